This is an optimization exercise on Yosys and OpenROAD, whose aim is small area, not a production implementation. Where RTL was checked, it was by simulation tests only, not by an equivalence proof against the original. The runs stand in the order in which they began. Some may have run side by side, so a run need not build on the results above it, and the first need not be the original design. Not every run is shown, and edits may drop behaviour that the tests do not exercise. No functional check of the RTL was part of run 16.

[flow/constraint.sdc]
create_clock -name core_clock -period 6.0 [get_ports {clk}]
set_input_delay 1.2000 -clock core_clock [delete_from_list [all_inputs] [get_ports {clk}]]
set_output_delay 1.2000 -clock core_clock [all_outputs]
set_load 0.01 [all_outputs]
[flow/config.mk]
export PLATFORM = sky130hd
export DESIGN_NAME = iot_filter
export DESIGN_NICKNAME = iot_filter
export VERILOG_FILES = /design/flow/design.v
export SDC_FILE = /design/flow/constraint.sdc
export NUM_CORES = 4
export LEC_CHECK = 0
export CAP_MARGIN = 20
export CORE_MARGIN = 2
export CORE_UTILIZATION = 40
export SLEW_MARGIN = 20
[flow/design.v]
package iot_pkg;
	localparam int BYTE_W = 8;    
	localparam int ITEM_W = 128;  
	localparam int CRC_W  = 3;    
	localparam int IDX_W  = 4;    
	typedef logic [BYTE_W-1:0] byte_t;
	typedef logic [ITEM_W-1:0] item_t;      
	typedef logic [CRC_W-1:0]  crc_t;
	typedef logic [IDX_W-1:0]  byte_idx_t;
	typedef enum logic [2:0] {
		fn_crc = 3'd3,  
		fn_max = 3'd4,  
		fn_min = 3'd5   
	} fn_e;
	localparam crc_t CRC_POLY = 3'b101;
endpackage
`timescale 1ns/1ps
module byte_collector #(
	parameter int ITEM_BYTES = 16
) (
	input  logic              clk,
	input  logic              rst,
	input  logic              in_en,
	input  iot_pkg::byte_t    iot_in,
	output logic              byte_stb,   
	output iot_pkg::byte_t    byte_q,     
	output iot_pkg::byte_idx_t byte_cnt,  
	output logic              item_done,  
	output iot_pkg::item_t    item_q
);
	logic last_byte;
	assign last_byte = (byte_cnt == iot_pkg::byte_idx_t'(ITEM_BYTES - 1));
	always_ff @(posedge clk or posedge rst) begin
		if (rst) begin
			byte_cnt  <= '0;
			byte_stb  <= 1'b0;
			item_done <= 1'b0;
		end else begin
			byte_stb  <= in_en;
			item_done <= in_en && last_byte;
			if (in_en) begin
				if (last_byte)
					byte_cnt <= '0;  
				else
					byte_cnt <= byte_cnt + 1'b1;
			end
		end
	end
	always_ff @(posedge clk) begin
		if (in_en) begin
			byte_q <= iot_in;
			item_q <= {item_q[iot_pkg::ITEM_W-iot_pkg::BYTE_W-1:0], iot_in};
		end
	end
endmodule
`timescale 1ns/1ps
module crc3_unit (
	input  logic           clk,
	input  logic           rst,
	input  logic           enable,
	input  logic           byte_stb,
	input  iot_pkg::byte_t byte_q,
	input  logic           item_done,
	output logic           crc_valid,
	output iot_pkg::crc_t  crc
);
	iot_pkg::crc_t rem_q;      
	iot_pkg::crc_t rem_byte;   
	iot_pkg::crc_t rem_final;  
	function automatic iot_pkg::crc_t crc_step(iot_pkg::crc_t r, logic b);
		iot_pkg::crc_t nxt;
		nxt = {r[iot_pkg::CRC_W-2:0], b};
		if (r[iot_pkg::CRC_W-1])
			nxt = nxt ^ iot_pkg::CRC_POLY;  
		crc_step = nxt;
	endfunction
	always_comb begin
		rem_byte = rem_q;
		if (byte_stb) begin
			for (int i = iot_pkg::BYTE_W - 1; i >= 0; i--)
				rem_byte = crc_step(rem_byte, byte_q[i]);
		end
		rem_final = rem_byte;
		for (int i = 0; i < iot_pkg::CRC_W; i++)
			rem_final = crc_step(rem_final, 1'b0);  
	end
	always_ff @(posedge clk or posedge rst) begin
		if (rst) begin
			rem_q     <= '0;
			crc_valid <= 1'b0;
		end else begin
			crc_valid <= enable && item_done;
			if (enable && item_done)
				rem_q <= '0;  
			else if (enable && byte_stb)
				rem_q <= rem_byte;
		end
	end
	always_ff @(posedge clk) begin
		if (enable && item_done)
			crc <= rem_final;
	end
endmodule
`timescale 1ns/1ps
module rank_unit #(
	parameter int ROUND_ITEMS = 8
) (
	input  logic               clk,
	input  logic               rst,
	input  logic               enable,
	input  logic               min_mode,   
	input  iot_pkg::byte_idx_t byte_cnt,
	input  logic               in_en,
	input  logic               item_done,
	input  iot_pkg::item_t     item_q,
	output logic               rank_valid,
	output iot_pkg::item_t     rank_item,
	output logic               rank_busy
);
	localparam int RW = (ROUND_ITEMS > 2) ? $clog2(ROUND_ITEMS) : 1;
	typedef enum logic [1:0] {
		rank_collect,
		rank_send_best,
		rank_send_second,
		rank_clear
	} rank_state_e;
	rank_state_e   state_q;
	logic [RW-1:0] round_cnt;  
	logic          last_item;  
	logic          last_byte;  
	iot_pkg::item_t best_q;
	iot_pkg::item_t second_q;
	iot_pkg::item_t ident;         
	logic  beats_best;    
	logic  beats_second;  
	assign last_item = (round_cnt == RW'(ROUND_ITEMS - 1));
	assign last_byte = &byte_cnt;
	always_comb begin
		ident = min_mode ? '1 : '0;
		if (min_mode) begin
			beats_best   = (item_q < best_q);
			beats_second = (item_q < second_q);
		end else begin
			beats_best   = (item_q > best_q);
			beats_second = (item_q > second_q);
		end
	end
	always_ff @(posedge clk or posedge rst) begin
		if (rst) begin
			state_q    <= rank_clear;
			round_cnt  <= '0;
			rank_busy  <= 1'b0;
			rank_valid <= 1'b0;
		end else begin
			rank_valid <= 1'b0;
			case (state_q)
				rank_collect: begin
					if (enable && in_en && last_byte && last_item)
						rank_busy <= 1'b1;
					if (enable && item_done) begin
						if (last_item) begin
							round_cnt <= '0;
							state_q   <= rank_send_best;
						end else begin
							round_cnt <= round_cnt + 1'b1;
						end
					end
				end
				rank_send_best: begin
					rank_valid <= 1'b1;  
					state_q    <= rank_send_second;
				end
				rank_send_second: begin
					rank_valid <= 1'b1;  
					state_q    <= rank_clear;
				end
				rank_clear: begin
					rank_busy <= 1'b0;  
					state_q   <= rank_collect;
				end
				default: state_q <= rank_clear;
			endcase
		end
	end
	always_ff @(posedge clk) begin
		case (state_q)
			rank_collect: begin
				if (enable && item_done) begin
					if (beats_best) begin
						second_q <= best_q;  
						best_q   <= item_q;
					end else if (beats_second) begin
						second_q <= item_q;
					end
				end
			end
			rank_send_best:   rank_item <= best_q;
			rank_send_second: rank_item <= second_q;
			rank_clear: begin
				best_q   <= ident;
				second_q <= ident;
			end
			default: ;
		endcase
	end
endmodule
`timescale 1ns/1ps
module iot_filter #(
	parameter int ITEM_BYTES  = 16,
	parameter int ROUND_ITEMS = 8
) (
	input  logic           clk,
	input  logic           rst,
	input  logic           in_en,
	input  iot_pkg::byte_t iot_in,
	input  logic [2:0]     fn_sel,
	output logic           busy,
	output logic           valid,
	output iot_pkg::item_t iot_out
);
	iot_pkg::fn_e fn_q;       
	logic crc_en;
	logic rank_en;
	logic min_mode;
	logic      byte_stb;
	iot_pkg::byte_t     byte_q;
	iot_pkg::byte_idx_t byte_cnt;
	logic      item_done;
	iot_pkg::item_t     item_q;
	logic  crc_valid;
	iot_pkg::crc_t  crc;
	logic  rank_valid;
	iot_pkg::item_t rank_item;
	logic  rank_busy;
	always_ff @(posedge clk) begin
		fn_q <= iot_pkg::fn_e'(fn_sel);
	end
	assign crc_en   = (fn_q == iot_pkg::fn_crc);
	assign rank_en  = (fn_q == iot_pkg::fn_max) || (fn_q == iot_pkg::fn_min);
	assign min_mode = (fn_q == iot_pkg::fn_min);
	byte_collector #(.ITEM_BYTES(ITEM_BYTES)) i_collect (
		.clk(clk), .rst(rst), .in_en(in_en), .iot_in(iot_in),
		.byte_stb(byte_stb), .byte_q(byte_q), .byte_cnt(byte_cnt),
		.item_done(item_done), .item_q(item_q)
	);
	crc3_unit i_crc (
		.clk(clk), .rst(rst), .enable(crc_en),
		.byte_stb(byte_stb), .byte_q(byte_q), .item_done(item_done),
		.crc_valid(crc_valid), .crc(crc)
	);
	rank_unit #(.ROUND_ITEMS(ROUND_ITEMS)) i_rank (
		.clk(clk), .rst(rst), .enable(rank_en), .min_mode(min_mode),
		.byte_cnt(byte_cnt), .in_en(in_en), .item_done(item_done),
		.item_q(item_q), .rank_valid(rank_valid), .rank_item(rank_item),
		.rank_busy(rank_busy)
	);
	assign busy = rank_busy;  
	always_ff @(posedge clk or posedge rst) begin
		if (rst)
			valid <= 1'b0;
		else
			valid <= crc_valid || rank_valid;  
	end
	always_ff @(posedge clk) begin
		if (crc_valid)
			iot_out <= iot_pkg::item_t'(crc);  
		else if (rank_valid)
			iot_out <= rank_item;
	end
endmodule
[flow/run.sh]
#!/bin/bash
# synth_recipe.tcl (not shown) runs the flow's synth.tcl, then flattens the netlist and writes it again
# the make line also repeats each setting of config.mk as NAME=value (left out here)
make -C /OpenROAD-flow-scripts/flow DESIGN_CONFIG=/design/flow/config.mk WORK_HOME=/design/flow/orfs CLKGATE_MAP_FILE= SYNTH_SCRIPT=/design/flow/synth_recipe.tcl finish
==> summary.md, run 1 <==
| Metric | Value |
|---|---|
| Clock Tree Buf Depth | 3 |
| Post-synth ARST share | 0.0271 |
| Slew @ Worst Pin | 1170 ps |
| Layout area overhead | 14.3% |
| Initial antenna violation count | 0 |
| Wire per inst | 19.8 um |
| H-tree levels | 3 |
| Row cnt | 104 |
| PortBufs | 143 |
| Register area share after synthesis | 0.569 |
| Clock Skew | 23.3 ps |
| Post-CTS Setup Repair Bufs | 0 |
| Req. time, crit path | 6250 ps |
| Hold Path End | iot_out[68] |
| Total GRT Usage | 0.198 |
| Min Hold Slack | 479 ps |
| Diodes inserted | 0 |
| Core ar. | slightly above 0.08 mm^2 |
| Synthesized cell area | between 0.03 and 0.04 mm^2 |
| Startpoint types | flip-flop |
| Hold Crit Depth | 2 |
| Sink Count | 664 |
| Die width | 290 um |
| Global route total overflow | 0 |
| Hold path start | i_rank.rank_item[68] |
| Yosys cell types | 61 |
| Post-synth EDFFs | between 500 and 600 |
| Commonest cells post-synth | 518 x edfxtp_1, 391 x inv_1, 374 x o21ai_0 |
| CTS Buf Count | 75 |
| Vias in the first global route | ~23000 |
| CP Class | flip-flop to flip-flop |
| Post-layout util | 0.462 |
| Final period utilization | 0.794 |
| FF-to-FF End | i_rank.second_q[40] |
| Max_cap viols | 0 |
| DRT Pass-1 Iters | 5 |
| Worst hold path type | flip-flop to flip-flop |
| Top cells by area, synth | edfxtp_1 48%, ha_1 10%, dfxtp_1 7.9%, o21ai_0 5.7%, inv_1 4.5% |
| Hpwl dp | ~50 mm |
| Residual DRC count | 0 |
| Vias per cell | roughly 5.4 |
| Max-slew violations | 0 |
| Outcome | timing/DRC/antenna clean |
| Synth Register Bits | 664 |
| Share of layout cells above drive strength 1 | 0.0530 |
| ANT nets after route | 0 |
| Critical Path AT | 5020 ps |
| Synthesized area per cell | between 10 and 15 um^2 |
| Synth Net Count | approximately 3300 |
| RSZ-0062 raised after global routing | no |
| Tmin final | 4770 ps |
| Ys Warns | 4 |
| CTS root buf | clkbuf_16 |
| Post-Route WL | 82.8 mm |
| Final hold violations | 0 |
| 1st-iter DRT viols | ~2000 |
| Final WS setup | around 1200 ps |
| Routability-driven placement congestion ratio | about 0.81 |
| Top FF cell, synth | edfxtp_1 |
| RR Startpoint | i_collect.item_q[125] |
| TritonCTS clock tree | built |
| First-pass GRT wire length | 130 mm |
| Post-cts resize count | 0 |
| Slowest-stage cell, CP | nor4_1 |
| Hold_buf cts | 0 |
| Rel. slew slack | 0.217 |
| Die ar. | 0.0839 mm^2 |
| I/O pin total | 144 |
| Top-count cell post-synth | edfxtp_1 |
| Largest net degree at the start of global routing | 232 |
| CP Max Fanout | 102 |
| CP most frequent cell | nand4_1 |
| Clk latency of the worst-skew pair | 640 ps |
| Count of endpoints failing setup in the final report | 0 |
| Max incr delay on CP | about 710 ps |
| Nets | 3346 |
| Pre-CTS setup slack | 1340 ps |
| Worst setup EP type | flip-flop |
| Maximum clock rate | 0.210 GHz |
| Gate Count Post-Synth | 2997 |
| Post-synth top area cell | edfxtp_1 |
| Clk slew on worst S/H paths | about 60 ps |
| Starting Density | 0.405 |
| Post-synth top area share | 0.477 |
| Via count | 22600 |
| Die Span Y | 290 um |
| R2r setup slk | 1230 ps |
| Cells along the critical path | ha_1 > nand4_1 > nor4_1 > nand4_1 > nor4_2 > nand3_1 > o21ai_4 > nor2_1 > a311oi_4 > buf_12 |
| R2R depth | 10 |
logic make-up (layout without fill, tap and decap cells):
kind of cell / count (synthesis) / after routing / synth area share
xor+xnor: 20 / 20 / 0.00537
simple gates: 493 / 493 / 0.0658
flops: 664 / 664 / 0.569
fa+ha+maj: 263 / 263 / 0.101
buf+inv: 559 / 693 / 0.0728
mux: 132 / 132 / 0.0407
compound gates: 866 / 866 / 0.146
cells in the final DEF (no fill, tap or decap), types with 8 or more instances in the layout:
master,synthesis,routed
a21o_1,33,33
a21oi_1,229,228
a31oi_1,132,132
buf_12,1,8
buf_4,2,12
clkbuf_1,85,22
clkbuf_16,0,81
clkbuf_8,0,12
clkdlybuf4s50_1,0,142
clkinv_2,0,13
dfrtp_1,16,14
dfxtp_1,128,128
edfxtp_1,518,518
ha_1,263,260
inv_1,391,391
mux2i_1,125,125
nand2_1,202,201
nand3_1,23,22
nand4_1,53,53
nor2_1,158,158
nor3_1,19,18
nor4_1,13,13
o21ai_0,374,373
o21ai_1,56,57
xnor2_1,13,13
area by class of cell:
class / instances / area (um^2)
flip-flops and latches: 664 / 18600
clock buffers: 115 / 2270
inverters: 391 / 1470
multi-input cells: 1774 / 11800
repair buffers: 163 / 1680
fillers: 7474 / 43400
well taps: 1060 / 1330
clock inverters: 24 / 185
metrics by stage:
| stage | std cells | setup TNS, ps | area, um^2 |
|---|---|---|---|
| 4_1_cts | 4191 | 0 | 37300 |
| 2_1_floorplan | 2997 | -712820 | 32700 |
| 5_1_grt | 4191 | 0 | 37300 |
| 3_3_place_gp | 4052 | 0 | 34800 |
| 3_5_place_dp | 4052 | 0 | 34800 |
| 6_report | 4191 | 0 | 37300 |
critical path: cells and delay by family (launching register included):
kind | cells | cell delay (ps)
AO/OA/AOI/OAI | 2 | 680
buffers and inverters | 1 | 580
AND/OR/NAND/NOR | 6 | 2230
adder cells (fa/ha/maj) | 1 | 350
flip-flops | 1 | 470
state kept, by name (all words and copies together), names as in the netlist:
name and count:
fn_q 3, i_collect.byte_cnt 4, i_collect.byte_stb 1, i_collect.item_done 1
i_collect.item_q 128, i_crc.crc 3, i_crc.crc_valid 1, i_crc.rem_q 3
i_rank.best_q 128, i_rank.rank_busy 1, i_rank.rank_item 128, i_rank.rank_valid 1
i_rank.round_cnt 3, i_rank.second_q 128, i_rank.state_q 2, iot_out 128
valid 1
layer usage:
| metal | global-route usage | up-vias | part of all wire |
|---|---|---|---|
| met3 | 0.0306 | 122 | 0.062 |
| li1 | - | 10900 | - |
| met4 | 0.0691 | 0 | 0.026 |
| met5 | 0 | - | 0 |
| met2 | 0.321 | 738 | 0.47 |
| met1 | 0.271 | 10800 | 0.45 |
worst max-delay path by stage:
| stage | to | slack, ps | depth (start not counted) | start |
|---|---|---|---|---|
| 2_1_floorplan | i_rank.best_q[0] | -3190 | 12 | i_collect.item_q[45] |
| 3_3_place_gp | i_rank.second_q[74] | 1330 | 10 | i_collect.item_q[126] |
| 3_5_place_dp | i_rank.second_q[37] | 1340 | 10 | i_collect.item_q[126] |
| 4_1_cts | i_rank.second_q[74] | 1290 | 10 | i_collect.item_q[125] |
| 5_1_grt | i_rank.second_q[37] | 1050 | 10 | i_collect.item_q[125] |
| 6_report | i_rank.second_q[40] | 1230 | 10 | i_collect.item_q[125] |
Power of run 1 is not shown: the default activity estimate is doubtful for this run.
==> inputs of run 2 (changes only) <==
==> flow/design.v (replaced) <==
package iot_pkg;
	localparam int BYTE_W = 8;    
	localparam int ITEM_W = 128;  
	localparam int CRC_W  = 3;    
	localparam int IDX_W  = 4;    
	typedef logic [BYTE_W-1:0] byte_t;
	typedef logic [ITEM_W-1:0] item_t;      
	typedef logic [CRC_W-1:0]  crc_t;
	typedef logic [IDX_W-1:0]  byte_idx_t;
	typedef enum logic [2:0] {
		fn_crc = 3'd3,  
		fn_max = 3'd4,  
		fn_min = 3'd5   
	} fn_e;
	localparam crc_t CRC_POLY = 3'b101;
endpackage
`timescale 1ns/1ps
`timescale 1ns/1ps
module crc3_unit (
	input  iot_pkg::crc_t  rem_in,   
	input  iot_pkg::byte_t byte_in,
	output iot_pkg::crc_t  rem_out,  
	output iot_pkg::crc_t  crc_out   
);
	function automatic iot_pkg::crc_t crc_step(iot_pkg::crc_t r, logic b);
		iot_pkg::crc_t nxt;
		nxt = {r[iot_pkg::CRC_W-2:0], b};
		if (r[iot_pkg::CRC_W-1])
			nxt = nxt ^ iot_pkg::CRC_POLY;  
		crc_step = nxt;
	endfunction
	always_comb begin
		rem_out = rem_in;
		for (int i = iot_pkg::BYTE_W - 1; i >= 0; i--)
			rem_out = crc_step(rem_out, byte_in[i]);
		crc_out = rem_out;
		for (int i = 0; i < iot_pkg::CRC_W; i++)
			crc_out = crc_step(crc_out, 1'b0);  
	end
endmodule
`timescale 1ns/1ps
module rank_unit (
	input  logic           clk,
	input  logic           min_mode,   
	input  logic           step_best,
	input  logic           step_second,
	input  logic           first_byte,  
	input  logic           first_item,  
	input  logic           second_item, 
	input  logic           in_en,
	input  iot_pkg::byte_t iot_in,
	input  iot_pkg::byte_t held_byte,   
	input  logic           use_held,
	input  logic           crc_mode,    
	input  iot_pkg::crc_t  crc_rem,     
	input  iot_pkg::crc_t  crc_res,     
	output iot_pkg::item_t best_q,
	output iot_pkg::item_t second_q
);
	iot_pkg::item_t best_n_q, second_n_q;
	assign best_q   = ~best_n_q;
	assign second_q = ~second_n_q;
	logic [1:0] cmp_best_q, cmp_second_q;
	logic [1:0] prev_best, prev_second, cmp_best, cmp_second;
	iot_pkg::byte_t top_best, top_second;
	iot_pkg::byte_t in_best, in_second;
	logic better_best, better_second;
	assign top_best   = best_q[iot_pkg::ITEM_W-1 -: iot_pkg::BYTE_W];
	assign top_second = second_q[iot_pkg::ITEM_W-1 -: iot_pkg::BYTE_W];
	always_comb begin
		if (min_mode) begin
			better_best   = (iot_in < top_best);
			better_second = (iot_in < top_second);
		end else begin
			better_best   = (iot_in > top_best);
			better_second = (iot_in > top_second);
		end
		prev_best   = first_byte ? 2'b00 : cmp_best_q;
		prev_second = second_item ? 2'b11 : (first_byte ? 2'b00 : cmp_second_q);
		cmp_best   = prev_best[1]   ? prev_best   : {iot_in != top_best,   better_best};
		cmp_second = prev_second[1] ? prev_second : {iot_in != top_second, better_second};
		if (use_held)
			in_best = held_byte;
		else if (!first_item && cmp_best == 2'b10)
			in_best = top_best;
		else
			in_best = iot_in;
		if (cmp_best == 2'b11)
			in_second = top_best;
		else if (cmp_second == 2'b10)
			in_second = top_second;
		else
			in_second = iot_in;
		if (crc_mode) begin
			in_best[iot_pkg::CRC_W-1:0]   = crc_rem;
			in_second[iot_pkg::CRC_W-1:0] = crc_res;
		end
	end
	always_ff @(posedge clk) begin
		if (in_en) begin
			cmp_best_q   <= cmp_best;
			cmp_second_q <= cmp_second;
		end
		if (step_best)
			best_n_q <= {best_n_q[iot_pkg::ITEM_W-iot_pkg::BYTE_W-1:0], ~in_best};
		if (step_second)
			second_n_q <= {second_n_q[iot_pkg::ITEM_W-iot_pkg::BYTE_W-1:0], ~in_second};
	end
endmodule
`timescale 1ns/1ps
module iot_filter (
	input  logic           clk,
	input  logic           rst,
	input  logic           in_en,
	input  iot_pkg::byte_t iot_in,
	input  logic [2:0]     fn_sel,
	output logic           busy,
	output logic           valid,
	output iot_pkg::item_t iot_out
);
	logic crc_mode, rank_mode, min_mode;
	assign crc_mode  = (fn_sel == iot_pkg::fn_crc);
	assign rank_mode = (fn_sel == iot_pkg::fn_max) || (fn_sel == iot_pkg::fn_min);
	assign min_mode  = (fn_sel == iot_pkg::fn_min);
	iot_pkg::byte_idx_t byte_cnt;   
	logic [2:0]         item_cnt;   
	logic [2:0]         phase_q;    
	logic first_byte, last_byte, last_item, start;
	assign first_byte = (byte_cnt == '0);
	assign last_byte  = (byte_cnt == '1);
	assign last_item  = (item_cnt == '1);
	assign start = in_en && last_byte && (crc_mode || (rank_mode && last_item));
	logic ph1, ph3, ph4, ph5;
	assign ph1 = phase_q[2] & ~phase_q[1];
	assign ph3 = phase_q[2] &  phase_q[0];
	assign ph4 = ~phase_q[2] & phase_q[1];
	assign ph5 = ~phase_q[1] & phase_q[0];
	always_ff @(posedge clk or posedge rst) begin
		if (rst) begin
			byte_cnt <= '0;
			item_cnt <= '0;
			phase_q  <= '0;
		end else begin
			if (in_en) begin
				byte_cnt <= byte_cnt + 1'b1;
				if (last_byte)
					item_cnt <= item_cnt + 1'b1;
			end
			phase_q <= {start | (~phase_q[0] & (phase_q[2] | phase_q[1])), phase_q[2], phase_q[1]};
		end
	end
	assign busy  = rank_mode & (phase_q[2] | phase_q[1]);
	assign valid = phase_q[0] & (phase_q[2] ? crc_mode : rank_mode);
	iot_pkg::byte_t held_q;
	logic use_held;
	always_ff @(posedge clk) begin
		if (ph1)
			held_q <= iot_in;
	end
	assign use_held = rank_mode & ph5 & (byte_cnt == iot_pkg::byte_idx_t'(1));
	iot_pkg::item_t best_q, second_q;
	iot_pkg::crc_t  crc_rem, crc_res;
	crc3_unit i_crc (
		.rem_in(first_byte ? '0 : best_q[iot_pkg::CRC_W-1:0]),
		.byte_in(iot_in),
		.rem_out(crc_rem),
		.crc_out(crc_res)
	);
	logic step_best, step_second, first_item, second_item;
	assign first_item  = (item_cnt == 3'd0);
	assign second_item = (item_cnt == 3'd1);
	assign step_best   = (in_en & ~(rank_mode & ph1)) | use_held;
	assign step_second = in_en & (crc_mode ? last_byte : ~first_item);
	rank_unit i_rank (
		.clk(clk), .min_mode(min_mode),
		.step_best(step_best), .step_second(step_second),
		.first_byte(first_byte), .first_item(first_item), .second_item(second_item),
		.in_en(in_en), .iot_in(iot_in), .held_byte(held_q), .use_held(use_held),
		.crc_mode(crc_mode), .crc_rem(crc_rem), .crc_res(crc_res),
		.best_q(best_q), .second_q(second_q)
	);
	logic sel_best, sel_second, sel_low;
	assign sel_best   = rank_mode & ph4;
	assign sel_second = rank_mode & ph5;
	assign sel_low    = sel_second | (crc_mode & ph3);
	assign iot_out[iot_pkg::ITEM_W-1:iot_pkg::CRC_W] =
		({(iot_pkg::ITEM_W-iot_pkg::CRC_W){sel_best}}   & best_q[iot_pkg::ITEM_W-1:iot_pkg::CRC_W]) |
		({(iot_pkg::ITEM_W-iot_pkg::CRC_W){sel_second}} & second_q[iot_pkg::ITEM_W-1:iot_pkg::CRC_W]);
	assign iot_out[iot_pkg::CRC_W-1:0] =
		({iot_pkg::CRC_W{sel_best}} & best_q[iot_pkg::CRC_W-1:0]) |
		({iot_pkg::CRC_W{sel_low}}  & second_q[iot_pkg::CRC_W-1:0]);
endmodule
--- a/flow/config.mk
+++ b/flow/config.mk
@@ -5,7 +5,8 @@
 export SDC_FILE = /design/flow/constraint.sdc
 export NUM_CORES = 4
 export LEC_CHECK = 0
+export ABC_AREA = 1
 export CAP_MARGIN = 20
 export CORE_MARGIN = 2
-export CORE_UTILIZATION = 40
+export CORE_UTILIZATION = 70
 export SLEW_MARGIN = 20
==> summary.md, run 2 <==
| Metric | Value |
|---|---|
| Maximum clock rate | ~0.19 GHz |
| Commonest cells post-synth | 268 x edfxtp_1, 128 x o22ai_1, 74 x nand2_1 |
| Startpoint types | input port |
| Vias per cell | around 6.7 |
| Global route total overflow | 0 |
| Routability-driven placement congestion ratio | 0.882 |
| Post-synth EDFFs | 268 |
| Clock Skew | around 17 ps |
| Synth Net Count | 762 |
| Top FF cell, synth | edfxtp_1 |
| PortBufs | about 140 |
| Total GRT Usage | 0.353 |
| Starting Density | 0.716 |
| Setup TNS | 0 ps |
| Yosys cell types | 32 |
| Synthesized cell area | 0.0108 mm^2 |
| Worst hold path type | flip-flop to flip-flop |
| Commonest non-fill, non-tap cell in the layout | edfxtp_1 |
| Post-layout util | 0.884 |
| Clock Tree Buf Depth | 3 |
| Post-synth ARST share | 0.0360 |
| Vias in the first global route | 7210 |
| Top cells by area, synth | edfxtp_1 74%, o22ai_1 7.4%, ha_1 2.7%, nand2_1 2.6%, dfrtp_1 2.3% |
| Ys Warns | 3 |
| TritonCTS clock tree | built |
| 1st-iter DRT viols | 883 |
| Outcome | timing/DRC/antenna clean |
| Top-count cell post-synth | edfxtp_1 |
| H-tree levels | 1 |
| Tmin final | 5340 ps |
| Multi-input logic area | 0.00230 mm^2 |
| CP Max Fanout | 93 |
| Nets | 908 |
| Post-synth top area share | 0.742 |
| Diodes inserted | 0 |
| Initial antenna violation count | 0 |
| Fillers | 604 |
| DRT Pass-1 Iters | 5 |
| Sink Count | 278 |
| Synth Register Bits | 278 |
| Largest net degree at the start of global routing | 94 |
| Req. time, crit path | 4800 ps |
| Share of layout cells above drive strength 1 | 0.0943 |
| Hold_buf cts | 0 |
| Row cnt | 45 |
| Residual DRC count | 0 |
| Final hold violations | 0 |
| First-pass GRT wire length | 42.7 mm |
| Synthesized area per cell | 15.0 um^2 |
| CTS root buf | clkbuf_16 |
| Die Span Y | 128 um |
| Seq. cell area | a little over 0.008 mm^2 |
| I/O pin total | 144 |
| Clk latency of the worst-skew pair | 530 ps |
| Clk slew on worst S/H paths | 60 ps |
| Slew @ Worst Pin | slightly above 1000 ps |
| Critical Path AT | 4140 ps |
| Via count | 7271 |
| Rel. slew slack | 0.309 |
| RSZ-0062 raised after global routing | no |
| CTS Buf Count | 27 |
| Max_cap viols | 0 |
| Worst setup EP type | output pin |
| Hpwl dp | around 17 mm |
| Post-CTS Setup Repair Bufs | 0 |
| Most frequent cells in the layout | 268 x edfxtp_1, 143 x clkdlybuf4s50_1, 128 x o22ai_1 |
| CP Class | input port to output pin |
| Register area share after synthesis | 0.765 |
| Core ar. | 0.0151 mm^2 |
| Gate Count Post-Synth | 725 |
| Final period utilization | 0.889 |
| ANT nets after route | 0 |
| Post-synth top area cell | edfxtp_1 |
| Count of endpoints failing setup in the final report | 0 |
| Post-Route WL | between 20 and 30 mm |
| Max-slew violations | 0 |
| Largest regs | i_rank.best_n_q x128, i_rank.second_n_q x128, held_q x8 |
| Post-cts resize count | 0 |
| Die ar. | 0.0165 mm^2 |
| Wire per inst | 26.8 um |
| Die width | 128 um |
| Layout area overhead | 23.4% |
run 2: area by class of cell:
type,count,area share
Clock buffer,30,0.0513
Inverter,43,0.0122
Tap cell,188,0.0176
Sequential cell,278,0.620
Clock inverter,19,0.0151
Timing Repair Buffer,150,0.113
Multi-Input combinational cell,371,0.172
run 2: per-stage QoR:
stage,instance area (um^2),worst slack (ps),hold slack (ps),cells
after floorplan,10900,453,415,725
after global placement,12500,1030,429,1030
after detailed placement,12500,750,435,1030
after CTS,13400,732,445,1079
after global routing,13400,454,458,1079
final,13400,663,445,1079
run 2: critical path, cell delays in order:
cell	delay [ps]
clkdlybuf4s50_1	460
inv_1	50
nor2_1	310
nand2_1	140
nor2_1	310
inv_4	370
buf_4	390
o22ai_1	190
clkdlybuf4s50_1	620
run 2: worst paths after layout:
check,from,endpoint,slack [ps],cells after the start
min reg2reg,i_rank.best_n_q[72],i_rank.best_n_q[80],450,0
min,i_rank.best_n_q[72],i_rank.best_n_q[80],450,0
min in group asynchronous,rst,byte_cnt[2],960,2
max,fn_sel[2],iot_out[55],660,9
max reg2reg,i_rank.best_n_q[121],i_rank.second_n_q[1],2760,15
max in group asynchronous,rst,phase_q[2],4750,2
run 2: cell families after synthesis:
group                    after synthesis  share of synthesized area
AO/OA/AOI/OAI                        185                      0.104
adder cells (fa/ha/maj)               23                     0.0265
XOR/XNOR                               7                    0.00692
buffers and inverters                 76                     0.0263
AND/OR/NAND/NOR                      155                     0.0708
multiplexers                           1                    0.00104
flip-flops                           278                      0.765
run 2: per-layer routing:
metal / vias up / share of wire / global-route usage
met5: - / 0 / 0
met4: 0 / 0.049 / 0.155
met3: 107 / 0.10 / 0.0778
met2: 565 / 0.49 / 0.581
met1: 3493 / 0.36 / 0.464
li1: 3106 / - / -
Power of run 2 is not shown: the default activity estimate is doubtful for this run.
==> inputs of run 3 (changes only) <==
--- a/flow/config.mk
+++ b/flow/config.mk
@@ -9,4 +9,6 @@
 export CAP_MARGIN = 20
 export CORE_MARGIN = 2
 export CORE_UTILIZATION = 70
+export CTS_BUF_LIST = sky130_fd_sc_hd__clkbuf_4
+export CTS_CLUSTER_SIZE = 20
 export SLEW_MARGIN = 20
==> summary.md, run 3 <==
| Metric | Value |
|---|---|
| Count of endpoints failing setup in the final report | 0 |
| Max_cap viols | 0 |
| Post-CTS Setup Repair Bufs | 0 |
| CP Class | input port to output pin |
| Multi-input logic area | 0.00230 mm^2 |
| Clk latency of the worst-skew pair | 670 ps |
| R2R depth | 15 |
| TritonCTS clock tree | built |
| ANT nets after route | 0 |
| CTS root buf | clkbuf_4 |
| FF-to-FF End | i_rank.second_n_q[1] |
| Gate Count Post-Synth | a little over 700 |
| Clk slew on worst S/H paths | around 70 ps |
| Core ar. | 0.0151 mm^2 |
| Total GRT Usage | 0.356 |
| Max-slew violations | 0 |
| Top FF cell, synth | edfxtp_1 |
| Hold Path End | i_rank.second_n_q[40] |
| Die width | ~130 um |
| Synthesized area per cell | roughly 15 um^2 |
| Crit path from | fn_sel[2] |
| Nets | 950 |
| Top Family by Delay on Critical Path | buffers and inverters |
| Outcome | timing/DRC/antenna clean |
| Residual DRC count | 0 |
| Max incr delay on CP | about 600 ps |
| Setup TNS | 0 ps |
| H-tree levels | 3 |
| Rel. slew slack | 0.325 |
| DRT Pass-1 Iters | 5 |
| Slowest-stage cell, CP | clkdlybuf4s50_1 |
| Final period utilization | 0.885 |
| Most frequent cells in the layout | 268 x edfxtp_1, 143 x clkdlybuf4s50_1, 128 x o22ai_1 |
| Buffers plus inverters on the worst setup path | 5 |
| Tmin final | 5310 ps |
| Critical Path AT | around 4100 ps |
| Largest net degree at the start of global routing | 94 |
| Post-cts resize count | 0 |
| Die ar. | 0.0165 mm^2 |
| Post-synth top area share | 0.742 |
| Vias in the first global route | 7481 |
| Via count | 7557 |
| Commonest cells post-synth | 268 x edfxtp_1, 128 x o22ai_1, 74 x nand2_1 |
| Synthesized cell area | around 0.011 mm^2 |
| PortBufs | 143 |
| Sink Count | 278 |
| RR Startpoint | i_rank.best_n_q[121] |
| Row cnt | 45 |
| Share of layout cells above drive strength 1 | 0.155 |
| Worst setup EP type | output pin |
| 1st-iter DRT viols | 1075 |
| Post-Route WL | 29.0 mm |
| CTS Buf Count | 69 |
| Critical path depth | 9 |
| Hold path start | i_rank.second_n_q[32] |
| Post-synth ARST share | 0.0360 |
| Wire per inst | 25.2 um |
| Final hold violations | 0 |
| Top-count cell post-synth | edfxtp_1 |
| Routability-driven placement congestion ratio | 0.882 |
| R2r setup slk | 2720 ps |
| CP Max Fanout | 93 |
| Die Span Y | between 100 and 150 um |
| Yosys cell types | 32 |
| Post-synth EDFFs | 268 |
| Worst hold path type | flip-flop to flip-flop |
| Initial antenna violation count | 0 |
| Hold Crit Depth | 0 |
| Largest regs | i_rank.best_n_q x128, i_rank.second_n_q x128, held_q x8 |
| Req. time, crit path | between 4000 and 5000 ps |
| Register area share after synthesis | 0.765 |
| I/O pin total | 144 |
| Seq. cell area | 0.00830 mm^2 |
| Fillers | ~600 |
| Diodes inserted | 0 |
| Vias per cell | ~6.6 |
| Post-synth top area cell | edfxtp_1 |
| Starting Density | 0.716 |
| Hold_buf cts | 0 |
| Global route total overflow | 0 |
| Clock Tree Buf Depth | 3 |
| Slew @ Worst Pin | 1010 ps |
| Ys Warns | 3 |
| Layout area overhead | 23.1% |
| Top cells by area, synth | edfxtp_1 74%, o22ai_1 7.4%, ha_1 2.7%, nand2_1 2.6%, dfrtp_1 2.3% |
| Startpoint types | input port |
| First-pass GRT wire length | 42.7 mm |
| Clock Skew | 56.7 ps |
| Commonest non-fill, non-tap cell in the layout | edfxtp_1 |
| Synth Register Bits | 278 |
| Synth Net Count | 762 |
| Hpwl dp | about 17 mm |
| Maximum clock rate | 0.188 GHz |
| RSZ-0062 raised after global routing | no |
| Cells along the critical path | clkdlybuf4s50_1 > inv_1 > nor2_1 > nand2_1 > nor2_1 > inv_4 > buf_4 > o22ai_1 > clkdlybuf4s50_1 |
[run 3: cell counts after synthesis]
No cell type changed its count.
[run 3: metal layers]
layer | routed length (um) | up-vias | track usage
li1 | - | 3228 | -
met4 | 1100 | 0 | 0.151
met2 | 14400 | 603 | 0.583
met5 | 0 | - | 0
met1 | 10200 | 3629 | 0.456
met3 | 3300 | 97 | 0.103
[run 3: worst max-delay path by stage]
stage / slack (ps) / to
global placement: 1030 / iot_out[46]
finish: 690 / iot_out[61]
CTS: 730 / iot_out[61]
global route: 510 / iot_out[65]
detailed placement: 750 / iot_out[62]
floorplan: 450 / i_rank.second_n_q[0]
[run 3: cell families (layout without fill, tap and decap cells)]
kind of cell    after synthesis  in the layout  share of synthesized area
fa+ha+maj                    23             23                     0.0265
simple gates                155            155                     0.0708
flops                       278            278                      0.765
xor+xnor                      7              7                    0.00692
buf+inv                      76            313                     0.0263
mux                           1              1                    0.00104
compound gates              185            185                      0.104
[run 3: layout make-up]
type | count | area share
Sequential cell | 278 | 0.621
Multi-Input combinational cell | 371 | 0.172
Timing Repair Buffer | 150 | 0.113
Clock buffer | 96 | 0.0540
Tap cell | 188 | 0.0176
Inverter | 43 | 0.0123
Clock inverter | 24 | 0.00956
[run 3: metrics by stage]
step | worst slack [ps] | cells | instance area (um^2) | hold WS [ps] | util
after floorplan | 453 | 725 | 10900 | 415 | -
after global placement | 1030 | 1030 | 12500 | 429 | 0.826
after detailed placement | 750 | 1030 | 12500 | 435 | 0.826
after CTS | 727 | 1150 | 13400 | 438 | 0.882
after global routing | 510 | 1150 | 13400 | 451 | 0.882
final | 690 | 1150 | 13400 | 445 | 0.882
Power of run 3 is not shown: the default activity estimate is doubtful for this run.
==> inputs of run 4 (changes only) <==
==> flow/flow/run.sh (new file) <==
#!/bin/bash
# The standard layout (standard.sh), with every port buffered by the smallest
# buffer, sky130_fd_sc_hd__buf_1, instead of the one buffer_ports picks itself.
set -euo pipefail
bash standard.sh "BUFFER_PORTS_ARGS=-buffer_cell sky130_fd_sc_hd__buf_1" finish > make_finish.log 2>&1
==> flow/standard.sh (new file) <==
#!/bin/bash
# synth_recipe.tcl (not shown) runs the flow's synth.tcl, then flattens the netlist and writes it again
# the make line also repeats each setting of config.mk as NAME=value (left out here)
make -C /OpenROAD-flow-scripts/flow DESIGN_CONFIG=/design/flow/config.mk WORK_HOME=/design/flow/orfs CLKGATE_MAP_FILE= SYNTH_SCRIPT=/design/flow/synth_recipe.tcl "${@:-finish}"
removed: flow/run.sh
==> summary.md, run 4 <==
| Metric | Value |
|---|---|
| Layout area overhead | 16.0% |
| Most frequent cells in the layout | 268 x edfxtp_1, 143 x buf_1, 128 x o22ai_1 |
| Cell count after placement | 1031 |
| Share of layout cells above drive strength 1 | 0.163 |
| Max-slew violations | 0 |
| Final period utilization | 0.771 |
| Synth Register Bits | 278 |
| Clk latency of the worst-skew pair | 660 ps |
| Post-cts resize count | 0 |
| Req. time, crit path | 4800 ps |
| H-tree levels | 3 |
| Post-layout util | 0.831 |
| Startpoint types | input port |
| Post-synth ARST share | 0.0360 |
| Tmin final | around 4600 ps |
| CTS Buf Count | 69 |
| Post-Route WL | 25.0 mm |
| Maximum clock rate | approximately 0.22 GHz |
| Clk slew on worst S/H paths | ~70 ps |
| GR Util met2 | 0.491 |
| Die Span Y | about 130 um |
| CP Max Fanout | 80 |
| TritonCTS clock tree | built |
| Sink Count | 278 |
| Routability-driven placement congestion ratio | 0.929 |
| Busiest grt layer | met2 |
| Top-count cell post-synth | edfxtp_1 |
| Global route total overflow | 0 |
| Yosys cell types | 32 |
| Commonest non-fill, non-tap cell in the layout | edfxtp_1 |
| Post-route insts no fill | 1152 |
| Core ar. | 0.0151 mm^2 |
| Hpwl dp | 15.6 mm |
| Vias per cell | about 6.3 |
| Largest net degree at the start of global routing | 81 |
| Synth Net Count | between 700 and 800 |
| Vias in the first global route | 7117 |
| PortBufs | roughly 140 |
| Ys Warns | 3 |
| CP Class | input port to output pin |
| Post-CTS Setup Repair Bufs | 0 |
| Wire per inst | 21.7 um |
| RSZ-0062 raised after global routing | no |
| I/O pin total | 144 |
| Initial antenna violation count | 1 |
| Fillers | 768 |
| Met1 Use GR | 0.418 |
| Post-synth top area share | 0.742 |
| Outcome | timing/DRC/antenna clean |
| Commonest cells post-synth | 268 x edfxtp_1, 128 x o22ai_1, 74 x nand2_1 |
| Total GRT Usage | 0.307 |
| Clock Tree Buf Depth | 3 |
| 1st-iter DRT viols | 752 |
| Critical Path AT | about 3400 ps |
| Die ar. | 0.0165 mm^2 |
| Top cells by area, synth | edfxtp_1 74%, o22ai_1 7.4%, ha_1 2.7%, nand2_1 2.6%, dfrtp_1 2.3% |
| Via count | 7253 |
| Gate Count Post-Synth | 725 |
| Die width | 128 um |
| CTS root buf | clkbuf_4 |
| Worst hold path type | flip-flop to flip-flop |
| Synthesized cell area | 0.0108 mm^2 |
| Register area share after synthesis | 0.765 |
| Final hold violations | 0 |
| ANT nets after route | 0 |
| Met3 Use GR | 0.0773 |
| Count of endpoints failing setup in the final report | 0 |
| Slew @ Worst Pin | 914 ps |
| R2r setup slk | 2910 ps |
| DRT Pass-1 Iters | 5 |
| Post-synth EDFFs | ~270 |
| Synthesized area per cell | 15.0 um^2 |
| Worst setup EP type | output pin |
| Setup TNS | 0 ps |
| Row cnt | 45 |
| Residual DRC count | 0 |
| Post-synth top area cell | edfxtp_1 |
| Hold_buf cts | 0 |
| Nets | 952 |
| Top FF cell, synth | edfxtp_1 |
| Rel. slew slack | 0.391 |
| Clock Skew | 48.9 ps |
| Max_cap viols | 0 |
| First-pass GRT wire length | 37.7 mm |
| Largest regs | i_rank.best_n_q x128, i_rank.second_n_q x128, held_q x8 |
| Starting Density | 0.716 |
==> run 4: cell counts after synthesis <==
Identical to the previous run, type by type.
==> run 4: logic make-up (layout without fill, tap and decap cells) <==
group / count (synthesis) / in the layout / synth area share
muxes: 1 / 1 / 0.00104
AOI/OAI and AO/OA: 185 / 185 / 0.104
and+or+nand+nor: 155 / 155 / 0.0708
other: 0 / 1 / 0
xor gates and xnor gates: 7 / 7 / 0.00692
adders and majority gates: 23 / 23 / 0.0265
DFF: 278 / 278 / 0.765
buffers and inverters: 76 / 314 / 0.0263
==> run 4: layout make-up <==
type	instances	area, um^2	area share
clock buffer	100	751	0.0597
tap	188	235	0.0187
clock inverter	19	196	0.0156
inverter	43	164	0.0130
multi-input combinational	371	2300	0.183
antenna	1	2.50	0.000199
timing repair buffer	152	637	0.0506
sequential	278	8300	0.660
==> run 4: per-layer routing <==
| metal | vias up | share of wire |
|---|---|---|
| met2 | 420 | 0.49 |
| met1 | 3544 | 0.39 |
| li1 | 3233 | - |
| met5 | - | 0 |
| met4 | 0 | 0.023 |
| met3 | 56 | 0.098 |
==> run 4: worst paths after layout <==
| kind | startpoint | end | cells past startpoint |
|---|---|---|---|
| worst min register to register | i_rank.best_n_q[67] | i_rank.best_n_q[75] | 0 |
| worst max-delay path | fn_sel[2] | iot_out[38] | 9 |
| min in group asynchronous | rst | byte_cnt[3] | 2 |
| max in group asynchronous | rst | byte_cnt[0] | 2 |
| worst min-delay path | i_rank.best_n_q[67] | i_rank.best_n_q[75] | 0 |
| worst max register to register | i_rank.best_n_q[121] | i_rank.second_n_q[1] | 15 |
==> run 4: critical path: stages <==
cell and delay [ps]:
buf_1 70, inv_1 50, nor2_1 320, nand2_1 110, nor2_1 300, inv_4 350, buf_4 440, o22ai_1 290
buf_1 190
==> run 4: stage by stage <==
stage	hold WS [ps]	worst slack, ps	area (um^2)
after global routing	430	1240	12600
after detailed placement	434	1500	11600
after global placement	431	1600	11600
after floorplan	415	453	10900
final	416	1380	12600
after CTS	431	1490	12600
Power of run 4 is not shown: the default activity estimate is doubtful for this run.
==> inputs of run 5 (changes only) <==
==> flow/flow/run.sh (replaced) <==
#!/bin/bash
# The standard layout (standard.sh), with two changes:
# every port is buffered by the smallest buffer, sky130_fd_sc_hd__buf_1, instead of the
# one buffer_ports picks itself; and clock tree synthesis uses larger sink clusters and
# inserts no dummy loads.
set -euo pipefail
bash standard.sh \
  "BUFFER_PORTS_ARGS=-buffer_cell sky130_fd_sc_hd__buf_1" \
  "CTS_ARGS=-sink_clustering_enable -repair_clock_nets -dont_use_dummy_load -buf_list sky130_fd_sc_hd__clkbuf_16 -sink_clustering_size 30 -sink_clustering_max_diameter 100" \
  finish > make_finish.log 2>&1
--- a/flow/config.mk
+++ b/flow/config.mk
@@ -9,6 +9,4 @@
 export CAP_MARGIN = 20
 export CORE_MARGIN = 2
 export CORE_UTILIZATION = 70
-export CTS_BUF_LIST = sky130_fd_sc_hd__clkbuf_4
-export CTS_CLUSTER_SIZE = 20
 export SLEW_MARGIN = 20
==> summary.md, run 5 <==
| Metric | Value |
|---|---|
| Core ar. | 0.0151 mm^2 |
| H-tree levels | 1 |
| Top-count cell post-synth | edfxtp_1 |
| Residual DRC count | 0 |
| Pre-CTS setup slack | 1500 ps |
| Post-synth top area share | 0.742 |
| Tmin final | 4620 ps |
| Cells along the critical path | buf_1 > inv_1 > nor2_1 > nand2_1 > nor2_1 > inv_4 > buf_4 > o22ai_1 > buf_1 |
| Yosys cell types | 32 |
| Clock Tree Buf Depth | 3 |
| Most frequent cells in the layout | 268 x edfxtp_1, 143 x buf_1, 128 x o22ai_1 |
| Total GRT Usage | 0.284 |
| ANT nets after route | 0 |
| Max incr delay on CP | around 430 ps |
| Synth Net Count | 762 |
| Final WS setup | around 1400 ps |
| Hpwl dp | approximately 16 mm |
| Critical path depth | 9 |
| First-pass GRT wire length | 35.2 mm |
| Wire per inst | between 20 and 25 um |
| Routability-driven placement congestion ratio | 0.929 |
| Initial antenna violation count | 0 |
| Layout area overhead | 10.2% |
| Clk slew on worst S/H paths | 110 ps |
| Global route total overflow | 0 |
| Slew @ Worst Pin | ~900 ps |
| Die Span Y | 128 um |
| Buffers plus inverters on the worst setup path | 5 |
| Post-cts resize count | 0 |
| Req. time, crit path | approximately 4800 ps |
| Startpoint types | input port |
| TritonCTS clock tree | built |
| Cell count after placement | 1031 |
| Hold Path End | i_rank.second_n_q[23] |
| Clock Skew | 33.5 ps |
| Largest net degree at the start of global routing | 81 |
| 1st-iter DRT viols | 786 |
| R2R depth | 15 |
| R2r setup slk | 2900 ps |
| Vias in the first global route | between 6000 and 7000 |
| Share of layout cells above drive strength 1 | 0.0688 |
| CP Max Fanout | 80 |
| I/O pin total | about 140 |
| Worst hold path type | flip-flop to flip-flop |
| Post-synth ARST share | 0.0360 |
| Top Family by Delay on Critical Path | buffers and inverters |
| CP Class | input port to output pin |
| Worst setup EP type | output pin |
| Synthesized area per cell | around 15 um^2 |
| Hold_buf cts | 0 |
| Post-layout util | 0.789 |
| Maximum clock rate | about 0.22 GHz |
| RR Startpoint | i_rank.best_n_q[121] |
| Synthesized cell area | 0.0108 mm^2 |
| Nets | ~900 |
| Outcome | timing/DRC/antenna clean |
| Ys Warns | 3 |
| Final period utilization | 0.770 |
| Largest regs | i_rank.best_n_q x128, i_rank.second_n_q x128, held_q x8 |
| Count of endpoints failing setup in the final report | 0 |
| Gate Count Post-Synth | 725 |
| Slowest-stage cell, CP | buf_4 |
| Max-slew violations | 0 |
| Synth Register Bits | 278 |
| Post-synth EDFFs | 268 |
| Post-synth top area cell | edfxtp_1 |
| Critical Path AT | 3420 ps |
| Clk latency of the worst-skew pair | 480 ps |
| CTS root buf | clkbuf_16 |
| Die ar. | approximately 0.017 mm^2 |
| Row cnt | between 40 and 50 |
| Vias per cell | 6.43 |
| CTS Buf Count | 13 |
| Sink Count | 278 |
| Max_cap viols | 0 |
| RSZ-0062 raised after global routing | no |
| Die width | 128 um |
| Post-CTS Setup Repair Bufs | 0 |
| Top FF cell, synth | edfxtp_1 |
| Post-route insts no fill | roughly 1000 |
| Commonest cells post-synth | 268 x edfxtp_1, 128 x o22ai_1, 74 x nand2_1 |
| Setup TNS | 0 ps |
| Starting Density | 0.716 |
| Hold Crit Depth | 0 |
| FF-to-FF End | i_rank.second_n_q[1] |
| Post-Route WL | 23.6 mm |
| Register area share after synthesis | 0.765 |
| Top cells by area, synth | edfxtp_1 74%, o22ai_1 7.4%, ha_1 2.7%, nand2_1 2.6%, dfrtp_1 2.3% |
| Rel. slew slack | 0.407 |
| Hold path start | i_rank.second_n_q[15] |
| DRT Pass-1 Iters | 6 |
| Commonest non-fill, non-tap cell in the layout | edfxtp_1 |
| Final hold violations | 0 |
| Via count | ~6700 |
| Diodes inserted | 0 |
| PortBufs | 143 |
run 5: cell counts after synthesis:
No cell type changed its count.
run 5: worst reg2reg max path: stages, from the launching register on:
cell and delay (ps):
edfxtp_1 500, ha_1 340, inv_1 60, nor2_1 30
o21ai_0 140, nand2_1 60, nand2_1 60, nand3_1 90
o21ai_0 80, o21ai_0 100, nand2_1 60, nand2_1 70
nor2_1 550, inv_1 170, o21ai_0 230, o21ai_0 230
run 5: how the worst max path moves through the flow:
stage                     startpoint  slack (ps)              endpoint
final                      fn_sel[2]        1380           iot_out[38]
after global routing       fn_sel[2]        1270           iot_out[38]
after CTS                  fn_sel[2]        1490           iot_out[38]
after detailed placement   fn_sel[2]        1500           iot_out[38]
after global placement     fn_sel[2]        1600           iot_out[55]
after floorplan                in_en         450  i_rank.second_n_q[0]
run 5: metal layers:
metal	part of all wire	vias to the layer above	GRT usage
li1	-	3058	-
met1	0.42	3321	0.415
met2	0.48	317	0.466
met3	0.083	24	0.0482
met4	0.017	0	0.0595
met5	0	-	0
run 5: cell type report:
cell class	instances	area, um^2
fillers	837	3190
multi-input cells	371	2300
clock buffers	13	325
inverters	43	164
repair buffers	152	637
flip-flops and latches	278	8300
well taps	188	235
run 5: stage by stage:
step           instance area (um^2)  hold WS (ps)
4_1_cts                       11900           427
3_3_place_gp                  11600           431
3_5_place_dp                  11600           434
2_1_floorplan                 10900           415
5_1_grt                       12000           433
6_report                      12000           424
run 5: cell families (layout without fill, tap and decap cells):
group / after synthesis / in the layout / synth area share
multiplexers: 1 / 1 / 0.00104
adder cells (fa/ha/maj): 23 / 23 / 0.0265
XOR/XNOR: 7 / 7 / 0.00692
buffers and inverters: 76 / 208 / 0.0263
AO/OA/AOI/OAI: 185 / 185 / 0.104
AND/OR/NAND/NOR: 155 / 155 / 0.0708
flip-flops: 278 / 278 / 0.765
Power of run 5 is not shown: the default activity estimate is doubtful for this run.
==> inputs of run 6 (changes only) <==
--- a/flow/flow/run.sh
+++ b/flow/flow/run.sh
@@ -6,5 +6,5 @@
 set -euo pipefail
 bash standard.sh \
   "BUFFER_PORTS_ARGS=-buffer_cell sky130_fd_sc_hd__buf_1" \
-  "CTS_ARGS=-sink_clustering_enable -repair_clock_nets -dont_use_dummy_load -buf_list sky130_fd_sc_hd__clkbuf_16 -sink_clustering_size 30 -sink_clustering_max_diameter 100" \
+  "CTS_ARGS=-sink_clustering_enable -repair_clock_nets -dont_use_dummy_load -buf_list sky130_fd_sc_hd__clkbuf_8 -sink_clustering_size 15 -sink_clustering_max_diameter 60" \
   finish > make_finish.log 2>&1
==> summary.md, run 6 <==
| Metric | Value |
|---|---|
| Routability-driven placement congestion ratio | 0.929 |
| Commonest cells post-synth | 268 x edfxtp_1, 128 x o22ai_1, 74 x nand2_1 |
| Post-CTS Setup Repair Bufs | 0 |
| Worst setup EP type | output pin |
| Post-cts resize count | 0 |
| Top-count cell post-synth | edfxtp_1 |
| H-tree levels | 1 |
| Max_cap viols | 0 |
| Post-synth top area cell | edfxtp_1 |
| First-pass GRT wire length | about 35 mm |
| Startpoint types | input port |
| Total GRT Usage | 0.286 |
| Row cnt | 45 |
| Top cells by area, synth | edfxtp_1 74%, o22ai_1 7.4%, ha_1 2.7%, nand2_1 2.6%, dfrtp_1 2.3% |
| Ys Warns | 3 |
| Tmin final | 4610 ps |
| Outcome | timing/DRC/antenna clean |
| CP Max Fanout | 80 |
| Post-synth top area share | 0.742 |
| Synthesized cell area | 0.0108 mm^2 |
| RSZ-0062 raised after global routing | no |
| PortBufs | 143 |
| Wire per inst | 22.4 um |
| Final hold violations | 0 |
| Share of layout cells above drive strength 1 | 0.0796 |
| Clock Skew | 43.6 ps |
| Starting Density | 0.716 |
| RR Startpoint | i_rank.best_n_q[121] |
| Crit path from | fn_sel[2] |
| Initial antenna violation count | 0 |
| Synthesized area per cell | 15.0 um^2 |
| Maximum clock rate | 0.217 GHz |
| Critical Path AT | about 3400 ps |
| Via count | 6771 |
| ANT nets after route | 0 |
| Hpwl dp | 15.6 mm |
| DRT Pass-1 Iters | 5 |
| Vias per cell | 6.42 |
| Die width | 128 um |
| Largest regs | i_rank.best_n_q x128, i_rank.second_n_q x128, held_q x8 |
| Busiest grt layer | met2 |
| Slew @ Worst Pin | 889 ps |
| Count of endpoints failing setup in the final report | 0 |
| Post-Route WL | approximately 24 mm |
| Worst hold path type | flip-flop to flip-flop |
| Met1 Use GR | 0.410 |
| Most frequent cells in the layout | 268 x edfxtp_1, 143 x buf_1, 128 x o22ai_1 |
| Largest net degree at the start of global routing | 81 |
| Yosys cell types | 32 |
| Core ar. | 0.0151 mm^2 |
| Vias in the first global route | 6512 |
| Global route total overflow | 0 |
| Rel. slew slack | 0.408 |
| Clk latency of the worst-skew pair | ~550 ps |
| Diodes inserted | 0 |
| Clk slew on worst S/H paths | 90 ps |
| Die ar. | around 0.017 mm^2 |
| Fillers | around 840 |
| Hold path start | i_rank.second_n_q[2] |
| Synth Register Bits | approximately 280 |
| Post-synth EDFFs | 268 |
| Max-slew violations | 0 |
| TritonCTS clock tree | built |
| Top FF cell, synth | edfxtp_1 |
| CTS root buf | clkbuf_8 |
| Req. time, crit path | 4800 ps |
| Die Span Y | 128 um |
| Commonest non-fill, non-tap cell in the layout | edfxtp_1 |
| Post-synth ARST share | 0.0360 |
| Hold_buf cts | 0 |
| CP Class | input port to output pin |
| Synth Net Count | 762 |
| Register area share after synthesis | 0.765 |
| 1st-iter DRT viols | 677 |
| CTS Buf Count | 23 |
| Nets | 906 |
| I/O pin total | 144 |
| GR Util met2 | 0.471 |
| Clock Tree Buf Depth | 3 |
| Final period utilization | 0.768 |
| Setup TNS | 0 ps |
| Residual DRC count | 0 |
| Gate Count Post-Synth | 725 |
| Sink Count | around 280 |
| Layout area overhead | 10.1% |
| Met3 Use GR | 0.0503 |
[run 6: critical path, stage by stage]
cell	delay, ps
buf_1	70
inv_1	50
nor2_1	330
nand2_1	120
nor2_1	300
inv_4	340
buf_4	430
o22ai_1	290
buf_1	190
[run 6: final cells by class]
cell class	count	area, um^2	share of cell area
clock buffer	23	317	0.0265
inverter	43	164	0.0137
multi-input combinational	371	2300	0.192
sequential	278	8300	0.695
tap	188	235	0.0197
timing repair buffer	152	637	0.0533
[run 6: stage by stage]
step	instance area (um^2)	hold WS (ps)	cells	utilization	setup WS, ps
final	11900	428	1055	0.789	1390
after CTS	11900	436	1054	0.787	1490
after global placement	11600	431	1031	0.766	1600
after floorplan	10900	415	725	-	453
after detailed placement	11600	434	1031	0.766	1500
after global routing	11900	443	1055	0.789	1260
[run 6: path summary, 6_finish.rpt]
path / to / slack [ps] / cells past startpoint
min: i_rank.second_n_q[10] / 430 / 0
max: iot_out[38] / 1390 / 9
min in group asynchronous: byte_cnt[1] / 580 / 2
max in group asynchronous: byte_cnt[2] / 5080 / 2
max reg2reg: i_rank.second_n_q[2] / 2930 / 17
min reg2reg: i_rank.second_n_q[10] / 430 / 0
[run 6: logic make-up (layout without fill, tap and decap cells)]
group / Yosys count / in the layout / synth area share
multiplexers: 1 / 1 / 0.00104
XOR/XNOR: 7 / 7 / 0.00692
flip-flops: 278 / 278 / 0.765
AO/OA/AOI/OAI: 185 / 185 / 0.104
buffers and inverters: 76 / 218 / 0.0263
adder cells (fa/ha/maj): 23 / 23 / 0.0265
AND/OR/NAND/NOR: 155 / 155 / 0.0708
[run 6: per-layer routing]
layer | share of wire | wire, um
met5 | 0 | 0
met1 | 0.41 | 9810
met3 | 0.085 | 2020
met2 | 0.48 | 11400
met4 | 0.017 | 401
Power of run 6 is not shown: the default activity estimate is doubtful for this run.
==> inputs of run 7 (changes only) <==
--- a/flow/config.mk
+++ b/flow/config.mk
@@ -8,5 +8,5 @@
 export ABC_AREA = 1
 export CAP_MARGIN = 20
 export CORE_MARGIN = 2
-export CORE_UTILIZATION = 70
+export CORE_UTILIZATION = 85
 export SLEW_MARGIN = 20
==> summary.md, run 7 <==
| Metric | Value |
|---|---|
| Outcome | timing/DRC/antenna clean |
| Die ar. | around 0.014 mm^2 |
| Hold Crit Depth | 0 |
| Sink Count | 278 |
| Clock Skew | 30.6 ps |
| Clock Tree Buf Depth | 3 |
| RSZ-0062 raised after global routing | no |
| Wire per inst | 30.8 um |
| Worst hold path type | flip-flop to flip-flop |
| CP Class | input port to output pin |
| Post-synth top area share | 0.742 |
| Via count | 7976 |
| Largest net degree at the start of global routing | 71 |
| Top-count cell post-synth | edfxtp_1 |
| Vias per cell | 7.69 |
| Top FF cell, synth | edfxtp_1 |
| Share of layout cells above drive strength 1 | 0.0764 |
| Die Span Y | about 120 um |
| Routability-driven placement congestion ratio | ~0.9 |
| Layout area overhead | 9.51% |
| Maximum clock rate | roughly 0.21 GHz |
| Slew @ Worst Pin | about 940 ps |
| Global route total overflow | 0 |
| Count of endpoints failing setup in the final report | 0 |
| Post-layout util | 0.949 |
| TritonCTS clock tree | built |
| FF-to-FF End | i_rank.second_n_q[2] |
| Synth Net Count | 762 |
| Starting Density | 0.867 |
| Startpoint types | input port |
| Final hold violations | 0 |
| Post-synth EDFFs | 268 |
| Ys Warns | 3 |
| Final period utilization | 0.791 |
| Initial antenna violation count | 2 |
| H-tree levels | 1 |
| Req. time, crit path | 4800 ps |
| PortBufs | 143 |
| ANT nets after route | 0 |
| Setup TNS | 0 ps |
| Rel. slew slack | 0.371 |
| Post-synth ARST share | 0.0360 |
| RR Startpoint | i_rank.best_n_q[121] |
| Hold Path End | i_rank.best_n_q[73] |
| Commonest cells post-synth | 268 x edfxtp_1, 128 x o22ai_1, 74 x nand2_1 |
| Largest regs | i_rank.best_n_q x128, i_rank.second_n_q x128, held_q x8 |
| First-pass GRT wire length | 46.1 mm |
| Worst setup EP type | output pin |
| Vias in the first global route | approximately 7600 |
| Nets | 903 |
| Hpwl dp | 19.4 mm |
| Core ar. | ~0.013 mm^2 |
| I/O pin total | ~140 |
| Post-cts resize count | 0 |
| Post-Route WL | 31.9 mm |
| Synthesized area per cell | 15.0 um^2 |
| Register area share after synthesis | 0.765 |
| Commonest non-fill, non-tap cell in the layout | edfxtp_1 |
| Gate Count Post-Synth | 725 |
| CP Max Fanout | 63 |
| DRT Pass-1 Iters | 7 |
| Most frequent cells in the layout | 268 x edfxtp_1, 143 x buf_1, 128 x o22ai_1 |
| Max_cap viols | 0 |
| CTS root buf | clkbuf_8 |
| Post-CTS Setup Repair Bufs | 0 |
| Post-synth top area cell | edfxtp_1 |
| Clk latency of the worst-skew pair | 540 ps |
| Clk slew on worst S/H paths | 100 ps |
| Hold_buf cts | 0 |
| Synthesized cell area | ~0.011 mm^2 |
| Hold path start | i_rank.best_n_q[65] |
| Top cells by area, synth | edfxtp_1 74%, o22ai_1 7.4%, ha_1 2.7%, nand2_1 2.6%, dfrtp_1 2.3% |
| Synth Register Bits | between 200 and 300 |
| Max-slew violations | 0 |
| Die width | 117 um |
| Critical Path AT | 3550 ps |
| Total GRT Usage | 0.476 |
| Row cnt | 41 |
| Fillers | about 300 |
| Yosys cell types | 32 |
| Tmin final | 4750 ps |
| Residual DRC count | 0 |
| R2R depth | 17 |
| CTS Buf Count | 22 |
| R2r setup slk | ~2300 ps |
| 1st-iter DRT viols | 1769 |
==> run 7: cell types whose count changed in the layout (fill, tap and decap cells not counted), sizes merged <==
cell	before	now
clkbuf	23	22
buf	152	150
diode	0	1
==> run 7: logic make-up (layout without fill, tap and decap cells) <==
family / Yosys count / count (layout) / synth area share
and+or+nand+nor: 155 / 155 / 0.0708
adders and majority gates: 23 / 23 / 0.0265
buffers and inverters: 76 / 215 / 0.0263
DFF: 278 / 278 / 0.765
muxes: 1 / 1 / 0.00104
other: 0 / 1 / 0
AOI/OAI and AO/OA: 185 / 185 / 0.104
xor gates and xnor gates: 7 / 7 / 0.00692
==> run 7: per-stage QoR <==
step                setup WS [ps]  cells  hold slack, ps  area, um^2
floorplan                     453    725             415       10900
global placement             1420   1014             429       11600
detailed placement           1360   1014             433       11600
CTS                          1330   1036             455       11900
global route                 1140   1036             467       11900
finish                       1250   1037             442       11900
==> run 7: per-layer routing <==
layer	routed length (um)	part of all wire	global-route usage
met1	9340	0.29	0.584
met2	15000	0.47	0.756
met3	4880	0.15	0.145
met4	2700	0.085	0.290
met5	13	0.00041	0
==> run 7: critical path, stage by stage <==
cell and delay [ps]:
buf_1 70, inv_1 50, nor2_1 310, nand3_4 690, buf_4 570, o22ai_1 420, buf_1 220
==> run 7: area by class of cell <==
cell class / instances / area (um^2) / area share
clock buffer: 22 / 303 / 0.0255
multi-input combinational: 371 / 2300 / 0.193
timing repair buffer: 150 / 602 / 0.0507
antenna: 1 / 2.50 / 0.000211
sequential: 278 / 8300 / 0.698
inverter: 43 / 164 / 0.0138
tap: 172 / 215 / 0.0181
==> run 7: worst max-delay path by stage <==
| stage | start | end | slack (ps) | cells past startpoint |
|---|---|---|---|---|
| after CTS | fn_sel[2] | iot_out[126] | 1330 | 7 |
| after floorplan | in_en | i_rank.second_n_q[0] | 450 | 3 |
| after global placement | fn_sel[2] | iot_out[5] | 1420 | 7 |
| final | fn_sel[2] | iot_out[126] | 1250 | 7 |
| after global routing | fn_sel[2] | iot_out[126] | 1140 | 7 |
| after detailed placement | fn_sel[2] | iot_out[5] | 1360 | 7 |
Power of run 7 is not shown: the default activity estimate is doubtful for this run.
==> inputs of run 8 (changes only) <==
--- a/flow/flow/run.sh
+++ b/flow/flow/run.sh
@@ -6,5 +6,5 @@
 set -euo pipefail
 bash standard.sh \
   "BUFFER_PORTS_ARGS=-buffer_cell sky130_fd_sc_hd__buf_1" \
-  "CTS_ARGS=-sink_clustering_enable -repair_clock_nets -dont_use_dummy_load -buf_list sky130_fd_sc_hd__clkbuf_8 -sink_clustering_size 15 -sink_clustering_max_diameter 60" \
+  "CTS_ARGS=-sink_clustering_enable -repair_clock_nets -dont_use_dummy_load -buf_list sky130_fd_sc_hd__clkbuf_8 -sink_clustering_size 18 -sink_clustering_max_diameter 70" \
   finish > make_finish.log 2>&1
--- a/flow/config.mk
+++ b/flow/config.mk
@@ -8,5 +8,5 @@
 export ABC_AREA = 1
 export CAP_MARGIN = 20
 export CORE_MARGIN = 2
-export CORE_UTILIZATION = 85
+export CORE_UTILIZATION = 70
 export SLEW_MARGIN = 20
==> summary.md, run 8 <==
| Metric | Value |
|---|---|
| Layout area overhead | 9.62% |
| Post-synth ARST share | 0.0360 |
| Startpoint types | input port |
| Core ar. | 0.0151 mm^2 |
| Cells along the critical path | buf_1 > inv_1 > nor2_1 > nand2_1 > nor2_1 > inv_4 > buf_4 > o22ai_1 > buf_1 |
| Multi-input logic area | roughly 0.0023 mm^2 |
| Top-count cell post-synth | edfxtp_1 |
| Commonest non-fill, non-tap cell in the layout | edfxtp_1 |
| Hold Path End | i_rank.best_n_q[116] |
| R2r setup slk | a little under 3000 ps |
| Synthesized area per cell | 15.0 um^2 |
| I/O pin total | approximately 140 |
| Starting Density | 0.716 |
| Post-synth top area cell | edfxtp_1 |
| Slew @ Worst Pin | 892 ps |
| Hold_buf cts | 0 |
| Synthesized cell area | 0.0108 mm^2 |
| Max-slew violations | 0 |
| Wire per inst | roughly 22 um |
| ANT nets after route | 0 |
| Post-synth EDFFs | 268 |
| R2R depth | 15 |
| Post-Route WL | 23.5 mm |
| Vias in the first global route | 6451 |
| PortBufs | between 100 and 150 |
| Clk slew on worst S/H paths | 100 ps |
| Residual DRC count | 0 |
| Clock Skew | 28.8 ps |
| Ys Warns | 3 |
| Largest regs | i_rank.best_n_q x128, i_rank.second_n_q x128, held_q x8 |
| Routability-driven placement congestion ratio | 0.929 |
| Most frequent cells in the layout | 268 x edfxtp_1, 143 x buf_1, 128 x o22ai_1 |
| Req. time, crit path | about 4800 ps |
| Tmin final | around 4500 ps |
| Final period utilization | 0.756 |
| Global route total overflow | 0 |
| Post-CTS Setup Repair Bufs | 0 |
| Vias per cell | 6.41 |
| Maximum clock rate | 0.221 GHz |
| Via count | 6739 |
| Sink Count | 278 |
| CP Max Fanout | 80 |
| Largest net degree at the start of global routing | 81 |
| Synth Net Count | 762 |
| Rel. slew slack | 0.405 |
| Worst hold path type | flip-flop to flip-flop |
| Top cells by area, synth | edfxtp_1 74%, o22ai_1 7.4%, ha_1 2.7%, nand2_1 2.6%, dfrtp_1 2.3% |
| Commonest cells post-synth | 268 x edfxtp_1, 128 x o22ai_1, 74 x nand2_1 |
| Clock Tree Buf Depth | 3 |
| Seq. cell area | 0.00830 mm^2 |
| Post-cts resize count | 0 |
| Critical Path AT | 3330 ps |
| Fillers | 845 |
| Die Span Y | 128 um |
| Total GRT Usage | 0.284 |
| Worst setup EP type | output pin |
| Synth Register Bits | 278 |
| Hold path start | i_rank.best_n_q[108] |
| Slowest-stage cell, CP | buf_4 |
| CP Class | input port to output pin |
| CTS Buf Count | 19 |
| H-tree levels | 1 |
| Max_cap viols | 0 |
| Top FF cell, synth | edfxtp_1 |
| Clk latency of the worst-skew pair | 510 ps |
| Count of endpoints failing setup in the final report | 0 |
| Final hold violations | 0 |
| Nets | approximately 900 |
| Post-synth top area share | 0.742 |
| Die ar. | between 0.015 and 0.02 mm^2 |
| FF-to-FF End | i_rank.second_n_q[1] |
| Initial antenna violation count | 0 |
| 1st-iter DRT viols | 675 |
| Setup TNS | 0 ps |
| RR Startpoint | i_rank.best_n_q[121] |
| Register area share after synthesis | 0.765 |
| Share of layout cells above drive strength 1 | 0.0753 |
| Crit path from | fn_sel[2] |
| TritonCTS clock tree | built |
| First-pass GRT wire length | 35.2 mm |
| Yosys cell types | 32 |
| Max incr delay on CP | 420 ps |
| Diodes inserted | 0 |
| Die width | 128 um |
| DRT Pass-1 Iters | 6 |
| Gate Count Post-Synth | between 700 and 800 |
| Hold Crit Depth | 0 |
| Hpwl dp | 15.6 mm |
| RSZ-0062 raised after global routing | no |
| Outcome | timing/DRC/antenna clean |
| Row cnt | between 40 and 50 |
| CTS root buf | clkbuf_8 |
## run 8: cell count changes in the layout (fill, tap and decap cells not counted), sizes merged
cell    delta
clkbuf     -3
buf        +2
diode      -1
## run 8: how the worst max path moves through the flow
stage	to	slack (ps)	depth (start not counted)
after floorplan	i_rank.second_n_q[0]	450	3
after global placement	iot_out[55]	1600	9
after detailed placement	iot_out[38]	1500	9
after CTS	iot_out[38]	1490	9
after global routing	iot_out[38]	1300	9
final	iot_out[38]	1470	9
## run 8: cell type report
| class | count | area share |
|---|---|---|
| Clock buffer | 19 | 0.0220 |
| Inverter | 43 | 0.0138 |
| Tap cell | 188 | 0.0198 |
| Timing Repair Buffer | 152 | 0.0536 |
| Sequential cell | 278 | 0.698 |
| Multi-Input combinational cell | 371 | 0.193 |
## run 8: kinds of logic after synthesis
| group | synth area share |
|---|---|
| DFF | 0.765 |
| muxes | 0.00104 |
| xor gates and xnor gates | 0.00692 |
| AOI/OAI and AO/OA | 0.104 |
| buffers and inverters | 0.0263 |
| and+or+nand+nor | 0.0708 |
| adders and majority gates | 0.0265 |
## run 8: per-stage QoR
| step | hold WS [ps] | setup slack, ps | util | std cells | cell area [um^2] |
|---|---|---|---|---|---|
| after floorplan | 415 | 453 | - | 725 | 10900 |
| after global routing | 441 | 1300 | 0.785 | 1051 | 11900 |
| after detailed placement | 434 | 1500 | 0.766 | 1031 | 11600 |
| after global placement | 431 | 1600 | 0.766 | 1031 | 11600 |
| after CTS | 425 | 1490 | 0.783 | 1050 | 11900 |
| final | 428 | 1470 | 0.785 | 1051 | 11900 |
## run 8: worst max-delay path, delay by kind of cell
| kind | cells | cell delay, ps |
|---|---|---|
| compound gates | 1 | 290 |
| buf+inv | 5 | 1080 |
| simple gates | 3 | 730 |
## run 8: per-layer routing
metal | track usage | vias up | share of wire
met4 | 0.0620 | 0 | 0.016
met3 | 0.0503 | 32 | 0.080
met5 | 0 | - | 0
li1 | - | 3067 | -
met2 | 0.472 | 316 | 0.49
met1 | 0.407 | 3324 | 0.41
Power of run 8 is not shown: the default activity estimate is doubtful for this run.
==> inputs of run 9 (changes only) <==
--- a/flow/design.v
+++ b/flow/design.v
@@ -17,26 +17,16 @@
 `timescale 1ns/1ps
 `timescale 1ns/1ps
 module crc3_unit (
-	input  iot_pkg::crc_t  rem_in,   
+	input  iot_pkg::crc_t  crc_in,   
 	input  iot_pkg::byte_t byte_in,
-	output iot_pkg::crc_t  rem_out,  
 	output iot_pkg::crc_t  crc_out   
 );
-	function automatic iot_pkg::crc_t crc_step(iot_pkg::crc_t r, logic b);
-		iot_pkg::crc_t nxt;
-		nxt = {r[iot_pkg::CRC_W-2:0], b};
-		if (r[iot_pkg::CRC_W-1])
-			nxt = nxt ^ iot_pkg::CRC_POLY;  
-		crc_step = nxt;
-	endfunction
-	always_comb begin
-		rem_out = rem_in;
-		for (int i = iot_pkg::BYTE_W - 1; i >= 0; i--)
-			rem_out = crc_step(rem_out, byte_in[i]);
-		crc_out = rem_out;
-		for (int i = 0; i < iot_pkg::CRC_W; i++)
-			crc_out = crc_step(crc_out, 1'b0);  
-	end
+	logic b07, b12;
+	assign b07 = byte_in[0] ^ byte_in[7];
+	assign b12 = byte_in[1] ^ byte_in[2];
+	assign crc_out[0] = crc_in[2] ^ b07 ^ b12 ^ byte_in[4];
+	assign crc_out[1] = crc_in[0] ^ b12 ^ byte_in[3] ^ byte_in[5];
+	assign crc_out[2] = crc_in[1] ^ crc_in[2] ^ b07 ^ byte_in[1] ^ byte_in[3] ^ byte_in[6];
 endmodule
 `timescale 1ns/1ps
 module rank_unit (
@@ -52,8 +42,7 @@
 	input  iot_pkg::byte_t held_byte,   
 	input  logic           use_held,
 	input  logic           crc_mode,    
-	input  iot_pkg::crc_t  crc_rem,     
-	input  iot_pkg::crc_t  crc_res,     
+	input  iot_pkg::crc_t  crc_val,     
 	output iot_pkg::item_t best_q,
 	output iot_pkg::item_t second_q
 );
@@ -92,8 +81,8 @@
 		else
 			in_second = iot_in;
 		if (crc_mode) begin
-			in_best[iot_pkg::CRC_W-1:0]   = crc_rem;
-			in_second[iot_pkg::CRC_W-1:0] = crc_res;
+			in_best[iot_pkg::CRC_W-1:0]   = crc_val;
+			in_second[iot_pkg::CRC_W-1:0] = crc_val;
 		end
 	end
 	always_ff @(posedge clk) begin
@@ -159,12 +148,11 @@
 	end
 	assign use_held = rank_mode & ph5 & (byte_cnt == iot_pkg::byte_idx_t'(1));
 	iot_pkg::item_t best_q, second_q;
-	iot_pkg::crc_t  crc_rem, crc_res;
+	iot_pkg::crc_t  crc_val;
 	crc3_unit i_crc (
-		.rem_in(first_byte ? '0 : best_q[iot_pkg::CRC_W-1:0]),
+		.crc_in(first_byte ? '0 : best_q[iot_pkg::CRC_W-1:0]),
 		.byte_in(iot_in),
-		.rem_out(crc_rem),
-		.crc_out(crc_res)
+		.crc_out(crc_val)
 	);
 	logic step_best, step_second, first_item, second_item;
 	assign first_item  = (item_cnt == 3'd0);
@@ -176,7 +164,7 @@
 		.step_best(step_best), .step_second(step_second),
 		.first_byte(first_byte), .first_item(first_item), .second_item(second_item),
 		.in_en(in_en), .iot_in(iot_in), .held_byte(held_q), .use_held(use_held),
-		.crc_mode(crc_mode), .crc_rem(crc_rem), .crc_res(crc_res),
+		.crc_mode(crc_mode), .crc_val(crc_val),
 		.best_q(best_q), .second_q(second_q)
 	);
 	logic sel_best, sel_second, sel_low;
==> summary.md, run 9 <==
| Metric | Value |
|---|---|
| ANT nets after route | 0 |
| Final period utilization | 0.779 |
| Row cnt | 45 |
| Ys Warns | 2 |
| Most frequent cells in the layout | 268 x edfxtp_1, 143 x buf_1, 128 x o22ai_1 |
| Post-Route WL | 23.4 mm |
| Die Span Y | 128 um |
| Critical Path AT | 3480 ps |
| Synthesized area per cell | 15.2 um^2 |
| Req. time, crit path | 4800 ps |
| Post-synth top area share | 0.749 |
| Slew @ Worst Pin | 1040 ps |
| CTS Buf Count | 19 |
| Top FF cell, synth | edfxtp_1 |
| Vias in the first global route | roughly 6300 |
| Post-synth top area cell | edfxtp_1 |
| Tmin final | 4680 ps |
| Final hold violations | 0 |
| Startpoint types | input port |
| Worst setup EP type | output pin |
| Pre-CTS setup slack | around 1400 ps |
| Share of layout cells above drive strength 1 | 0.0603 |
| R2R depth | 5 |
| Clk latency of the worst-skew pair | 510 ps |
| CP Class | input port to output pin |
| Max_cap viols | 0 |
| Post-cts resize count | 0 |
| First-pass GRT wire length | 34.9 mm |
| Count of endpoints failing setup in the final report | 0 |
| RR Startpoint | phase_q[0] |
| Commonest non-fill, non-tap cell in the layout | edfxtp_1 |
| FF-to-FF End | i_rank.best_n_q[114] |
| Synth Net Count | 743 |
| Routability-driven placement congestion ratio | about 0.87 |
| Hpwl dp | 15.6 mm |
| Register area share after synthesis | 0.773 |
| Hold_buf cts | 0 |
| CP Max Fanout | 82 |
| Final WS setup | 1320 ps |
| Top cells by area, synth | edfxtp_1 75%, o22ai_1 7.5%, nand2_1 2.7%, ha_1 2.7%, dfrtp_1 2.3% |
| Wire per inst | 22.7 um |
| R2r setup slk | 3340 ps |
| Sink Count | 278 |
| Synthesized cell area | around 0.011 mm^2 |
| Starting Density | 0.712 |
| Via count | 6675 |
| Maximum clock rate | 0.214 GHz |
| I/O pin total | between 100 and 150 |
| Nets | 885 |
| CP endpoint | iot_out[5] |
| Diodes inserted | 0 |
| Synth Register Bits | 278 |
| Top-count cell post-synth | edfxtp_1 |
| Die ar. | 0.0164 mm^2 |
| Largest regs | i_rank.best_n_q x128, i_rank.second_n_q x128, held_q x8 |
| Yosys cell types | 34 |
| Initial antenna violation count | 0 |
| PortBufs | approximately 140 |
| CTS root buf | clkbuf_8 |
| DRT Pass-1 Iters | 5 |
| Setup TNS | 0 ps |
| Clock Tree Buf Depth | 3 |
| Residual DRC count | 0 |
| Max-slew violations | 0 |
| 1st-iter DRT viols | 682 |
| H-tree levels | 1 |
| Layout area overhead | 9.55% |
| Gate Count Post-Synth | 706 |
| Global route total overflow | 0 |
| Core ar. | 0.0151 mm^2 |
| Outcome | timing/DRC/antenna clean |
| TritonCTS clock tree | built |
| Worst hold path type | flip-flop to flip-flop |
| Largest net degree at the start of global routing | between 100 and 150 |
| Commonest cells post-synth | 268 x edfxtp_1, 128 x o22ai_1, 78 x nand2_1 |
| Vias per cell | ~6.5 |
| Clk slew on worst S/H paths | 100 ps |
| Crit path from | fn_sel[1] |
| Rel. slew slack | 0.309 |
| Die width | between 100 and 150 um |
| Total GRT Usage | 0.287 |
| Post-synth ARST share | 0.0360 |
| Post-synth EDFFs | approximately 270 |
| Clock Skew | 39.4 ps |
| RSZ-0062 raised after global routing | no |
| Post-CTS Setup Repair Bufs | 0 |
-- run 9: cell types whose count changed after synthesis, moves of 3 or more --
cell,change
o21ai_0,-19
o211ai_1,-12
nand2_2,-11
nand4_1,+11
inv_1,+7
clkbuf_1,-4
nand2_1,+4
nand3_2,-4
nor2_1,-4
xnor2_1,+4
xor2_1,+4
a21oi_1,-3
nand3b_1,+3
-- run 9: metrics by stage --
stage               area [um^2]  utilization  hold WS [ps]  std cells
CTS                       11800        0.780           457       1034
global route              11800        0.780           467       1034
floorplan                 10800            -           427        706
detailed placement        11500        0.763           434       1015
global placement          11500        0.763           428       1015
finish                    11800        0.780           453       1034
-- run 9: critical path, cell delays in order --
cell and delay [ps]:
buf_1 110, nor2_4 190, nand3_4 760, buf_4 620
o22ai_1 340, buf_1 230
-- run 9: worst min path at each step --
stage	startpoint	endpoint	slack (ps)	cells past startpoint
6_report	i_rank.second_n_q[30]	i_rank.second_n_q[38]	450	0
5_1_grt	i_rank.second_n_q[56]	i_rank.second_n_q[64]	470	0
4_1_cts	i_rank.second_n_q[30]	i_rank.second_n_q[38]	460	0
3_5_place_dp	i_rank.second_n_q[54]	i_rank.second_n_q[62]	430	0
3_3_place_gp	i_rank.best_n_q[86]	i_rank.best_n_q[94]	430	0
2_1_floorplan	i_rank.best_n_q[92]	i_rank.best_n_q[100]	430	0
-- run 9: logic make-up after synthesis --
kind of cell    after synthesis  synth area share
compound gates              153            0.0882
xor+xnor                     15            0.0129
fa+ha+maj                    23            0.0268
buf+inv                      79            0.0278
flops                       278             0.773
mux                           1           0.00105
simple gates                157            0.0707
-- run 9: area by class of cell --
cell class,instances,area (um^2)
repair buffers,150,602
clock buffers,19,262
inverters,50,190
multi-input cells,349,2180
flip-flops and latches,278,8300
fillers,850,3320
well taps,188,235
-- run 9: metal layers --
layer / wire, um / track usage / share of wire / vias to the layer above
met5: 0 / 0 / 0 / -
met4: 544 / 0.0776 / 0.023 / 0
met3: 2230 / 0.0568 / 0.095 / 41
met2: 11200 / 0.458 / 0.48 / 393
met1: 9420 / 0.417 / 0.40 / 3257
li1: - / - / - / 2984
Power of run 9 is not shown: the default activity estimate is doubtful for this run.
==> inputs of run 10 (changes only) <==
--- a/flow/design.v
+++ b/flow/design.v
@@ -39,8 +39,8 @@
 	input  logic           second_item, 
 	input  logic           in_en,
 	input  iot_pkg::byte_t iot_in,
-	input  iot_pkg::byte_t held_byte,   
-	input  logic           use_held,
+	input  logic           hold_byte,   
+	input  logic           use_held,    
 	input  logic           crc_mode,    
 	input  iot_pkg::crc_t  crc_val,     
 	output iot_pkg::item_t best_q,
@@ -50,6 +50,9 @@
 	assign best_q   = ~best_n_q;
 	assign second_q = ~second_n_q;
 	logic [1:0] cmp_best_q, cmp_second_q;
+	logic [iot_pkg::BYTE_W/2-1:0] held_hi_q;
+	iot_pkg::byte_t held_byte;
+	assign held_byte = {held_hi_q, cmp_best_q, cmp_second_q};
 	logic [1:0] prev_best, prev_second, cmp_best, cmp_second;
 	iot_pkg::byte_t top_best, top_second;
 	iot_pkg::byte_t in_best, in_second;
@@ -87,8 +90,11 @@
 	end
 	always_ff @(posedge clk) begin
 		if (in_en) begin
-			cmp_best_q   <= cmp_best;
-			cmp_second_q <= cmp_second;
+			if (hold_byte)
+				{cmp_best_q, cmp_second_q} <= iot_in[iot_pkg::BYTE_W/2-1:0];
+			else
+				{cmp_best_q, cmp_second_q} <= {cmp_best, cmp_second};
+			held_hi_q <= iot_in[iot_pkg::BYTE_W-1:iot_pkg::BYTE_W/2];
 		end
 		if (step_best)
 			best_n_q <= {best_n_q[iot_pkg::ITEM_W-iot_pkg::BYTE_W-1:0], ~in_best};
@@ -140,12 +146,7 @@
 	end
 	assign busy  = rank_mode & (phase_q[2] | phase_q[1]);
 	assign valid = phase_q[0] & (phase_q[2] ? crc_mode : rank_mode);
-	iot_pkg::byte_t held_q;
 	logic use_held;
-	always_ff @(posedge clk) begin
-		if (ph1)
-			held_q <= iot_in;
-	end
 	assign use_held = rank_mode & ph5 & (byte_cnt == iot_pkg::byte_idx_t'(1));
 	iot_pkg::item_t best_q, second_q;
 	iot_pkg::crc_t  crc_val;
@@ -163,7 +164,7 @@
 		.clk(clk), .min_mode(min_mode),
 		.step_best(step_best), .step_second(step_second),
 		.first_byte(first_byte), .first_item(first_item), .second_item(second_item),
-		.in_en(in_en), .iot_in(iot_in), .held_byte(held_q), .use_held(use_held),
+		.in_en(in_en), .iot_in(iot_in), .hold_byte(ph1), .use_held(use_held),
 		.crc_mode(crc_mode), .crc_val(crc_val),
 		.best_q(best_q), .second_q(second_q)
 	);
==> summary.md, run 10 <==
| Metric | Value |
|---|---|
| PortBufs | 143 |
| Diodes inserted | 0 |
| Largest net degree at the start of global routing | roughly 130 |
| Maximum clock rate | roughly 0.23 GHz |
| Hold Crit Depth | 0 |
| ANT nets after route | 0 |
| Top-count cell post-synth | edfxtp_1 |
| CP Max Fanout | just under 90 |
| Final period utilization | 0.717 |
| Commonest non-fill, non-tap cell in the layout | edfxtp_1 |
| Gate Count Post-Synth | 717 |
| Residual DRC count | 0 |
| Post-Route WL | roughly 23 mm |
| RR Startpoint | phase_q[1] |
| 1st-iter DRT viols | 676 |
| Startpoint types | input port |
| Largest regs | i_rank.best_n_q x128, i_rank.second_n_q x128 |
| Global route total overflow | 0 |
| Req. time, crit path | 4800 ps |
| Register area share after synthesis | 0.765 |
| Tmin final | 4300 ps |
| RSZ-0062 raised after global routing | no |
| Layout area overhead | 9.37% |
| Clk slew on worst S/H paths | 100 ps |
| Hold_buf cts | 0 |
| Routability-driven placement congestion ratio | 0.910 |
| Die width | about 130 um |
| Synth Register Bits | between 200 and 300 |
| R2R depth | 4 |
| Synthesized area per cell | 14.9 um^2 |
| Crit path from | fn_sel[2] |
| Hold path start | i_rank.second_n_q[33] |
| Final hold violations | 0 |
| Starting Density | 0.711 |
| CTS Buf Count | 19 |
| Worst setup EP type | output pin |
| Synth Net Count | 754 |
| CP Class | input port to output pin |
| Rel. slew slack | 0.364 |
| Top cells by area, synth | edfxtp_1 74%, o22ai_1 7.5%, nand2_1 3.1%, ha_1 2.7%, dfrtp_1 2.3% |
| Total GRT Usage | 0.277 |
| Outcome | timing/DRC/antenna clean |
| Commonest cells post-synth | 264 x edfxtp_1, 128 x o22ai_1, 89 x nand2_1 |
| Nets | between 800 and 900 |
| Share of layout cells above drive strength 1 | 0.0596 |
| Wire per inst | 21.6 um |
| Most frequent cells in the layout | 264 x edfxtp_1, 143 x buf_1, 128 x o22ai_1 |
| Max-slew violations | 0 |
| Ys Warns | 2 |
| First-pass GRT wire length | 34.1 mm |
| Vias in the first global route | 6240 |
| Post-synth ARST share | 0.0365 |
| DRT Pass-1 Iters | 5 |
| Max_cap viols | 0 |
| Setup TNS | 0 ps |
| Die ar. | 0.0163 mm^2 |
| Core ar. | 0.0150 mm^2 |
| H-tree levels | 1 |
| Sink Count | 274 |
| Vias per cell | 6.31 |
| Slew @ Worst Pin | 953 ps |
| Clock Tree Buf Depth | 3 |
| Die Span Y | 128 um |
| Post-synth top area share | 0.742 |
| Clock Skew | about 21 ps |
| Clk latency of the worst-skew pair | about 500 ps |
| Post-synth top area cell | edfxtp_1 |
| Worst hold path type | flip-flop to flip-flop |
| Top FF cell, synth | edfxtp_1 |
| Post-synth EDFFs | 264 |
| Min Hold Slack | 455 ps |
| Hpwl dp | 15.1 mm |
| Count of endpoints failing setup in the final report | 0 |
| Post-cts resize count | 0 |
| CTS root buf | clkbuf_8 |
| I/O pin total | 144 |
| Via count | 6577 |
| Synthesized cell area | 0.0107 mm^2 |
| TritonCTS clock tree | built |
| Initial antenna violation count | 0 |
| Critical Path AT | approximately 3100 ps |
| Row cnt | 45 |
| Post-CTS Setup Repair Bufs | 0 |
| Yosys cell types | 31 |
[run 10: cell count changes after synthesis, moves of 4 or more]
cell,delta
nand2_1,+11
buf_2,+7
nand4_1,-5
edfxtp_1,-4
[run 10: stage by stage]
| stage | instance area (um^2) | setup slack [ps] | util | cells |
|---|---|---|---|---|
| 3_5_place_dp | 11400 | 1750 | 0.760 | 1024 |
| 4_1_cts | 11700 | 1750 | 0.777 | 1043 |
| 6_report | 11700 | 1700 | 0.777 | 1043 |
| 5_1_grt | 11700 | 1540 | 0.777 | 1043 |
| 2_1_floorplan | 10700 | 399 | - | 717 |
| 3_3_place_gp | 11400 | 1830 | 0.760 | 1024 |
[run 10: kinds of logic (layout without fill, tap and decap cells)]
| kind of cell | count (synthesis) | count (layout) | synth area share |
|---|---|---|---|
| AO/OA/AOI/OAI | 160 | 160 | 0.0913 |
| XOR/XNOR | 14 | 14 | 0.0115 |
| adder cells (fa/ha/maj) | 23 | 23 | 0.0269 |
| flip-flops | 274 | 274 | 0.765 |
| AND/OR/NAND/NOR | 160 | 160 | 0.0726 |
| buffers and inverters | 85 | 223 | 0.0312 |
| multiplexers | 1 | 1 | 0.00105 |
[run 10: worst paths after layout]
path,slack (ps),to
min in group asynchronous,620,byte_cnt[2]
max,1700,iot_out[116]
min reg2reg,460,i_rank.second_n_q[41]
max reg2reg,3230,i_rank.best_n_q[20]
max in group asynchronous,5100,phase_q[2]
min,460,i_rank.second_n_q[41]
[run 10: layout make-up]
class | count | area [um^2]
Inverter | 55 | 211
Fill cell | 856 | 3350
Multi-Input combinational cell | 358 | 2200
Sequential cell | 274 | 8180
Tap cell | 188 | 235
Clock buffer | 19 | 262
Timing Repair Buffer | 149 | 594
[run 10: layer usage]
metal / wire, um / vias up / global-route usage
li1: - / 2995 / -
met4: 377 / 0 / 0.0659
met1: 9230 / 3162 / 0.411
met2: 10800 / 386 / 0.438
met3: 2150 / 34 / 0.0507
met5: 0 / - / 0
[run 10: worst max-delay path: stages]
cell,delay (ps)
buf_1,70
inv_1,100
nor2_4,70
nand2_1,90
nor2_2,70
inv_4,660
buf_4,480
o22ai_1,140
buf_1,160
Power of run 10 is not shown: the default activity estimate is doubtful for this run.
==> inputs of run 11 (changes only) <==
==> flow/flow/run.sh (replaced) <==
#!/bin/bash
# The standard layout (standard.sh), with three changes:
# - synthesis is the standard flow's own (synth_recipe.tcl and ORFS's synth.tcl), except that ABC maps
#   the logic with flow/abc_area.script, a stronger area-only script; registers are untouched;
# - every port is buffered by the smallest buffer, sky130_fd_sc_hd__buf_1, instead of the
#   one buffer_ports picks itself;
# - clock tree synthesis uses larger sink clusters and inserts no dummy loads.
set -euo pipefail
here=$(pwd)

sed 's|^  log_cmd abc {\*}\$abc_args$|  log_cmd abc -script '"$here"'/flow/abc_area.script {*}[lrange $abc_args 2 end]|' \
  "$FLOW_HOME/scripts/synth.tcl" > synth_own.tcl
grep -q 'flow/abc_area.script' synth_own.tcl
sed 's|source \$::env(SCRIPTS_DIR)/synth.tcl|source '"$here"'/synth_own.tcl|' synth_recipe.tcl > synth_recipe_own.tcl
grep -q 'synth_own.tcl' synth_recipe_own.tcl

bash standard.sh \
  "SYNTH_SCRIPT=$here/synth_recipe_own.tcl" \
  "BUFFER_PORTS_ARGS=-buffer_cell sky130_fd_sc_hd__buf_1" \
  "CTS_ARGS=-sink_clustering_enable -repair_clock_nets -dont_use_dummy_load -buf_list sky130_fd_sc_hd__clkbuf_8 -sink_clustering_size 18 -sink_clustering_max_diameter 70" \
  finish > make_finish.log 2>&1
==> flow/flow/abc_area.script (new file) <==
strash
ifraig
dc2
strash
dch -f
map -a
topo
dnsize -c
==> summary.md, run 11 <==
| Metric | Value |
|---|---|
| Share of layout cells above drive strength 1 | 0.0434 |
| Post-Route WL | 20.1 mm |
| Clk slew on worst S/H paths | 100 ps |
| Post-route design area | 0.0113 mm^2 |
| Cell count after placement | 948 |
| Seq. cell area | 0.00818 mm^2 |
| Sink Count | 274 |
| Min Hold Slack | approximately 400 ps |
| Slew @ Worst Pin | 1020 ps |
| Die Span Y | around 120 um |
| Top FF cell, synth | edfxtp_1 |
| Hpwl dp | 12.8 mm |
| CTS Buf Count | 19 |
| Fillers | 840 |
| Maximum clock rate | 0.219 GHz |
| Req. time, crit path | 4800 ps |
| Layout area overhead | 11.0% |
| RSZ-0062 raised after global routing | no |
| Largest regs | i_rank.best_n_q x128, i_rank.second_n_q x128 |
| Post-synth top area cell | edfxtp_1 |
| I/O pin total | roughly 140 |
| Post-route insts no fill | 967 |
| Core ar. | 0.0144 mm^2 |
| Worst hold path type | flip-flop to flip-flop |
| Post-CTS Setup Repair Bufs | 0 |
| Multi-input logic area | 0.00197 mm^2 |
| Post-cts resize count | 0 |
| Routability-driven placement congestion ratio | 0.876 |
| Worst setup EP type | output pin |
| Global route total overflow | 0 |
| CP Max Fanout | 72 |
| Setup TNS | 0 ps |
| Largest net degree at the start of global routing | 129 |
| Hold_buf cts | 0 |
| Initial antenna violation count | 0 |
| ANT nets after route | 0 |
| Row cnt | 44 |
| CTS root buf | clkbuf_8 |
| TritonCTS clock tree | built |
| Synthesized cell area | 0.0102 mm^2 |
| Post-synth ARST share | 0.0365 |
| Wire per inst | 20.8 um |
| Count of endpoints failing setup in the final report | 0 |
| Residual DRC count | 0 |
| Post-synth EDFFs | 264 |
| Max_cap viols | 0 |
| Diodes inserted | 0 |
| DRT Pass-1 Iters | 5 |
| Most frequent cells in the layout | 264 x edfxtp_1, 143 x buf_1, 131 x o22ai_1 |
| PortBufs | around 140 |
| Max-slew violations | 0 |
| Post-synth top area share | 0.776 |
| Synth Register Bits | 274 |
| Via count | roughly 6200 |
| Top cells by area, synth | edfxtp_1 78%, o22ai_1 8.0%, ha_1 2.8%, dfrtp_1 2.4%, nand2_1 1.2% |
| Clk latency of the worst-skew pair | 500 ps |
| Max incr delay on CP | 450 ps |
| CP Class | input port to output pin |
| Dpl cell area | 0.0111 mm^2 |
| Starting Density | 0.709 |
| Die ar. | 0.0156 mm^2 |
| Cells along the critical path | buf_1 > clkinv_1 > nor2_1 > nand2_1 > nor2_1 > inv_4 > buf_4 > o22ai_1 > buf_1 |
| Clock Skew | ~53 ps |
| Tmin final | 4570 ps |
| 1st-iter DRT viols | approximately 650 |
| Commonest cells post-synth | 264 x edfxtp_1, 131 x o22ai_1, 33 x nand2_1 |
| Register area share after synthesis | 0.800 |
| Ys Warns | 2 |
| Slowest-stage cell, CP | buf_4 |
| Startpoint types | input port |
| Synthesized area per cell | 16.6 um^2 |
| H-tree levels | 1 |
| Outcome | timing/DRC/antenna clean |
| Critical Path AT | 3370 ps |
| Vias per cell | 6.40 |
| Yosys cell types | 25 |
| Commonest non-fill, non-tap cell in the layout | edfxtp_1 |
| Vias in the first global route | 5961 |
| First-pass GRT wire length | 31.6 mm |
| Die width | about 120 um |
| Final hold violations | 0 |
| Rel. slew slack | 0.317 |
| Top-count cell post-synth | edfxtp_1 |
| Gate Count Post-Synth | around 620 |
| Final period utilization | 0.762 |
| Clock Tree Buf Depth | 3 |
| Synth Net Count | 652 |
| Nets | 822 |
| Total GRT Usage | 0.253 |
[run 11: cell types whose count changed after synthesis, sizes merged, moves of 8 or more]
cell / delta
nand3: -19
buf: -12
inv: -55
a21oi: +12
nand2: -57
clkinv: +27
clkbuf: -18
nor2: +8
nand4: -9
[run 11: logic make-up after synthesis]
logic type / after synthesis / share of synthesized area
xor gates and xnor gates: 14 / 0.0120
and+or+nand+nor: 82 / 0.0329
adders and majority gates: 23 / 0.0282
AOI/OAI and AO/OA: 194 / 0.116
DFF: 274 / 0.800
buffers and inverters: 27 / 0.00992
muxes: 1 / 0.00110
[run 11: metal layers]
layer / GRT usage / up-vias / routed length [um] / part of all wire
li1: - / 2820 / - / -
met1: 0.399 / 3057 / 8600 / 0.43
met2: 0.389 / 289 / 9610 / 0.48
met3: 0.0361 / 25 / 1570 / 0.078
met4: 0.0575 / 0 / 297 / 0.015
met5: 0 / - / 0 / 0
[run 11: cell type report]
type	instances	share of cell area
flip-flops and latches	274	0.721
repair buffers	149	0.0535
well taps	184	0.0203
inverters	27	0.00915
multi-input cells	314	0.173
clock buffers	19	0.0230
[run 11: final timing paths]
check / slack, ps / start / cells after the start / endpoint
min in group asynchronous: 590 / rst / 2 / phase_q[1]
min reg2reg: 390 / i_rank.second_n_q[26] / 0 / i_rank.second_n_q[34]
max in group asynchronous: 5180 / rst / 2 / byte_cnt[2]
min: 390 / i_rank.second_n_q[26] / 0 / i_rank.second_n_q[34]
max reg2reg: 2520 / i_rank.best_n_q[123] / 13 / i_rank.second_n_q[2]
max: 1430 / fn_sel[2] / 9 / iot_out[64]
[run 11: per-stage QoR]
stage | worst slack (ps) | util
after floorplan | 201 | -
after global placement | 1630 | 0.768
after detailed placement | 1520 | 0.768
after CTS | 1500 | 0.787
after global routing | 1300 | 0.787
final | 1430 | 0.787
[run 11: worst max-delay path: cells and delay by family]
| family | cells | cell delay, ps |
|---|---|---|
| buf+inv | 5 | 1070 |
| simple gates | 3 | 730 |
| compound gates | 1 | 300 |
Power of run 11 is not shown: the default activity estimate is doubtful for this run.
==> inputs of run 12 (changes only) <==
--- a/flow/flow/run.sh
+++ b/flow/flow/run.sh
@@ -1,7 +1,9 @@
 #!/bin/bash
 # The standard layout (standard.sh), with three changes:
 # - synthesis is the standard flow's own (synth_recipe.tcl and ORFS's synth.tcl), except that ABC maps
-#   the logic with flow/abc_area.script, a stronger area-only script; registers are untouched;
+#   the logic with flow/abc_area.script, a stronger area-only script, and adders and
+#   comparators are left to ABC instead of being mapped to half adders first (ADDER_MAP_FILE
+#   empty); registers are untouched;
 # - every port is buffered by the smallest buffer, sky130_fd_sc_hd__buf_1, instead of the
 #   one buffer_ports picks itself;
 # - clock tree synthesis uses larger sink clusters and inserts no dummy loads.
@@ -16,6 +18,7 @@
 
 bash standard.sh \
   "SYNTH_SCRIPT=$here/synth_recipe_own.tcl" \
+  "ADDER_MAP_FILE=" \
   "BUFFER_PORTS_ARGS=-buffer_cell sky130_fd_sc_hd__buf_1" \
   "CTS_ARGS=-sink_clustering_enable -repair_clock_nets -dont_use_dummy_load -buf_list sky130_fd_sc_hd__clkbuf_8 -sink_clustering_size 18 -sink_clustering_max_diameter 70" \
   finish > make_finish.log 2>&1
==> flow/flow/abc_area.script (replaced) <==
strash
ifraig
dc2
strash
dch -f
amap
topo
dnsize -c
==> summary.md, run 12 <==
| Metric | Value |
|---|---|
| R2R depth | 19 |
| Row cnt | 43 |
| Sink Count | 274 |
| Top FF cell, synth | edfxtp_1 |
| Top Layer Used | met4 |
| ANT nets after route | 0 |
| Hpwl dp | 14.0 mm |
| Final period utilization | 0.743 |
| H-tree levels | 1 |
| Final WS setup | 1540 ps |
| Clk slew on worst S/H paths | around 110 ps |
| Pre-CTS setup slack | ~1100 ps |
| RSZ-0062 raised after global routing | no |
| Commonest cells post-synth | 264 x edfxtp_1, 143 x o22ai_1, 52 x nor2_1 |
| Post-synth EDFFs | 264 |
| Clock Skew | ~57 ps |
| TritonCTS clock tree | built |
| Hold_buf cts | 0 |
| Nets | 793 |
| CP Max Fanout | 10 |
| Diodes inserted | 0 |
| Worst hold path type | flip-flop to flip-flop |
| Most frequent cells in the layout | 264 x edfxtp_1, 143 x o22ai_1, 143 x buf_1 |
| Largest net degree at the start of global routing | 129 |
| Clock Tree Buf Depth | 3 |
| Met2 WL post-DR | between 10 and 15 mm |
| Synth Net Count | 619 |
| Req. time, crit path | 6260 ps |
| Die ar. | 0.0153 mm^2 |
| Global route total overflow | 0 |
| 1st-iter DRT viols | 877 |
| Final hold violations | 0 |
| Vias per cell | 6.65 |
| First-pass GRT wire length | 31.9 mm |
| Wire per inst | around 23 um |
| CP Class | input port to flip-flop |
| Post-synth ARST share | 0.0365 |
| Share of layout cells above drive strength 1 | 0.0425 |
| PortBufs | 143 |
| Top-count cell post-synth | edfxtp_1 |
| Yosys cell types | 33 |
| Vias in the first global route | 5955 |
| Setup TNS | 0 ps |
| Post-synth top area cell | edfxtp_1 |
| CTS root buf | clkbuf_8 |
| Starting Density | 0.720 |
| WL met3 | around 2.2 mm |
| Post-Route WL | 21.7 mm |
| Maximum clock rate | 0.224 GHz |
| M1 WL | 8.65 mm |
| Hold Path End | i_rank.second_n_q[16] |
| Residual DRC count | 0 |
| Initial antenna violation count | 0 |
| Gate Count Post-Synth | 605 |
| Core ar. | roughly 0.014 mm^2 |
| RR Startpoint | i_rank.best_n_q[123] |
| Tmin final | 4460 ps |
| R2r setup slk | 2160 ps |
| Commonest non-fill, non-tap cell in the layout | edfxtp_1 |
| FF-to-FF End | i_rank.best_n_q[1] |
| Register area share after synthesis | 0.815 |
| Hold Crit Depth | 0 |
| Post-synth top area share | 0.790 |
| Clk latency of the worst-skew pair | 520 ps |
| Max-slew violations | 0 |
| Via count | 6367 |
| Routability-driven placement congestion ratio | between 0.9 and 1 |
| Synthesized area per cell | 16.6 um^2 |
| CTS Buf Count | 19 |
| Largest regs | i_rank.best_n_q x128, i_rank.second_n_q x128 |
| Count of endpoints failing setup in the final report | 0 |
| I/O pin total | around 140 |
| Outcome | timing/DRC/antenna clean |
| Post-CTS Setup Repair Bufs | 0 |
| Rel. slew slack | 0.328 |
| Layout area overhead | 11.7% |
| Synthesized cell area | 0.0100 mm^2 |
| Total GRT Usage | 0.279 |
| Critical Path AT | 4720 ps |
| DRT Pass-1 Iters | 5 |
| Max_cap viols | 0 |
| Die Span Y | between 100 and 150 um |
| Top cells by area, synth | edfxtp_1 79%, o22ai_1 8.9%, dfrtp_1 2.5%, nor2_1 1.9%, clkinv_1 1.3% |
| Die width | 124 um |
| Worst setup EP type | flip-flop |
| Slew @ Worst Pin | 1010 ps |
| Ys Warns | 2 |
| Startpoint types | input port |
| Synth Register Bits | about 270 |
| Post-layout util | 0.804 |
| Post-cts resize count | 0 |
| Hold path start | i_rank.second_n_q[8] |
[run 12: worst max-delay path: stages]
cell,delay (ps)
buf_1,240
clkinv_1,260
nor2_1,210
nor2_1,60
o211ai_1,110
a21oi_1,60
nor3_1,140
nor2_1,50
a2111oi_0,500
a21oi_1,160
o22ai_1,130
buf_4,180
clkinv_1,230
nor3_1,210
buf_4,190
clkinv_1,250
o21ai_0,270
a21oi_1,60
a21oi_1,120
o21ai_0,90
[run 12: worst max path at each step]
| stage | startpoint | end | slack [ps] | cells past startpoint |
|---|---|---|---|---|
| floorplan | fn_sel[1] | i_rank.second_n_q[0] | 70 | 4 |
| CTS | fn_sel[1] | iot_out[43] | 1600 | 8 |
| finish | iot_in[3] | i_rank.best_n_q[1] | 1540 | 20 |
| global placement | iot_in[3] | i_rank.best_n_q[1] | 1150 | 20 |
| detailed placement | iot_in[3] | i_rank.best_n_q[1] | 1110 | 20 |
| global route | iot_in[3] | i_rank.best_n_q[1] | 1060 | 20 |
[run 12: kinds of logic (layout without fill, tap and decap cells)]
kind of cell,Yosys count,in the layout,synth area share
buffers and inverters,35,207,0.0131
flip-flops,274,274,0.815
AND/OR/NAND/NOR,84,84,0.0351
AO/OA/AOI/OAI,212,212,0.137
[run 12: final cells by class]
type                       instances  area, um^2
clock buffer                      19         262
fill                             730        2730
inverter                          35         134
multi-input combinational        296        1760
sequential                       274        8180
tap                              180         225
timing repair buffer             153         649
[run 12: stage by stage]
stage / hold WS (ps) / std cells / area (um^2)
2_1_floorplan: 382 / 605 / 10000
3_3_place_gp: 390 / 938 / 10900
3_5_place_dp: 410 / 938 / 10900
4_1_cts: 398 / 957 / 11200
5_1_grt: 410 / 957 / 11200
6_report: 400 / 957 / 11200
[run 12: metal layers]
| layer | track usage | up-vias |
|---|---|---|
| li1 | - | 2847 |
| met1 | 0.413 | 3109 |
| met2 | 0.434 | 369 |
| met3 | 0.0591 | 42 |
| met4 | 0.0703 | 0 |
| met5 | 0 | - |
Power of run 12 is not shown: the default activity estimate is doubtful for this run.
==> inputs of run 13 (changes only) <==
--- a/flow/config.mk
+++ b/flow/config.mk
@@ -8,5 +8,5 @@
 export ABC_AREA = 1
 export CAP_MARGIN = 20
 export CORE_MARGIN = 2
-export CORE_UTILIZATION = 70
+export CORE_UTILIZATION = 78
 export SLEW_MARGIN = 20
==> summary.md, run 13 <==
| Metric | Value |
|---|---|
| Top-count cell post-synth | edfxtp_1 |
| Simple-gate share of the synthesized area | 0.0351 |
| Core ar. | 0.0126 mm^2 |
| Nets | 794 |
| Post-synth ARST share | 0.0365 |
| Mux share of post-synthesis cell area | 0 |
| First-pass GRT wire length | 36.9 mm |
| Req. time, crit path | roughly 6300 ps |
| Post-CTS Setup Repair Bufs | 0 |
| Largest net degree at the start of global routing | 79 |
| Row cnt | 41 |
| Commonest cells post-synth | 264 x edfxtp_1, 143 x o22ai_1, 52 x nor2_1 |
| Critical Path AT | 4990 ps |
| Register area share after synthesis | 0.815 |
| CP Max Fanout | 10 |
| Die Span Y | 117 um |
| RSZ-0062 raised after global routing | no |
| Die width | 117 um |
| Cell count after placement | about 930 |
| R2R depth | 17 |
| Post-route design area | 0.0112 mm^2 |
| Via count | 6788 |
| Gate Count Post-Synth | 605 |
| Clk latency of the worst-skew pair | 540 ps |
| Largest family of logic cells by synthesized area | compound AO/OA/AOI/OAI gates |
| Setup TNS | 0 ps |
| Top cells by area, synth | edfxtp_1 79%, o22ai_1 8.9%, dfrtp_1 2.5%, nor2_1 1.9%, clkinv_1 1.3% |
| H-tree levels | 1 |
| Count of endpoints failing setup in the final report | 0 |
| Synth Register Bits | between 200 and 300 |
| CP Class | input port to flip-flop |
| Maximum clock rate | 0.213 GHz |
| Final period utilization | 0.783 |
| Diodes inserted | 0 |
| Max-slew violations | 0 |
| Total GRT Usage | 0.352 |
| TritonCTS clock tree | built |
| Hold Crit Depth | 0 |
| Slew @ Worst Pin | 1000 ps |
| Yosys cell types | 33 |
| I/O pin total | 144 |
| Wire per inst | 25.7 um |
| Min Hold Slack | 392 ps |
| Vias per cell | 7.15 |
| Synthesized cell area | 0.0100 mm^2 |
| Worst hold path type | flip-flop to flip-flop |
| DRT Pass-1 Iters | 7 |
| Xor/xnor cell area share of the yosys netlist | 0 |
| Routability-driven placement congestion ratio | 0.897 |
| Share of layout cells above drive strength 1 | 0.0437 |
| Tmin final | 4700 ps |
| Synthesized area per cell | 16.6 um^2 |
| Clock Skew | 63.1 ps |
| Fillers | 492 |
| Die ar. | 0.0138 mm^2 |
| Vias in the first global route | 6467 |
| Largest regs | i_rank.best_n_q x128, i_rank.second_n_q x128 |
| Post-synthesis adder-cell area fraction | 0 |
| Global route total overflow | 0 |
| ANT nets after route | 0 |
| CTS Buf Count | 19 |
| Post-synth top area share | 0.790 |
| Post-cts resize count | 0 |
| 1st-iter DRT viols | 1000 |
| Post-synth top area cell | edfxtp_1 |
| Commonest non-fill, non-tap cell in the layout | edfxtp_1 |
| Ys Warns | 2 |
| Post-Route WL | 24.4 mm |
| Rel. slew slack | 0.325 |
| Post-route insts no fill | 950 |
| Top FF cell, synth | edfxtp_1 |
| Hold_buf cts | 0 |
| Max_cap viols | 0 |
| Clock Tree Buf Depth | 3 |
| Post-synthesis compound-gate area fraction | 0.137 |
| Dpl cell area | 0.0109 mm^2 |
| Clk slew on worst S/H paths | 110 ps |
| Final hold violations | 0 |
| Outcome | timing/DRC/antenna clean |
| Sink Count | 274 |
| Post-synth EDFFs | 264 |
| Hpwl dp | 15.3 mm |
| Residual DRC count | 0 |
| Worst setup EP type | flip-flop |
| Starting Density | 0.798 |
| Initial antenna violation count | 0 |
| CTS root buf | clkbuf_8 |
| Synth Net Count | 619 |
| Most frequent cells in the layout | 264 x edfxtp_1, 143 x o22ai_1, 143 x buf_1 |
| Startpoint types | input port |
| PortBufs | around 140 |
| Layout area overhead | 11.6% |
==> run 13: cell families after synthesis <==
kind of cell,after synthesis
AND/OR/NAND/NOR,84
flip-flops,274
AO/OA/AOI/OAI,212
buffers and inverters,35
==> run 13: path summary, 6_finish.rpt <==
| kind | startpoint | endpoint | slack [ps] |
|---|---|---|---|
| max reg2reg | i_rank.best_n_q[127] | i_rank.best_n_q[1] | 1810 |
| max in group asynchronous | rst | byte_cnt[1] | 5220 |
| min reg2reg | i_rank.best_n_q[72] | i_rank.best_n_q[80] | 390 |
| min in group asynchronous | rst | phase_q[1] | 560 |
| min | i_rank.best_n_q[72] | i_rank.best_n_q[80] | 390 |
| max | iot_in[3] | i_rank.best_n_q[1] | 1300 |
==> run 13: area by class of cell <==
cell class	instances	area, um^2	area share
inverter	35	134	0.0120
clock buffer	19	262	0.0234
sequential	274	8180	0.731
tap	172	215	0.0192
timing repair buffer	154	644	0.0576
multi-input combinational	296	1760	0.157
==> run 13: stage by stage <==
| step | worst slack [ps] | util |
|---|---|---|
| 4_1_cts | 1480 | 0.890 |
| 5_1_grt | 999 | 0.890 |
| 2_1_floorplan | 70.4 | - |
| 3_5_place_dp | 1000 | 0.869 |
| 3_3_place_gp | 1280 | 0.869 |
| 6_report | 1300 | 0.890 |
==> run 13: layer usage <==
metal / track usage / wire, um / up-vias
met5: 0 / 0 / -
met4: 0.0881 / 616 / 0
met3: 0.0725 / 3110 / 73
met2: 0.582 / 12200 / 616
met1: 0.495 / 8470 / 3258
li1: - / - / 2841
==> run 13: worst max-delay path: stages <==
cell and delay [ps]:
buf_1 280, clkinv_1 250, nor2_1 230, nor2_1 80, o211ai_1 210, a21oi_1 80
nor3_1 170, nor2_1 60, a2111oi_0 420, a21oi_1 160, o22ai_1 140, buf_4 190
clkinv_1 270, nor3_1 310, clkinv_1 350, o21ai_0 300, a21oi_1 60, a21oi_1 130
o21ai_0 90
Power of run 13 is not shown: the default activity estimate is doubtful for this run.
==> inputs of run 14 (changes only) <==
--- a/flow/config.mk
+++ b/flow/config.mk
@@ -6,7 +6,7 @@
 export NUM_CORES = 4
 export LEC_CHECK = 0
 export ABC_AREA = 1
-export CAP_MARGIN = 20
+export CAP_MARGIN = 5
 export CORE_MARGIN = 2
-export CORE_UTILIZATION = 78
-export SLEW_MARGIN = 20
+export CORE_UTILIZATION = 70
+export SLEW_MARGIN = 5
==> summary.md, run 14 <==
| Metric | Value |
|---|---|
| Synthesized cell area | about 0.01 mm^2 |
| Met3 Use GR | 0.0591 |
| Final period utilization | 0.743 |
| Slew @ Worst Pin | 1010 ps |
| Maximum clock rate | between 0.2 and 0.25 GHz |
| Slowest-stage cell, CP | a2111oi_0 |
| CP Max Fanout | 10 |
| Synth Register Bits | 274 |
| Hold Path End | i_rank.second_n_q[16] |
| Top cells by area, synth | edfxtp_1 79%, o22ai_1 8.9%, dfrtp_1 2.5%, nor2_1 1.9%, clkinv_1 1.3% |
| Top FF cell, synth | edfxtp_1 |
| Ys Warns | 2 |
| Commonest cells post-synth | 264 x edfxtp_1, 143 x o22ai_1, 52 x nor2_1 |
| ANT nets after route | 0 |
| Global route total overflow | 0 |
| Row cnt | 43 |
| Wire per inst | roughly 23 um |
| Critical Path AT | around 4700 ps |
| Post-synth EDFFs | 264 |
| I/O pin total | 144 |
| Die Span Y | 124 um |
| Core ar. | 0.0139 mm^2 |
| Commonest non-fill, non-tap cell in the layout | edfxtp_1 |
| Clk latency of the worst-skew pair | 520 ps |
| Synth Net Count | 619 |
| Sink Count | about 270 |
| Max_cap viols | 0 |
| Residual DRC count | 0 |
| Hold Crit Depth | 0 |
| Total GRT Usage | 0.279 |
| Clock Tree Buf Depth | 3 |
| Starting Density | 0.720 |
| Post-Route WL | 21.7 mm |
| 1st-iter DRT viols | slightly below 900 |
| Top-count cell post-synth | edfxtp_1 |
| Clk slew on worst S/H paths | 110 ps |
| Setup TNS | 0 ps |
| Clock Skew | 56.9 ps |
| Layout area overhead | 11.7% |
| Final hold violations | 0 |
| Yosys cell types | 33 |
| Vias per cell | 6.65 |
| CTS root buf | clkbuf_8 |
| Most frequent cells in the layout | 264 x edfxtp_1, 143 x o22ai_1, 143 x buf_1 |
| PortBufs | 143 |
| Req. time, crit path | approximately 6300 ps |
| FF-to-FF End | i_rank.best_n_q[1] |
| Via count | 6367 |
| Synthesized area per cell | roughly 17 um^2 |
| Vias in the first global route | roughly 6000 |
| Largest regs | i_rank.best_n_q x128, i_rank.second_n_q x128 |
| Met1 Use GR | 0.413 |
| Die ar. | between 0.015 and 0.02 mm^2 |
| Max incr delay on CP | 500 ps |
| Largest net degree at the start of global routing | ~130 |
| Max-slew violations | 0 |
| Hpwl dp | 14.0 mm |
| Initial antenna violation count | 0 |
| Die width | 124 um |
| R2r setup slk | 2160 ps |
| Tmin final | between 4000 and 5000 ps |
| GR Util met2 | 0.434 |
| CP Class | input port to flip-flop |
| Busiest grt layer | met2 |
| TritonCTS clock tree | built |
| Worst setup EP type | flip-flop |
| Critical path depth | 20 |
| R2R depth | 19 |
| RR Startpoint | i_rank.best_n_q[123] |
| Hold_buf cts | 0 |
| Fillers | 730 |
| Count of endpoints failing setup in the final report | 0 |
| Buffers plus inverters on the worst setup path | 6 |
| Post-synth ARST share | 0.0365 |
| Seq. cell area | between 0.008 and 0.009 mm^2 |
| Gate Count Post-Synth | approximately 610 |
| CTS Buf Count | 19 |
| Post-synth top area share | 0.790 |
| DRT Pass-1 Iters | 5 |
| Post-synth top area cell | edfxtp_1 |
| Outcome | timing/DRC/antenna clean |
| First-pass GRT wire length | between 30 and 40 mm |
| H-tree levels | 1 |
| Startpoint types | input port |
| Register area share after synthesis | 0.815 |
| Post-cts resize count | 0 |
| Worst hold path type | flip-flop to flip-flop |
| Post-CTS Setup Repair Bufs | 0 |
| RSZ-0062 raised after global routing | no |
| Nets | a little under 800 |
| Routability-driven placement congestion ratio | 0.959 |
| Rel. slew slack | 0.328 |
| Cells along the critical path | buf_1 > clkinv_1 > nor2_1 > nor2_1 > o211ai_1 > a21oi_1 > nor3_1 > nor2_1 > a2111oi_0 > a21oi_1 > o22ai_1 > buf_4 > clkinv_1 > nor3_1 > buf_4 > clkinv_1 > o21ai_0 > a21oi_1 > a21oi_1 > o21ai_0 |
| Diodes inserted | 0 |
| CP most frequent cell | a21oi_1 |
| Multi-input logic area | 0.00176 mm^2 |
| Hold path start | i_rank.second_n_q[8] |
| Top Family by Delay on Critical Path | compound AO/OA/AOI/OAI gates |
| Share of layout cells above drive strength 1 | 0.0425 |
[run 14: cell count changes in the layout (fill, tap and decap cells not counted), sizes merged]
cell,change
buf,-1
[run 14: worst register-to-register path: stages (launching register included)]
cell,delay (ps)
edfxtp_1,490
clkinv_1,140
nor2_1,160
nor2_1,60
o211ai_1,110
a21oi_1,60
nor3_1,140
nor2_1,50
a2111oi_0,500
a21oi_1,160
o22ai_1,130
buf_4,180
clkinv_1,230
nor3_1,210
buf_4,190
clkinv_1,250
o21ai_0,270
a21oi_1,60
a21oi_1,130
o21ai_0,90
[run 14: layer usage]
metal	vias up	routed length, um
li1	2847	-
met1	3109	8650
met2	369	10300
met3	42	2240
met4	0	424
met5	-	0
[run 14: kinds of logic (layout without fill, tap and decap cells)]
group,after synthesis,after routing,share of synthesized area
buffers and inverters,35,207,0.0131
AOI/OAI and AO/OA,212,212,0.137
DFF,274,274,0.815
and+or+nand+nor,84,84,0.0351
[run 14: how the worst max path moves through the flow]
stage | slack [ps] | from | end
after floorplan | 70 | fn_sel[1] | i_rank.second_n_q[0]
after global placement | 1150 | iot_in[3] | i_rank.best_n_q[1]
after detailed placement | 1110 | iot_in[3] | i_rank.best_n_q[1]
after CTS | 1600 | fn_sel[1] | iot_out[43]
after global routing | 1060 | iot_in[3] | i_rank.best_n_q[1]
final | 1540 | iot_in[3] | i_rank.best_n_q[1]
[run 14: final cells by class]
| cell class | count | area share |
|---|---|---|
| Clock buffer | 19 | 0.0233 |
| Multi-Input combinational cell | 296 | 0.157 |
| Tap cell | 180 | 0.0201 |
| Inverter | 35 | 0.0119 |
| Sequential cell | 274 | 0.730 |
| Timing Repair Buffer | 153 | 0.0580 |
[run 14: through the flow]
step / hold slack [ps] / setup slack [ps] / instances / area [um^2] / util
final: 400 / 1540 / 957 / 11200 / 0.804
after global routing: 410 / 1060 / 957 / 11200 / 0.804
after CTS: 398 / 1600 / 957 / 11200 / 0.804
after detailed placement: 410 / 1110 / 938 / 10900 / 0.785
after global placement: 390 / 1150 / 938 / 10900 / 0.785
after floorplan: 382 / 70.4 / 605 / 10000 / -
Power of run 14 is not shown: the default activity estimate is doubtful for this run.
==> inputs of run 15 (changes only) <==
--- a/flow/flow/run.sh
+++ b/flow/flow/run.sh
@@ -20,5 +20,5 @@
   "SYNTH_SCRIPT=$here/synth_recipe_own.tcl" \
   "ADDER_MAP_FILE=" \
   "BUFFER_PORTS_ARGS=-buffer_cell sky130_fd_sc_hd__buf_1" \
-  "CTS_ARGS=-sink_clustering_enable -repair_clock_nets -dont_use_dummy_load -buf_list sky130_fd_sc_hd__clkbuf_8 -sink_clustering_size 18 -sink_clustering_max_diameter 70" \
+  "CTS_ARGS=-sink_clustering_enable -repair_clock_nets -dont_use_dummy_load -buf_list sky130_fd_sc_hd__clkbuf_4 -sink_clustering_size 10 -sink_clustering_max_diameter 50" \
   finish > make_finish.log 2>&1
--- a/flow/config.mk
+++ b/flow/config.mk
@@ -6,7 +6,7 @@
 export NUM_CORES = 4
 export LEC_CHECK = 0
 export ABC_AREA = 1
-export CAP_MARGIN = 5
+export CAP_MARGIN = 20
 export CORE_MARGIN = 2
 export CORE_UTILIZATION = 70
-export SLEW_MARGIN = 5
+export SLEW_MARGIN = 20
==> summary.md, run 15 <==
| Metric | Value |
|---|---|
| Outcome | timing/DRC/antenna clean |
| Req. time, crit path | 4800 ps |
| CP Max Fanout | 70 |
| Max_cap viols | 0 |
| Critical Path AT | 3210 ps |
| Yosys cell types | 33 |
| Commonest non-fill, non-tap cell in the layout | edfxtp_1 |
| Pre-CTS setup slack | 1110 ps |
| Die Span Y | 124 um |
| Worst hold path type | input port to async pin |
| Nets | 805 |
| Startpoint types | input port |
| Die width | ~120 um |
| Layout area overhead | 11.4% |
| Setup TNS | 0 ps |
| Post-synth top area share | 0.790 |
| Initial antenna violation count | 1 |
| Clk slew on worst S/H paths | roughly 100 ps |
| Clk latency of the worst-skew pair | 660 ps |
| Vias per cell | about 6.7 |
| Top-count cell post-synth | edfxtp_1 |
| Residual DRC count | 0 |
| Via count | ~6500 |
| Post-synth top area cell | edfxtp_1 |
| 1st-iter DRT viols | 959 |
| Vias in the first global route | 6031 |
| H-tree levels | 1 |
| Max-slew violations | 0 |
| Post-synth ARST share | 0.0365 |
| I/O pin total | 144 |
| Rel. slew slack | 0.318 |
| Top cells by area, synth | edfxtp_1 79%, o22ai_1 8.9%, dfrtp_1 2.5%, nor2_1 1.9%, clkinv_1 1.3% |
| Final WS setup | between 1500 and 2000 ps |
| Sink Count | 274 |
| Top FF cell, synth | edfxtp_1 |
| Cells along the critical path | buf_1 > clkinv_1 > nand2_1 > nor3_1 > inv_4 > buf_4 > o22ai_1 > buf_1 |
| Ys Warns | 2 |
| Crit path from | fn_sel[1] |
| Core ar. | approximately 0.014 mm^2 |
| Share of layout cells above drive strength 1 | 0.0570 |
| CP most frequent cell | buf_1 |
| First-pass GRT wire length | 32.6 mm |
| Maximum clock rate | 0.227 GHz |
| Post-synth EDFFs | 264 |
| Clock Tree Buf Depth | 3 |
| Routability-driven placement congestion ratio | 0.959 |
| Synthesized cell area | 0.0100 mm^2 |
| Slew @ Worst Pin | roughly 1000 ps |
| CTS root buf | clkbuf_4 |
| Diodes inserted | 0 |
| RSZ-0062 raised after global routing | no |
| Die ar. | 0.0153 mm^2 |
| Starting Density | 0.720 |
| Post-CTS Setup Repair Bufs | 0 |
| Post-layout util | 0.802 |
| TritonCTS clock tree | built |
| Synth Register Bits | 274 |
| Hold_buf cts | 0 |
| Hpwl dp | 14.0 mm |
| Tmin final | approximately 4400 ps |
| Worst setup EP type | output pin |
| Clock Skew | roughly 21 ps |
| PortBufs | 143 |
| Largest net degree at the start of global routing | 129 |
| DRT Pass-1 Iters | 6 |
| CTS Buf Count | 31 |
| Post-Route WL | 22.0 mm |
| Total GRT Usage | 0.285 |
| Synth Net Count | 619 |
| CP Class | input port to output pin |
| Most frequent cells in the layout | 264 x edfxtp_1, 143 x o22ai_1, 143 x buf_1 |
| Slowest-stage cell, CP | nor3_1 |
| Final hold violations | 0 |
| Commonest cells post-synth | 264 x edfxtp_1, 143 x o22ai_1, 52 x nor2_1 |
| Largest regs | i_rank.best_n_q x128, i_rank.second_n_q x128 |
| Final period utilization | 0.735 |
| Register area share after synthesis | 0.815 |
| RR Startpoint | i_rank.best_n_q[127] |
| ANT nets after route | 0 |
| Gate Count Post-Synth | 605 |
| Count of endpoints failing setup in the final report | 0 |
| Global route total overflow | 0 |
| Synthesized area per cell | roughly 17 um^2 |
| Row cnt | 43 |
| Wire per inst | 22.7 um |
| Post-cts resize count | 0 |
| Max incr delay on CP | 450 ps |
## run 15: metrics by stage
step / instance area [um^2] / cells / hold slack [ps]
after floorplan: 10000 / 605 / 382
after global placement: 10900 / 938 / 390
after detailed placement: 10900 / 938 / 410
after CTS: 11200 / 969 / 390
after global routing: 11200 / 969 / 380
final: 11200 / 969 / 428
## run 15: worst paths after layout
kind | to | slack [ps] | cells after the start
worst max-delay path | iot_out[43] | 1590 | 8
max in group asynchronous | phase_q[2] | 5350 | 2
worst max register to register | i_rank.best_n_q[1] | 2100 | 18
worst min-delay path | item_cnt[0] | 430 | 2
worst min register to register | phase_q[1] | 430 | 0
min in group core_clock | phase_q[1] | 430 | 0
## run 15: worst max-delay path: cells and delay by family
family	cells	cell delay, ps
and+or+nand+nor	2	580
AOI/OAI and AO/OA	1	300
buffers and inverters	5	1100
## run 15: area by class of cell
cell class | instances | area, um^2
Inverter | 35 | 134
Tap cell | 180 | 225
Sequential cell | 274 | 8180
Multi-Input combinational cell | 296 | 1760
Timing Repair Buffer | 153 | 649
Fill cell | 734 | 2760
Clock buffer | 31 | 233
## run 15: layer usage
layer	wire length, um	share of wire	vias to the layer above	track usage
met5	0	0	-	0
met4	397	0.018	0	0.0724
met3	2180	0.099	41	0.0604
met2	10400	0.47	389	0.436
met1	8980	0.41	3152	0.428
li1	-	-	2892	-
## run 15: cell families after synthesis
logic type	synth area share
DFF	0.815
buffers and inverters	0.0131
and+or+nand+nor	0.0351
AOI/OAI and AO/OA	0.137
Power of run 15 is not shown: the default activity estimate is doubtful for this run.
==> inputs of run 16 (changes only) <==
--- a/flow/design.v
+++ b/flow/design.v
@@ -41,6 +41,7 @@
 	input  iot_pkg::byte_t iot_in,
 	input  logic           hold_byte,   
 	input  logic           use_held,    
+	input  logic [iot_pkg::BYTE_W/2-1:0] held_hi,  
 	input  logic           crc_mode,    
 	input  iot_pkg::crc_t  crc_val,     
 	output iot_pkg::item_t best_q,
@@ -50,9 +51,8 @@
 	assign best_q   = ~best_n_q;
 	assign second_q = ~second_n_q;
 	logic [1:0] cmp_best_q, cmp_second_q;
-	logic [iot_pkg::BYTE_W/2-1:0] held_hi_q;
 	iot_pkg::byte_t held_byte;
-	assign held_byte = {held_hi_q, cmp_best_q, cmp_second_q};
+	assign held_byte = {held_hi, cmp_best_q, cmp_second_q};
 	logic [1:0] prev_best, prev_second, cmp_best, cmp_second;
 	iot_pkg::byte_t top_best, top_second;
 	iot_pkg::byte_t in_best, in_second;
@@ -94,7 +94,6 @@
 				{cmp_best_q, cmp_second_q} <= iot_in[iot_pkg::BYTE_W/2-1:0];
 			else
 				{cmp_best_q, cmp_second_q} <= {cmp_best, cmp_second};
-			held_hi_q <= iot_in[iot_pkg::BYTE_W-1:iot_pkg::BYTE_W/2];
 		end
 		if (step_best)
 			best_n_q <= {best_n_q[iot_pkg::ITEM_W-iot_pkg::BYTE_W-1:0], ~in_best};
@@ -130,6 +129,9 @@
 	assign ph3 = phase_q[2] &  phase_q[0];
 	assign ph4 = ~phase_q[2] & phase_q[1];
 	assign ph5 = ~phase_q[1] & phase_q[0];
+	logic hold, use_held;
+	assign hold     = rank_mode & ph1;
+	assign use_held = rank_mode & ph5 & byte_cnt[0];
 	always_ff @(posedge clk or posedge rst) begin
 		if (rst) begin
 			byte_cnt <= '0;
@@ -137,17 +139,23 @@
 			phase_q  <= '0;
 		end else begin
 			if (in_en) begin
-				byte_cnt <= byte_cnt + 1'b1;
-				if (last_byte)
-					item_cnt <= item_cnt + 1'b1;
+				if (hold) begin
+					byte_cnt    <= {iot_in[7:5], 1'b1};
+					item_cnt[0] <= iot_in[4];
+				end else begin
+					byte_cnt <= byte_cnt + 1'b1;
+					if (last_byte)
+						item_cnt <= item_cnt + 1'b1;
+				end
+			end else if (use_held) begin
+				byte_cnt <= iot_pkg::byte_idx_t'(1);
+				item_cnt <= '0;
 			end
 			phase_q <= {start | (~phase_q[0] & (phase_q[2] | phase_q[1])), phase_q[2], phase_q[1]};
 		end
 	end
 	assign busy  = rank_mode & (phase_q[2] | phase_q[1]);
 	assign valid = phase_q[0] & (phase_q[2] ? crc_mode : rank_mode);
-	logic use_held;
-	assign use_held = rank_mode & ph5 & (byte_cnt == iot_pkg::byte_idx_t'(1));
 	iot_pkg::item_t best_q, second_q;
 	iot_pkg::crc_t  crc_val;
 	crc3_unit i_crc (
@@ -164,7 +172,7 @@
 		.clk(clk), .min_mode(min_mode),
 		.step_best(step_best), .step_second(step_second),
 		.first_byte(first_byte), .first_item(first_item), .second_item(second_item),
-		.in_en(in_en), .iot_in(iot_in), .hold_byte(ph1), .use_held(use_held),
+		.in_en(in_en), .iot_in(iot_in), .hold_byte(ph1), .use_held(use_held), .held_hi({byte_cnt[3:1], item_cnt[0]}),
 		.crc_mode(crc_mode), .crc_val(crc_val),
 		.best_q(best_q), .second_q(second_q)
 	);
==> summary.md, run 16 <==
| Metric | Value |
|---|---|
| Top-count cell post-synth | edfxtp_1 |
| Share of layout cells above drive strength 1 | 0.0526 |
| Largest regs | i_rank.best_n_q x128, i_rank.second_n_q x128, byte_cnt x4 |
| Nets | between 800 and 900 |
| Die Span Y | 124 um |
| Commonest non-fill, non-tap cell in the layout | edfxtp_1 |
| Rel. slew slack | 0.284 |
| Count of endpoints failing setup in the final report | 0 |
| Cells along the critical path | buf_1 > clkinv_1 > nor2_1 > nor2_1 > o211ai_1 > a2111o_1 > a2111oi_0 > nor2_1 > o21ai_0 > nor2_1 > a21oi_1 > clkinv_1 > nor2_1 > nand2_1 > clkinv_1 > nor2_1 > o32a_1 > o21bai_1 |
| Post-synth EDFFs | 260 |
| Die width | roughly 120 um |
| Initial antenna violation count | 0 |
| Cell count after placement | 948 |
| Final period utilization | 0.791 |
| Post-Route WL | 21.5 mm |
| CP most frequent cell | nor2_1 |
| Outcome | timing/DRC/antenna clean |
| Setup TNS | 0 ps |
| Post-CTS Setup Repair Bufs | 0 |
| Critical Path AT | 5260 ps |
| Yosys cell types | 31 |
| Total GRT Usage | 0.274 |
| Slew @ Worst Pin | 1070 ps |
| Clk slew on worst S/H paths | 110 ps |
| Top FF cell, synth | edfxtp_1 |
| Post-cts resize count | 0 |
| Via count | 6521 |
| Pre-CTS setup slack | 785 ps |
| Global route total overflow | 0 |
| RSZ-0062 raised after global routing | no |
| Fillers | ~800 |
| Wire per inst | 21.9 um |
| Routability-driven placement congestion ratio | 0.918 |
| Core ar. | about 0.014 mm^2 |
| ANT nets after route | 0 |
| Clock Tree Buf Depth | 3 |
| Vias in the first global route | between 6000 and 7000 |
| Post-synth top area cell | edfxtp_1 |
| H-tree levels | 1 |
| Busiest grt layer | met2 |
| Row cnt | 43 |
| Hold_buf cts | 0 |
| Sink Count | 270 |
| Gate Count Post-Synth | 618 |
| Startpoint types | input port |
| 1st-iter DRT viols | 710 |
| Tmin final | 4750 ps |
| CTS root buf | clkbuf_4 |
| Most frequent cells in the layout | 260 x edfxtp_1, 144 x o22ai_1, 143 x buf_1 |
| Worst setup EP type | flip-flop |
| Top cells by area, synth | edfxtp_1 78%, o22ai_1 9.0%, dfrtp_1 2.5%, nor2_1 1.8%, clkinv_1 1.5% |
| Dpl cell area | 0.0109 mm^2 |
| Worst hold path type | flip-flop to flip-flop |
| Met3 Use GR | 0.0609 |
| First-pass GRT wire length | around 32 mm |
| Largest net degree at the start of global routing | 129 |
| Post-route design area | 0.0111 mm^2 |
| Commonest cells post-synth | 260 x edfxtp_1, 144 x o22ai_1, 49 x nor2_1 |
| Slowest-stage cell, CP | a21oi_1 |
| Max_cap viols | 0 |
| DRT Pass-1 Iters | 5 |
| Seq. cell area | approximately 0.0081 mm^2 |
| Multi-input logic area | 0.00185 mm^2 |
| Synth Register Bits | 270 |
| Post-synth ARST share | 0.0370 |
| TritonCTS clock tree | built |
| Final hold violations | 0 |
| Req. time, crit path | 6510 ps |
| Met1 Use GR | 0.391 |
| Residual DRC count | 0 |
| CP Max Fanout | 11 |
| GR Util met2 | 0.434 |
| Layout area overhead | 11.0% |
| Starting Density | 0.718 |
| CP Class | input port to flip-flop |
| Register area share after synthesis | 0.805 |
| Clk latency of the worst-skew pair | 650 ps |
| Final WS setup | 1250 ps |
| Max incr delay on CP | 630 ps |
| Clock Skew | roughly 60 ps |
| CTS Buf Count | 31 |
| Die ar. | roughly 0.015 mm^2 |
| Diodes inserted | 0 |
| Ys Warns | 2 |
| I/O pin total | approximately 140 |
| PortBufs | roughly 140 |
| Maximum clock rate | 0.211 GHz |
| Synthesized area per cell | 16.2 um^2 |
| Hpwl dp | 13.9 mm |
| Synthesized cell area | between 0.01 and 0.015 mm^2 |
| Vias per cell | 6.66 |
| Max-slew violations | 0 |
| Synth Net Count | 632 |
| Post-route insts no fill | 979 |
| Post-synth top area share | 0.780 |
## run 16: per-stage QoR
step | util | hold slack, ps
after detailed placement | 0.781 | 415
after floorplan | - | 382
final | 0.797 | 386
after CTS | 0.797 | 387
after global placement | 0.781 | 393
after global routing | 0.797 | 408
## run 16: cell families (layout without fill, tap and decap cells)
| family | after synthesis | in the layout | synth area share |
|---|---|---|---|
| flip-flops | 270 | 270 | 0.805 |
| AO/OA/AOI/OAI | 221 | 221 | 0.143 |
| AND/OR/NAND/NOR | 88 | 88 | 0.0370 |
| buffers and inverters | 39 | 220 | 0.0146 |
## run 16: area by class of cell
class	count	share of cell area
clock buffer	31	0.0209
timing repair buffer	150	0.0542
sequential	270	0.725
multi-input combinational	309	0.166
tap	180	0.0203
inverter	39	0.0134
## run 16: path summary, 6_finish.rpt
kind                                           start                   to  slack, ps  cells past startpoint
worst max-delay path                       iot_in[7]   i_rank.best_n_q[2]       1250                     18
worst min-delay path             i_rank.best_n_q[16]  i_rank.best_n_q[24]        390                      0
worst max register to register  i_rank.best_n_q[127]   i_rank.best_n_q[2]       1500                     17
worst min register to register   i_rank.best_n_q[16]  i_rank.best_n_q[24]        390                      0
max in group asynchronous                        rst          byte_cnt[0]       5320                      2
min in group asynchronous                        rst          byte_cnt[2]        450                      2
## run 16: per-layer routing
layer,routed length (um),vias up
li1,-,2920
met1,8600,3179
met2,10400,374
met3,1930,48
met4,513,0
met5,0,-
## run 16: worst max-delay path: cells and delay by family
| family | cells | cell delay, ps |
|---|---|---|
| AO/OA/AOI/OAI | 7 | 2290 |
| buffers and inverters | 4 | 960 |
| AND/OR/NAND/NOR | 7 | 800 |
Power of run 16 is not shown: the default activity estimate is doubtful for this run.
==> inputs of run 17 (changes only) <==
--- a/flow/design.v
+++ b/flow/design.v
@@ -31,30 +31,30 @@
 `timescale 1ns/1ps
 module rank_unit (
 	input  logic           clk,
-	input  logic           min_mode,   
-	input  logic           step_best,
-	input  logic           step_second,
-	input  logic           first_byte,  
-	input  logic           first_item,  
-	input  logic           second_item, 
+	input  logic           min_mode,     
+	input  logic           step_best_hi, 
+	input  logic           step_best_lo, 
+	input  logic           step_second,  
+	input  logic           first_byte,   
+	input  logic           first_item,   
+	input  logic           second_item,  
 	input  logic           in_en,
 	input  iot_pkg::byte_t iot_in,
-	input  logic           hold_byte,   
-	input  logic           use_held,    
-	input  logic [iot_pkg::BYTE_W/2-1:0] held_hi,  
-	input  logic           crc_mode,    
-	input  iot_pkg::crc_t  crc_val,     
+	input  logic           park,         
+	input  logic           crc_mode,     
+	input  iot_pkg::crc_t  crc_val,      
 	output iot_pkg::item_t best_q,
-	output iot_pkg::item_t second_q
+	output iot_pkg::item_t second_q,
+	output iot_pkg::byte_t top_best,     
+	output logic [iot_pkg::BYTE_W/2-1:0] parked_lo  
 );
 	iot_pkg::item_t best_n_q, second_n_q;
 	assign best_q   = ~best_n_q;
 	assign second_q = ~second_n_q;
 	logic [1:0] cmp_best_q, cmp_second_q;
-	iot_pkg::byte_t held_byte;
-	assign held_byte = {held_hi, cmp_best_q, cmp_second_q};
 	logic [1:0] prev_best, prev_second, cmp_best, cmp_second;
-	iot_pkg::byte_t top_best, top_second;
+	assign parked_lo = {cmp_best_q, cmp_second_q};
+	iot_pkg::byte_t top_second;
 	iot_pkg::byte_t in_best, in_second;
 	logic better_best, better_second;
 	assign top_best   = best_q[iot_pkg::ITEM_W-1 -: iot_pkg::BYTE_W];
@@ -71,9 +71,7 @@
 		prev_second = second_item ? 2'b11 : (first_byte ? 2'b00 : cmp_second_q);
 		cmp_best   = prev_best[1]   ? prev_best   : {iot_in != top_best,   better_best};
 		cmp_second = prev_second[1] ? prev_second : {iot_in != top_second, better_second};
-		if (use_held)
-			in_best = held_byte;
-		else if (!first_item && cmp_best == 2'b10)
+		if (!first_item && cmp_best == 2'b10)
 			in_best = top_best;
 		else
 			in_best = iot_in;
@@ -89,14 +87,14 @@
 		end
 	end
 	always_ff @(posedge clk) begin
-		if (in_en) begin
-			if (hold_byte)
-				{cmp_best_q, cmp_second_q} <= iot_in[iot_pkg::BYTE_W/2-1:0];
-			else
-				{cmp_best_q, cmp_second_q} <= {cmp_best, cmp_second};
-		end
-		if (step_best)
-			best_n_q <= {best_n_q[iot_pkg::ITEM_W-iot_pkg::BYTE_W-1:0], ~in_best};
+		if (park)
+			{cmp_best_q, cmp_second_q} <= top_best[iot_pkg::BYTE_W/2-1:0];
+		else if (in_en)
+			{cmp_best_q, cmp_second_q} <= {cmp_best, cmp_second};
+		if (step_best_hi)
+			best_n_q[iot_pkg::ITEM_W-1:iot_pkg::BYTE_W] <= best_n_q[iot_pkg::ITEM_W-iot_pkg::BYTE_W-1:0];
+		if (step_best_lo)
+			best_n_q[iot_pkg::BYTE_W-1:0] <= ~in_best;
 		if (step_second)
 			second_n_q <= {second_n_q[iot_pkg::ITEM_W-iot_pkg::BYTE_W-1:0], ~in_second};
 	end
@@ -129,27 +127,27 @@
 	assign ph3 = phase_q[2] &  phase_q[0];
 	assign ph4 = ~phase_q[2] & phase_q[1];
 	assign ph5 = ~phase_q[1] & phase_q[0];
-	logic hold, use_held;
-	assign hold     = rank_mode & ph1;
-	assign use_held = rank_mode & ph5 & byte_cnt[0];
+	logic park, unpark;
+	iot_pkg::byte_t top_best;
+	logic [iot_pkg::BYTE_W/2-1:0] parked_lo;
+	assign park   = rank_mode & ph1;
+	assign unpark = rank_mode & ph5;
 	always_ff @(posedge clk or posedge rst) begin
 		if (rst) begin
 			byte_cnt <= '0;
 			item_cnt <= '0;
 			phase_q  <= '0;
 		end else begin
-			if (in_en) begin
-				if (hold) begin
-					byte_cnt    <= {iot_in[7:5], 1'b1};
-					item_cnt[0] <= iot_in[4];
-				end else begin
-					byte_cnt <= byte_cnt + 1'b1;
-					if (last_byte)
-						item_cnt <= item_cnt + 1'b1;
-				end
-			end else if (use_held) begin
-				byte_cnt <= iot_pkg::byte_idx_t'(1);
-				item_cnt <= '0;
+			if (park) begin
+				byte_cnt    <= {top_best[7:5], in_en};
+				item_cnt[0] <= top_best[4];
+			end else if (unpark) begin
+				byte_cnt[3:1] <= '0;
+				item_cnt[0]   <= 1'b0;
+			end else if (in_en) begin
+				byte_cnt <= byte_cnt + 1'b1;
+				if (last_byte)
+					item_cnt <= item_cnt + 1'b1;
 			end
 			phase_q <= {start | (~phase_q[0] & (phase_q[2] | phase_q[1])), phase_q[2], phase_q[1]};
 		end
@@ -163,27 +161,31 @@
 		.byte_in(iot_in),
 		.crc_out(crc_val)
 	);
-	logic step_best, step_second, first_item, second_item;
-	assign first_item  = (item_cnt == 3'd0);
-	assign second_item = (item_cnt == 3'd1);
-	assign step_best   = (in_en & ~(rank_mode & ph1)) | use_held;
-	assign step_second = in_en & (crc_mode ? last_byte : ~first_item);
+	logic step_best_hi, step_best_lo, step_second, first_item, second_item;
+	assign first_item   = (item_cnt == 3'd0);
+	assign second_item  = (item_cnt == 3'd1);
+	assign step_best_lo = in_en | park;
+	assign step_best_hi = park | (in_en & ~(first_item & first_byte));
+	assign step_second  = in_en & (crc_mode ? last_byte : ~first_item);
 	rank_unit i_rank (
 		.clk(clk), .min_mode(min_mode),
-		.step_best(step_best), .step_second(step_second),
+		.step_best_hi(step_best_hi), .step_best_lo(step_best_lo), .step_second(step_second),
 		.first_byte(first_byte), .first_item(first_item), .second_item(second_item),
-		.in_en(in_en), .iot_in(iot_in), .hold_byte(ph1), .use_held(use_held), .held_hi({byte_cnt[3:1], item_cnt[0]}),
+		.in_en(in_en), .iot_in(iot_in), .park(park),
 		.crc_mode(crc_mode), .crc_val(crc_val),
-		.best_q(best_q), .second_q(second_q)
+		.best_q(best_q), .second_q(second_q), .top_best(top_best), .parked_lo(parked_lo)
 	);
 	logic sel_best, sel_second, sel_low;
+	iot_pkg::item_t best_out;
 	assign sel_best   = rank_mode & ph4;
 	assign sel_second = rank_mode & ph5;
 	assign sel_low    = sel_second | (crc_mode & ph3);
+	assign best_out   = {byte_cnt[3:1], item_cnt[0], parked_lo,
+	                     best_q[iot_pkg::ITEM_W-1:iot_pkg::BYTE_W]};
 	assign iot_out[iot_pkg::ITEM_W-1:iot_pkg::CRC_W] =
-		({(iot_pkg::ITEM_W-iot_pkg::CRC_W){sel_best}}   & best_q[iot_pkg::ITEM_W-1:iot_pkg::CRC_W]) |
+		({(iot_pkg::ITEM_W-iot_pkg::CRC_W){sel_best}}   & best_out[iot_pkg::ITEM_W-1:iot_pkg::CRC_W]) |
 		({(iot_pkg::ITEM_W-iot_pkg::CRC_W){sel_second}} & second_q[iot_pkg::ITEM_W-1:iot_pkg::CRC_W]);
 	assign iot_out[iot_pkg::CRC_W-1:0] =
-		({iot_pkg::CRC_W{sel_best}} & best_q[iot_pkg::CRC_W-1:0]) |
+		({iot_pkg::CRC_W{sel_best}} & best_out[iot_pkg::CRC_W-1:0]) |
 		({iot_pkg::CRC_W{sel_low}}  & second_q[iot_pkg::CRC_W-1:0]);
 endmodule
--- a/flow/flow/run.sh
+++ b/flow/flow/run.sh
@@ -20,5 +20,5 @@
   "SYNTH_SCRIPT=$here/synth_recipe_own.tcl" \
   "ADDER_MAP_FILE=" \
   "BUFFER_PORTS_ARGS=-buffer_cell sky130_fd_sc_hd__buf_1" \
-  "CTS_ARGS=-sink_clustering_enable -repair_clock_nets -dont_use_dummy_load -buf_list sky130_fd_sc_hd__clkbuf_4 -sink_clustering_size 10 -sink_clustering_max_diameter 50" \
+  "CTS_ARGS=-sink_clustering_enable -repair_clock_nets -dont_use_dummy_load -buf_list sky130_fd_sc_hd__clkbuf_4 -sink_clustering_size 9 -sink_clustering_max_diameter 45" \
   finish > make_finish.log 2>&1
==> summary.md, run 17 <==
| Metric | Value |
|---|---|
| Outcome | timing/DRC/antenna clean |
| Max-slew violations | 0 |
| H-tree levels | 2 |
| Critical Path AT | 3330 ps |
| DRT Pass-1 Iters | 5 |
| Slew @ Worst Pin | 962 ps |
| Diodes inserted | 0 |
| Ys Warns | 2 |
| Final hold violations | 0 |
| Clk slew on worst S/H paths | 90 ps |
| First-pass GRT wire length | 32.1 mm |
| Die ar. | between 0.015 and 0.02 mm^2 |
| I/O pin total | 144 |
| Gate Count Post-Synth | between 600 and 700 |
| Routability-driven placement congestion ratio | 0.897 |
| Post-synth ARST share | 0.0370 |
| Post-synthesis compound-gate area fraction | 0.142 |
| Wire per inst | 21.9 um |
| Total GRT Usage | 0.282 |
| Starting Density | 0.717 |
| Synthesized area per cell | 16.3 um^2 |
| Largest family of logic cells by synthesized area | compound AO/OA/AOI/OAI gates |
| Worst setup EP type | output pin |
| Top-count cell post-synth | edfxtp_1 |
| Post-Route WL | 21.6 mm |
| Clock Tree Buf Depth | 3 |
| Residual DRC count | 0 |
| Largest regs | i_rank.best_n_q x128, i_rank.second_n_q x128, byte_cnt x4 |
| Setup TNS | 0 ps |
| CTS root buf | clkbuf_4 |
| Post-synth top area share | 0.785 |
| Post-synth EDFFs | 260 |
| Share of layout cells above drive strength 1 | 0.0672 |
| Die width | 123 um |
| Clock Skew | 53.5 ps |
| Yosys cell types | 29 |
| Core ar. | 0.0139 mm^2 |
| Hpwl dp | 13.4 mm |
| Register area share after synthesis | 0.810 |
| Worst hold path type | flip-flop to flip-flop |
| Count of endpoints failing setup in the final report | 0 |
| Post-synth top area cell | edfxtp_1 |
| Xor/xnor cell area share of the yosys netlist | 0 |
| Simple-gate share of the synthesized area | 0.0328 |
| Synthesized cell area | 0.00995 mm^2 |
| Req. time, crit path | 4800 ps |
| CTS Buf Count | 38 |
| PortBufs | about 140 |
| Synth Register Bits | 270 |
| Most frequent cells in the layout | 260 x edfxtp_1, 149 x o22ai_1, 143 x buf_1 |
| Post-synthesis adder-cell area fraction | 0 |
| Row cnt | 43 |
| 1st-iter DRT viols | 625 |
| Top FF cell, synth | edfxtp_1 |
| Top cells by area, synth | edfxtp_1 78%, o22ai_1 9.4%, dfrtp_1 2.5%, clkinv_1 1.6%, o21ai_0 1.6% |
| Largest net degree at the start of global routing | a little under 80 |
| Global route total overflow | 0 |
| Final period utilization | 0.755 |
| CP Max Fanout | just under 80 |
| CP Class | input port to output pin |
| Initial antenna violation count | 0 |
| Synth Net Count | 625 |
| Max_cap viols | 0 |
| Post-cts resize count | 0 |
| RSZ-0062 raised after global routing | no |
| ANT nets after route | 0 |
| Hold_buf cts | 0 |
| Vias in the first global route | 6216 |
| Layout area overhead | 12.0% |
| Maximum clock rate | 0.221 GHz |
| Sink Count | 270 |
| Tmin final | 4530 ps |
| Post-CTS Setup Repair Bufs | 0 |
| Via count | 6455 |
| Vias per cell | about 6.6 |
| Die Span Y | 123 um |
| Mux share of post-synthesis cell area | 0 |
| TritonCTS clock tree | built |
| Fillers | 758 |
| Rel. slew slack | 0.359 |
| Clk latency of the worst-skew pair | 650 ps |
| Nets | 820 |
| Commonest non-fill, non-tap cell in the layout | edfxtp_1 |
| Commonest cells post-synth | 260 x edfxtp_1, 149 x o22ai_1, 42 x clkinv_1 |
| Startpoint types | input port |
run 17: cell types whose count changed in the layout (fill, tap and decap cells not counted), sizes merged, moves of 7 or more:
cell,change
o21ai,+10
nor2,-13
nand2,-8
a21oi,+8
clkbuf,+7
run 17: worst max-delay path: stages:
cell and delay, ps:
buf_1 80, clkinv_1 50, nand2_1 140, nor3_1 500, inv_4 390, buf_4 440
o22ai_1 330, buf_1 190
run 17: layout make-up:
cell class | count | area [um^2] | share of cell area
Inverter | 42 | 160 | 0.0144
Clock buffer | 38 | 285 | 0.0256
Tap cell | 180 | 225 | 0.0202
Timing Repair Buffer | 155 | 639 | 0.0574
Sequential cell | 270 | 8060 | 0.723
Multi-Input combinational cell | 299 | 1770 | 0.159
run 17: final timing paths:
| check | start | endpoint | slack [ps] | cells past startpoint |
|---|---|---|---|---|
| min in group asynchronous | rst | byte_cnt[1] | 440 | 2 |
| worst min-delay path | i_rank.best_n_q[38] | i_rank.best_n_q[46] | 410 | 0 |
| worst min register to register | i_rank.best_n_q[38] | i_rank.best_n_q[46] | 410 | 0 |
| worst max-delay path | fn_sel[1] | iot_out[127] | 1470 | 8 |
| max in group asynchronous | rst | phase_q[1] | 5320 | 2 |
| worst max register to register | i_rank.best_n_q[126] | i_rank.best_n_q[2] | 2340 | 14 |
run 17: cells by family after synthesis:
family,Yosys count
flops,270
compound gates,227
simple gates,72
buf+inv,42
run 17: stage by stage:
| stage | instances | utilization | setup slack, ps | area, um^2 | hold WS, ps |
|---|---|---|---|---|---|
| floorplan | 611 | - | 27.4 | 9970 | 400 |
| global placement | 946 | 0.782 | 1590 | 10900 | 404 |
| detailed placement | 946 | 0.782 | 1460 | 10900 | 408 |
| CTS | 984 | 0.803 | 1460 | 11100 | 411 |
| global route | 984 | 0.803 | 1310 | 11100 | 409 |
| finish | 984 | 0.803 | 1470 | 11100 | 407 |
run 17: metal layers:
layer	vias to the layer above	part of all wire	global-route usage
met1	3148	0.41	0.399
li1	2914	-	-
met2	345	0.48	0.439
met4	0	0.021	0.0909
met5	-	0	0
met3	48	0.090	0.0752
Power of run 17 is not shown: the default activity estimate is doubtful for this run.
==> inputs of run 18 (changes only) <==
--- a/flow/flow/run.sh
+++ b/flow/flow/run.sh
@@ -20,5 +20,5 @@
   "SYNTH_SCRIPT=$here/synth_recipe_own.tcl" \
   "ADDER_MAP_FILE=" \
   "BUFFER_PORTS_ARGS=-buffer_cell sky130_fd_sc_hd__buf_1" \
-  "CTS_ARGS=-sink_clustering_enable -repair_clock_nets -dont_use_dummy_load -buf_list sky130_fd_sc_hd__clkbuf_4 -sink_clustering_size 9 -sink_clustering_max_diameter 45" \
+  "CTS_ARGS=-sink_clustering_enable -repair_clock_nets -dont_use_dummy_load -buf_list sky130_fd_sc_hd__clkbuf_8 -sink_clustering_size 18 -sink_clustering_max_diameter 70" \
   finish > make_finish.log 2>&1
==> summary.md, run 18 <==
| Metric | Value |
|---|---|
| Post-synthesis adder-cell area fraction | 0 |
| Count of endpoints failing setup in the final report | 0 |
| Worst hold path type | flip-flop to flip-flop |
| CP Class | input port to output pin |
| Post-CTS Setup Repair Bufs | 0 |
| Initial antenna violation count | 0 |
| Gate Count Post-Synth | 611 |
| Via count | 6330 |
| Yosys cell types | 29 |
| Final period utilization | 0.756 |
| Outcome | timing/DRC/antenna clean |
| Register area share after synthesis | 0.810 |
| RSZ-0062 raised after global routing | no |
| Hold path start | i_rank.second_n_q[58] |
| Largest family of logic cells by synthesized area | compound AO/OA/AOI/OAI gates |
| Synthesized cell area | 0.00995 mm^2 |
| Post-cts resize count | 0 |
| Die ar. | 0.0152 mm^2 |
| Max_cap viols | 0 |
| Die width | 123 um |
| Vias per cell | 6.57 |
| Core ar. | between 0.01 and 0.015 mm^2 |
| Critical Path AT | between 3000 and 4000 ps |
| Maximum clock rate | 0.221 GHz |
| Hpwl dp | 13.4 mm |
| CTS Buf Count | 18 |
| PortBufs | 143 |
| Ys Warns | 2 |
| Crit path from | fn_sel[1] |
| CP most frequent cell | buf_1 |
| Synth Register Bits | 270 |
| Wire per inst | 21.8 um |
| Post-synth top area share | 0.785 |
| Row cnt | 43 |
| Commonest non-fill, non-tap cell in the layout | edfxtp_1 |
| Slew @ Worst Pin | 952 ps |
| Top-count cell post-synth | edfxtp_1 |
| Cells along the critical path | buf_1 > clkinv_1 > nand2_1 > nor3_1 > inv_4 > buf_4 > o22ai_1 > buf_1 |
| Layout area overhead | 11.6% |
| Post-Route WL | 21.0 mm |
| Final hold violations | 0 |
| Hold_buf cts | 0 |
| RR Startpoint | i_rank.best_n_q[127] |
| Max-slew violations | 0 |
| Post-synth EDFFs | 260 |
| Xor/xnor cell area share of the yosys netlist | 0 |
| Mux share of post-synthesis cell area | 0 |
| Total GRT Usage | 0.271 |
| Max incr delay on CP | 500 ps |
| Post-synthesis compound-gate area fraction | 0.142 |
| Largest net degree at the start of global routing | 78 |
| Global route total overflow | 0 |
| Commonest cells post-synth | 260 x edfxtp_1, 149 x o22ai_1, 42 x clkinv_1 |
| Synth Net Count | 625 |
| Post-synth ARST share | 0.0370 |
| Top cells by area, synth | edfxtp_1 78%, o22ai_1 9.4%, dfrtp_1 2.5%, clkinv_1 1.6%, o21ai_0 1.6% |
| Clk latency of the worst-skew pair | 530 ps |
| Setup TNS | 0 ps |
| Rel. slew slack | 0.365 |
| H-tree levels | 1 |
| Slowest-stage cell, CP | nor3_1 |
| Sink Count | 270 |
| Startpoint types | input port |
| Largest regs | i_rank.best_n_q x128, i_rank.second_n_q x128, byte_cnt x4 |
| Seq. cell area | 0.00806 mm^2 |
| Routability-driven placement congestion ratio | 0.897 |
| Residual DRC count | 0 |
| CTS root buf | clkbuf_8 |
| ANT nets after route | 0 |
| Most frequent cells in the layout | 260 x edfxtp_1, 149 x o22ai_1, 143 x buf_1 |
| Clock Tree Buf Depth | 3 |
| Clock Skew | around 33 ps |
| Tmin final | ~4500 ps |
| Nets | 800 |
| I/O pin total | 144 |
| Multi-input logic area | 0.00177 mm^2 |
| 1st-iter DRT viols | 697 |
| Fillers | roughly 760 |
| Vias in the first global route | ~6000 |
| Top FF cell, synth | edfxtp_1 |
| DRT Pass-1 Iters | 5 |
| Share of layout cells above drive strength 1 | 0.0434 |
| CP Max Fanout | between 70 and 80 |
| Die Span Y | roughly 120 um |
| Starting Density | 0.717 |
| TritonCTS clock tree | built |
| Simple-gate share of the synthesized area | 0.0328 |
| Clk slew on worst S/H paths | 120 ps |
| Diodes inserted | 0 |
| Post-synth top area cell | edfxtp_1 |
| Req. time, crit path | 4800 ps |
| Synthesized area per cell | 16.3 um^2 |
| Worst setup EP type | output pin |
| First-pass GRT wire length | between 30 and 40 mm |
## run 18: cell counts after synthesis
Identical to the previous run, type by type.
## run 18: routing by layer
| layer | global-route usage | up-vias | wire length, um |
|---|---|---|---|
| met3 | 0.0489 | 38 | 1840 |
| met5 | 0 | - | 0 |
| met2 | 0.432 | 344 | 10100 |
| met1 | 0.398 | 3096 | 8630 |
| met4 | 0.0732 | 0 | 421 |
| li1 | - | 2852 | - |
## run 18: worst max-delay path: cells and delay by family
kind                   cells  cell delay, ps
buffers and inverters      5            1140
AND/OR/NAND/NOR            2             650
AO/OA/AOI/OAI              1             340
## run 18: through the flow
step	hold WS, ps	area (um^2)	util	cells	setup WS (ps)
6_report	445	11100	0.800	964	1460
5_1_grt	460	11100	0.800	964	1320
3_5_place_dp	408	10900	0.782	946	1460
4_1_cts	438	11100	0.800	964	1460
2_1_floorplan	400	9970	-	611	27.4
3_3_place_gp	404	10900	0.782	946	1590
## run 18: final timing paths
path                                    endpoint  slack [ps]  cells past startpoint
max                                 iot_out[127]        1460                      8
min                        i_rank.second_n_q[66]         450                      0
max reg2reg                   i_rank.best_n_q[2]        2270                     14
min reg2reg                i_rank.second_n_q[66]         450                      0
max in group asynchronous             phase_q[1]        5200                      2
min in group asynchronous             phase_q[2]         550                      2
## run 18: cell families after synthesis
group / after synthesis
buffers and inverters: 42
AO/OA/AOI/OAI: 227
AND/OR/NAND/NOR: 72
flip-flops: 270
## run 18: final cells by class
type	count	area share
Sequential cell	270	0.726
Multi-Input combinational cell	299	0.160
Timing Repair Buffer	155	0.0576
Clock buffer	18	0.0223
Tap cell	180	0.0203
Inverter	42	0.0144
Power of run 18 is not shown: the default activity estimate is doubtful for this run.
==> inputs of run 19 (changes only) <==
--- a/flow/design.v
+++ b/flow/design.v
@@ -45,19 +45,20 @@
 	input  iot_pkg::crc_t  crc_val,      
 	output iot_pkg::item_t best_q,
 	output iot_pkg::item_t second_q,
-	output iot_pkg::byte_t top_best,     
-	output logic [iot_pkg::BYTE_W/2-1:0] parked_lo  
+	output iot_pkg::byte_t top_best_n,   
+	output logic [iot_pkg::BYTE_W/2-1:0] parked_lo_n  
 );
 	iot_pkg::item_t best_n_q, second_n_q;
 	assign best_q   = ~best_n_q;
 	assign second_q = ~second_n_q;
 	logic [1:0] cmp_best_q, cmp_second_q;
 	logic [1:0] prev_best, prev_second, cmp_best, cmp_second;
-	assign parked_lo = {cmp_best_q, cmp_second_q};
-	iot_pkg::byte_t top_second;
+	assign parked_lo_n = {cmp_best_q, cmp_second_q};
+	iot_pkg::byte_t top_best, top_second;
 	iot_pkg::byte_t in_best, in_second;
 	logic better_best, better_second;
 	assign top_best   = best_q[iot_pkg::ITEM_W-1 -: iot_pkg::BYTE_W];
+	assign top_best_n = best_n_q[iot_pkg::ITEM_W-1 -: iot_pkg::BYTE_W];
 	assign top_second = second_q[iot_pkg::ITEM_W-1 -: iot_pkg::BYTE_W];
 	always_comb begin
 		if (min_mode) begin
@@ -88,7 +89,7 @@
 	end
 	always_ff @(posedge clk) begin
 		if (park)
-			{cmp_best_q, cmp_second_q} <= top_best[iot_pkg::BYTE_W/2-1:0];
+			{cmp_best_q, cmp_second_q} <= top_best_n[iot_pkg::BYTE_W/2-1:0];
 		else if (in_en)
 			{cmp_best_q, cmp_second_q} <= {cmp_best, cmp_second};
 		if (step_best_hi)
@@ -128,8 +129,8 @@
 	assign ph4 = ~phase_q[2] & phase_q[1];
 	assign ph5 = ~phase_q[1] & phase_q[0];
 	logic park, unpark;
-	iot_pkg::byte_t top_best;
-	logic [iot_pkg::BYTE_W/2-1:0] parked_lo;
+	iot_pkg::byte_t top_best_n;
+	logic [iot_pkg::BYTE_W/2-1:0] parked_lo_n;
 	assign park   = rank_mode & ph1;
 	assign unpark = rank_mode & ph5;
 	always_ff @(posedge clk or posedge rst) begin
@@ -139,8 +140,8 @@
 			phase_q  <= '0;
 		end else begin
 			if (park) begin
-				byte_cnt    <= {top_best[7:5], in_en};
-				item_cnt[0] <= top_best[4];
+				byte_cnt    <= {top_best_n[7:5], in_en};
+				item_cnt[0] <= top_best_n[4];
 			end else if (unpark) begin
 				byte_cnt[3:1] <= '0;
 				item_cnt[0]   <= 1'b0;
@@ -173,14 +174,14 @@
 		.first_byte(first_byte), .first_item(first_item), .second_item(second_item),
 		.in_en(in_en), .iot_in(iot_in), .park(park),
 		.crc_mode(crc_mode), .crc_val(crc_val),
-		.best_q(best_q), .second_q(second_q), .top_best(top_best), .parked_lo(parked_lo)
+		.best_q(best_q), .second_q(second_q), .top_best_n(top_best_n), .parked_lo_n(parked_lo_n)
 	);
 	logic sel_best, sel_second, sel_low;
 	iot_pkg::item_t best_out;
 	assign sel_best   = rank_mode & ph4;
 	assign sel_second = rank_mode & ph5;
 	assign sel_low    = sel_second | (crc_mode & ph3);
-	assign best_out   = {byte_cnt[3:1], item_cnt[0], parked_lo,
+	assign best_out   = {~byte_cnt[3:1], ~item_cnt[0], ~parked_lo_n,
 	                     best_q[iot_pkg::ITEM_W-1:iot_pkg::BYTE_W]};
 	assign iot_out[iot_pkg::ITEM_W-1:iot_pkg::CRC_W] =
 		({(iot_pkg::ITEM_W-iot_pkg::CRC_W){sel_best}}   & best_out[iot_pkg::ITEM_W-1:iot_pkg::CRC_W]) |
--- a/flow/flow/run.sh
+++ b/flow/flow/run.sh
@@ -20,5 +20,5 @@
   "SYNTH_SCRIPT=$here/synth_recipe_own.tcl" \
   "ADDER_MAP_FILE=" \
   "BUFFER_PORTS_ARGS=-buffer_cell sky130_fd_sc_hd__buf_1" \
-  "CTS_ARGS=-sink_clustering_enable -repair_clock_nets -dont_use_dummy_load -buf_list sky130_fd_sc_hd__clkbuf_8 -sink_clustering_size 18 -sink_clustering_max_diameter 70" \
+  "CTS_ARGS=-sink_clustering_enable -repair_clock_nets -dont_use_dummy_load -buf_list sky130_fd_sc_hd__clkbuf_4 -sink_clustering_size 9 -sink_clustering_max_diameter 45" \
   finish > make_finish.log 2>&1
==> summary.md, run 19 <==
| Metric | Value |
|---|---|
| Largest family of logic cells by synthesized area | compound AO/OA/AOI/OAI gates |
| Max-slew violations | 0 |
| Top Family by Delay on Critical Path | simple AND/OR/NAND/NOR gates |
| Share of layout cells above drive strength 1 | 0.0650 |
| Max_cap viols | 0 |
| CP Max Fanout | 9 |
| Post-CTS Setup Repair Bufs | 0 |
| TritonCTS clock tree | built |
| Post-cts resize count | 0 |
| Commonest cells post-synth | 260 x edfxtp_1, 153 x o22ai_1, 40 x clkinv_1 |
| Commonest non-fill, non-tap cell in the layout | edfxtp_1 |
| Top FF cell, synth | edfxtp_1 |
| Initial antenna violation count | 0 |
| Max incr delay on CP | 660 ps |
| Final hold violations | 0 |
| Global route total overflow | 0 |
| Req. time, crit path | 4800 ps |
| Gate Count Post-Synth | between 500 and 600 |
| Nets | 801 |
| R2R depth | 15 |
| Vias per cell | between 6 and 7 |
| Row cnt | 43 |
| Clk latency of the worst-skew pair | 620 ps |
| Tmin final | approximately 4700 ps |
| I/O pin total | 144 |
| Synth Net Count | 610 |
| Top Layer Used | met4 |
| Mux share of post-synthesis cell area | 0 |
| RR Startpoint | i_rank.best_n_q[126] |
| Clock Tree Buf Depth | 3 |
| Post-synth top area share | 0.789 |
| Cell count after placement | between 900 and 1000 |
| Worst setup EP type | output pin |
| Slew @ Worst Pin | 942 ps |
| Setup TNS | 0 ps |
| Die width | 123 um |
| Die ar. | 0.0151 mm^2 |
| Buffers plus inverters on the worst setup path | 4 |
| ANT nets after route | 0 |
| Slowest-stage cell, CP | nor3_1 |
| CTS root buf | clkbuf_4 |
| Post-Route WL | 22.2 mm |
| Synthesized area per cell | approximately 17 um^2 |
| Total GRT Usage | 0.298 |
| Core ar. | 0.0138 mm^2 |
| Routability-driven placement congestion ratio | between 0.8 and 0.9 |
| Synthesized cell area | 0.00990 mm^2 |
| Hold_buf cts | 0 |
| CP endpoint | iot_out[2] |
| Critical Path AT | 3490 ps |
| Xor/xnor cell area share of the yosys netlist | 0 |
| Outcome | timing/DRC/antenna clean |
| H-tree levels | 2 |
| Pre-CTS setup slack | between 1000 and 1500 ps |
| Post-synthesis compound-gate area fraction | 0.142 |
| Layout area overhead | 12.0% |
| CP Class | input port to output pin |
| Fillers | 745 |
| Largest net degree at the start of global routing | around 130 |
| M1 WL | 8.83 mm |
| R2r setup slk | around 2100 ps |
| Crit path from | fn_sel[1] |
| Diodes inserted | 0 |
| Cells along the critical path | buf_1 > clkinv_1 > nor3_1 > clkinv_1 > nor3_1 > nor2_1 > o22ai_1 > buf_1 |
| Sink Count | 270 |
| Most frequent cells in the layout | 260 x edfxtp_1, 153 x o22ai_1, 143 x buf_1 |
| Die Span Y | 123 um |
| RSZ-0062 raised after global routing | no |
| 1st-iter DRT viols | 733 |
| Count of endpoints failing setup in the final report | 0 |
| Post-synth ARST share | 0.0370 |
| CTS Buf Count | 36 |
| Post-synthesis adder-cell area fraction | 0 |
| Maximum clock rate | 0.213 GHz |
| Startpoint types | input port |
| DRT Pass-1 Iters | 6 |
| Simple-gate share of the synthesized area | 0.0284 |
| Final WS setup | 1310 ps |
| Worst hold path type | flip-flop to flip-flop |
| Residual DRC count | 0 |
| Top-count cell post-synth | edfxtp_1 |
| Via count | 6493 |
| WL met3 | 1.91 mm |
| Largest regs | i_rank.best_n_q x128, i_rank.second_n_q x128, byte_cnt x4 |
| Wire per inst | 23.0 um |
| Post-route insts no fill | around 970 |
| Starting Density | 0.716 |
| FF-to-FF End | i_rank.best_n_q[0] |
| Top cells by area, synth | edfxtp_1 79%, o22ai_1 9.7%, dfrtp_1 2.5%, clkinv_1 1.5%, nor2_1 1.3% |
| Ys Warns | 2 |
| Clk slew on worst S/H paths | 100 ps |
| Final period utilization | 0.781 |
| Met2 WL post-DR | 11.0 mm |
| Rel. slew slack | 0.372 |
| Critical path depth | 8 |
| Min Hold Slack | 437 ps |
| PortBufs | 143 |
| Post-synth top area cell | edfxtp_1 |
| Yosys cell types | 31 |
| Vias in the first global route | 6310 |
| Register area share after synthesis | 0.814 |
| First-pass GRT wire length | about 34 mm |
| Hpwl dp | 14.1 mm |
| Clock Skew | 46.7 ps |
| Synth Register Bits | 270 |
| Post-synth EDFFs | 260 |
[run 19: changes by cell type in the layout (fill, tap and decap cells not counted), sizes merged, moves of 3 or more]
cell / change
clkbuf: +18
nor2b: -6
a21oi: -5
a221oi: +4
o21ai: -13
o22ai: +4
o221a: -3
a22oi: +3
[run 19: per-stage QoR]
stage | instance area, um^2 | util
global placement | 10800 | 0.782
detailed placement | 10800 | 0.782
floorplan | 9930 | -
finish | 11100 | 0.802
global route | 11100 | 0.802
CTS | 11100 | 0.802
[run 19: how the worst min path moves through the flow]
stage / slack, ps / end / startpoint / depth (start not counted)
after floorplan: 400 / i_rank.best_n_q[11] / i_rank.best_n_q[3] / 0
after global placement: 400 / i_rank.best_n_q[12] / i_rank.best_n_q[4] / 0
after detailed placement: 400 / i_rank.best_n_q[12] / i_rank.best_n_q[4] / 0
after CTS: 440 / i_rank.best_n_q[11] / i_rank.best_n_q[3] / 0
after global routing: 430 / i_rank.best_n_q[11] / i_rank.best_n_q[3] / 0
final: 440 / i_rank.best_n_q[11] / i_rank.best_n_q[3] / 0
[run 19: worst reg2reg max path, cell delays in order (launching register included)]
cell and delay [ps]:
edfxtp_1 480, a22oi_1 230, o221ai_1 180, a2111o_1 330, a2111oi_0 520, nor3_1 130, a21oi_1 170, nor2_1 60
a21oi_1 120, buf_4 180, clkinv_1 240, nor3_1 250, buf_4 190, clkinv_1 210, o22ai_1 230, o21ai_0 100
[run 19: cell families after synthesis]
family	after synthesis
compound gates	221
buf+inv	40
flops	270
simple gates	65
[run 19: area by class of cell]
| cell class | count | area, um^2 | area share |
|---|---|---|---|
| clock buffers | 36 | 270 | 0.0244 |
| inverters | 40 | 153 | 0.0138 |
| multi-input cells | 286 | 1740 | 0.157 |
| flip-flops and latches | 270 | 8060 | 0.727 |
| well taps | 180 | 225 | 0.0203 |
| repair buffers | 153 | 637 | 0.0575 |
[run 19: metal layers]
layer | up-vias | global-route usage
li1 | 2857 | -
met4 | 0 | 0.0920
met1 | 3201 | 0.425
met3 | 49 | 0.0627
met2 | 386 | 0.472
met5 | - | 0
Power of run 19 is not shown: the default activity estimate is doubtful for this run.
==> inputs of run 20 (changes only) <==
--- a/flow/flow/run.sh
+++ b/flow/flow/run.sh
@@ -20,5 +20,5 @@
   "SYNTH_SCRIPT=$here/synth_recipe_own.tcl" \
   "ADDER_MAP_FILE=" \
   "BUFFER_PORTS_ARGS=-buffer_cell sky130_fd_sc_hd__buf_1" \
-  "CTS_ARGS=-sink_clustering_enable -repair_clock_nets -dont_use_dummy_load -buf_list sky130_fd_sc_hd__clkbuf_4 -sink_clustering_size 9 -sink_clustering_max_diameter 45" \
+  "CTS_ARGS=-sink_clustering_enable -repair_clock_nets -dont_use_dummy_load -buf_list sky130_fd_sc_hd__clkbuf_8 -sink_clustering_size 18 -sink_clustering_max_diameter 70" \
   finish > make_finish.log 2>&1
==> summary.md, run 20 <==
| Metric | Value |
|---|---|
| Outcome | timing/DRC/antenna clean |
| Share of layout cells above drive strength 1 | 0.0430 |
| Cells along the critical path | buf_1 > clkinv_1 > nor3_1 > clkinv_1 > nor3_1 > nor2_1 > o22ai_1 > buf_1 |
| Largest net degree at the start of global routing | 129 |
| Nets | just under 800 |
| Max incr delay on CP | between 600 and 700 ps |
| Min Hold Slack | 431 ps |
| Final hold violations | 0 |
| PortBufs | 143 |
| Startpoint types | input port |
| Layout area overhead | 11.8% |
| Gate Count Post-Synth | ~600 |
| Register area share after synthesis | 0.814 |
| Routability-driven placement congestion ratio | 0.885 |
| Multi-input logic area | 0.00174 mm^2 |
| Synth Net Count | 610 |
| Residual DRC count | 0 |
| Clock Skew | 28.9 ps |
| Maximum clock rate | 0.214 GHz |
| RSZ-0062 raised after global routing | no |
| Post-CTS Setup Repair Bufs | 0 |
| Post-synth top area share | 0.789 |
| Post-cts resize count | 0 |
| Seq. cell area | 0.00806 mm^2 |
| Post-Route WL | ~22 mm |
| Count of endpoints failing setup in the final report | 0 |
| Final period utilization | 0.778 |
| Tmin final | 4670 ps |
| Clock Tree Buf Depth | 3 |
| Simple-gate share of the synthesized area | 0.0284 |
| Largest regs | i_rank.best_n_q x128, i_rank.second_n_q x128, byte_cnt x4 |
| Hold Path End | i_rank.best_n_q[12] |
| Synthesized cell area | around 0.01 mm^2 |
| First-pass GRT wire length | 33.4 mm |
| Setup TNS | 0 ps |
| Sink Count | between 200 and 300 |
| Starting Density | 0.716 |
| Slew @ Worst Pin | 952 ps |
| ANT nets after route | 0 |
| Total GRT Usage | 0.292 |
| Top Family by Delay on Critical Path | simple AND/OR/NAND/NOR gates |
| Global route total overflow | 0 |
| Clk slew on worst S/H paths | 110 ps |
| Worst hold path type | flip-flop to flip-flop |
| Xor/xnor cell area share of the yosys netlist | 0 |
| Slowest-stage cell, CP | nor3_1 |
| TritonCTS clock tree | built |
| Post-synth EDFFs | 260 |
| Mux share of post-synthesis cell area | 0 |
| Top cells by area, synth | edfxtp_1 79%, o22ai_1 9.7%, dfrtp_1 2.5%, clkinv_1 1.5%, nor2_1 1.3% |
| CP Max Fanout | 9 |
| CTS root buf | clkbuf_8 |
| 1st-iter DRT viols | between 800 and 900 |
| Largest family of logic cells by synthesized area | compound AO/OA/AOI/OAI gates |
| Fillers | 739 |
| RR Startpoint | i_rank.best_n_q[126] |
| Hold path start | i_rank.best_n_q[4] |
| Die Span Y | around 120 um |
| Post-synth ARST share | 0.0370 |
| Buffers plus inverters on the worst setup path | 4 |
| H-tree levels | 1 |
| Wire per inst | between 20 and 25 um |
| Die width | between 100 and 150 um |
| Crit path from | fn_sel[1] |
| Vias in the first global route | just over 6000 |
| Yosys cell types | 31 |
| CP Class | input port to output pin |
| Initial antenna violation count | 0 |
| Hpwl dp | 14.1 mm |
| Ys Warns | 2 |
| Critical Path AT | around 3500 ps |
| Commonest non-fill, non-tap cell in the layout | edfxtp_1 |
| R2r setup slk | 2020 ps |
| Vias per cell | about 6.8 |
| Post-synth top area cell | edfxtp_1 |
| Post-synthesis compound-gate area fraction | 0.142 |
| Top FF cell, synth | edfxtp_1 |
| FF-to-FF End | i_rank.best_n_q[0] |
| Synthesized area per cell | 16.6 um^2 |
| Rel. slew slack | 0.365 |
| DRT Pass-1 Iters | 6 |
| Top-count cell post-synth | edfxtp_1 |
| Req. time, crit path | between 4000 and 5000 ps |
| Hold Crit Depth | 0 |
| Max_cap viols | 0 |
| Clk latency of the worst-skew pair | roughly 520 ps |
| Hold_buf cts | 0 |
| Worst setup EP type | output pin |
| Most frequent cells in the layout | 260 x edfxtp_1, 153 x o22ai_1, 143 x buf_1 |
| Via count | ~6400 |
| Row cnt | 43 |
| Commonest cells post-synth | 260 x edfxtp_1, 153 x o22ai_1, 40 x clkinv_1 |
| Max-slew violations | 0 |
| CTS Buf Count | 18 |
| Synth Register Bits | between 200 and 300 |
| Post-synthesis adder-cell area fraction | 0 |
| Die ar. | 0.0151 mm^2 |
| R2R depth | 15 |
| I/O pin total | around 140 |
| Core ar. | 0.0138 mm^2 |
| Diodes inserted | 0 |
[run 20: cell counts after synthesis]
Identical to the previous run, type by type.
[run 20: cell type report]
type	instances	share of cell area
flip-flops and latches	270	0.729
multi-input cells	286	0.157
repair buffers	153	0.0576
clock buffers	18	0.0224
well taps	180	0.0204
inverters	40	0.0138
[run 20: layer usage]
layer / part of all wire / GRT usage / vias up
li1: - / - / 2810
met3: 0.083 / 0.0406 / 51
met5: 0 / 0 / -
met1: 0.40 / 0.423 / 3191
met2: 0.50 / 0.476 / 345
met4: 0.022 / 0.0819 / 0
[run 20: logic make-up (layout without fill, tap and decap cells)]
family | count (synthesis) | after routing
flops | 270 | 270
compound gates | 221 | 221
simple gates | 65 | 65
buf+inv | 40 | 211
[run 20: worst max-delay path by stage]
stage / to / slack, ps / cells after the start
final: iot_out[2] / 1330 / 8
after global routing: iot_out[2] / 1110 / 8
after CTS: iot_out[2] / 1340 / 8
after detailed placement: i_rank.best_n_q[0] / 1210 / 16
after global placement: i_rank.best_n_q[0] / 1380 / 16
after floorplan: i_rank.second_n_q[0] / 260 / 4
[run 20: metrics by stage]
step / instance area (um^2) / utilization / setup slack [ps] / instances
2_1_floorplan: 9930 / - / 257 / 596
3_3_place_gp: 10800 / 0.782 / 1380 / 929
3_5_place_dp: 10800 / 0.782 / 1210 / 929
4_1_cts: 11100 / 0.800 / 1340 / 947
5_1_grt: 11100 / 0.800 / 1110 / 947
6_report: 11100 / 0.800 / 1330 / 947
[run 20: worst register-to-register path, cell delays in order, from the launching register on]
cell and delay, ps:
edfxtp_1 490, a22oi_1 230, o221ai_1 180, a2111o_1 340, a2111oi_0 540, nor3_1 130
a21oi_1 170, nor2_1 60, a21oi_1 120, buf_4 190, clkinv_1 240, nor3_1 250
buf_4 190, clkinv_1 220, o22ai_1 270, o21ai_0 100
Power of run 20 is not shown: the default activity estimate is doubtful for this run.
==> inputs of run 21 (changes only) <==
--- a/flow/flow/run.sh
+++ b/flow/flow/run.sh
@@ -20,5 +20,5 @@
   "SYNTH_SCRIPT=$here/synth_recipe_own.tcl" \
   "ADDER_MAP_FILE=" \
   "BUFFER_PORTS_ARGS=-buffer_cell sky130_fd_sc_hd__buf_1" \
-  "CTS_ARGS=-sink_clustering_enable -repair_clock_nets -dont_use_dummy_load -buf_list sky130_fd_sc_hd__clkbuf_8 -sink_clustering_size 18 -sink_clustering_max_diameter 70" \
+  "CTS_ARGS=-sink_clustering_enable -repair_clock_nets -dont_use_dummy_load -buf_list sky130_fd_sc_hd__clkbuf_8 -sink_clustering_size 20 -sink_clustering_max_diameter 60" \
   finish > make_finish.log 2>&1
==> summary.md, run 21 <==
| Metric | Value |
|---|---|
| Outcome | timing/DRC/antenna clean |
| PortBufs | ~140 |
| Synth Net Count | 610 |
| Max-slew violations | 0 |
| 1st-iter DRT viols | 839 |
| H-tree levels | 1 |
| Residual DRC count | 0 |
| Post-synth top area cell | edfxtp_1 |
| Top cells by area, synth | edfxtp_1 79%, o22ai_1 9.7%, dfrtp_1 2.5%, clkinv_1 1.5%, nor2_1 1.3% |
| Maximum clock rate | between 0.2 and 0.25 GHz |
| Die width | 123 um |
| Hpwl dp | roughly 14 mm |
| Vias per cell | 6.71 |
| CTS root buf | clkbuf_8 |
| Total GRT Usage | 0.289 |
| Nets | a little under 800 |
| Startpoint types | input port |
| Initial antenna violation count | 0 |
| Req. time, crit path | 4800 ps |
| Layout area overhead | 11.6% |
| Vias in the first global route | 6072 |
| Tmin final | 4800 ps |
| Clock Skew | 16.7 ps |
| Setup TNS | 0 ps |
| Critical Path AT | 3600 ps |
| Starting Density | 0.716 |
| Most frequent cells in the layout | 260 x edfxtp_1, 153 x o22ai_1, 143 x buf_1 |
| Slowest-stage cell, CP | nor3_1 |
| Max_cap viols | 0 |
| Final hold violations | 0 |
| Routability-driven placement congestion ratio | 0.885 |
| Max incr delay on CP | roughly 670 ps |
| Yosys cell types | 31 |
| Critical path depth | 8 |
| Die ar. | around 0.015 mm^2 |
| First-pass GRT wire length | roughly 33 mm |
| Post-cts resize count | 0 |
| RR Startpoint | i_rank.best_n_q[126] |
| I/O pin total | between 100 and 150 |
| Register area share after synthesis | 0.814 |
| Synthesized cell area | 0.00990 mm^2 |
| Largest net degree at the start of global routing | 129 |
| Share of layout cells above drive strength 1 | 0.0418 |
| Post-Route WL | 22.1 mm |
| DRT Pass-1 Iters | 5 |
| Clk slew on worst S/H paths | about 100 ps |
| R2r setup slk | 2000 ps |
| Global route total overflow | 0 |
| Worst setup EP type | output pin |
| Top-count cell post-synth | edfxtp_1 |
| Sink Count | between 200 and 300 |
| Post-CTS Setup Repair Bufs | 0 |
| Hold Path End | i_rank.best_n_q[12] |
| Cells along the critical path | buf_1 > clkinv_1 > nor3_1 > clkinv_1 > nor3_1 > nor2_1 > o22ai_1 > buf_1 |
| Ys Warns | 2 |
| R2R depth | 15 |
| Worst hold path type | flip-flop to flip-flop |
| Largest regs | i_rank.best_n_q x128, i_rank.second_n_q x128, byte_cnt x4 |
| Top Family by Delay on Critical Path | simple AND/OR/NAND/NOR gates |
| Post-synth EDFFs | 260 |
| Synth Register Bits | 270 |
| Commonest non-fill, non-tap cell in the layout | edfxtp_1 |
| Gate Count Post-Synth | slightly below 600 |
| Die Span Y | 123 um |
| Hold_buf cts | 0 |
| Clock Tree Buf Depth | 3 |
| CP Max Fanout | 9 |
| Top FF cell, synth | edfxtp_1 |
| RSZ-0062 raised after global routing | no |
| Hold path start | i_rank.best_n_q[4] |
| Wire per inst | between 20 and 25 um |
| TritonCTS clock tree | built |
| Final period utilization | 0.799 |
| CTS Buf Count | 17 |
| Synthesized area per cell | 16.6 um^2 |
| ANT nets after route | 0 |
| Commonest cells post-synth | 260 x edfxtp_1, 153 x o22ai_1, 40 x clkinv_1 |
| Via count | roughly 6300 |
| Hold Crit Depth | 0 |
| Clk latency of the worst-skew pair | 510 ps |
| CP Class | input port to output pin |
| Slew @ Worst Pin | 941 ps |
| Diodes inserted | 0 |
| FF-to-FF End | i_rank.best_n_q[0] |
| Count of endpoints failing setup in the final report | 0 |
| Core ar. | 0.0138 mm^2 |
| Buffers plus inverters on the worst setup path | 4 |
| Rel. slew slack | 0.373 |
| Fillers | ~740 |
| Row cnt | 43 |
| Post-synth top area share | 0.789 |
| Post-synth ARST share | 0.0370 |
run 21: changes by cell type in the layout (fill, tap and decap cells not counted), sizes merged:
cell,previous run,this run
clkbuf,18,17
run 21: cell type report:
cell class | count | area (um^2) | area share
Inverter | 40 | 153 | 0.0138
Tap cell | 180 | 225 | 0.0204
Timing Repair Buffer | 153 | 637 | 0.0577
Clock buffer | 17 | 234 | 0.0212
Sequential cell | 270 | 8060 | 0.729
Multi-Input combinational cell | 286 | 1740 | 0.158
run 21: worst max-delay path by stage:
| stage | startpoint | end | slack [ps] |
|---|---|---|---|
| final | fn_sel[1] | iot_out[2] | 1200 |
| after global routing | fn_sel[1] | iot_out[2] | 1050 |
| after CTS | fn_sel[1] | iot_out[2] | 1230 |
| after detailed placement | iot_in[6] | i_rank.best_n_q[0] | 1210 |
| after global placement | iot_in[6] | i_rank.best_n_q[0] | 1380 |
| after floorplan | fn_sel[1] | i_rank.second_n_q[0] | 260 |
run 21: layer usage:
layer / part of all wire / GRT usage / up-vias
li1: - / - / 2809
met1: 0.40 / 0.424 / 3144
met2: 0.50 / 0.470 / 344
met3: 0.080 / 0.0424 / 47
met4: 0.020 / 0.0690 / 0
met5: 0 / 0 / -
run 21: cells by family after synthesis:
| kind of cell | count (synthesis) | synth area share |
|---|---|---|
| flip-flops | 270 | 0.814 |
| AO/OA/AOI/OAI | 221 | 0.142 |
| buffers and inverters | 40 | 0.0152 |
| AND/OR/NAND/NOR | 65 | 0.0284 |
run 21: per-stage QoR:
stage | instances | utilization | hold WS [ps] | setup slack [ps] | area (um^2)
6_report | 946 | 0.799 | 429 | 1200 | 11000
5_1_grt | 946 | 0.799 | 439 | 1050 | 11000
4_1_cts | 946 | 0.799 | 428 | 1230 | 11000
3_5_place_dp | 929 | 0.782 | 405 | 1210 | 10800
3_3_place_gp | 929 | 0.782 | 404 | 1380 | 10800
2_1_floorplan | 596 | - | 400 | 257 | 9930
Power of run 21 is not shown: the default activity estimate is doubtful for this run.
==> inputs of run 22 (changes only) <==
--- a/flow/flow/run.sh
+++ b/flow/flow/run.sh
@@ -20,5 +20,5 @@
   "SYNTH_SCRIPT=$here/synth_recipe_own.tcl" \
   "ADDER_MAP_FILE=" \
   "BUFFER_PORTS_ARGS=-buffer_cell sky130_fd_sc_hd__buf_1" \
-  "CTS_ARGS=-sink_clustering_enable -repair_clock_nets -dont_use_dummy_load -buf_list sky130_fd_sc_hd__clkbuf_8 -sink_clustering_size 20 -sink_clustering_max_diameter 60" \
+  "CTS_ARGS=-sink_clustering_enable -repair_clock_nets -dont_use_dummy_load -buf_list sky130_fd_sc_hd__clkbuf_8 -sink_clustering_size 16 -sink_clustering_max_diameter 70" \
   finish > make_finish.log 2>&1
==> summary.md, run 22 <==
| Metric | Value |
|---|---|
| Count of endpoints failing setup in the final report | 0 |
| Ys Warns | 2 |
| Hold_buf cts | 0 |
| Register area share after synthesis | 0.814 |
| Routability-driven placement congestion ratio | 0.885 |
| Commonest cells post-synth | 260 x edfxtp_1, 153 x o22ai_1, 40 x clkinv_1 |
| ANT nets after route | 0 |
| Pre-CTS setup slack | roughly 1200 ps |
| Post-Route WL | 22.0 mm |
| Initial antenna violation count | 0 |
| Die ar. | 0.0151 mm^2 |
| DRT Pass-1 Iters | 7 |
| Startpoint types | input port |
| Synthesized cell area | approximately 0.01 mm^2 |
| Starting Density | 0.716 |
| H-tree levels | 1 |
| Worst hold path type | flip-flop to flip-flop |
| Commonest non-fill, non-tap cell in the layout | edfxtp_1 |
| Fillers | about 730 |
| Slew @ Worst Pin | 955 ps |
| Clk slew on worst S/H paths | 90 ps |
| TritonCTS clock tree | built |
| Post-synth top area cell | edfxtp_1 |
| Layout area overhead | 12.0% |
| CTS root buf | clkbuf_8 |
| Critical Path AT | 3480 ps |
| Synth Register Bits | 270 |
| Wire per inst | 23.2 um |
| Top FF cell, synth | edfxtp_1 |
| CP Max Fanout | 9 |
| Clk latency of the worst-skew pair | between 500 and 600 ps |
| Post-synth EDFFs | between 200 and 300 |
| Post-CTS Setup Repair Bufs | 0 |
| Gate Count Post-Synth | 596 |
| Hpwl dp | 14.1 mm |
| Post-synth ARST share | 0.0370 |
| Die width | 123 um |
| PortBufs | 143 |
| Most frequent cells in the layout | 260 x edfxtp_1, 153 x o22ai_1, 143 x buf_1 |
| Yosys cell types | 31 |
| Vias in the first global route | approximately 6100 |
| Maximum clock rate | 0.214 GHz |
| Final period utilization | 0.779 |
| Clock Tree Buf Depth | 3 |
| First-pass GRT wire length | 33.1 mm |
| Max-slew violations | 0 |
| Total GRT Usage | 0.288 |
| Core ar. | 0.0138 mm^2 |
| Residual DRC count | 0 |
| Top-count cell post-synth | edfxtp_1 |
| Diodes inserted | 0 |
| Rel. slew slack | 0.363 |
| Nets | 785 |
| Final hold violations | 0 |
| 1st-iter DRT viols | 632 |
| Req. time, crit path | 4800 ps |
| Clock Skew | around 38 ps |
| Max_cap viols | 0 |
| Largest net degree at the start of global routing | 129 |
| Top cells by area, synth | edfxtp_1 79%, o22ai_1 9.7%, dfrtp_1 2.5%, clkinv_1 1.5%, nor2_1 1.3% |
| Row cnt | 43 |
| Die Span Y | 123 um |
| Synthesized area per cell | 16.6 um^2 |
| Vias per cell | 6.73 |
| Synth Net Count | 610 |
| CP Class | input port to output pin |
| Post-cts resize count | 0 |
| Outcome | timing/DRC/antenna clean |
| Largest regs | i_rank.best_n_q x128, i_rank.second_n_q x128, byte_cnt x4 |
| RSZ-0062 raised after global routing | no |
| CTS Buf Count | 20 |
| Final WS setup | 1320 ps |
| Post-synth top area share | 0.789 |
| Share of layout cells above drive strength 1 | 0.0455 |
| Via count | about 6400 |
| Global route total overflow | 0 |
| Sink Count | 270 |
| Tmin final | roughly 4700 ps |
| Worst setup EP type | output pin |
| Setup TNS | 0 ps |
| I/O pin total | 144 |
[run 22: cell types whose count changed in the layout (fill, tap and decap cells not counted)]
cell / change
clkbuf_8: +3
[run 22: final timing paths]
kind | cells past startpoint | start | end | slack [ps]
max | 8 | fn_sel[1] | iot_out[2] | 1320
min | 0 | i_rank.second_n_q[60] | i_rank.second_n_q[68] | 440
max reg2reg | 15 | i_rank.best_n_q[126] | i_rank.best_n_q[1] | 2040
min reg2reg | 0 | i_rank.second_n_q[60] | i_rank.second_n_q[68] | 440
max in group asynchronous | 2 | rst | byte_cnt[2] | 5190
min in group asynchronous | 2 | rst | byte_cnt[0] | 560
[run 22: through the flow]
stage,std cells,util,hold slack (ps),area (um^2)
after floorplan,596,-,400,9930
after global placement,929,0.782,404,10800
after detailed placement,929,0.782,405,10800
after CTS,949,0.802,441,11100
after global routing,949,0.802,443,11100
final,949,0.802,439,11100
[run 22: final cells by class]
| cell class | count | area (um^2) | share of cell area |
|---|---|---|---|
| Clock buffer | 20 | 275 | 0.0248 |
| Multi-Input combinational cell | 286 | 1740 | 0.157 |
| Tap cell | 180 | 225 | 0.0203 |
| Timing Repair Buffer | 153 | 637 | 0.0574 |
| Sequential cell | 270 | 8060 | 0.727 |
| Inverter | 40 | 153 | 0.0138 |
[run 22: layer usage]
layer | part of all wire | track usage | vias to the layer above
li1 | - | - | 2812
met1 | 0.40 | 0.418 | 3152
met2 | 0.50 | 0.479 | 386
met3 | 0.087 | 0.0369 | 36
met4 | 0.017 | 0.0690 | 0
met5 | 0 | 0 | -
[run 22: cells by family after synthesis]
group                  after synthesis  share of synthesized area
flip-flops                         270                      0.814
buffers and inverters               40                     0.0152
AND/OR/NAND/NOR                     65                     0.0284
AO/OA/AOI/OAI                      221                      0.142
[run 22: critical path: stages]
cell and delay (ps):
buf_1 70, clkinv_1 90, nor3_1 660, clkinv_1 480
nor3_1 370, nor2_1 160, o22ai_1 220, buf_1 210
Power of run 22 is not shown: the default activity estimate is doubtful for this run.
==> inputs of run 23 (changes only) <==
--- a/flow/flow/run.sh
+++ b/flow/flow/run.sh
@@ -20,5 +20,5 @@
   "SYNTH_SCRIPT=$here/synth_recipe_own.tcl" \
   "ADDER_MAP_FILE=" \
   "BUFFER_PORTS_ARGS=-buffer_cell sky130_fd_sc_hd__buf_1" \
-  "CTS_ARGS=-sink_clustering_enable -repair_clock_nets -dont_use_dummy_load -buf_list sky130_fd_sc_hd__clkbuf_8 -sink_clustering_size 16 -sink_clustering_max_diameter 70" \
+  "CTS_ARGS=-sink_clustering_enable -repair_clock_nets -dont_use_dummy_load -buf_list sky130_fd_sc_hd__clkbuf_16 -sink_clustering_size 30 -sink_clustering_max_diameter 80" \
   finish > make_finish.log 2>&1
==> summary.md, run 23 <==
| Metric | Value |
|---|---|
| Outcome | timing/DRC/antenna clean |
| CP Class | input port to output pin |
| Total GRT Usage | 0.293 |
| Hold Crit Depth | 0 |
| Starting Density | 0.716 |
| Synth Register Bits | 270 |
| Top cells by area, synth | edfxtp_1 79%, o22ai_1 9.7%, dfrtp_1 2.5%, clkinv_1 1.5%, nor2_1 1.3% |
| DRT Pass-1 Iters | 6 |
| Routability-driven placement congestion ratio | 0.885 |
| Residual DRC count | 0 |
| ANT nets after route | 0 |
| Worst setup EP type | output pin |
| TritonCTS clock tree | built |
| Tmin final | 4670 ps |
| Max-slew violations | 0 |
| Sink Count | 270 |
| GR Util met2 | 0.471 |
| Dpl cell area | 0.0108 mm^2 |
| H-tree levels | 1 |
| FF-to-FF End | i_rank.best_n_q[0] |
| Xor/xnor cell area share of the yosys netlist | 0 |
| First-pass GRT wire length | 33.4 mm |
| Startpoint types | input port |
| Worst hold path type | flip-flop to flip-flop |
| 1st-iter DRT viols | about 800 |
| Nets | 777 |
| Slowest-stage cell, CP | nor3_1 |
| Largest net degree at the start of global routing | approximately 130 |
| Clock Skew | 29.6 ps |
| Post-synth top area cell | edfxtp_1 |
| PortBufs | ~140 |
| Final period utilization | 0.778 |
| CTS root buf | clkbuf_16 |
| Diodes inserted | 0 |
| Most frequent cells in the layout | 260 x edfxtp_1, 153 x o22ai_1, 143 x buf_1 |
| Fillers | 724 |
| Via count | 6432 |
| Post-synth EDFFs | 260 |
| Row cnt | 43 |
| R2r setup slk | 1920 ps |
| Simple-gate share of the synthesized area | 0.0284 |
| Top FF cell, synth | edfxtp_1 |
| Mux share of post-synthesis cell area | 0 |
| Hold Path End | i_rank.best_n_q[12] |
| Slew @ Worst Pin | 943 ps |
| Maximum clock rate | 0.214 GHz |
| Ys Warns | 2 |
| Synthesized cell area | 0.00990 mm^2 |
| Max incr delay on CP | 650 ps |
| Busiest grt layer | met2 |
| RR Startpoint | i_rank.best_n_q[124] |
| Post-synthesis adder-cell area fraction | 0 |
| Yosys cell types | 31 |
| Req. time, crit path | roughly 4800 ps |
| Commonest non-fill, non-tap cell in the layout | edfxtp_1 |
| Max_cap viols | 0 |
| CP Max Fanout | 9 |
| Gate Count Post-Synth | 596 |
| Hold path start | i_rank.best_n_q[4] |
| Largest family of logic cells by synthesized area | compound AO/OA/AOI/OAI gates |
| Met3 Use GR | 0.0411 |
| Setup TNS | 0 ps |
| Clk latency of the worst-skew pair | 480 ps |
| Wire per inst | 23.7 um |
| Vias per cell | roughly 7 |
| Final hold violations | 0 |
| R2R depth | 14 |
| Die Span Y | 123 um |
| Commonest cells post-synth | 260 x edfxtp_1, 153 x o22ai_1, 40 x clkinv_1 |
| Vias in the first global route | 6026 |
| Top Family by Delay on Critical Path | simple AND/OR/NAND/NOR gates |
| Top-count cell post-synth | edfxtp_1 |
| Post-synthesis compound-gate area fraction | 0.142 |
| Clk slew on worst S/H paths | 100 ps |
| Global route total overflow | 0 |
| I/O pin total | 144 |
| Register area share after synthesis | 0.814 |
| Final WS setup | 1330 ps |
| Die ar. | 0.0151 mm^2 |
| Post-cts resize count | 0 |
| Share of layout cells above drive strength 1 | 0.0355 |
| Post-CTS Setup Repair Bufs | 0 |
| Pre-CTS setup slack | around 1200 ps |
| Post-synth ARST share | 0.0370 |
| Initial antenna violation count | 0 |
| RSZ-0062 raised after global routing | no |
| Core ar. | 0.0138 mm^2 |
| Seq. cell area | 0.00806 mm^2 |
| Met1 Use GR | 0.433 |
| Buffers plus inverters on the worst setup path | 4 |
| Critical Path AT | 3470 ps |
| Hpwl dp | around 14 mm |
| Cells along the critical path | buf_1 > clkinv_1 > nor3_1 > clkinv_1 > nor3_1 > nor2_1 > o22ai_1 > buf_1 |
| Post-synth top area share | 0.789 |
| Largest regs | i_rank.best_n_q x128, i_rank.second_n_q x128, byte_cnt x4 |
| Post-Route WL | around 22 mm |
| Die width | 123 um |
| Clock Tree Buf Depth | 3 |
| CTS Buf Count | 12 |
| Rel. slew slack | 0.371 |
| Layout area overhead | 12.3% |
| Post-route design area | 0.0111 mm^2 |
| Multi-input logic area | 0.00174 mm^2 |
| Hold_buf cts | 0 |
| Count of endpoints failing setup in the final report | 0 |
| Synth Net Count | between 600 and 700 |
| Synthesized area per cell | 16.6 um^2 |
-- run 23: layout make-up --
| cell class | instances | area share |
|---|---|---|
| clock buffers | 12 | 0.0270 |
| inverters | 40 | 0.0137 |
| multi-input cells | 286 | 0.157 |
| flip-flops and latches | 270 | 0.725 |
| well taps | 180 | 0.0203 |
| repair buffers | 153 | 0.0573 |
-- run 23: worst max path at each step --
stage	startpoint	endpoint	slack (ps)	cells past startpoint
after floorplan	fn_sel[1]	i_rank.second_n_q[0]	260	4
after global placement	iot_in[6]	i_rank.best_n_q[0]	1380	16
after detailed placement	iot_in[6]	i_rank.best_n_q[0]	1210	16
after CTS	fn_sel[1]	iot_out[2]	1340	8
after global routing	fn_sel[1]	iot_out[2]	1110	8
final	fn_sel[1]	iot_out[2]	1330	8
-- run 23: routing by layer --
layer | vias up | wire [um]
li1 | 2798 | -
met1 | 3215 | 8870
met2 | 377 | 11100
met3 | 42 | 1940
met4 | 0 | 429
met5 | - | 0
-- run 23: through the flow --
| stage | hold WS (ps) | utilization | std cells |
|---|---|---|---|
| global placement | 404 | 0.782 | 929 |
| finish | 429 | 0.804 | 941 |
| floorplan | 400 | - | 596 |
| detailed placement | 405 | 0.782 | 929 |
| global route | 439 | 0.804 | 941 |
| CTS | 429 | 0.804 | 941 |
-- run 23: cells by family after synthesis --
group / after synthesis
simple gates: 65
compound gates: 221
flops: 270
buf+inv: 40
Power of run 23 is not shown: the default activity estimate is doubtful for this run.
==> inputs of run 24 (changes only) <==
--- a/flow/flow/run.sh
+++ b/flow/flow/run.sh
@@ -20,5 +20,5 @@
   "SYNTH_SCRIPT=$here/synth_recipe_own.tcl" \
   "ADDER_MAP_FILE=" \
   "BUFFER_PORTS_ARGS=-buffer_cell sky130_fd_sc_hd__buf_1" \
-  "CTS_ARGS=-sink_clustering_enable -repair_clock_nets -dont_use_dummy_load -buf_list sky130_fd_sc_hd__clkbuf_16 -sink_clustering_size 30 -sink_clustering_max_diameter 80" \
+  "CTS_ARGS=-sink_clustering_enable -repair_clock_nets -dont_use_dummy_load -buf_list sky130_fd_sc_hd__clkbuf_4 -sink_clustering_size 11 -sink_clustering_max_diameter 45" \
   finish > make_finish.log 2>&1
==> summary.md, run 24 <==
| Metric | Value |
|---|---|
| Hold_buf cts | 0 |
| Critical Path AT | 3520 ps |
| Final period utilization | 0.787 |
| Setup TNS | 0 ps |
| Hold Crit Depth | 0 |
| CTS Buf Count | 29 |
| Largest regs | i_rank.best_n_q x128, i_rank.second_n_q x128, byte_cnt x4 |
| Synthesized area per cell | 16.6 um^2 |
| Seq. cell area | 0.00806 mm^2 |
| I/O pin total | ~140 |
| Total GRT Usage | 0.291 |
| Ys Warns | 2 |
| Hpwl dp | 14.1 mm |
| Yosys cell types | 31 |
| Sink Count | 270 |
| Commonest cells post-synth | 260 x edfxtp_1, 153 x o22ai_1, 40 x clkinv_1 |
| Commonest non-fill, non-tap cell in the layout | edfxtp_1 |
| Final hold violations | 0 |
| Die width | approximately 120 um |
| 1st-iter DRT viols | 733 |
| Wire per inst | 22.9 um |
| Largest net degree at the start of global routing | 129 |
| Maximum clock rate | ~0.21 GHz |
| Rel. slew slack | 0.365 |
| Starting Density | 0.716 |
| Post-route design area | about 0.011 mm^2 |
| Residual DRC count | 0 |
| Worst hold path type | flip-flop to flip-flop |
| Hold Path End | i_rank.best_n_q[82] |
| Via count | ~6400 |
| Post-CTS Setup Repair Bufs | 0 |
| Initial antenna violation count | 0 |
| Slew @ Worst Pin | 952 ps |
| Gate Count Post-Synth | between 500 and 600 |
| R2r setup slk | 2040 ps |
| Vias per cell | 6.72 |
| H-tree levels | 1 |
| Synthesized cell area | 0.00990 mm^2 |
| CP Max Fanout | 9 |
| Post-synth EDFFs | 260 |
| Min Hold Slack | between 400 and 500 ps |
| FF-to-FF End | i_rank.best_n_q[0] |
| DRT Pass-1 Iters | 5 |
| RSZ-0062 raised after global routing | no |
| Fillers | around 750 |
| Die Span Y | between 100 and 150 um |
| PortBufs | ~140 |
| Tmin final | between 4000 and 5000 ps |
| Die ar. | 0.0151 mm^2 |
| Synth Net Count | a little over 600 |
| Slowest-stage cell, CP | nor3_1 |
| Startpoint types | input port |
| Layout area overhead | 11.5% |
| Post-cts resize count | 0 |
| Share of layout cells above drive strength 1 | 0.0566 |
| Req. time, crit path | 4800 ps |
| Clk slew on worst S/H paths | between 100 and 150 ps |
| Cells along the critical path | buf_1 > clkinv_1 > nor3_1 > clkinv_1 > nor3_1 > nor2_1 > o22ai_1 > buf_1 |
| Diodes inserted | 0 |
| Post-Route WL | about 22 mm |
| Row cnt | 43 |
| First-pass GRT wire length | 33.4 mm |
| Clock Skew | 38.4 ps |
| Max incr delay on CP | between 600 and 700 ps |
| Top-count cell post-synth | edfxtp_1 |
| Post-synth top area share | 0.789 |
| RR Startpoint | i_rank.best_n_q[127] |
| TritonCTS clock tree | built |
| CTS root buf | clkbuf_4 |
| Max_cap viols | 0 |
| CP Class | input port to output pin |
| Hold path start | i_rank.best_n_q[74] |
| Outcome | timing/DRC/antenna clean |
| Top FF cell, synth | edfxtp_1 |
| Routability-driven placement congestion ratio | ~0.89 |
| Global route total overflow | 0 |
| R2R depth | 15 |
| Max-slew violations | 0 |
| Dpl cell area | 0.0108 mm^2 |
| Most frequent cells in the layout | 260 x edfxtp_1, 153 x o22ai_1, 143 x buf_1 |
| Top cells by area, synth | edfxtp_1 79%, o22ai_1 9.7%, dfrtp_1 2.5%, clkinv_1 1.5%, nor2_1 1.3% |
| Multi-input logic area | approximately 0.0017 mm^2 |
| Register area share after synthesis | 0.814 |
| Clk latency of the worst-skew pair | 680 ps |
| Nets | 794 |
| Count of endpoints failing setup in the final report | 0 |
| Post-synth ARST share | 0.0370 |
| ANT nets after route | 0 |
| Core ar. | 0.0138 mm^2 |
| Post-synth top area cell | edfxtp_1 |
| Vias in the first global route | 6185 |
| Synth Register Bits | 270 |
| Clock Tree Buf Depth | 3 |
| Worst setup EP type | output pin |
run 24: changes by cell type in the layout (fill, tap and decap cells not counted), sizes merged:
cell	previous run	this run
clkbuf	12	29
run 24: worst max-delay path, delay by kind of cell:
kind | cells | cell delay, ps
compound gates | 1 | 220
buf+inv | 4 | 860
simple gates | 3 | 1240
run 24: area by class of cell:
type / instances / area share
flip-flops and latches: 270 / 0.730
well taps: 180 / 0.0204
multi-input cells: 286 / 0.158
repair buffers: 153 / 0.0577
clock buffers: 29 / 0.0197
inverters: 40 / 0.0138
run 24: per-stage QoR:
stage	cells	utilization	setup WS, ps
2_1_floorplan	596	-	257
3_3_place_gp	929	0.782	1380
3_5_place_dp	929	0.782	1210
4_1_cts	958	0.798	1340
5_1_grt	958	0.798	1110
6_report	958	0.798	1280
run 24: kinds of logic (layout without fill, tap and decap cells):
group	count (synthesis)	after routing	share of synthesized area
AO/OA/AOI/OAI	221	221	0.142
AND/OR/NAND/NOR	65	65	0.0284
buffers and inverters	40	222	0.0152
flip-flops	270	270	0.814
run 24: worst max-delay path by stage:
| stage | endpoint | slack (ps) | startpoint |
|---|---|---|---|
| global route | iot_out[2] | 1110 | fn_sel[1] |
| floorplan | i_rank.second_n_q[0] | 260 | fn_sel[1] |
| CTS | iot_out[2] | 1340 | fn_sel[1] |
| finish | iot_out[2] | 1280 | fn_sel[1] |
| detailed placement | i_rank.best_n_q[0] | 1210 | iot_in[6] |
| global placement | i_rank.best_n_q[0] | 1380 | iot_in[6] |
run 24: routing by layer:
layer  wire length, um  share of wire  vias to the layer above  GRT usage
met2             10900           0.50                      403      0.471
met5                 0              0                        -          0
li1                  -              -                     2848          -
met4               508          0.023                        0     0.0769
met3              1990          0.090                       54     0.0530
met1              8570           0.39                     3135      0.420
Power of run 24 is not shown: the default activity estimate is doubtful for this run.
==> inputs of run 25 (changes only) <==
--- a/flow/config.mk
+++ b/flow/config.mk
@@ -8,5 +8,5 @@
 export ABC_AREA = 1
 export CAP_MARGIN = 20
 export CORE_MARGIN = 2
-export CORE_UTILIZATION = 70
+export CORE_UTILIZATION = 60
 export SLEW_MARGIN = 20
==> summary.md, run 25 <==
| Metric | Value |
|---|---|
| Initial antenna violation count | 1 |
| H-tree levels | 1 |
| CP Class | input port to output pin |
| Top FF cell, synth | edfxtp_1 |
| Post-synthesis compound-gate area fraction | 0.142 |
| Share of layout cells above drive strength 1 | 0.0590 |
| Final period utilization | 0.761 |
| Synthesized area per cell | 16.6 um^2 |
| TritonCTS clock tree | built |
| Pre-CTS setup slack | around 1300 ps |
| ANT nets after route | 0 |
| CP Max Fanout | 86 |
| Vias in the first global route | 6102 |
| 1st-iter DRT viols | 554 |
| Hpwl dp | 14.1 mm |
| Critical Path AT | 3360 ps |
| Top-count cell post-synth | edfxtp_1 |
| Vias per cell | 6.27 |
| Sink Count | 270 |
| R2r setup slk | between 2000 and 2500 ps |
| CTS Buf Count | 31 |
| Largest net degree at the start of global routing | 87 |
| Nets | between 700 and 800 |
| Row cnt | 46 |
| Core ar. | between 0.015 and 0.02 mm^2 |
| Count of endpoints failing setup in the final report | 0 |
| Starting Density | 0.619 |
| Outcome | timing/DRC/antenna clean |
| First-pass GRT wire length | 33.5 mm |
| Simple-gate share of the synthesized area | 0.0284 |
| Final hold violations | 0 |
| Hold Crit Depth | 0 |
| Post-synthesis adder-cell area fraction | 0 |
| RR Startpoint | i_rank.best_n_q[126] |
| Routability-driven placement congestion ratio | 0.895 |
| Post-synth top area share | 0.789 |
| R2R depth | 14 |
| Global route total overflow | 0 |
| DRT Pass-1 Iters | 7 |
| Startpoint types | input port |
| Largest family of logic cells by synthesized area | compound AO/OA/AOI/OAI gates |
| CTS root buf | clkbuf_4 |
| Post-Route WL | 21.8 mm |
| Via count | 6251 |
| Maximum clock rate | roughly 0.22 GHz |
| Die ar. | between 0.015 and 0.02 mm^2 |
| Commonest non-fill, non-tap cell in the layout | edfxtp_1 |
| Gate Count Post-Synth | slightly below 600 |
| Top cells by area, synth | edfxtp_1 79%, o22ai_1 9.7%, dfrtp_1 2.5%, clkinv_1 1.5%, nor2_1 1.3% |
| Xor/xnor cell area share of the yosys netlist | 0 |
| Setup TNS | 0 ps |
| Mux share of post-synthesis cell area | 0 |
| Post-synth top area cell | edfxtp_1 |
| Synth Register Bits | 270 |
| Die width | roughly 130 um |
| Slew @ Worst Pin | 960 ps |
| Register area share after synthesis | 0.814 |
| Post-cts resize count | 0 |
| Post-synth ARST share | 0.0370 |
| Max_cap viols | 0 |
| Tmin final | approximately 4600 ps |
| RSZ-0062 raised after global routing | no |
| Hold Path End | i_rank.best_n_q[36] |
| Rel. slew slack | 0.360 |
| Post-CTS Setup Repair Bufs | 0 |
| PortBufs | around 140 |
| Die Span Y | 132 um |
| Hold path start | i_rank.best_n_q[28] |
| Post-synth EDFFs | 260 |
| Largest regs | i_rank.best_n_q x128, i_rank.second_n_q x128, byte_cnt x4 |
| Yosys cell types | 31 |
| Clock Tree Buf Depth | 3 |
| Worst setup EP type | output pin |
| I/O pin total | 144 |
| Clk latency of the worst-skew pair | 680 ps |
| FF-to-FF End | i_rank.best_n_q[1] |
| Req. time, crit path | between 4000 and 5000 ps |
| Synth Net Count | 610 |
| Most frequent cells in the layout | 260 x edfxtp_1, 153 x o22ai_1, 143 x buf_1 |
| Synthesized cell area | between 0.009 and 0.01 mm^2 |
| Clock Skew | 35.8 ps |
| Worst hold path type | flip-flop to flip-flop |
| Commonest cells post-synth | 260 x edfxtp_1, 153 x o22ai_1, 40 x clkinv_1 |
| Residual DRC count | 0 |
| Layout area overhead | 12.4% |
| Max-slew violations | 0 |
| Fillers | 1120 |
| Final WS setup | 1440 ps |
| Hold_buf cts | 0 |
| Total GRT Usage | 0.244 |
| Clk slew on worst S/H paths | 110 ps |
| Wire per inst | 21.8 um |
| Ys Warns | 2 |
## run 25: cell counts after synthesis
No cell type changed its count.
## run 25: through the flow
step           std cells  cell area [um^2]   util  hold slack (ps)
6_report             997             11100  0.695              416
5_1_grt              997             11100  0.695              408
4_1_cts              996             11100  0.695              387
3_5_place_dp         965             10900  0.681              405
3_3_place_gp         965             10900  0.680              408
2_1_floorplan        596              9930      -              400
## run 25: metal layers
metal	vias to the layer above	part of all wire	track usage
met4	0	0.017	0.0562
li1	2853	-	-
met3	37	0.066	0.0494
met5	-	0	0
met1	3117	0.44	0.362
met2	244	0.48	0.383
## run 25: layout make-up
| cell class | count | area (um^2) | share of cell area |
|---|---|---|---|
| Tap cell | 216 | 270 | 0.0243 |
| Antenna cell | 1 | 2.50 | 0.000225 |
| Multi-Input combinational cell | 286 | 1750 | 0.157 |
| Timing Repair Buffer | 153 | 662 | 0.0595 |
| Inverter | 40 | 153 | 0.0137 |
| Clock buffer | 31 | 233 | 0.0209 |
| Sequential cell | 270 | 8060 | 0.724 |
## run 25: how the worst max path moves through the flow
stage	slack, ps	start	endpoint
after floorplan	260	fn_sel[1]	i_rank.second_n_q[0]
after global placement	1380	iot_in[3]	i_rank.best_n_q[1]
after detailed placement	1290	iot_in[3]	i_rank.best_n_q[0]
after CTS	1440	fn_sel[1]	iot_out[126]
after global routing	1180	fn_sel[1]	iot_out[2]
final	1440	fn_sel[1]	iot_out[126]
## run 25: critical path, stage by stage
cell and delay, ps:
buf_1 70, clkinv_1 60, nand2_1 130, nor3_1 490
inv_4 460, buf_4 440, o22ai_1 300, buf_1 180
## run 25: cells by family after synthesis
| kind of cell | after synthesis |
|---|---|
| and+or+nand+nor | 65 |
| DFF | 270 |
| buffers and inverters | 40 |
| AOI/OAI and AO/OA | 221 |
Power of run 25 is not shown: the default activity estimate is doubtful for this run.
==> inputs of run 26 (changes only) <==
--- a/flow/flow/run.sh
+++ b/flow/flow/run.sh
@@ -1,12 +1,4 @@
 #!/bin/bash
-# The standard layout (standard.sh), with three changes:
-# - synthesis is the standard flow's own (synth_recipe.tcl and ORFS's synth.tcl), except that ABC maps
-#   the logic with flow/abc_area.script, a stronger area-only script, and adders and
-#   comparators are left to ABC instead of being mapped to half adders first (ADDER_MAP_FILE
-#   empty); registers are untouched;
-# - every port is buffered by the smallest buffer, sky130_fd_sc_hd__buf_1, instead of the
-#   one buffer_ports picks itself;
-# - clock tree synthesis uses larger sink clusters and inserts no dummy loads.
 set -euo pipefail
 here=$(pwd)
 
--- a/flow/config.mk
+++ b/flow/config.mk
@@ -8,5 +8,5 @@
 export ABC_AREA = 1
 export CAP_MARGIN = 20
 export CORE_MARGIN = 2
-export CORE_UTILIZATION = 60
+export CORE_UTILIZATION = 70
 export SLEW_MARGIN = 20
==> summary.md, run 26 <==
| Metric | Value |
|---|---|
| Diodes inserted | 0 |
| Critical Path AT | 3520 ps |
| Synthesized area per cell | 16.6 um^2 |
| Top cells by area, synth | edfxtp_1 79%, o22ai_1 9.7%, dfrtp_1 2.5%, clkinv_1 1.5%, nor2_1 1.3% |
| Worst setup EP type | output pin |
| Most frequent cells in the layout | 260 x edfxtp_1, 153 x o22ai_1, 143 x buf_1 |
| Die width | between 100 and 150 um |
| Hold Path End | i_rank.best_n_q[82] |
| I/O pin total | between 100 and 150 |
| Buffers plus inverters on the worst setup path | 4 |
| Worst hold path type | flip-flop to flip-flop |
| Share of layout cells above drive strength 1 | 0.0566 |
| Total GRT Usage | 0.291 |
| Initial antenna violation count | 0 |
| CTS Buf Count | 29 |
| Yosys cell types | 31 |
| Count of endpoints failing setup in the final report | 0 |
| Cells along the critical path | buf_1 > clkinv_1 > nor3_1 > clkinv_1 > nor3_1 > nor2_1 > o22ai_1 > buf_1 |
| Top FF cell, synth | edfxtp_1 |
| 1st-iter DRT viols | 733 |
| Residual DRC count | 0 |
| Post-synth ARST share | 0.0370 |
| Register area share after synthesis | 0.814 |
| Top-count cell post-synth | edfxtp_1 |
| Ys Warns | 2 |
| Post-Route WL | 22.0 mm |
| Post-cts resize count | 0 |
| Core ar. | 0.0138 mm^2 |
| Commonest non-fill, non-tap cell in the layout | edfxtp_1 |
| Tmin final | 4720 ps |
| H-tree levels | 1 |
| R2R depth | 15 |
| Synth Net Count | between 600 and 700 |
| Max incr delay on CP | 690 ps |
| RR Startpoint | i_rank.best_n_q[127] |
| Clock Tree Buf Depth | 3 |
| Hpwl dp | about 14 mm |
| Vias per cell | 6.72 |
| Clock Skew | 38.4 ps |
| DRT Pass-1 Iters | 5 |
| Post-synth EDFFs | 260 |
| Vias in the first global route | approximately 6200 |
| R2r setup slk | 2040 ps |
| PortBufs | 143 |
| Fillers | 745 |
| Commonest cells post-synth | 260 x edfxtp_1, 153 x o22ai_1, 40 x clkinv_1 |
| Req. time, crit path | 4800 ps |
| Top Family by Delay on Critical Path | simple AND/OR/NAND/NOR gates |
| Outcome | timing/DRC/antenna clean |
| Starting Density | 0.716 |
| Setup TNS | 0 ps |
| Slew @ Worst Pin | 952 ps |
| Synth Register Bits | 270 |
| Hold path start | i_rank.best_n_q[74] |
| RSZ-0062 raised after global routing | no |
| Routability-driven placement congestion ratio | just under 0.9 |
| Sink Count | 270 |
| Rel. slew slack | 0.365 |
| Post-CTS Setup Repair Bufs | 0 |
| Max_cap viols | 0 |
| Hold_buf cts | 0 |
| Largest net degree at the start of global routing | 129 |
| Row cnt | 43 |
| Max-slew violations | 0 |
| CTS root buf | clkbuf_4 |
| Die ar. | 0.0151 mm^2 |
| Clk slew on worst S/H paths | 110 ps |
| Slowest-stage cell, CP | nor3_1 |
| Clk latency of the worst-skew pair | 680 ps |
| Seq. cell area | 0.00806 mm^2 |
| Nets | 794 |
| Final hold violations | 0 |
| TritonCTS clock tree | built |
| Maximum clock rate | 0.212 GHz |
| Post-synth top area cell | edfxtp_1 |
| CP Max Fanout | 9 |
| Layout area overhead | 11.5% |
| Global route total overflow | 0 |
| Gate Count Post-Synth | 596 |
| Hold Crit Depth | 0 |
| Largest regs | i_rank.best_n_q x128, i_rank.second_n_q x128, byte_cnt x4 |
| Wire per inst | 22.9 um |
| Die Span Y | 123 um |
| Via count | 6440 |
| Synthesized cell area | 0.00990 mm^2 |
| Startpoint types | input port |
| First-pass GRT wire length | about 33 mm |
| Final period utilization | 0.787 |
| CP Class | input port to output pin |
| ANT nets after route | 0 |
| Post-synth top area share | 0.789 |
| FF-to-FF End | i_rank.best_n_q[0] |
| Multi-input logic area | 0.00174 mm^2 |
[run 26: cell types whose count changed in the layout (fill, tap and decap cells not counted), sizes merged]
cell	delta
diode	-1
clkbuf	-2
[run 26: routing by layer]
| layer | up-vias | track usage | wire, um |
|---|---|---|---|
| li1 | 2848 | - | - |
| met1 | 3135 | 0.420 | 8570 |
| met2 | 403 | 0.471 | 10900 |
| met3 | 54 | 0.0530 | 1990 |
| met4 | 0 | 0.0769 | 508 |
| met5 | - | 0 | 0 |
[run 26: cell families (layout without fill, tap and decap cells)]
family	count (synthesis)	count (layout)	synth area share
DFF	270	270	0.814
AOI/OAI and AO/OA	221	221	0.142
and+or+nand+nor	65	65	0.0284
buffers and inverters	40	222	0.0152
[run 26: worst reg2reg max path, delay by kind of cell, from the launching register on]
kind | cells | cell delay [ps]
AO/OA/AOI/OAI | 8 | 1940
buffers and inverters | 4 | 830
flip-flops | 1 | 460
AND/OR/NAND/NOR | 3 | 440
[run 26: worst max-delay path by stage]
stage	from	endpoint	slack, ps	cells after the start
2_1_floorplan	fn_sel[1]	i_rank.second_n_q[0]	260	4
3_3_place_gp	iot_in[6]	i_rank.best_n_q[0]	1380	16
3_5_place_dp	iot_in[6]	i_rank.best_n_q[0]	1210	16
4_1_cts	fn_sel[1]	iot_out[2]	1340	8
5_1_grt	fn_sel[1]	iot_out[2]	1110	8
6_report	fn_sel[1]	iot_out[2]	1280	8
[run 26: area by class of cell]
| cell class | count | share of cell area |
|---|---|---|
| Inverter | 40 | 0.0138 |
| Multi-Input combinational cell | 286 | 0.158 |
| Clock buffer | 29 | 0.0197 |
| Sequential cell | 270 | 0.730 |
| Tap cell | 180 | 0.0204 |
| Timing Repair Buffer | 153 | 0.0577 |
[run 26: per-stage QoR]
| step | cell area (um^2) | hold WS [ps] | worst slack (ps) | util | std cells |
|---|---|---|---|---|---|
| finish | 11000 | 417 | 1280 | 0.798 | 958 |
| global route | 11000 | 424 | 1110 | 0.798 | 958 |
| CTS | 11000 | 420 | 1340 | 0.798 | 958 |
| detailed placement | 10800 | 405 | 1210 | 0.782 | 929 |
| global placement | 10800 | 404 | 1380 | 0.782 | 929 |
| floorplan | 9930 | 400 | 257 | - | 596 |
Power of run 26 is not shown: the default activity estimate is doubtful for this run.

[static timing again, ports no longer ideal]
The flow's constraints put no driver on any port. The routed layouts listed below were extracted and timed again, unchanged, in two steps. Step 1: set_driving_cell puts a clkbuf_16 on clk and a buf_2 on each other input, an assumption about the parent block. Step 2 times the ports against the registers' clock, not the clock port: input delays grow and output delays shrink by t, the midpoint of the rising clock arrivals with the driver on. Slacks: ideal / step 1 / step 2; pairs: ideal / step 1.
| run | t (ns) | setup WS [ns] | cell pins on the clock port's net |
|---|---|---|---|
| run 1 | 0.685 | 1.233 / 1.233 / 1.233 | 1 |
| run 2 | 0.564 | 0.663 / 0.639 / 0.639 | 1 |
| run 3 | 0.678 | 0.690 / 0.667 / 0.667 | 1 |
| run 4 | 0.681 | 1.377 / 1.349 / 1.349 | 1 |
| run 5 | 0.506 | 1.381 / 1.351 / 1.351 | 1 |
| run 6 | 0.568 | 1.392 / 1.364 / 1.364 | 1 |
| run 7 | 0.561 | 1.253 / 1.225 / 1.129 | 1 |
| run 8 | 0.538 | 1.466 / 1.438 / 1.438 | 1 |
| run 9 | 0.532 | 1.324 / 1.299 / 1.299 | 1 |
| run 10 | 0.528 | 1.700 / 1.681 / 1.681 | 1 |
| run 11 | 0.514 | 1.430 / 1.409 / 1.409 | 1 |
| run 12 | 0.526 | 1.543 / 1.546 / 1.019 | 1 |
| run 13 | 0.544 | 1.303 / 1.290 / 0.745 | 1 |
| run 14 | 0.526 | 1.543 / 1.546 / 1.019 | 1 |
| run 15 | 0.691 | 1.589 / 1.569 / 0.922 | 1 |
| run 16 | 0.665 | 1.252 / 1.243 / 0.577 | 1 |
| run 17 | 0.663 | 1.472 / 1.452 / 1.431 | 1 |
| run 18 | 0.548 | 1.465 / 1.442 / 1.350 | 1 |
| run 19 | 0.638 | 1.314 / 1.285 / 1.113 | 1 |
| run 20 | 0.544 | 1.333 / 1.311 / 1.023 | 1 |
| run 21 | 0.539 | 1.203 / 1.180 / 1.007 | 1 |
| run 22 | 0.549 | 1.325 / 1.303 / 1.067 | 1 |
| run 23 | 0.506 | 1.333 / 1.311 / 0.942 | 1 |
| run 24 | 0.681 | 1.278 / 1.256 / 1.057 | 1 |
| run 25 | 0.696 | 1.436 / 1.416 / 1.121 | 1 |
| run 26 | 0.681 | 1.278 / 1.256 / 1.057 | 1 |
After both steps every run listed still meets setup and hold. For run 16, which loses most, drivers alone change the setup slack by -0.009 ns; drivers and shift together by -0.675 ns.
